Context: an optimization exercise on an open-source flow, tuned for small area, a short achievable clock period and few clock cycles per item. The choices shown serve that exercise and are no tape-out recipe. Where RTL was checked, it was by simulation tests only, not by an equivalence proof against the original. Runs are listed by start time; runs that overlapped did not see each other's results, and the first one shown may already differ from the original design. Not every run is shown, and edits may drop behaviour that the tests do not exercise. Function not checked in runs 2 to 10, 13, 15 to 18, 23 and 24: the RTL went through the layout flow alone.

**flow/config.mk**
```make
export PLATFORM = sky130hd
export DESIGN_NAME = learning_switch_with_tree_election_unit
export DESIGN_NICKNAME = learning_switch_with_tree_election_unit
export VERILOG_FILES = /design/flow/design.v
export SDC_FILE = /design/flow/constraint.sdc
export NUM_CORES = 4
export LEC_CHECK = 0
export CAP_MARGIN = 20
export CORE_MARGIN = 2
export CORE_UTILIZATION = 40
export SLEW_MARGIN = 20
```
**flow/constraint.sdc**
```tcl
create_clock -name core_clock -period 6.0 [get_ports {clk_i}]
set_input_delay 1.2000 -clock core_clock [delete_from_list [all_inputs] [get_ports {clk_i}]]
set_output_delay 1.2000 -clock core_clock [all_outputs]
set_load 0.01 [all_outputs]
```
**flow/design.v**
```verilog
`default_nettype none
package lsw_pkg;
  localparam int unsigned PortsDefault        = 8;
  localparam int unsigned TableEntriesDefault = 256;
  localparam int unsigned CmdQueueDepth       = 2;
  localparam int unsigned ResQueueDepth       = 2;
  localparam int unsigned PortMaskW           = 8;
  localparam int unsigned CfgIdxW             = 1;
  localparam int unsigned CfgDataW            = 16;
  localparam logic [CfgIdxW-1:0] CfgSwitchId      = 1'b0;
  localparam logic [CfgIdxW-1:0] CfgControlPeriod = 1'b1;
  localparam logic [7:0]  SwitchIdReset      = 8'd0;
  localparam logic [15:0] ControlPeriodReset = 16'd10;
  localparam logic [1:0] ActNone    = 2'd0;
  localparam logic [1:0] ActForward = 2'd1;
  localparam logic [1:0] ActFlood   = 2'd2;
  localparam logic [1:0] ActControl = 2'd3;
  localparam logic [1:0] SndHost   = 2'd1;
  localparam logic [1:0] SndSwitch = 2'd2;
  typedef enum logic [1:0] {
    OpTick = 2'd0,
    OpCtrl = 2'd1,
    OpData = 2'd2,
    OpDrop = 2'd3
  } op_e;
  typedef struct packed {
    op_e        op;
    logic [2:0] in_port;
    logic [7:0] src;
    logic [7:0] dst;
    logic [1:0] sender_type;
    logic [7:0] adv_root;
    logic [7:0] adv_dist;
    logic       sender_child;
  } cmd_t;
  typedef struct packed {
    logic [1:0]           action;
    logic [2:0]           out_port;
    logic [PortMaskW-1:0] port_mask;
    logic [7:0]           ctl_root;
    logic [7:0]           ctl_dist;
    logic [PortMaskW-1:0] child_mask;
  } result_t;
  localparam int unsigned CmdW = 40;
  localparam int unsigned ResW = 37;
  function automatic logic [PortMaskW-1:0] all_ports(input integer ports);
    integer i;
    all_ports = '0;
    for (i = 0; i < PortMaskW; i = i + 1) begin
      all_ports[i] = (i < ports);
    end
  endfunction
endpackage
`default_nettype wire
`default_nettype none
module lsw_fifo #(
  parameter int unsigned W     = 8,
  parameter int unsigned DEPTH = 2
) (
  input  wire  clk_i,
  input  wire  rst_ni,
  input  wire  push_i,
  input  wire  [W-1:0] data_i,
  output logic full_o,
  input  wire  pop_i,
  output logic [W-1:0] data_o,
  output logic empty_o
);
  localparam int unsigned PtrW = (DEPTH > 1) ? $clog2(DEPTH) : 1;
  localparam int unsigned CntW = $clog2(DEPTH + 1);
  logic [W-1:0]    mem_q [DEPTH];
  logic [PtrW-1:0] wr_ptr_q, wr_ptr_d;
  logic [PtrW-1:0] rd_ptr_q, rd_ptr_d;
  logic [CntW-1:0] count_q, count_d;
  logic            do_push, do_pop;
  assign full_o  = (count_q == CntW'(DEPTH));
  assign empty_o = (count_q == '0);
  assign do_push = push_i && !full_o;
  assign do_pop  = pop_i && !empty_o;
  assign data_o  = mem_q[rd_ptr_q];
  always_comb begin
    wr_ptr_d = wr_ptr_q;
    rd_ptr_d = rd_ptr_q;
    count_d  = count_q;
    if (do_push) begin
      wr_ptr_d = (wr_ptr_q == PtrW'(DEPTH - 1)) ? '0 : wr_ptr_q + PtrW'(1);
    end
    if (do_pop) begin
      rd_ptr_d = (rd_ptr_q == PtrW'(DEPTH - 1)) ? '0 : rd_ptr_q + PtrW'(1);
    end
    if (do_push && !do_pop) begin
      count_d = count_q + CntW'(1);
    end else if (do_pop && !do_push) begin
      count_d = count_q - CntW'(1);
    end
  end
  always_ff @(posedge clk_i or negedge rst_ni) begin
    if (!rst_ni) begin
      wr_ptr_q <= '0;
      rd_ptr_q <= '0;
      count_q  <= '0;
    end else begin
      wr_ptr_q <= wr_ptr_d;
      rd_ptr_q <= rd_ptr_d;
      count_q  <= count_d;
    end
  end
  always_ff @(posedge clk_i) begin
    if (do_push) begin
      mem_q[wr_ptr_q] <= data_i;
    end
  end
endmodule
`default_nettype wire
`default_nettype none
module lsw_front #(
  parameter int unsigned PORTS = lsw_pkg::PortsDefault
) (
  input  wire               clk_i,
  input  wire               rst_ni,
  input  wire               push,
  output logic              full,
  input  wire               kind_i,
  input  wire  [2:0]        in_port_i,
  input  wire  [7:0]        pkt_src_i,
  input  wire  [7:0]        pkt_dst_i,
  input  wire               is_control_i,
  input  wire  [1:0]        sender_type_i,
  input  wire  [7:0]        adv_root_i,
  input  wire  [7:0]        adv_dist_i,
  input  wire               sender_child_i,
  output lsw_pkg::cmd_t     cmd_o,
  output logic              cmd_valid_o,
  input  wire               cmd_pop_i
);
  lsw_pkg::cmd_t cmd;
  logic          cmd_empty;
  always_comb begin
    cmd.in_port      = in_port_i;
    cmd.src          = pkt_src_i;
    cmd.dst          = pkt_dst_i;
    cmd.sender_type  = sender_type_i;
    cmd.adv_root     = adv_root_i;
    cmd.adv_dist     = adv_dist_i;
    cmd.sender_child = sender_child_i;
    if (!kind_i) begin
      cmd.op = lsw_pkg::OpTick;
    end else if (32'(in_port_i) >= 32'(PORTS)) begin
      cmd.op = lsw_pkg::OpDrop;
    end else if (is_control_i) begin
      cmd.op = lsw_pkg::OpCtrl;
    end else begin
      cmd.op = lsw_pkg::OpData;
    end
  end
  lsw_fifo #(
    .W     (lsw_pkg::CmdW),
    .DEPTH (lsw_pkg::CmdQueueDepth)
  ) u_cmd_queue (
    .clk_i   (clk_i),
    .rst_ni  (rst_ni),
    .push_i  (push),
    .data_i  (cmd),
    .full_o  (full),
    .pop_i   (cmd_pop_i),
    .data_o  (cmd_o),
    .empty_o (cmd_empty)
  );
  assign cmd_valid_o = !cmd_empty;
endmodule
`default_nettype wire
`default_nettype none
module lsw_back #(
  parameter int unsigned PORTS         = lsw_pkg::PortsDefault,
  parameter int unsigned TABLE_ENTRIES = lsw_pkg::TableEntriesDefault
) (
  input  wire                                clk_i,
  input  wire                                rst_ni,
  input  wire                                cfg_we_i,
  input  wire  [lsw_pkg::CfgIdxW-1:0]        cfg_idx_i,
  input  wire  [lsw_pkg::CfgDataW-1:0]       cfg_wdata_i,
  input  wire lsw_pkg::cmd_t                 cmd_i,
  input  wire                                cmd_valid_i,
  output logic                               cmd_pop_o,
  output lsw_pkg::result_t                   res_o,
  output logic                               res_push_o,
  input  wire                                res_full_i
);
  localparam int unsigned IdxW = $clog2(TABLE_ENTRIES);
  localparam logic [8:0] TableLimit = 9'(TABLE_ENTRIES);
  localparam logic [lsw_pkg::PortMaskW-1:0] AllPorts = lsw_pkg::all_ports(PORTS);
  logic          s1_valid_q;
  lsw_pkg::cmd_t s1_cmd_q;
  logic          fwd_hit_q;
  logic [2:0]    fwd_port_q;
  logic [2:0]    rd_port_q;
  logic [2:0]    entry_port_mem [TABLE_ENTRIES];
  logic [TABLE_ENTRIES-1:0] entry_valid_q;
  logic [15:0] period_q, period_d;
  logic [7:0]  root_id_q, root_id_d;
  logic [7:0]  root_dist_q, root_dist_d;
  logic        parent_known_q, parent_known_d;
  logic [2:0]  parent_port_q, parent_port_d;
  logic [lsw_pkg::PortMaskW-1:0] tree_q, tree_d;
  logic [15:0] tick_q, tick_d;
  logic            advance, complete;
  logic [IdxW-1:0] rd_idx, src_idx, dst_idx;
  logic            src_ok, dst_ok, dst_hit, learn_en;
  logic [15:0]     tick_inc;
  logic [8:0]      cand;
  logic [lsw_pkg::PortMaskW-1:0] in_bit;
  assign advance    = !s1_valid_q || !res_full_i;
  assign complete   = s1_valid_q && !res_full_i;
  assign cmd_pop_o  = cmd_valid_i && advance;
  assign res_push_o = complete;
  assign rd_idx   = cmd_i.dst[IdxW-1:0];
  assign src_idx  = s1_cmd_q.src[IdxW-1:0];
  assign dst_idx  = s1_cmd_q.dst[IdxW-1:0];
  assign src_ok   = ({1'b0, s1_cmd_q.src} < TableLimit);
  assign dst_ok   = ({1'b0, s1_cmd_q.dst} < TableLimit);
  assign dst_hit  = dst_ok && entry_valid_q[dst_idx];
  assign learn_en = complete && src_ok && !entry_valid_q[src_idx] &&
                    ((s1_cmd_q.op == lsw_pkg::OpCtrl) || (s1_cmd_q.op == lsw_pkg::OpData));
  assign tick_inc = tick_q + 16'd1;
  assign cand     = {1'b0, s1_cmd_q.adv_dist} + 9'd1;
  assign in_bit   = lsw_pkg::PortMaskW'(1) << s1_cmd_q.in_port;
  always_comb begin
    period_d       = period_q;
    root_id_d      = root_id_q;
    root_dist_d    = root_dist_q;
    parent_known_d = parent_known_q;
    parent_port_d  = parent_port_q;
    tree_d         = tree_q;
    tick_d         = tick_q;
    res_o          = '0;
    res_o.action   = lsw_pkg::ActNone;
    if (complete) begin
      unique case (s1_cmd_q.op)
        lsw_pkg::OpTick: begin
          if (tick_inc >= period_q) begin
            tick_d           = '0;
            res_o.action     = lsw_pkg::ActControl;
            res_o.port_mask  = AllPorts;
            res_o.ctl_root   = root_id_q;
            res_o.ctl_dist   = root_dist_q;
            res_o.child_mask = parent_known_q ?
                               ((lsw_pkg::PortMaskW'(1) << parent_port_q) & AllPorts) : '0;
          end else begin
            tick_d = tick_inc;
          end
        end
        lsw_pkg::OpCtrl: begin
          if (s1_cmd_q.sender_type == lsw_pkg::SndSwitch) begin
            if (s1_cmd_q.adv_root < root_id_q) begin
              root_id_d      = s1_cmd_q.adv_root;
              parent_known_d = 1'b1;
              parent_port_d  = s1_cmd_q.in_port;
              root_dist_d    = cand[8] ? 8'hFF : cand[7:0];
            end else if (s1_cmd_q.adv_root == root_id_q && {1'b0, root_dist_q} > cand) begin
              parent_known_d = 1'b1;
              parent_port_d  = s1_cmd_q.in_port;
              root_dist_d    = cand[7:0];
            end
          end
          if (s1_cmd_q.sender_type == lsw_pkg::SndHost) begin
            tree_d = tree_q | in_bit;
          end else if (s1_cmd_q.sender_type == lsw_pkg::SndSwitch &&
                       ((parent_known_d && parent_port_d == s1_cmd_q.in_port) ||
                        s1_cmd_q.sender_child)) begin
            tree_d = tree_q | in_bit;
          end else begin
            tree_d = tree_q & ~in_bit;
          end
        end
        lsw_pkg::OpData: begin
          if (dst_hit) begin
            res_o.action   = lsw_pkg::ActForward;
            res_o.out_port = fwd_hit_q ? fwd_port_q : rd_port_q;
          end else begin
            res_o.action    = lsw_pkg::ActFlood;
            res_o.port_mask = (parent_known_q ? tree_q : AllPorts) & AllPorts & ~in_bit;
          end
        end
        lsw_pkg::OpDrop: begin
          res_o.action = lsw_pkg::ActNone;
        end
      endcase
    end
    if (cfg_we_i) begin
      unique case (cfg_idx_i)
        lsw_pkg::CfgSwitchId: begin
          root_id_d      = cfg_wdata_i[7:0];
          root_dist_d    = '0;
          parent_known_d = 1'b0;
          parent_port_d  = '0;
        end
        lsw_pkg::CfgControlPeriod: begin
          period_d = cfg_wdata_i;
        end
      endcase
    end
  end
  always_ff @(posedge clk_i or negedge rst_ni) begin
    if (!rst_ni) begin
      s1_valid_q     <= 1'b0;
      period_q       <= lsw_pkg::ControlPeriodReset;
      root_id_q      <= lsw_pkg::SwitchIdReset;
      root_dist_q    <= '0;
      parent_known_q <= 1'b0;
      parent_port_q  <= '0;
      tree_q         <= '0;
      tick_q         <= '0;
      entry_valid_q  <= '0;
    end else begin
      if (advance) begin
        s1_valid_q <= cmd_pop_o;
      end
      period_q       <= period_d;
      root_id_q      <= root_id_d;
      root_dist_q    <= root_dist_d;
      parent_known_q <= parent_known_d;
      parent_port_q  <= parent_port_d;
      tree_q         <= tree_d;
      tick_q         <= tick_d;
      if (learn_en) begin
        entry_valid_q[src_idx] <= 1'b1;
      end
    end
  end
  always_ff @(posedge clk_i) begin
    if (cmd_pop_o) begin
      s1_cmd_q   <= cmd_i;
      fwd_hit_q  <= learn_en && (src_idx == rd_idx);
      fwd_port_q <= s1_cmd_q.in_port;
    end
  end
  always_ff @(posedge clk_i) begin
    if (learn_en) begin
      entry_port_mem[src_idx] <= s1_cmd_q.in_port;
    end
    if (cmd_pop_o) begin
      rd_port_q <= entry_port_mem[rd_idx];
    end
  end
endmodule
`default_nettype wire
`default_nettype none
module learning_switch_with_tree_election_unit #(
  parameter int unsigned PORTS         = lsw_pkg::PortsDefault,
  parameter int unsigned TABLE_ENTRIES = lsw_pkg::TableEntriesDefault
) (
  input  wire                          clk_i,
  input  wire                          rst_ni,
  input  wire                          cfg_we_i,
  input  wire  [lsw_pkg::CfgIdxW-1:0]  cfg_idx_i,
  input  wire  [lsw_pkg::CfgDataW-1:0] cfg_wdata_i,
  input  wire                          push,
  output logic                         full,
  input  wire                          kind_i,
  input  wire  [2:0]                   in_port_i,
  input  wire  [7:0]                   pkt_src_i,
  input  wire  [7:0]                   pkt_dst_i,
  input  wire                          is_control_i,
  input  wire  [1:0]                   sender_type_i,
  input  wire  [7:0]                   adv_root_i,
  input  wire  [7:0]                   adv_dist_i,
  input  wire                          sender_child_i,
  output logic                         empty,
  input  wire                          pop,
  output logic [1:0]                   action_o,
  output logic [2:0]                   out_port_o,
  output logic [7:0]                   port_mask_o,
  output logic [7:0]                   ctl_root_o,
  output logic [7:0]                   ctl_dist_o,
  output logic [7:0]                   child_mask_o
);
  lsw_pkg::cmd_t    cmd;
  logic             cmd_valid, cmd_pop;
  lsw_pkg::result_t res_in, res_out;
  logic             res_push, res_full;
  lsw_front #(
    .PORTS (PORTS)
  ) u_front (
    .clk_i          (clk_i),
    .rst_ni         (rst_ni),
    .push           (push),
    .full           (full),
    .kind_i         (kind_i),
    .in_port_i      (in_port_i),
    .pkt_src_i      (pkt_src_i),
    .pkt_dst_i      (pkt_dst_i),
    .is_control_i   (is_control_i),
    .sender_type_i  (sender_type_i),
    .adv_root_i     (adv_root_i),
    .adv_dist_i     (adv_dist_i),
    .sender_child_i (sender_child_i),
    .cmd_o          (cmd),
    .cmd_valid_o    (cmd_valid),
    .cmd_pop_i      (cmd_pop)
  );
  lsw_back #(
    .PORTS         (PORTS),
    .TABLE_ENTRIES (TABLE_ENTRIES)
  ) u_back (
    .clk_i       (clk_i),
    .rst_ni      (rst_ni),
    .cfg_we_i    (cfg_we_i),
    .cfg_idx_i   (cfg_idx_i),
    .cfg_wdata_i (cfg_wdata_i),
    .cmd_i       (cmd),
    .cmd_valid_i (cmd_valid),
    .cmd_pop_o   (cmd_pop),
    .res_o       (res_in),
    .res_push_o  (res_push),
    .res_full_i  (res_full)
  );
  lsw_fifo #(
    .W     (lsw_pkg::ResW),
    .DEPTH (lsw_pkg::ResQueueDepth)
  ) u_res_queue (
    .clk_i   (clk_i),
    .rst_ni  (rst_ni),
    .push_i  (res_push),
    .data_i  (res_in),
    .full_o  (res_full),
    .pop_i   (pop),
    .data_o  (res_out),
    .empty_o (empty)
  );
  assign action_o     = res_out.action;
  assign out_port_o   = res_out.out_port;
  assign port_mask_o  = res_out.port_mask;
  assign ctl_root_o   = res_out.ctl_root;
  assign ctl_dist_o   = res_out.ctl_dist;
  assign child_mask_o = res_out.child_mask;
endmodule
`default_nettype wire
```
**flow/run.sh**
```bash
#!/bin/bash
# synth_recipe.tcl (not shown) runs the flow's synth.tcl, then flattens the netlist and writes it again
# the make line also repeats each setting of config.mk as NAME=value (left out here)
make -C /OpenROAD-flow-scripts/flow DESIGN_CONFIG=/design/flow/config.mk WORK_HOME=/design/flow/orfs CLKGATE_MAP_FILE= SYNTH_SCRIPT=/design/flow/synth_recipe.tcl finish
```
==> results of run 1 <==
kinds of logic after synthesis:
| family | Yosys count | synth area share |
|---|---|---|
| simple gates | 1455 | 0.114 |
| flops | 1294 | 0.660 |
| compound gates | 606 | 0.0788 |
| fa+ha+maj | 44 | 0.00971 |
| xor+xnor | 53 | 0.00896 |
| mux | 383 | 0.105 |
| buf+inv | 329 | 0.0233 |
cell usage in the layout, fill, tap and decap left out, types with 90 or more instances in the layout:
cell type,Yosys,routed
sky130_fd_sc_hd__a21o_1,139,139
sky130_fd_sc_hd__buf_4,5,90
sky130_fd_sc_hd__clkbuf_16,0,146
sky130_fd_sc_hd__clkdlybuf4s50_1,0,99
sky130_fd_sc_hd__dfrtp_1,323,322
sky130_fd_sc_hd__edfxtp_1,969,969
sky130_fd_sc_hd__mux2i_1,135,131
sky130_fd_sc_hd__mux4_2,160,160
sky130_fd_sc_hd__nand2_1,629,629
sky130_fd_sc_hd__nand3_1,250,250
sky130_fd_sc_hd__nor2_1,355,353
sky130_fd_sc_hd__o21bai_1,100,100
worst max path at each step:
stage	end	startpoint	cells past startpoint	slack, ns
2_1_floorplan	flip-flop	u_back.s1_cmd_q[35]	6	1.44
3_3_place_gp	u_back.entry_port_mem[170][0]	u_back.s1_cmd_q[27]	10	1.08
3_5_place_dp	u_back.entry_port_mem[26][1]	u_back.s1_cmd_q[27]	10	0.96
4_1_cts	u_back.entry_port_mem[106][0]	u_back.s1_cmd_q[27]	10	0.98
5_1_grt	u_back.entry_port_mem[42][0]	u_back.s1_cmd_q[27]	10	0.73
6_report	u_back.entry_port_mem[26][1]	u_back.s1_cmd_q[27]	10	0.94
layer usage:
layer  part of all wire  track usage  wire length (microns)
met1               0.42        0.313                  67700
met2               0.47        0.344                  74600
met3              0.083       0.0421                  13200
met4              0.027       0.0657                   4250
met5                  0            0                      0
stage by stage:
| step | worst slack [ns] | area [sq um] | utilization |
|---|---|---|---|
| 3_3_place_gp | 1.08 | 59800 | 0.428 |
| 5_1_grt | 0.734 | 64400 | 0.461 |
| 6_report | 0.937 | 64400 | 0.461 |
| 2_1_floorplan | 1.44 | 56400 | - |
| 4_1_cts | 0.975 | 64400 | 0.461 |
| 3_5_place_dp | 0.963 | 59800 | 0.428 |
cell type report:
class / count / area, sq um / area share
sequential: 1294 / 37200 / 0.578
multi-input combinational: 2541 / 18000 / 0.279
clock buffer: 185 / 3890 / 0.0604
tap: 1876 / 2350 / 0.0364
timing repair buffer: 207 / 2010 / 0.0312
clock inverter: 74 / 726 / 0.0113
inverter: 58 / 228 / 0.00353
antenna: 1 / 2.50 / 0.0000388
registers in the layout, indices dropped and copies added, names as in the netlist, 8 cells and up, named ones only:
name	count
u_back.root_id_q	8
u_back.s1_cmd_q	40
u_res_queue.mem_q	74
u_front.u_cmd_queue.mem_q	80
u_back.tick_q	16
u_back.period_q	16
u_back.entry_port_mem	768
u_back.root_dist_q	8
u_back.entry_valid_q	256
==> impl_metrics.tcl, run 1 <==
set metrics [dict create \
    max_slew_margin 0.166 \
    timing_max_transition_violations_final 0 \
    synth.top_cell.area_share 0.516 \
    vertical_die_dimension_microns 380 \
    routedWlPerCell_microns 25.6 \
    setup_viol 0 \
    ys.warnings.count 4 \
    synth_flop_cell "sky130_fd_sc_hd__edfxtp_1" \
    dpl.hpwl_microns 99600 \
    instances_no_fill 6236 \
    avgViaCountPerCell 5.82 \
    final.period_utilization 0.844 \
    remaining_antenna_violation_count_after_routing 0 \
    worst_r2r_startpoint "u_back.s1_cmd_q[27]" \
    r2r.worst_path.cells 10 \
    achievable-frequency_mhz 197 \
    post_synth_num_cell_types 85 \
    netlist_top_cells_area "sky130_fd_sc_hd__edfxtp_1 (52%), sky130_fd_sc_hd__dfrtp_1 (14%), sky130_fd_sc_hd__mux4_2 (6.4%)" \
    postCtsSetupRepairBufs 0 \
    firstDrtPassIters 7 \
    layout-drive-gt1-share 0.146 \
    synth_top_area_cell "sky130_fd_sc_hd__edfxtp_1" \
    numPlacedInstances 5976 \
    critical-path-top-cell-by-count "sky130_fd_sc_hd__mux4_2" \
    postCtsResizedCells 0 \
    placement_rows 137 \
    path_delay_family "simple AND/OR/NAND/NOR gates" \
    hold_path.class "in2async" \
    total_clock_buffers_created_by_cts 141 \
    critical_path.endpoint_type "flip-flop" \
    grt_usage 0.220 \
    starting_density_of_the_core 0.404 \
    yosys_register_bits 1294 \
    path_clk_slew_ns 0.06 \
    finalHoldViolations 0 \
    worst_path_class_setup "reg2reg" \
    grt.overflow.total 0 \
    cp_num_buf_inv 2 \
    grt_antenna_before_repair 2 \
    die-area_sq_um 144000 \
    top_level_ports 101 \
    portBuffers 100 \
    worst_ep_required_time_ns 6.44 \
    cp_slowest_stage_delay_ns 0.69 \
    via_count_of_the_first_global_routing_pass 35900 \
    clockRootBuffer "sky130_fd_sc_hd__clkbuf_16" \
    drt-initial-drc-count 4298 \
    area_growth_pct 14.2 \
    cts_hold_repair.buffers 0 \
    fin_nets 4348 \
    fillCellCount 12300 \
    final_hold_slack_ns 0.337 \
    core-area_sq_um 140000 \
    synth_fp_nets 4269 \
    die_w_microns 380 \
    path_cells "buf_12, mux4_2, mux4_2, a22oi_1, a21boi_1, or4_4, nor2_2, buf_4, nand3_2, nor2_1" \
    drt_wl_total_microns 160000 \
    max_cap_viol_count 0 \
    grt_max_degree 221 \
    timing.critical_path.from_type "flip-flop" \
    synth-edff-count 969 \
    worst-endpoint-arrival_ns 5.50 \
    syn_area_sq_um 56400 \
    clkSinkCount 1294 \
    asyncSetResetFlopFracSynth 0.251 \
    fin_tns_setup_ns 0 \
    num_vias 36300 \
    worst_path_max_delay_cell "sky130_fd_sc_hd__or4_4" \
    cp_max_fo 74 \
    clock_latency_ns 0.79 \
    fin_skew_ns 0.0302 \
    most_frequent_cell_after_synthesis "sky130_fd_sc_hd__edfxtp_1" \
    worst-slew-pin-transition_ns 1.25 \
    postSynthCellCount 4164 \
    netlist_top_cells_count "sky130_fd_sc_hd__edfxtp_1 (969), sky130_fd_sc_hd__nand2_1 (629), sky130_fd_sc_hd__nor2_1 (355)" \
    timing.reg2reg.setup_slack_ns 0.94 \
    clock_path_buffers 3 \
    outcome "finished clean" \
    rsz0062_at_grt "no" \
    tritoncts "done" \
    grt_first_pass_wirelength_microns 239000 \
    crit-reg2reg-capture "u_back.entry_port_mem[26][1]" \
    synth_area_per_cell_sq_um 13.5 \
    yosysSeqAreaShare 0.660 \
    gp_congestion 0.871 \
    drt_drc_violations_left 0 \
    finalCriticalPeriod_ns 5.06 \
    cts.htree.levels 4 \
]
Testbench counts, summed over its fixed seeds: cycles 24,024, items 24,000.
Power of run 1 is not shown: the default activity estimate is doubtful for this run.
==> run 2, diff against run 1 <==
==> flow/design.v (replaced) <==
`default_nettype none
package lsw_pkg;
  localparam int unsigned PortsDefault        = 8;
  localparam int unsigned TableEntriesDefault = 256;
  localparam int unsigned CmdQueueDepth       = 2;
  localparam int unsigned ResQueueDepth       = 2;
  localparam int unsigned PortMaskW           = 8;
  localparam int unsigned CfgIdxW             = 1;
  localparam int unsigned CfgDataW            = 16;
  localparam logic [CfgIdxW-1:0] CfgSwitchId      = 1'b0;
  localparam logic [CfgIdxW-1:0] CfgControlPeriod = 1'b1;
  localparam logic [7:0]  SwitchIdReset      = 8'd0;
  localparam logic [15:0] ControlPeriodReset = 16'd10;
  localparam logic [1:0] ActNone    = 2'd0;
  localparam logic [1:0] ActForward = 2'd1;
  localparam logic [1:0] ActFlood   = 2'd2;
  localparam logic [1:0] ActControl = 2'd3;
  localparam logic [1:0] SndHost   = 2'd1;
  localparam logic [1:0] SndSwitch = 2'd2;
  typedef enum logic [1:0] {
    OpTick = 2'd0,
    OpCtrl = 2'd1,
    OpData = 2'd2,
    OpDrop = 2'd3
  } op_e;
  typedef struct packed {
    op_e        op;
    logic [2:0] in_port;
    logic [7:0] src;
    logic [7:0] dst;
    logic [1:0] sender_type;
    logic [7:0] adv_root;
    logic [7:0] adv_dist;
    logic       sender_child;
  } cmd_t;
  typedef struct packed {
    logic [1:0]           action;
    logic [2:0]           out_port;
    logic [PortMaskW-1:0] port_mask;
    logic [7:0]           ctl_root;
    logic [7:0]           ctl_dist;
    logic [PortMaskW-1:0] child_mask;
  } result_t;
  localparam int unsigned CmdW = 40;
  localparam int unsigned ResW = 37;
  function automatic logic [PortMaskW-1:0] all_ports(input integer ports);
    integer i;
    all_ports = '0;
    for (i = 0; i < PortMaskW; i = i + 1) begin
      all_ports[i] = (i < ports);
    end
  endfunction
endpackage
`default_nettype wire
`default_nettype none
module learning_switch_with_tree_election_unit #(
  parameter int unsigned PORTS         = lsw_pkg::PortsDefault,
  parameter int unsigned TABLE_ENTRIES = lsw_pkg::TableEntriesDefault
) (
  input  wire                          clk_i,
  input  wire                          rst_ni,
  input  wire                          cfg_we_i,
  input  wire  [lsw_pkg::CfgIdxW-1:0]  cfg_idx_i,
  input  wire  [lsw_pkg::CfgDataW-1:0] cfg_wdata_i,
  input  wire                          push,
  output logic                         full,
  input  wire                          kind_i,
  input  wire  [2:0]                   in_port_i,
  input  wire  [7:0]                   pkt_src_i,
  input  wire  [7:0]                   pkt_dst_i,
  input  wire                          is_control_i,
  input  wire  [1:0]                   sender_type_i,
  input  wire  [7:0]                   adv_root_i,
  input  wire  [7:0]                   adv_dist_i,
  input  wire                          sender_child_i,
  output logic                         empty,
  input  wire                          pop,
  output logic [1:0]                   action_o,
  output logic [2:0]                   out_port_o,
  output logic [7:0]                   port_mask_o,
  output logic [7:0]                   ctl_root_o,
  output logic [7:0]                   ctl_dist_o,
  output logic [7:0]                   child_mask_o
);
  logic       v0_q;
  logic       kind0_q, ctrl0_q, child0_q;
  logic [2:0] port0_q;
  logic [7:0] src0_q, dst0_q, aroot0_q, adist0_q;
  logic [1:0] stype0_q;
  logic       accept;
  assign accept = push && !full;
  always_ff @(posedge clk_i or negedge rst_ni) begin
    if (!rst_ni) v0_q <= 1'b0;
    else         v0_q <= accept;
  end
  always_ff @(posedge clk_i) begin
    kind0_q  <= kind_i;
    ctrl0_q  <= is_control_i;
    child0_q <= sender_child_i;
    port0_q  <= in_port_i;
    src0_q   <= pkt_src_i;
    dst0_q   <= pkt_dst_i;
    aroot0_q <= adv_root_i;
    adist0_q <= adv_dist_i;
    stype0_q <= sender_type_i;
  end
  logic [255:0] tvalid_q;
  logic [2:0]   tport_q [256];
  logic         learn0;
  assign learn0 = v0_q && kind0_q;
  always_ff @(posedge clk_i or negedge rst_ni) begin
    if (!rst_ni) begin
      tvalid_q <= '0;
    end else begin
      for (int i = 0; i < 256; i++) begin
        if (learn0 && src0_q == 8'(i)) tvalid_q[i] <= 1'b1;
      end
    end
  end
  always_ff @(posedge clk_i) begin
    for (int i = 0; i < 256; i++) begin
      if (learn0 && src0_q == 8'(i) && !tvalid_q[i]) tport_q[i] <= port0_q;
    end
  end
  logic       v1_q;
  logic       kind1_q, ctrl1_q, child1_q, host1_q, sw1_q, hit1_q, cov1_q;
  logic [2:0] port1_q, hport1_q;
  logic [7:0] aroot1_q, cand1_q;
  logic [8:0] cand0;
  assign cand0 = {1'b0, adist0_q} + 9'd1;
  always_ff @(posedge clk_i or negedge rst_ni) begin
    if (!rst_ni) v1_q <= 1'b0;
    else         v1_q <= v0_q;
  end
  always_ff @(posedge clk_i) begin
    kind1_q  <= kind0_q;
    ctrl1_q  <= ctrl0_q;
    child1_q <= child0_q;
    host1_q  <= (stype0_q == lsw_pkg::SndHost);
    sw1_q    <= (stype0_q == lsw_pkg::SndSwitch);
    port1_q  <= port0_q;
    aroot1_q <= aroot0_q;
    cand1_q  <= cand0[8] ? 8'hFF : cand0[7:0];
    cov1_q   <= cand0[8];
    hit1_q   <= tvalid_q[dst0_q];
    hport1_q <= tport_q[dst0_q];
  end
  logic [15:0] period_q, period_d;
  logic [7:0]  root_q, root_d;
  logic [7:0]  dist_q, dist_d;
  logic        pknown_q, pknown_d;
  logic [2:0]  pport_q, pport_d;
  logic [7:0]  tree_q, tree_d;
  logic [15:0] tick_q, tick_d;
  logic [15:0] tick_inc;
  logic        fire, upd_lt, upd_eq, set_bit;
  logic [7:0]  in_bit;
  logic [1:0]  r_act;
  logic [19:0] r_pay;
  assign tick_inc = tick_q + 16'd1;
  assign fire     = (tick_inc >= period_q);
  assign in_bit   = 8'd1 << port1_q;
  assign upd_lt   = sw1_q && (aroot1_q < root_q);
  assign upd_eq   = sw1_q && (aroot1_q == root_q) && !cov1_q && (dist_q > cand1_q);
  assign set_bit  = host1_q ||
                    (sw1_q && (upd_lt || upd_eq || (pknown_q && pport_q == port1_q) || child1_q));
  always_comb begin
    period_d = period_q;
    root_d   = root_q;
    dist_d   = dist_q;
    pknown_d = pknown_q;
    pport_d  = pport_q;
    tree_d   = tree_q;
    tick_d   = tick_q;
    r_act    = lsw_pkg::ActNone;
    r_pay    = '0;
    if (v1_q) begin
      if (!kind1_q) begin
        if (fire) begin
          tick_d = '0;
          r_act  = lsw_pkg::ActControl;
          r_pay  = {pport_q, pknown_q, dist_q, root_q};
        end else begin
          tick_d = tick_inc;
        end
      end else if (ctrl1_q) begin
        if (upd_lt) root_d = aroot1_q;
        if (upd_lt || upd_eq) begin
          pknown_d = 1'b1;
          pport_d  = port1_q;
          dist_d   = cand1_q;
        end
        tree_d = set_bit ? (tree_q | in_bit) : (tree_q & ~in_bit);
      end else if (hit1_q) begin
        r_act = lsw_pkg::ActForward;
        r_pay = {17'd0, hport1_q};
      end else begin
        r_act = lsw_pkg::ActFlood;
        r_pay = {12'd0, (pknown_q ? tree_q : 8'hFF) & ~in_bit};
      end
    end
    if (cfg_we_i) begin
      if (cfg_idx_i == lsw_pkg::CfgSwitchId) begin
        root_d   = cfg_wdata_i[7:0];
        dist_d   = '0;
        pknown_d = 1'b0;
        pport_d  = '0;
      end else begin
        period_d = cfg_wdata_i;
      end
    end
  end
  always_ff @(posedge clk_i or negedge rst_ni) begin
    if (!rst_ni) begin
      period_q <= lsw_pkg::ControlPeriodReset;
      root_q   <= lsw_pkg::SwitchIdReset;
      dist_q   <= '0;
      pknown_q <= 1'b0;
      pport_q  <= '0;
      tree_q   <= '0;
      tick_q   <= '0;
    end else begin
      period_q <= period_d;
      root_q   <= root_d;
      dist_q   <= dist_d;
      pknown_q <= pknown_d;
      pport_q  <= pport_d;
      tree_q   <= tree_d;
      tick_q   <= tick_d;
    end
  end
  logic [21:0] q_mem [3];
  logic [1:0]  q_wr_q, q_rd_q, q_cnt_q;
  logic        hv_q;
  logic [2:0]  cnt_q, cnt_d;
  logic        take, q_push, q_pop, head_load;
  logic [21:0] head_src;
  function automatic logic [36:0] decode(input logic [21:0] e);
    logic [1:0]  a;
    logic [19:0] p;
    a = e[21:20];
    p = e[19:0];
    decode = '0;
    decode[36:35] = a;
    unique case (a)
      lsw_pkg::ActForward: decode[34:32] = p[2:0];
      lsw_pkg::ActFlood:   decode[31:24] = p[7:0];
      lsw_pkg::ActControl: begin
        decode[31:24] = 8'hFF;
        decode[23:16] = p[7:0];
        decode[15:8]  = p[15:8];
        decode[7:0]   = p[16] ? (8'd1 << p[19:17]) : 8'd0;
      end
      default: ;
    endcase
  endfunction
  assign take      = !hv_q || pop;
  assign head_load = take && (q_cnt_q != 2'd0 || v1_q);
  assign q_pop     = take && (q_cnt_q != 2'd0);
  assign q_push    = v1_q && !(take && q_cnt_q == 2'd0);
  assign head_src  = (q_cnt_q != 2'd0) ? q_mem[q_rd_q] : {r_act, r_pay};
  always_ff @(posedge clk_i or negedge rst_ni) begin
    if (!rst_ni) begin
      hv_q    <= 1'b0;
      empty   <= 1'b1;
      q_wr_q  <= '0;
      q_rd_q  <= '0;
      q_cnt_q <= '0;
    end else begin
      hv_q  <= head_load || (hv_q && !pop);
      empty <= !(head_load || (hv_q && !pop));
      if (q_push) q_wr_q <= (q_wr_q == 2'd2) ? 2'd0 : q_wr_q + 2'd1;
      if (q_pop)  q_rd_q <= (q_rd_q == 2'd2) ? 2'd0 : q_rd_q + 2'd1;
      if (q_push && !q_pop) q_cnt_q <= q_cnt_q + 2'd1;
      else if (q_pop && !q_push) q_cnt_q <= q_cnt_q - 2'd1;
    end
  end
  always_ff @(posedge clk_i) begin
    if (q_push) q_mem[q_wr_q] <= {r_act, r_pay};
    if (head_load) begin
      {action_o, out_port_o, port_mask_o, ctl_root_o, ctl_dist_o, child_mask_o} <=
        decode(head_src);
    end
  end
  assign cnt_d = cnt_q + {2'd0, accept} - {2'd0, hv_q && pop};
  always_ff @(posedge clk_i or negedge rst_ni) begin
    if (!rst_ni) begin
      cnt_q <= '0;
      full  <= 1'b0;
    end else begin
      cnt_q <= cnt_d;
      full  <= (cnt_d == 3'd4);
    end
  end
endmodule
`default_nettype wire
==> run 2 against run 1 <==
Compared with the run above: hold slack got worse by 0.013 ns; still clean on timing, DRC and antenna; synthesized area fell by 9.3%; via count down 1.8%; setup slack better by 0.29 ns; critical endpoint is now child_mask_o[1]; critical path type unchanged; synthesized cell count down 14%; core utilization is 0.51 points higher; register-to-register slack improved by 0.29 ns; sequential share of layout area grew 2.6 points.
==> impl_metrics.tcl, run 2 <==
set metrics [dict create \
    grt.overflow.total 0 \
    post_synth_num_cell_types 74 \
    worstSetupEndpoint "child_mask_o[1]" \
    clock_path_buffers 3 \
    achievable-frequency_mhz 209 \
    via_count_of_the_first_global_routing_pass 33700 \
    final_cell_mix "sky130_fd_sc_hd__edfxtp_1 (871), sky130_fd_sc_hd__dfrtp_1 (327), sky130_fd_sc_hd__o21bai_1 (256)" \
    netlist_top_cells_count "sky130_fd_sc_hd__edfxtp_1 (871), sky130_fd_sc_hd__dfrtp_1 (327), sky130_fd_sc_hd__nor3_1 (272)" \
    worst-endpoint-arrival_ns 5.44 \
    outcome "finished clean" \
    syn_area_sq_um 51100 \
    starting_density_of_the_core 0.402 \
    max_slew_margin 0.0840 \
    numPlacedInstances 5207 \
    final.period_utilization 0.796 \
    grt_first_pass_wirelength_microns 279000 \
    yosys_register_bits 1270 \
    worst_r2r_startpoint "tick_q[0]" \
    timing.critical_path.from_type "flip-flop" \
    routedWlPerCell_microns 37.3 \
    drt_drc_violations_left 0 \
    postSynthCellCount 3564 \
    avgViaCountPerCell 6.52 \
    num_vias 35600 \
    ys.warnings.count 2 \
    timing.reg2reg.setup_slack_ns 1.22 \
    worst_path_class_setup "reg2reg" \
    remaining_antenna_violation_count_after_routing 0 \
    grt_antenna_before_repair 11 \
    die_w_microns 362 \
    worst-slew-pin-transition_ns 1.36 \
    final_common_cell "sky130_fd_sc_hd__edfxtp_1" \
    r2r.worst_path.cells 13 \
    yosysSeqAreaShare 0.700 \
    drt-initial-drc-count 6031 \
    gp_congestion 1.09 \
    finalHoldViolations 0 \
    die-area_sq_um 131000 \
    area_growth_pct 16.0 \
    synth_fp_nets 3664 \
    fin_nets 3788 \
    vertical_die_dimension_microns 362 \
    firstDrtPassIters 6 \
    tritoncts "done" \
    path_cells "nand3_1, nor2_1, nand3_1, nor4_1, xor2_1, ha_1, nand4_1, o21ai_0, o21a_1, a21oi_1, buf_4, nor3b_1, and3_1" \
    top_level_ports 101 \
    clkSinkCount 1270 \
    fillCellCount 11200 \
    layout-drive-gt1-share 0.148 \
    critical-path-top-cell-by-count "sky130_fd_sc_hd__nand3_1" \
    setup_viol 0 \
    drt_wl_total_microns 204000 \
    grt_usage 0.309 \
    critical_path.endpoint_type "flip-flop" \
    synth_flop_cell "sky130_fd_sc_hd__edfxtp_1" \
    portBuffers 100 \
    cts.htree.levels 4 \
    min-delay-start "aroot0_q[6]" \
    total_clock_buffers_created_by_cts 140 \
    grt_max_degree 212 \
    fin_tns_setup_ns 0 \
    asyncSetResetFlopFracSynth 0.260 \
    placement_rows 131 \
    rsz0062_at_grt "no" \
    place_area_sq_um 54700 \
    worst_path_max_delay_cell "sky130_fd_sc_hd__o21a_1" \
    synth.top_cell.area_share 0.511 \
    clockRootBuffer "sky130_fd_sc_hd__clkbuf_16" \
    ff_latch_area_sq_um 35800 \
    postCtsResizedCells 0 \
    worstSetupStartpoint "tick_q[0]" \
    hold_path.class "reg2reg" \
    largestRegisters "tport_q x768, tvalid_q x256, q_mem x66" \
    cts_hold_repair.buffers 0 \
    timing_max_transition_violations_final 0 \
    netlist_top_cells_area "sky130_fd_sc_hd__edfxtp_1 (51%), sky130_fd_sc_hd__dfrtp_1 (16%), sky130_fd_sc_hd__o21bai_1 (3.8%)" \
    path_clk_slew_ns 0.06 \
    top_register "tport_q" \
    largest_register_ffs 768 \
    postLayoutCellArea_sq_um 59300 \
    synth_area_per_cell_sq_um 14.4 \
    worst_ep_required_time_ns 6.66 \
    finalCriticalPeriod_ns 4.78 \
    multi_input_area_sq_um 14400 \
    synth-edff-count 871 \
    cp_slowest_stage_delay_ns 0.94 \
    core-area_sq_um 127000 \
    clock_latency_ns 0.81 \
    crit-reg2reg-capture "child_mask_o[1]" \
    fin_skew_ns 0.0566 \
    postCtsSetupRepairBufs 0 \
    dpl.hpwl_microns 143000 \
    most_frequent_cell_after_synthesis "sky130_fd_sc_hd__edfxtp_1" \
    instances_no_fill 5469 \
    synth_top_area_cell "sky130_fd_sc_hd__edfxtp_1" \
    cp_max_fo 26 \
    max_cap_viol_count 0 \
]
[run 2: cell types whose count changed after synthesis, sizes merged, moves of 62 or more]
cell    delta
mux2i    -104
a21o     -126
o21bai   +136
dfxtp     +69
nand3    -127
o22ai     +62
mux4      -80
mux2      -66
edfxtp    -98
a22oi    +195
nand2    -492
nor3     +260
nor2     -219
[run 2: worst min-delay path by stage]
stage               cells after the start           to  slack (ns)
CTS                                     0  aroot1_q[5]        0.33
finish                                  0  aroot1_q[6]        0.32
global placement                        0      ctrl1_q        0.31
floorplan                               0  aroot1_q[0]        0.31
detailed placement                      0      ctrl1_q        0.31
global route                            0      ctrl1_q        0.33
[run 2: worst max-delay path, delay by kind of cell, from the launching register on]
family / cells / cell delay (ns)
XOR/XNOR: 1 / 0.14
buffers and inverters: 1 / 0.27
AO/OA/AOI/OAI: 3 / 1.65
AND/OR/NAND/NOR: 7 / 1.83
adder cells (fa/ha/maj): 1 / 0.32
flip-flops: 1 / 0.42
[run 2: logic make-up (layout without fill, tap and decap cells)]
family,count (synthesis),after routing,share of synthesized area
compound gates,891,891,0.125
xor+xnor,26,26,0.00445
fa+ha+maj,38,38,0.00944
buf+inv,317,558,0.0260
flops,1270,1270,0.700
mux,133,133,0.0461
other cells,0,2,0
simple gates,889,889,0.0886
[run 2: cell type report]
class                      instances  area share
clock buffer                     185      0.0659
tap                             1662      0.0351
timing repair buffer             253      0.0376
sequential                      1270       0.604
clock inverter                    74      0.0114
multi-input combinational       1977       0.243
inverter                          46     0.00291
antenna                            2   0.0000844
[run 2: per-layer routing]
| layer | vias up | wire (microns) | GRT usage |
|---|---|---|---|
| li1 | 14300 | - | - |
| met1 | 18200 | 78200 | 0.420 |
| met2 | 2664 | 87800 | 0.450 |
| met3 | 472 | 25900 | 0.0964 |
| met4 | 12 | 12000 | 0.151 |
| met5 | - | 204 | 0 |
[run 2: stage by stage]
step	utilization	setup WS, ns	hold slack [ns]
after global routing	0.466	0.827	0.334
after global placement	0.430	1.16	0.312
after floorplan	-	1.75	0.310
after detailed placement	0.430	1.17	0.314
after CTS	0.466	1.17	0.327
final	0.466	1.22	0.323
Power of run 2 is not shown: the default activity estimate is doubtful for this run.
==> run 3, diff against run 2 <==
--- a/flow/design.v
+++ b/flow/design.v
@@ -87,5 +87,8 @@
   logic [2:0] port0_q;
-  logic [7:0] src0_q, dst0_q, aroot0_q, adist0_q;
-  logic [1:0] stype0_q;
+  logic [7:0] src0_q, aroot0_q, cand0_q;
+  logic       cov0_q, host0_q, sw0_q;
+  logic [15:0] dhi0_q, dlo0_q;
   logic       accept;
+  logic [8:0] cand_in;
+  assign cand_in = {1'b0, adv_dist_i} + 9'd1;
   assign accept = push && !full;
@@ -101,6 +104,9 @@
     src0_q   <= pkt_src_i;
-    dst0_q   <= pkt_dst_i;
     aroot0_q <= adv_root_i;
-    adist0_q <= adv_dist_i;
-    stype0_q <= sender_type_i;
+    cand0_q  <= cand_in[8] ? 8'hFF : cand_in[7:0];
+    cov0_q   <= cand_in[8];
+    host0_q  <= (sender_type_i == lsw_pkg::SndHost);
+    sw0_q    <= (sender_type_i == lsw_pkg::SndSwitch);
+    dhi0_q   <= 16'd1 << pkt_dst_i[7:4];
+    dlo0_q   <= 16'd1 << pkt_dst_i[3:0];
   end
@@ -128,4 +134,14 @@
   logic [7:0] aroot1_q, cand1_q;
-  logic [8:0] cand0;
-  assign cand0 = {1'b0, adist0_q} + 9'd1;
+  logic [3:0] rd_grp [16];
+  logic [3:0] rd_ent;
+  always_comb begin
+    rd_ent = '0;
+    for (int j = 0; j < 16; j++) begin
+      rd_grp[j] = '0;
+      for (int k = 0; k < 16; k++) begin
+        rd_grp[j] = rd_grp[j] | ({4{dlo0_q[k]}} & {tport_q[16*j+k], tvalid_q[16*j+k]});
+      end
+      rd_ent = rd_ent | ({4{dhi0_q[j]}} & rd_grp[j]);
+    end
+  end
   always_ff @(posedge clk_i or negedge rst_ni) begin
@@ -138,10 +154,10 @@
     child1_q <= child0_q;
-    host1_q  <= (stype0_q == lsw_pkg::SndHost);
-    sw1_q    <= (stype0_q == lsw_pkg::SndSwitch);
+    host1_q  <= host0_q;
+    sw1_q    <= sw0_q;
     port1_q  <= port0_q;
     aroot1_q <= aroot0_q;
-    cand1_q  <= cand0[8] ? 8'hFF : cand0[7:0];
-    cov1_q   <= cand0[8];
-    hit1_q   <= tvalid_q[dst0_q];
-    hport1_q <= tport_q[dst0_q];
+    cand1_q  <= cand0_q;
+    cov1_q   <= cov0_q;
+    hit1_q   <= rd_ent[0];
+    hport1_q <= rd_ent[3:1];
   end
@@ -153,3 +169,3 @@
   logic [7:0]  tree_q, tree_d;
-  logic [15:0] tick_q, tick_d;
+  logic [15:0] tick1_q, tick1_d;   
   logic [15:0] tick_inc;
@@ -159,4 +175,4 @@
   logic [19:0] r_pay;
-  assign tick_inc = tick_q + 16'd1;
-  assign fire     = (tick_inc >= period_q);
+  assign tick_inc = tick1_q + 16'd1;
+  assign fire     = (tick1_q >= period_q);
   assign in_bit   = 8'd1 << port1_q;
@@ -173,3 +189,3 @@
     tree_d   = tree_q;
-    tick_d   = tick_q;
+    tick1_d  = tick1_q;
     r_act    = lsw_pkg::ActNone;
@@ -179,3 +195,3 @@
         if (fire) begin
-          tick_d = '0;
+          tick1_d = 16'd1;
           r_act  = lsw_pkg::ActControl;
@@ -183,3 +199,3 @@
         end else begin
-          tick_d = tick_inc;
+          tick1_d = tick_inc;
         end
@@ -220,3 +236,3 @@
       tree_q   <= '0;
-      tick_q   <= '0;
+      tick1_q  <= 16'd1;
     end else begin
@@ -228,3 +244,3 @@
       tree_q   <= tree_d;
-      tick_q   <= tick_d;
+      tick1_q  <= tick1_d;
     end
--- a/flow/config.mk
+++ b/flow/config.mk
@@ -10,2 +10,3 @@
 export CORE_UTILIZATION = 40
+export SETUP_SLACK_MARGIN = 2.6
 export SLEW_MARGIN = 20
==> run 3 against run 2 <==
Compared with the run above: still clean; hold slack lost 0.0041 ns; setup slack gained 1.2 ns; first-iteration DRC count shrank 43%; sequential share of layout area grew 3.4 points; synthesized area shrank 2.8%; cell count shrank 4.8%.
==> impl_metrics.tcl, run 3 <==
set metrics [dict create \
    outcome "finished clean" \
    r2r.worst_path.cells 4 \
    grt_antenna_before_repair 4 \
    portBuffers 100 \
    synth-edff-count 871 \
    core-area_sq_um 123000 \
    postCtsSetupRepairBufs 0 \
    cp_max_fo 30 \
    clockRootBuffer "sky130_fd_sc_hd__clkbuf_16" \
    synth.top_cell.area_share 0.526 \
    placement_rows 129 \
    path_clk_slew_ns 0.06 \
    postSynthCellCount 3393 \
    grt_usage 0.219 \
    yosysSeqAreaShare 0.730 \
    rsz0062_at_grt "yes" \
    vertical_die_dimension_microns 357 \
    fin_tns_setup_ns 0 \
    avgViaCountPerCell 6.05 \
    firstDrtPassIters 5 \
    remaining_antenna_violation_count_after_routing 0 \
    placement_setup_slack_ns 2.37 \
    ff_latch_area_sq_um 36400 \
    post_synth_num_cell_types 57 \
    setup_viol 0 \
    dpl.hpwl_microns 84400 \
    final.period_utilization 0.601 \
    worst_r2r_startpoint "v0_q" \
    synth_fp_nets 3493 \
    grt_first_pass_wirelength_microns 207000 \
    most_frequent_cell_after_synthesis "sky130_fd_sc_hd__edfxtp_1" \
    worst_ep_required_time_ns 6.36 \
    worst-slew-pin-transition_ns 1.12 \
    synth_top_area_cell "sky130_fd_sc_hd__edfxtp_1" \
    largestRegisters "tport_q x768, tvalid_q x256, q_mem x66" \
    final_cell_mix "sky130_fd_sc_hd__edfxtp_1 (871), sky130_fd_sc_hd__dfrtp_1 (326), sky130_fd_sc_hd__nor3_1 (278)" \
    critical_path.endpoint_type "flip-flop" \
    clock_latency_ns 0.76 \
    tritoncts "done" \
    die-area_sq_um 127000 \
    timing.critical_path.from_type "flip-flop" \
    fin_nets 3553 \
    final_common_cell "sky130_fd_sc_hd__edfxtp_1" \
    drt_drc_violations_left 0 \
    worst-endpoint-arrival_ns 3.97 \
    clkSinkCount 1295 \
    via_count_of_the_first_global_routing_pass 30900 \
    timing_max_transition_violations_final 0 \
    top_register "tport_q" \
    synth_flop_cell "sky130_fd_sc_hd__edfxtp_1" \
    timing.reg2reg.setup_slack_ns 2.39 \
    min-delay-start "aroot0_q[3]" \
    area_growth_pct 14.8 \
    grt_max_degree 194 \
    netlist_top_cells_count "sky130_fd_sc_hd__edfxtp_1 (871), sky130_fd_sc_hd__dfrtp_1 (326), sky130_fd_sc_hd__nor3_1 (280)" \
    drt_wl_total_microns 140000 \
    fin_skew_ns 0.0364 \
    gp_congestion 0.836 \
    die_w_microns 357 \
    cts.htree.levels 4 \
    top_level_ports 101 \
    starting_density_of_the_core 0.403 \
    layout-drive-gt1-share 0.0956 \
    netlist_top_cells_area "sky130_fd_sc_hd__edfxtp_1 (53%), sky130_fd_sc_hd__dfrtp_1 (16%), sky130_fd_sc_hd__o21bai_1 (3.9%)" \
    cts_hold_repair.buffers 0 \
    yosys_register_bits 1295 \
    finalHoldViolations 0 \
    worst_hold_path.endpoint "aroot1_q[3]" \
    max_cap_viol_count 0 \
    largest_register_ffs 768 \
    asyncSetResetFlopFracSynth 0.255 \
    finalCriticalPeriod_ns 3.61 \
    achievable-frequency_mhz 277 \
    synth_area_per_cell_sq_um 14.7 \
    max_slew_margin 0.249 \
    num_vias 31500 \
    ys.warnings.count 3 \
    hold_path.class "reg2reg" \
    drt-initial-drc-count 3453 \
    fillCellCount 10800 \
    routedWlPerCell_microns 26.8 \
    hold-path-cell-count 0 \
    syn_area_sq_um 49700 \
    total_clock_buffers_created_by_cts 137 \
    worst_path_class_setup "reg2reg" \
    crit-reg2reg-capture "tport_q[246][0]" \
    worstSetupStartpoint "v0_q" \
    setup_ws_ns 2.39 \
    clock_path_buffers 3 \
    multi_input_area_sq_um 12400 \
    grt.overflow.total 0 \
]
## run 3: cell count changes after synthesis, moves of 42 or more
cell,previous run,this run
sky130_fd_sc_hd__a22o_1,36,200
sky130_fd_sc_hd__a22oi_1,213,131
sky130_fd_sc_hd__mux4_2,80,0
sky130_fd_sc_hd__a221oi_1,21,208
sky130_fd_sc_hd__nand3_1,132,54
sky130_fd_sc_hd__buf_1,28,70
sky130_fd_sc_hd__nor2_1,137,92
sky130_fd_sc_hd__o22ai_1,92,2
## run 3: cell families (layout without fill, tap and decap cells)
kind of cell | after synthesis | count (layout) | share of synthesized area
multiplexers | 44 | 44 | 0.00929
adder cells (fa/ha/maj) | 38 | 38 | 0.00972
other | 0 | 1 | 0
flip-flops | 1295 | 1295 | 0.730
buffers and inverters | 296 | 470 | 0.0227
AND/OR/NAND/NOR | 716 | 716 | 0.0718
XOR/XNOR | 21 | 21 | 0.00370
AO/OA/AOI/OAI | 983 | 983 | 0.153
## run 3: worst max path at each step
stage                 endpoint  slack, ns  depth (start not counted)
3_5_place_dp       q_mem[2][3]       2.37                          6
2_1_floorplan      action_o[0]       2.76                          2
3_3_place_gp      q_mem[1][17]       2.25                          6
5_1_grt        tport_q[246][0]       2.26                          4
6_report       tport_q[246][0]       2.39                          4
4_1_cts        tport_q[246][0]       2.57                          4
## run 3: layout make-up
class                           instances  area share
Inverter                               47     0.00309
Clock buffer                          191      0.0656
Clock inverter                         62      0.0119
Antenna cell                            1   0.0000439
Timing Repair Buffer                  170      0.0285
Tap cell                             1637      0.0359
Sequential cell                      1295       0.637
Multi-Input combinational cell       1802       0.217
## run 3: per-layer routing
layer / wire length [microns] / global-route usage / part of all wire
met1: 59900 / 0.313 / 0.43
met2: 64700 / 0.340 / 0.46
met3: 11000 / 0.0354 / 0.079
met4: 4070 / 0.0749 / 0.029
met5: 27 / 0 / 0.00019
## run 3: timing repair
action,in CTS,in global routing
cloned,0,0
setup endpoints to repair,12,114
gates resized for setup,1,3
pin swaps,0,0
## run 3: worst max-delay path, cell delays in order (launching register included)
cell and delay (ns):
sky130_fd_sc_hd__dfrtp_1 0.33, sky130_fd_sc_hd__nand2_1 0.23, sky130_fd_sc_hd__nor3b_1 0.90, sky130_fd_sc_hd__nand2_2 0.90, sky130_fd_sc_hd__nor3_1 0.81
## run 3: per-stage QoR
stage	area [sq um]	utilization	std cells	hold slack, ns
after detailed placement	52600	0.426	4949	0.312
final	57100	0.462	5205	0.319
after CTS	57000	0.462	5202	0.321
after floorplan	49700	-	3393	0.310
after global placement	52500	0.425	4946	0.311
after global routing	57100	0.462	5205	0.328
Power of run 3 is not shown: the default activity estimate is doubtful for this run.
==> run 4, diff against run 3 <==
--- a/flow/config.mk
+++ b/flow/config.mk
@@ -10,3 +10,3 @@
 export CORE_UTILIZATION = 40
-export SETUP_SLACK_MARGIN = 2.6
+export SETUP_SLACK_MARGIN = 3.2
 export SLEW_MARGIN = 20
==> run 4 against run 3 <==
Compared with the run above: still clean on timing, DRC and antenna; via count is 0.30% higher; wire length grew 2.0%; clock-buffer cell count up 17; hold slack barely moved; first-iteration DRC count rose by 3.8%; register-to-register slack better by 0.82 ns; non-clock buffer count grew 4; critical path depth up 1; cell count up 0.23%.
==> impl_metrics.tcl, run 4 <==
set metrics [dict create \
    portBuffers 100 \
    final_util 0.466 \
    critical_path.endpoint_type "flip-flop" \
    cts.htree.levels 4 \
    grt.overflow.total 0 \
    largestRegisters "tport_q x768, tvalid_q x256, q_mem x66" \
    outcome "finished clean" \
    ff_latch_area_sq_um 36400 \
    routedWlPerCell_microns 27.3 \
    drt_drc_violations_left 0 \
    die_w_microns 357 \
    cp_slowest_stage_delay_ns 0.56 \
    timing_max_transition_violations_final 0 \
    finalHoldViolations 0 \
    worst_ep_required_time_ns 6.60 \
    synth_fp_nets 3493 \
    core-area_sq_um 123000 \
    timing.critical_path.from_type "flip-flop" \
    vertical_die_dimension_microns 357 \
    synth.top_cell.area_share 0.526 \
    rsz0062_at_grt "yes" \
    worst_path_max_delay_cell "sky130_fd_sc_hd__a221oi_4" \
    starting_density_of_the_core 0.403 \
    worst_path_class_setup "reg2reg" \
    worst_r2r_startpoint "dlo0_q[8]" \
    tritoncts "done" \
    postSynthCellCount 3393 \
    num_vias 31600 \
    firstDrtPassIters 6 \
    critical-path-top-cell-by-count "sky130_fd_sc_hd__nand4_1" \
    antenna-diode-count 0 \
    max_slew_margin 0.380 \
    final_common_cell "sky130_fd_sc_hd__edfxtp_1" \
    grt_max_degree 150 \
    netlist_top_cells_area "sky130_fd_sc_hd__edfxtp_1 (53%), sky130_fd_sc_hd__dfrtp_1 (16%), sky130_fd_sc_hd__o21bai_1 (3.9%)" \
    gp_congestion 0.861 \
    drt-initial-drc-count 3584 \
    grt_usage 0.223 \
    asyncSetResetFlopFracSynth 0.255 \
    placement_rows 129 \
    remaining_antenna_violation_count_after_routing 0 \
    finalCriticalPeriod_ns 2.79 \
    achievable-frequency_mhz 359 \
    clkSinkCount 1295 \
    cp_num_buf_inv 1 \
    worst-slew-pin-transition_ns 0.930 \
    yosysSeqAreaShare 0.730 \
    synth_flop_cell "sky130_fd_sc_hd__edfxtp_1" \
    syn_area_sq_um 49700 \
    cp_max_fo 36 \
    die-area_sq_um 127000 \
    synth_top_area_cell "sky130_fd_sc_hd__edfxtp_1" \
    area_growth_pct 15.9 \
    top_level_ports 101 \
    setup_viol 0 \
    path_cells "buf_4, a221oi_1, nand4_1, a221oi_4, nand4_1" \
    min-delay-start "ctrl0_q" \
    most_frequent_cell_after_synthesis "sky130_fd_sc_hd__edfxtp_1" \
    cts_hold_repair.buffers 0 \
    grt_antenna_before_repair 2 \
    post_synth_num_cell_types 57 \
    final_cell_mix "sky130_fd_sc_hd__edfxtp_1 (871), sky130_fd_sc_hd__dfrtp_1 (326), sky130_fd_sc_hd__nor3_1 (265)" \
    dpl.hpwl_microns 84600 \
    setup_ws_ns 3.21 \
    yosys_register_bits 1295 \
    hold_path.class "reg2reg" \
    ys.warnings.count 3 \
    clockRootBuffer "sky130_fd_sc_hd__clkbuf_16" \
    largest_register_ffs 768 \
    clock_path_buffers 3 \
    multi_input_area_sq_um 12700 \
    fin_skew_ns 0.0547 \
    layout-drive-gt1-share 0.111 \
    via_count_of_the_first_global_routing_pass 31300 \
    path_clk_slew_ns 0.06 \
    worst-endpoint-arrival_ns 3.39 \
    grt_first_pass_wirelength_microns 210000 \
    max_cap_viol_count 0 \
    worstSetupStartpoint "dlo0_q[8]" \
    placement_setup_slack_ns 2.47 \
    fin_nets 3561 \
    fin_tns_setup_ns 0 \
    netlist_top_cells_count "sky130_fd_sc_hd__edfxtp_1 (871), sky130_fd_sc_hd__dfrtp_1 (326), sky130_fd_sc_hd__nor3_1 (280)" \
    drt_wl_total_microns 143000 \
    final.period_utilization 0.465 \
    clock_latency_ns 0.78 \
    synth-edff-count 871 \
    synth_area_per_cell_sq_um 14.7 \
    total_clock_buffers_created_by_cts 139 \
    top_register "tport_q" \
    avgViaCountPerCell 6.06 \
    path_delay_family "compound AO/OA/AOI/OAI gates" \
    fillCellCount 10800 \
]
run 4: cells by family after synthesis:
group	synth area share
mux	0.00929
buf+inv	0.0227
simple gates	0.0718
fa+ha+maj	0.00972
xor+xnor	0.00370
flops	0.730
compound gates	0.153
run 4: routing by layer:
layer  vias to the layer above  part of all wire  GRT usage
met5                         -           0.00026          0
met4                         4             0.024     0.0662
met3                       224             0.088     0.0461
met2                      1577              0.47      0.347
met1                     16200              0.42      0.315
li1                      13600                 -          -
run 4: final timing paths:
check / to / slack (ns) / cells after the start
worst max-delay path: hport1_q[0] / 3.21 / 5
worst min-delay path: ctrl1_q / 0.32 / 0
worst max register to register: hport1_q[0] / 3.21 / 5
worst min register to register: ctrl1_q / 0.32 / 0
max in group asynchronous: tvalid_q[165] / 4.22 / 2
min in group asynchronous: tvalid_q[207] / 0.46 / 1
run 4: layout make-up:
cell class                 count  share of cell area
sequential                  1295               0.632
multi-input combinational   1804               0.221
clock buffer                 208              0.0702
tap                         1637              0.0356
timing repair buffer         174              0.0286
clock inverter                52             0.00989
inverter                      47             0.00306
run 4: what timing repair did:
action	in CTS	in global routing
endpoints found under the setup margin	365	197
gates resized for setup	78	40
pin swaps	3	7
setup buffers	1	2
cloned	1	2
run 4: stage by stage:
step,cells,hold WS (ns),cell area (sq um)
3_3_place_gp,4950,0.311,52600
6_report,5217,0.319,57600
3_5_place_dp,4951,0.312,52600
5_1_grt,5217,0.330,57600
2_1_floorplan,3393,0.310,49700
4_1_cts,5213,0.325,57400
Power of run 4 is not shown: the default activity estimate is doubtful for this run.
==> run 5, diff against run 4 <==
--- a/flow/config.mk
+++ b/flow/config.mk
@@ -10,3 +10,3 @@
 export CORE_UTILIZATION = 40
-export SETUP_SLACK_MARGIN = 3.2
+export SETUP_SLACK_MARGIN = 3.5
 export SLEW_MARGIN = 20
==> run 5 against run 4 <==
Compared with the run above: still clean on timing, DRC and antenna; maximum frequency increased by 7.2%; wire length increased by 7.2%; synthesized area unchanged; setup slack improved by 0.19 ns; highest routed layer is now met4.
==> impl_metrics.tcl, run 5 <==
set metrics [dict create \
    outcome "finished clean" \
    timing.critical_path.from_type "flip-flop" \
    final_common_cell "sky130_fd_sc_hd__edfxtp_1" \
    finalHoldViolations 0 \
    critical-path-top-cell-by-count "sky130_fd_sc_hd__nand2b_4" \
    final_util 0.482 \
    total_clock_buffers_created_by_cts 136 \
    netlist_top_cells_count "sky130_fd_sc_hd__edfxtp_1 (871), sky130_fd_sc_hd__dfrtp_1 (326), sky130_fd_sc_hd__nor3_1 (280)" \
    fin_tns_setup_ns 0 \
    clkSinkCount 1295 \
    grt_max_degree 149 \
    via_count_of_the_first_global_routing_pass 32100 \
    firstDrtPassIters 5 \
    synth.top_cell.area_share 0.526 \
    critical_path.endpoint_type "flip-flop" \
    post_synth_num_cell_types 57 \
    area_growth_pct 19.6 \
    synth-edff-count 871 \
    drt-initial-drc-count 4057 \
    place_area_sq_um 52600 \
    ys.warnings.count 3 \
    grt_usage 0.237 \
    top_register "tport_q" \
    finalCriticalPeriod_ns 2.60 \
    remaining_antenna_violation_count_after_routing 0 \
    worst-endpoint-arrival_ns 3.10 \
    die-area_sq_um 127000 \
    numPlacedInstances 4946 \
    cts.htree.levels 4 \
    setup_viol 0 \
    netlist_top_cells_area "sky130_fd_sc_hd__edfxtp_1 (53%), sky130_fd_sc_hd__dfrtp_1 (16%), sky130_fd_sc_hd__o21bai_1 (3.9%)" \
    yosys_register_bits 1295 \
    yosysSeqAreaShare 0.730 \
    gp_congestion 0.857 \
    instances_no_fill 5279 \
    cp_slowest_stage_delay_ns 0.53 \
    largest_register_ffs 768 \
    largestRegisters "tport_q x768, tvalid_q x256, q_mem x66" \
    routedWlPerCell_microns 28.9 \
    postLayoutCellArea_sq_um 59500 \
    synth_area_per_cell_sq_um 14.7 \
    hold_path.class "reg2reg" \
    final_cell_mix "sky130_fd_sc_hd__edfxtp_1 (871), sky130_fd_sc_hd__dfrtp_1 (324), sky130_fd_sc_hd__o21bai_1 (256)" \
    path_delay_family "compound AO/OA/AOI/OAI gates" \
    worst_path_max_delay_cell "sky130_fd_sc_hd__dfstp_2" \
    rsz0062_at_grt "yes" \
    cp_max_fo 6 \
    most_frequent_cell_after_synthesis "sky130_fd_sc_hd__edfxtp_1" \
    placement_rows 129 \
    grt_antenna_before_repair 0 \
    synth_fp_nets 3493 \
    asyncSetResetFlopFracSynth 0.255 \
    antenna-diode-count 0 \
    num_vias 32500 \
    achievable-frequency_mhz 384 \
    top_level_ports 101 \
    synth_flop_cell "sky130_fd_sc_hd__edfxtp_1" \
    cp_num_buf_inv 3 \
    layout-drive-gt1-share 0.190 \
    worst_ep_required_time_ns 6.50 \
    dpl.hpwl_microns 84600 \
    grt_first_pass_wirelength_microns 221000 \
    max_cap_viol_count 0 \
    postSynthCellCount 3393 \
    path_cells "inv_2, ha_4, nand2b_4, a31oi_4, o21ai_2, a211o_4, buf_6, buf_4, a31oi_2, nand2b_4, nor2_1" \
    core-area_sq_um 123000 \
    drt_wl_total_microns 153000 \
    drt_drc_violations_left 0 \
    tritoncts "done" \
    synth_top_area_cell "sky130_fd_sc_hd__edfxtp_1" \
    fin_skew_ns 0.0375 \
    syn_area_sq_um 49700 \
    path_clk_slew_ns 0.06 \
    die_w_microns 357 \
    final.period_utilization 0.434 \
    portBuffers 100 \
    avgViaCountPerCell 6.15 \
    fin_nets 3626 \
    clock_path_buffers 3 \
    clock_latency_ns 0.76 \
    worst-slew-pin-transition_ns 1.01 \
    vertical_die_dimension_microns 357 \
    clockRootBuffer "sky130_fd_sc_hd__clkbuf_16" \
    timing_max_transition_violations_final 0 \
    max_slew_margin 0.328 \
    worst_path_class_setup "reg2reg" \
    starting_density_of_the_core 0.403 \
    grt.overflow.total 0 \
]
-- run 5: stage by stage --
stage          hold WS, ns  setup WS [ns]
2_1_floorplan        0.310           3.18
3_3_place_gp         0.312           2.54
3_5_place_dp         0.314           2.45
4_1_cts              0.313           3.38
5_1_grt              0.327           3.33
6_report             0.317           3.40
-- run 5: area by class of cell --
class | count | area (sq um)
clock buffers | 197 | 3900
clock inverters | 57 | 564
fillers | 10500 | 64000
inverters | 47 | 179
multi-input cells | 1806 | 13800
flip-flops and latches | 1295 | 36400
well taps | 1637 | 2050
repair buffers | 240 | 2570
-- run 5: kinds of logic after synthesis --
family | Yosys count | synth area share
compound gates | 983 | 0.153
xor+xnor | 21 | 0.00370
fa+ha+maj | 38 | 0.00972
buf+inv | 296 | 0.0227
flops | 1295 | 0.730
mux | 44 | 0.00929
simple gates | 716 | 0.0718
-- run 5: path summary, 6_finish.rpt --
check,cells past startpoint,to,slack (ns),from
min,0,cand1_q[4],0.32,cand0_q[4]
max reg2reg,11,child_mask_o[5],3.40,tick1_q[0]
max,11,child_mask_o[5],3.40,tick1_q[0]
min reg2reg,0,cand1_q[4],0.32,cand0_q[4]
max in group asynchronous,2,tvalid_q[11],4.10,rst_ni
min in group asynchronous,1,tvalid_q[193],0.46,rst_ni
-- run 5: timing repair --
item	CTS	global route
endpoints found under the setup margin	866	414
gates resized for setup	348	153
cloned	9	1
hold buffers	0	0
pin swaps	24	29
setup buffers	46	23
-- run 5: metal layers --
layer  GRT usage  vias up  share of wire
met5           0        -              0
met4      0.0799        0          0.032
met3      0.0492      263          0.096
met2       0.368     1773           0.46
met1       0.333    16700           0.41
li1            -    13700              -
Power of run 5 is not shown: the default activity estimate is doubtful for this run.
==> run 6, diff against run 5 <==
--- a/flow/design.v
+++ b/flow/design.v
@@ -87,3 +87,4 @@
   logic [2:0] port0_q;
-  logic [7:0] src0_q, aroot0_q, cand0_q;
+  logic [7:0] aroot0_q, cand0_q;
+  logic [15:0] shi0_q, slo0_q;
   logic       cov0_q, host0_q, sw0_q;
@@ -103,3 +104,4 @@
     port0_q  <= in_port_i;
-    src0_q   <= pkt_src_i;
+    shi0_q   <= (accept && kind_i) ? (16'd1 << pkt_src_i[7:4]) : 16'd0;
+    slo0_q   <= 16'd1 << pkt_src_i[3:0];
     aroot0_q <= adv_root_i;
@@ -114,4 +116,2 @@
   logic [2:0]   tport_q [256];
-  logic         learn0;
-  assign learn0 = v0_q && kind0_q;
   always_ff @(posedge clk_i or negedge rst_ni) begin
@@ -121,3 +121,3 @@
       for (int i = 0; i < 256; i++) begin
-        if (learn0 && src0_q == 8'(i)) tvalid_q[i] <= 1'b1;
+        if (shi0_q[i/16] && slo0_q[i%16]) tvalid_q[i] <= 1'b1;
       end
@@ -127,3 +127,3 @@
     for (int i = 0; i < 256; i++) begin
-      if (learn0 && src0_q == 8'(i) && !tvalid_q[i]) tport_q[i] <= port0_q;
+      if (shi0_q[i/16] && slo0_q[i%16] && !tvalid_q[i]) tport_q[i] <= port0_q;
     end
==> run 6 against run 5 <==
Compared with the run above: sequential cell count rose by 24; register-to-register slack better by 0.04 ns; wire length is 1.3% lower; clock-buffer cell count up 22; cell area shrank 0.65%; non-clock buffer count decreased by 32; first-iteration DRC count shrank 18%; clock skew grew 0.023 ns; via count fell by 1.6%; global-route usage shrank 1.2 points; setup slack improved by 0.010 ns; critical path depth shrank 10; critical endpoint is now empty.
==> impl_metrics.tcl, run 6 <==
set metrics [dict create \
    antenna-diode-count 0 \
    placement_rows 130 \
    netlist_top_cells_count "sky130_fd_sc_hd__edfxtp_1 (871), sky130_fd_sc_hd__nor2_1 (383), sky130_fd_sc_hd__nand2_1 (328)" \
    layout-drive-gt1-share 0.128 \
    path_cells "buf_6" \
    worst-endpoint-arrival_ns 1.39 \
    dpl.hpwl_microns 85200 \
    synth_fp_nets 3699 \
    remaining_antenna_violation_count_after_routing 0 \
    timing.critical_path.from_type "flip-flop" \
    ys.warnings.count 3 \
    outcome "finished clean" \
    post_synth_mux_area_share 0.0118 \
    via_count_of_the_first_global_routing_pass 31300 \
    largest_register_ffs 768 \
    fillCellCount 10800 \
    vertical_die_dimension_microns 359 \
    synth_compound_area_frac 0.112 \
    routedWlPerCell_microns 27.3 \
    multi_input_area_sq_um 13100 \
    gp_congestion 0.829 \
    finalCriticalPeriod_ns 2.59 \
    drt-initial-drc-count 3318 \
    final.period_utilization 0.432 \
    yosysSeqAreaShare 0.730 \
    worst-slew-pin-transition_ns 1.00 \
    top_level_ports 101 \
    synth-edff-count 871 \
    worst-path-stages 1 \
    fin_skew_ns 0.0602 \
    cp_slowest_stage_delay_ns 0.52 \
    drt_drc_violations_left 0 \
    synth.top_cell.area_share 0.519 \
    synth_area_per_cell_sq_um 14.0 \
    firstDrtPassIters 6 \
    clock_path_buffers 3 \
    grt_antenna_before_repair 5 \
    tritoncts "done" \
    cp_max_fo 1 \
    final_cell_mix "sky130_fd_sc_hd__edfxtp_1 (871), sky130_fd_sc_hd__nor2_1 (379), sky130_fd_sc_hd__nand2_1 (326)" \
    avgViaCountPerCell 5.80 \
    fin_tns_setup_ns 0 \
    largest_family_of_logic_cells_by_synthesized_area "compound AO/OA/AOI/OAI gates" \
    grt_usage 0.225 \
    worst_ep_required_time_ns 4.80 \
    largestRegisters "tport_q x768, tvalid_q x256, q_mem x66" \
    path_delay_family "flip-flops" \
    die_w_microns 359 \
    die-area_sq_um 129000 \
    ff_latch_area_sq_um 36900 \
    achievable-frequency_mhz 386 \
    r2r.worst_path.cells 10 \
    asyncSetResetFlopFracSynth 0.250 \
    drt_wl_total_microns 151000 \
    path_clk_slew_ns 0.06 \
    grt_max_degree 192 \
    clockRootBuffer "sky130_fd_sc_hd__clkbuf_16" \
    netlist_top_cells_area "sky130_fd_sc_hd__edfxtp_1 (52%), sky130_fd_sc_hd__dfrtp_1 (16%), sky130_fd_sc_hd__dfxtp_1 (4.7%)" \
    starting_density_of_the_core 0.402 \
    top_register "tport_q" \
    syn_area_sq_um 50400 \
    cts.htree.levels 4 \
    portBuffers 100 \
    cp_num_buf_inv 1 \
    synth_top_area_cell "sky130_fd_sc_hd__edfxtp_1" \
    core-area_sq_um 125000 \
    fin_nets 3843 \
    post_synth_num_cell_types 64 \
    max_cap_viol_count 0 \
    postSynthCellCount 3599 \
    most_frequent_cell_after_synthesis "sky130_fd_sc_hd__edfxtp_1" \
    max_slew_margin 0.329 \
    hold-path-cell-count 0 \
    grt_first_pass_wirelength_microns 213000 \
    timing_max_transition_violations_final 0 \
    yosys_register_bits 1319 \
    setup_viol 0 \
    worst_path_max_delay_cell "sky130_fd_sc_hd__dfstp_2" \
    yosys.area_share.xor_xnor 0.00435 \
    finalHoldViolations 0 \
    post_synth_and_or_nand_nor_area_fraction 0.112 \
    worst_path_class_setup "reg2out" \
    final_common_cell "sky130_fd_sc_hd__edfxtp_1" \
    rsz0062_at_grt "yes" \
    clkSinkCount 1319 \
    critical_path.endpoint_type "output pin" \
    clock_latency_ns 0.79 \
    total_clock_buffers_created_by_cts 139 \
    synth_flop_cell "sky130_fd_sc_hd__edfxtp_1" \
    num_vias 32000 \
    area_growth_pct 17.2 \
    hold_path.class "reg2reg" \
    synth_adder_area_share 0.00959 \
    grt.overflow.total 0 \
]
## run 6: cell count changes after synthesis, sizes merged, moves of 37 or more
cell,previous run,this run
nor2,92,384
o21bai,256,0
nand2b,22,277
nor3,281,35
nand2,121,328
clkbuf,167,130
## run 6: path summary, 6_finish.rpt
path | startpoint | endpoint | slack [ns]
min | aroot0_q[4] | aroot1_q[4] | 0.32
max reg2reg | period_q[3] | port_mask_o[7] | 3.44
min in group asynchronous | rst_ni | tvalid_q[165] | 0.42
max in group asynchronous | rst_ni | tvalid_q[236] | 4.23
max | empty | empty | 3.41
min reg2reg | aroot0_q[4] | aroot1_q[4] | 0.32
## run 6: routing by layer
metal,vias to the layer above,global-route usage,share of wire
li1,13800,-,-
met3,284,0.0577,0.092
met1,16400,0.302,0.41
met5,-,0,0.00023
met4,6,0.0931,0.039
met2,1480,0.349,0.46
## run 6: cell type report
type	count	area share
repair buffers	208	0.0365
clock inverters	41	0.00945
well taps	1650	0.0349
inverters	51	0.00324
clock buffers	219	0.0701
flip-flops and latches	1319	0.624
multi-input cells	2024	0.222
## run 6: per-stage QoR
stage	worst slack, ns	area (sq um)	cells	hold slack [ns]	utilization
finish	3.41	59100	5512	0.316	0.472
global route	3.35	59100	5512	0.322	0.472
CTS	3.35	58400	5486	0.315	0.467
detailed placement	2.67	53200	5195	0.312	0.425
global placement	2.61	53200	5194	0.311	0.425
floorplan	3.19	50500	3599	0.310	-
## run 6: cells by family (layout without fill, tap and decap cells)
| family | Yosys count | in the layout |
|---|---|---|
| buffers and inverters | 259 | 519 |
| adders and majority gates | 38 | 38 |
| AOI/OAI and AO/OA | 709 | 709 |
| xor gates and xnor gates | 25 | 25 |
| and+or+nand+nor | 1193 | 1196 |
| muxes | 56 | 56 |
| DFF | 1319 | 1319 |
## run 6: what timing repair did
action                                  CTS  global route
gates resized for setup                 224            71
cloned                                    3             0
endpoints found under the setup margin  149           113
pin swaps                                27            36
hold endpoints to repair                  0             0
hold buffers                              0             0
setup buffers                            28            26
Power of run 6 is not shown: the default activity estimate is doubtful for this run.
==> run 7, diff against run 6 <==
--- a/flow/design.v
+++ b/flow/design.v
@@ -90,3 +90,4 @@
   logic       cov0_q, host0_q, sw0_q;
-  logic [15:0] dhi0_q, dlo0_q;
+  logic [3:0]  dtop0_q, dmid0_q;
+  logic [15:0] dlo0_q;
   logic       accept;
@@ -111,3 +112,4 @@
     sw0_q    <= (sender_type_i == lsw_pkg::SndSwitch);
-    dhi0_q   <= 16'd1 << pkt_dst_i[7:4];
+    dtop0_q  <= 4'd1 << pkt_dst_i[7:6];
+    dmid0_q  <= 4'd1 << pkt_dst_i[5:4];
     dlo0_q   <= 16'd1 << pkt_dst_i[3:0];
@@ -116,10 +118,9 @@
   logic [2:0]   tport_q [256];
+  logic [255:0] twe;
+  always_comb begin
+    for (int i = 0; i < 256; i++) twe[i] = shi0_q[i/16] && slo0_q[i%16] && !tvalid_q[i];
+  end
   always_ff @(posedge clk_i or negedge rst_ni) begin
-    if (!rst_ni) begin
-      tvalid_q <= '0;
-    end else begin
-      for (int i = 0; i < 256; i++) begin
-        if (shi0_q[i/16] && slo0_q[i%16]) tvalid_q[i] <= 1'b1;
-      end
-    end
+    if (!rst_ni) tvalid_q <= '0;
+    else         tvalid_q <= tvalid_q | twe;
   end
@@ -127,3 +128,3 @@
     for (int i = 0; i < 256; i++) begin
-      if (shi0_q[i/16] && slo0_q[i%16] && !tvalid_q[i]) tport_q[i] <= port0_q;
+      if (twe[i]) tport_q[i] <= port0_q;
     end
@@ -131,9 +132,11 @@
   logic       v1_q;
-  logic       kind1_q, ctrl1_q, child1_q, host1_q, sw1_q, hit1_q, cov1_q;
-  logic [2:0] port1_q, hport1_q;
+  logic       kind1_q, ctrl1_q, child1_q, host1_q, sw1_q, hit1, cov1_q;
+  logic [2:0] port1_q, hport1;
   logic [7:0] aroot1_q, cand1_q;
   logic [3:0] rd_grp [16];
+  logic [3:0][3:0] rd_quad;
+  logic [3:0][3:0] quad1_q;
+  logic [3:0] dtop1_q;
   logic [3:0] rd_ent;
   always_comb begin
-    rd_ent = '0;
     for (int j = 0; j < 16; j++) begin
@@ -143,4 +146,13 @@
       end
-      rd_ent = rd_ent | ({4{dhi0_q[j]}} & rd_grp[j]);
     end
+    for (int g = 0; g < 4; g++) begin
+      rd_quad[g] = '0;
+      for (int m = 0; m < 4; m++) begin
+        rd_quad[g] = rd_quad[g] | ({4{dmid0_q[m]}} & rd_grp[4*g+m]);
+      end
+    end
+  end
+  always_comb begin
+    rd_ent = '0;
+    for (int g = 0; g < 4; g++) rd_ent = rd_ent | ({4{dtop1_q[g]}} & quad1_q[g]);
   end
@@ -160,4 +172,4 @@
     cov1_q   <= cov0_q;
-    hit1_q   <= rd_ent[0];
-    hport1_q <= rd_ent[3:1];
+    quad1_q  <= rd_quad;
+    dtop1_q  <= dtop0_q;
   end
@@ -175,2 +187,4 @@
   logic [19:0] r_pay;
+  assign hit1     = rd_ent[0];
+  assign hport1   = rd_ent[3:1];
   assign tick_inc = tick1_q + 16'd1;
@@ -209,5 +223,5 @@
         tree_d = set_bit ? (tree_q | in_bit) : (tree_q & ~in_bit);
-      end else if (hit1_q) begin
+      end else if (hit1) begin
         r_act = lsw_pkg::ActForward;
-        r_pay = {17'd0, hport1_q};
+        r_pay = {17'd0, hport1};
       end else begin
--- a/flow/config.mk
+++ b/flow/config.mk
@@ -10,3 +10,5 @@
 export CORE_UTILIZATION = 40
-export SETUP_SLACK_MARGIN = 3.5
+export CTS_CLUSTER_DIAMETER = 80
+export CTS_CLUSTER_SIZE = 20
+export SETUP_SLACK_MARGIN = 3.7
 export SLEW_MARGIN = 20
==> run 7 against run 6 <==
Compared with the run above: maximum frequency shrank 2.7%; critical path type is now reg2reg; cell area down 3.3%; synthesized area barely moved; wire length decreased by 6.2%; hold slack improved by 0.015 ns; core utilization shrank 1.6 points; sequential cell count is 8 higher; clock skew fell by 0.014 ns; setup slack worse by 0.071 ns.
==> impl_metrics.tcl, run 7 <==
set metrics [dict create \
    min-delay-start "cand0_q[7]" \
    path_clk_slew_ns 0.09 \
    dpl.hpwl_microns 83100 \
    globalRouteMet1Util 0.299 \
    numPlacedInstances 5208 \
    path_cells "inv_2, ha_4, nand2b_4, a2111o_1, a31oi_4, o211a_4, nor3_4, buf_12, a211o_4, nor2b_4" \
    final_common_cell "sky130_fd_sc_hd__edfxtp_1" \
    portBuffers 100 \
    grt_antenna_before_repair 6 \
    fin_tns_setup_ns 0 \
    grt_usage 0.213 \
    gp_congestion 0.793 \
    fillCellCount 11100 \
    netlist_top_cells_count "sky130_fd_sc_hd__edfxtp_1 (871), sky130_fd_sc_hd__nor2_1 (376), sky130_fd_sc_hd__nand2_1 (339)" \
    worst-endpoint-arrival_ns 3.21 \
    worst_ep_required_time_ns 6.54 \
    placement_setup_slack_ns 2.28 \
    cp_max_fo 6 \
    tritoncts "done" \
    fin_nets 3809 \
    drt-initial-drc-count 3523 \
    grt_busiest_layer "met2" \
    setup_ws_ns 3.34 \
    post_synth_num_cell_types 63 \
    hold-path-cell-count 0 \
    achievable-frequency_mhz 376 \
    cp_slowest_stage_delay_ns 0.55 \
    clkSinkCount 1327 \
    clock_path_buffers 3 \
    timing.critical_path.from_type "flip-flop" \
    rsz0062_at_grt "yes" \
    asyncSetResetFlopFracSynth 0.249 \
    yosysSeqAreaShare 0.732 \
    synth_flop_cell "sky130_fd_sc_hd__edfxtp_1" \
    synth-edff-count 871 \
    starting_density_of_the_core 0.402 \
    yosys_register_bits 1327 \
    crit-reg2reg-capture "child_mask_o[3]" \
    top_register "tport_q" \
    vertical_die_dimension_microns 359 \
    hold_path.class "reg2reg" \
    synth.top_cell.area_share 0.519 \
    drt_drc_violations_left 0 \
    syn_area_sq_um 50400 \
    multi_input_area_sq_um 13400 \
    core-area_sq_um 125000 \
    die-area_sq_um 129000 \
    worst_path_class_setup "reg2reg" \
    path_delay_family "compound AO/OA/AOI/OAI gates" \
    clock_latency_ns 0.69 \
    worst_r2r_startpoint "tick1_q[0]" \
    ff_latch_area_sq_um 37000 \
    routedWlPerCell_microns 26.1 \
    layout-drive-gt1-share 0.118 \
    synth_area_per_cell_sq_um 13.9 \
    remaining_antenna_violation_count_after_routing 0 \
    timing_max_transition_violations_final 0 \
    max_slew_margin 0.284 \
    most_frequent_cell_after_synthesis "sky130_fd_sc_hd__edfxtp_1" \
    setup_viol 0 \
    worst_hold_path.endpoint "cand1_q[7]" \
    grt_max_degree 178 \
    synth_top_area_cell "sky130_fd_sc_hd__edfxtp_1" \
    outcome "finished clean" \
    final.period_utilization 0.444 \
    area_growth_pct 13.3 \
    met2_usage 0.350 \
    cts.htree.levels 3 \
    final_hold_slack_ns 0.331 \
    r2r.worst_path.cells 10 \
    timing.reg2reg.setup_slack_ns 3.34 \
    firstDrtPassIters 5 \
    via_count_of_the_first_global_routing_pass 30500 \
    worst-slew-pin-transition_ns 1.07 \
    instances_no_fill 5425 \
    die_w_microns 359 \
    max_cap_viol_count 0 \
    fin_skew_ns 0.0465 \
    worst_path_max_delay_cell "sky130_fd_sc_hd__dfstp_2" \
    ys.warnings.count 3 \
    avgViaCountPerCell 5.71 \
    synth_fp_nets 3722 \
    critical_path.endpoint_type "flip-flop" \
    grt.overflow.total 0 \
    drt_wl_total_microns 141000 \
    grt.met3_usage 0.0309 \
    num_vias 31000 \
    grt_first_pass_wirelength_microns 206000 \
    clockRootBuffer "sky130_fd_sc_hd__clkbuf_16" \
    largestRegisters "tport_q x768, tvalid_q x256, q_mem x66" \
    cp_num_buf_inv 2 \
    total_clock_buffers_created_by_cts 78 \
    finalHoldViolations 0 \
    top_level_ports 101 \
    antenna-diode-count 0 \
    final_cell_mix "sky130_fd_sc_hd__edfxtp_1 (871), sky130_fd_sc_hd__nor2_1 (364), sky130_fd_sc_hd__dfrtp_1 (325)" \
    largest_register_ffs 768 \
    postSynthCellCount 3622 \
    netlist_top_cells_area "sky130_fd_sc_hd__edfxtp_1 (52%), sky130_fd_sc_hd__dfrtp_1 (16%), sky130_fd_sc_hd__dfxtp_1 (5.0%)" \
    placement_rows 130 \
    finalCriticalPeriod_ns 2.66 \
]
==> run 7: stage by stage <==
stage	cell area, sq um	util
2_1_floorplan	50600	-
3_3_place_gp	53300	0.425
3_5_place_dp	53300	0.425
4_1_cts	56500	0.450
5_1_grt	57100	0.456
6_report	57100	0.456
==> run 7: worst reg2reg max path, cell delays in order (launching register included) <==
cell                       delay (ns)
sky130_fd_sc_hd__dfstp_2         0.55
sky130_fd_sc_hd__inv_2           0.05
sky130_fd_sc_hd__ha_4            0.20
sky130_fd_sc_hd__nand2b_4        0.13
sky130_fd_sc_hd__a2111o_1        0.40
sky130_fd_sc_hd__a31oi_4         0.24
sky130_fd_sc_hd__o211a_4         0.26
sky130_fd_sc_hd__nor3_4          0.06
sky130_fd_sc_hd__buf_12          0.19
sky130_fd_sc_hd__a211o_4         0.38
sky130_fd_sc_hd__nor2b_4         0.11
==> run 7: routing by layer <==
layer | part of all wire | wire length [microns]
met1 | 0.43 | 60100
met2 | 0.48 | 67500
met3 | 0.069 | 9730
met4 | 0.027 | 3880
met5 | 0.00040 | 56
==> run 7: worst max path at each step <==
stage	slack, ns	endpoint	cells after the start	startpoint
finish	3.34	child_mask_o[3]	10	tick1_q[0]
global route	3.30	port_mask_o[7]	11	tick1_q[0]
CTS	3.34	child_mask_o[3]	10	tick1_q[0]
detailed placement	2.28	full	8	push
global placement	2.29	full	8	push
floorplan	3.38	full	9	pop
==> run 7: cell type report <==
type                       count  area share
timing repair buffer         215      0.0375
clock buffer                 135      0.0390
tap                         1650      0.0361
sequential                  1327       0.648
clock inverter                11     0.00263
multi-input combinational   2045       0.234
inverter                      42     0.00276
==> run 7: kinds of logic (layout without fill, tap and decap cells) <==
kind of cell             count (synthesis)  after routing  share of synthesized area
AND/OR/NAND/NOR                       1210           1213                      0.112
AO/OA/AOI/OAI                          705            706                      0.108
XOR/XNOR                                23             23                    0.00399
buffers and inverters                  254            403                     0.0195
multiplexers                            65             65                     0.0135
flip-flops                            1327           1327                      0.732
adder cells (fa/ha/maj)                 38             38                    0.00958
==> run 7: timing repair <==
action                                  4_1_cts  5_1_grt
setup buffers                                36       29
gates resized for setup                     295      102
hold buffers                                  0        0
pin swaps                                    40       36
endpoints found under the setup margin      279      259
gates cloned                                  5        1
Power of run 7 is not shown: the default activity estimate is doubtful for this run.
==> run 8, diff against run 7 <==
--- a/flow/config.mk
+++ b/flow/config.mk
@@ -9,5 +9,5 @@
 export CORE_MARGIN = 2
-export CORE_UTILIZATION = 40
-export CTS_CLUSTER_DIAMETER = 80
-export CTS_CLUSTER_SIZE = 20
+export CORE_UTILIZATION = 55
+export CTS_CLUSTER_DIAMETER = 100
+export CTS_CLUSTER_SIZE = 25
 export SETUP_SLACK_MARGIN = 3.7
==> run 8 against run 7 <==
Compared with the run above: still clean; first-iteration DRC count is 3.4% higher; clock skew shrank 0.023 ns; maximum frequency grew 1.8%; synthesized area stayed put; setup slack gained 0.046 ns; die area decreased by 27%; critical endpoint is now port_mask_o[4].
==> impl_metrics.tcl, run 8 <==
set metrics [dict create \
    synth_adder_area_share 0.00958 \
    worst_path_class_setup "reg2reg" \
    vertical_die_dimension_microns 307 \
    largest_register_ffs 768 \
    syn_area_sq_um 50400 \
    highest_layer "met5" \
    path_clk_slew_ns 0.10 \
    yosysSeqAreaShare 0.732 \
    fin_skew_ns 0.0235 \
    grt_antenna_before_repair 5 \
    routed-wl-met3_microns 11300 \
    tritoncts "done" \
    worst-endpoint-arrival_ns 3.03 \
    final_cell_mix "sky130_fd_sc_hd__edfxtp_1 (871), sky130_fd_sc_hd__nor2_1 (367), sky130_fd_sc_hd__nand2_1 (333)" \
    wl_met2_microns 68600 \
    top_level_ports 101 \
    final_util 0.606 \
    synth_flop_cell "sky130_fd_sc_hd__edfxtp_1" \
    synth.top_cell.area_share 0.519 \
    setup_viol 0 \
    setup_ws_ns 3.38 \
    clkSinkCount 1327 \
    die_w_microns 307 \
    dpl.hpwl_microns 82300 \
    asyncSetResetFlopFracSynth 0.249 \
    grt.overflow.total 0 \
    placement_setup_slack_ns 2.40 \
    grt_first_pass_wirelength_microns 203000 \
    top_register "tport_q" \
    layout-drive-gt1-share 0.0998 \
    most_frequent_cell_after_synthesis "sky130_fd_sc_hd__edfxtp_1" \
    timing_max_transition_violations_final 0 \
    numPlacedInstances 4732 \
    cts_hold_repair.buffers 0 \
    drt_wl_total_microns 140000 \
    post_synth_num_cell_types 63 \
    final_common_cell "sky130_fd_sc_hd__edfxtp_1" \
    outcome "finished clean" \
    firstDrtPassIters 6 \
    worst-slew-pin-transition_ns 1.16 \
    yosys_register_bits 1327 \
    grt_max_degree 192 \
    netlist_top_cells_area "sky130_fd_sc_hd__edfxtp_1 (52%), sky130_fd_sc_hd__dfrtp_1 (16%), sky130_fd_sc_hd__dfxtp_1 (5.0%)" \
    portBuffers 100 \
    timing.critical_path.from_type "flip-flop" \
    area_growth_pct 9.71 \
    synth-edff-count 871 \
    cp_max_fo 8 \
    largestRegisters "tport_q x768, tvalid_q x256, q_mem x66" \
    avgViaCountPerCell 6.39 \
    postSynthCellCount 3622 \
    netlist_top_cells_count "sky130_fd_sc_hd__edfxtp_1 (871), sky130_fd_sc_hd__nor2_1 (376), sky130_fd_sc_hd__nand2_1 (339)" \
    via_count_of_the_first_global_routing_pass 30900 \
    rsz0062_at_grt "yes" \
    fin_tns_setup_ns 0 \
    finalCriticalPeriod_ns 2.62 \
    total_clock_buffers_created_by_cts 59 \
    synth_top_area_cell "sky130_fd_sc_hd__edfxtp_1" \
    achievable-frequency_mhz 382 \
    ys.warnings.count 3 \
    gp_congestion 0.842 \
    die-area_sq_um 94100 \
    placement_rows 111 \
    drt_drc_violations_left 0 \
    cts.htree.levels 2 \
    ff_latch_area_sq_um 37000 \
    post_synth_and_or_nand_nor_area_fraction 0.112 \
    grt_usage 0.292 \
    largest_family_of_logic_cells_by_synthesized_area "simple AND/OR/NAND/NOR gates" \
    worst_ep_required_time_ns 6.41 \
    remaining_antenna_violation_count_after_routing 0 \
    routedWlPerCell_microns 28.7 \
    synth_area_per_cell_sq_um 13.9 \
    hold_path.class "reg2reg" \
    synth_fp_nets 3722 \
    clock_latency_ns 0.68 \
    num_vias 31300 \
    fillCellCount 6978 \
    multi_input_area_sq_um 13100 \
    starting_density_of_the_core 0.553 \
    post_synth_mux_area_share 0.0135 \
    wl_met1_microns 56200 \
    critical_path.endpoint_type "flip-flop" \
    instances_no_fill 4898 \
    drt-initial-drc-count 3642 \
    final.period_utilization 0.436 \
    fin_nets 3758 \
    clock_path_buffers 3 \
    synth_compound_area_frac 0.108 \
    finalHoldViolations 0 \
    yosys.area_share.xor_xnor 0.00399 \
    clockRootBuffer "sky130_fd_sc_hd__clkbuf_16" \
    max_slew_margin 0.226 \
    core-area_sq_um 91200 \
    max_cap_viol_count 0 \
]
run 8: changes by cell type in the layout (fill, tap and decap cells not counted), moves of 7 or more:
cell                        before  now
sky130_fd_sc_hd__nand2_1       323  333
sky130_fd_sc_hd__o21ai_2        16    8
sky130_fd_sc_hd__buf_4          53   42
sky130_fd_sc_hd__nor2_4         10    3
sky130_fd_sc_hd__clkbuf_16      81   61
sky130_fd_sc_hd__clkbuf_1       53   46
sky130_fd_sc_hd__buf_6          32   21
sky130_fd_sc_hd__o21ai_1        16   27
sky130_fd_sc_hd__dfxtp_2         2   16
sky130_fd_sc_hd__dfxtp_1       105   92
run 8: final timing paths:
check,startpoint,endpoint,slack (ns),cells after the start
max in group asynchronous,rst_ni,dist_q[1],4.26,2
min in group asynchronous,rst_ni,period_q[12],0.49,1
worst max register to register,tick1_q[0],port_mask_o[4],3.38,10
worst min register to register,cand0_q[3],cand1_q[3],0.33,0
worst min-delay path,cand0_q[3],cand1_q[3],0.33,0
worst max-delay path,tick1_q[0],port_mask_o[4],3.38,10
run 8: timing repair:
item / CTS / global route
gates cloned: 4 / 1
setup buffers: 21 / 25
pin swaps: 22 / 38
endpoints found under the setup margin: 287 / 375
resized for setup: 232 / 90
run 8: stage by stage:
| step | cell area (sq um) | hold WS [ns] |
|---|---|---|
| floorplan | 50600 | 0.310 |
| global placement | 52700 | 0.313 |
| detailed placement | 52700 | 0.312 |
| CTS | 54800 | 0.334 |
| global route | 55300 | 0.339 |
| finish | 55300 | 0.330 |
run 8: layout make-up:
cell class              count  share of cell area
flip-flops and latches   1327               0.669
well taps                1186              0.0268
clock buffers             107              0.0307
diodes                      4            0.000181
multi-input cells        2044               0.237
repair buffers            184              0.0322
inverters                  42             0.00289
clock inverters             4            0.000588
run 8: logic make-up after synthesis:
kind of cell / count (synthesis)
AO/OA/AOI/OAI: 705
XOR/XNOR: 23
adder cells (fa/ha/maj): 38
buffers and inverters: 254
flip-flops: 1327
multiplexers: 65
AND/OR/NAND/NOR: 1210
run 8: metal layers:
metal	global-route usage	vias to the layer above
li1	-	13600
met1	0.404	16100
met2	0.488	1427
met3	0.0427	208
met4	0.0769	4
met5	0	-
run 8: worst max-delay path, cell delays in order (launching register included):
cell and delay (ns):
sky130_fd_sc_hd__dfstp_2 0.55, sky130_fd_sc_hd__inv_2 0.04, sky130_fd_sc_hd__ha_4 0.20, sky130_fd_sc_hd__nand2b_4 0.12, sky130_fd_sc_hd__a2111o_1 0.40, sky130_fd_sc_hd__a31oi_4 0.22
sky130_fd_sc_hd__buf_6 0.13, sky130_fd_sc_hd__o211ai_4 0.19, sky130_fd_sc_hd__nand2_4 0.21, sky130_fd_sc_hd__and2_4 0.21, sky130_fd_sc_hd__o21ai_1 0.09
Power of run 8 is not shown: the default activity estimate is doubtful for this run.
==> run 9, diff against run 8 <==
--- a/flow/design.v
+++ b/flow/design.v
@@ -182,2 +182,3 @@
   logic [15:0] tick1_q, tick1_d;   
+  logic        fire_q, fire_d;     
   logic [15:0] tick_inc;
@@ -190,3 +191,3 @@
   assign tick_inc = tick1_q + 16'd1;
-  assign fire     = (tick1_q >= period_q);
+  assign fire     = fire_q;
   assign in_bit   = 8'd1 << port1_q;
@@ -204,2 +205,3 @@
     tick1_d  = tick1_q;
+    fire_d   = fire_q;
     r_act    = lsw_pkg::ActNone;
@@ -210,2 +212,3 @@
           tick1_d = 16'd1;
+          fire_d  = (period_q <= 16'd1);
           r_act  = lsw_pkg::ActControl;
@@ -214,2 +217,3 @@
           tick1_d = tick_inc;
+          fire_d  = (tick_inc >= period_q);
         end
@@ -239,2 +243,3 @@
         period_d = cfg_wdata_i;
+        fire_d   = (tick1_q >= cfg_wdata_i);
       end
@@ -251,2 +256,3 @@
       tick1_q  <= 16'd1;
+      fire_q   <= 1'b0;
     end else begin
@@ -259,2 +265,3 @@
       tick1_q  <= tick1_d;
+      fire_q   <= fire_d;
     end
--- a/flow/config.mk
+++ b/flow/config.mk
@@ -12,3 +12,3 @@
 export CTS_CLUSTER_SIZE = 25
-export SETUP_SLACK_MARGIN = 3.7
+export SETUP_SLACK_MARGIN = 3.5
 export SLEW_MARGIN = 20
==> run 9 against run 8 <==
Compared with the run above: still clean on timing, DRC and antenna; synthesized cell count is 3.5% higher; cell count up 2.6%; setup slack better by 0.041 ns; core utilization fell by 0.45 points; die area up 1.3%; maximum frequency grew 1.6%; first-iteration DRC count grew 13%; register-to-register slack gained 0.07 ns; sequential share of layout area rose by 0.13 points; critical endpoint is now empty.
==> impl_metrics.tcl, run 9 <==
set metrics [dict create \
    outcome "finished clean" \
    cp_slowest_stage_delay_ns 0.57 \
    die_w_microns 309 \
    setup_viol 0 \
    firstDrtPassIters 5 \
    placement_rows 111 \
    grt_busiest_layer "met2" \
    largest_register_ffs 768 \
    top_level_ports 101 \
    final.period_utilization 0.429 \
    path_delay_family "flip-flops" \
    cp_num_buf_inv 1 \
    clock_latency_ns 0.74 \
    critical_path.endpoint_type "output pin" \
    syn_area_sq_um 51100 \
    crit-reg2reg-capture "fire_q" \
    cts.htree.levels 2 \
    drt-initial-drc-count 4101 \
    finalCriticalPeriod_ns 2.58 \
    largestRegisters "tport_q x768, tvalid_q x256, q_mem x66" \
    worst_hold_path.endpoint "cand1_q[3]" \
    worst-endpoint-arrival_ns 1.38 \
    final_cell_mix "sky130_fd_sc_hd__edfxtp_1 (871), sky130_fd_sc_hd__nor2_1 (372), sky130_fd_sc_hd__nand2_1 (360)" \
    clkSinkCount 1328 \
    most_frequent_cell_after_synthesis "sky130_fd_sc_hd__edfxtp_1" \
    r2r.worst_path.cells 11 \
    dpl.hpwl_microns 83800 \
    achievable-frequency_mhz 388 \
    core-area_sq_um 91800 \
    max_slew_margin 0.274 \
    worst_path_max_delay_cell "sky130_fd_sc_hd__dfstp_2" \
    synth-edff-count 871 \
    met2_usage 0.479 \
    drt_drc_violations_left 0 \
    rsz0062_at_grt "yes" \
    synth_top_area_cell "sky130_fd_sc_hd__edfxtp_1" \
    yosysSeqAreaShare 0.724 \
    starting_density_of_the_core 0.557 \
    netlist_top_cells_area "sky130_fd_sc_hd__edfxtp_1 (51%), sky130_fd_sc_hd__dfrtp_1 (16%), sky130_fd_sc_hd__dfxtp_1 (4.9%)" \
    portBuffers 100 \
    fin_tns_setup_ns 0 \
    worst-slew-pin-transition_ns 1.09 \
    max_cap_viol_count 0 \
    grt_first_pass_wirelength_microns 205000 \
    ys.warnings.count 3 \
    hold_path.class "reg2reg" \
    synth_area_per_cell_sq_um 13.6 \
    vertical_die_dimension_microns 309 \
    path_cells "buf_6" \
    path_clk_slew_ns 0.10 \
    grt.overflow.total 0 \
    clock_path_buffers 3 \
    asyncSetResetFlopFracSynth 0.249 \
    timing.reg2reg.setup_slack_ns 3.45 \
    area_growth_pct 8.15 \
    grt_max_degree 124 \
    via_count_of_the_first_global_routing_pass 31500 \
    hold-path-cell-count 0 \
    grt_usage 0.292 \
    grt_antenna_before_repair 4 \
    cp_max_fo 1 \
    routedWlPerCell_microns 27.5 \
    worst_path_class_setup "reg2out" \
    remaining_antenna_violation_count_after_routing 0 \
    yosys_register_bits 1328 \
    layout-drive-gt1-share 0.0698 \
    finalHoldViolations 0 \
    fillCellCount 7062 \
    timing_max_transition_violations_final 0 \
    globalRouteMet1Util 0.414 \
    avgViaCountPerCell 6.28 \
    clockRootBuffer "sky130_fd_sc_hd__clkbuf_16" \
    synth_fp_nets 3863 \
    gp_congestion 0.836 \
    postSynthCellCount 3747 \
    die-area_sq_um 95300 \
    netlist_top_cells_count "sky130_fd_sc_hd__edfxtp_1 (871), sky130_fd_sc_hd__nor2_1 (376), sky130_fd_sc_hd__nand2_1 (361)" \
    ff_latch_area_sq_um 37100 \
    timing.critical_path.from_type "flip-flop" \
    min-delay-start "cand0_q[3]" \
    num_vias 31600 \
    drt_wl_total_microns 138000 \
    synth_flop_cell "sky130_fd_sc_hd__edfxtp_1" \
    antenna-diode-count 0 \
    cts_hold_repair.buffers 0 \
    total_clock_buffers_created_by_cts 59 \
    post_synth_num_cell_types 65 \
    fin_skew_ns 0.0407 \
    grt.met3_usage 0.0410 \
    top_register "tport_q" \
    worst_ep_required_time_ns 4.80 \
    synth.top_cell.area_share 0.512 \
    final_hold_slack_ns 0.335 \
    final_common_cell "sky130_fd_sc_hd__edfxtp_1" \
    fin_nets 3849 \
    worst_r2r_startpoint "tick1_q[0]" \
    tritoncts "done" \
    multi_input_area_sq_um 13300 \
]
## run 9: worst max-delay path by stage
stage,start,end,slack [ns],cells past startpoint
after CTS,empty,empty,3.37,1
after floorplan,pop,action_o[0],3.38,2
after global placement,push,full,2.34,8
after detailed placement,push,full,2.24,8
after global routing,tick1_q[0],fire_q,3.25,11
final,empty,empty,3.42,1
## run 9: cell type report
cell class | instances | area share
flip-flops and latches | 1328 | 0.671
clock inverters | 4 | 0.00154
well taps | 1243 | 0.0281
repair buffers | 151 | 0.0242
multi-input cells | 2131 | 0.241
clock buffers | 108 | 0.0300
inverters | 62 | 0.00421
## run 9: logic make-up (layout without fill, tap and decap cells)
group                      count (synthesis)  in the layout  synth area share
DFF                                     1328           1328             0.724
adders and majority gates                 54             54            0.0134
AOI/OAI and AO/OA                        747            747             0.112
buffers and inverters                    288            325            0.0218
xor gates and xnor gates                  24             24           0.00411
and+or+nand+nor                         1261           1261             0.116
muxes                                     45             45           0.00899
## run 9: stage by stage
stage	utilization	cells	worst slack (ns)	cell area, sq um
after floorplan	-	3747	3.38	51200
after global placement	0.580	4899	2.34	53300
after detailed placement	0.580	4899	2.24	53300
after CTS	0.600	5019	3.37	55100
after global routing	0.602	5027	3.25	55300
final	0.602	5027	3.42	55300
## run 9: metal layers
layer  vias up  part of all wire
li1      13900                 -
met4         6             0.023
met2      1272              0.48
met1     16200              0.42
met3       181             0.074
met5         -           0.00027
## run 9: what timing repair did
item | CTS | global route
setup buffers | 8 | 6
resized for setup | 210 | 22
pin swaps | 10 | 2
setup endpoints to repair | 148 | 65
Power of run 9 is not shown: the default activity estimate is doubtful for this run.
==> run 10, diff against run 9 <==
==> flow/flow/run.sh (new file) <==
#!/bin/bash
# Standard layout, except that clock tree synthesis inserts no dummy loads.
# Each tool's output goes to the ORFS logs under orfs/logs; make's own output to flow_make.log.
set -euo pipefail
export CTS_ARGS="-sink_clustering_enable -repair_clock_nets -dont_use_dummy_load -sink_clustering_size 25 -sink_clustering_max_diameter 100"
bash standard.sh > flow_make.log 2>&1
==> flow/standard.sh (new file) <==
#!/bin/bash
# synth_recipe.tcl (not shown) runs the flow's synth.tcl, then flattens the netlist and writes it again
# the make line also repeats each setting of config.mk as NAME=value (left out here)
make -C /OpenROAD-flow-scripts/flow DESIGN_CONFIG=/design/flow/config.mk WORK_HOME=/design/flow/orfs CLKGATE_MAP_FILE= SYNTH_SCRIPT=/design/flow/synth_recipe.tcl "${@:-finish}"
removed: flow/run.sh
==> run 10 against run 9 <==
Compared with the run above: synthesized cell count is the same; largest cell class unchanged; first-iteration DRC count decreased by 7.5%; sequential share of layout area grew 0.33 points; cell count fell by 1.1%; still clean; register-to-register slack about the same.
==> impl_metrics.tcl, run 10 <==
set metrics [dict create \
    top_register "tport_q" \
    hold-path-cell-count 0 \
    grt_antenna_before_repair 4 \
    clock_latency_ns 0.72 \
    path_clk_slew_ns 0.11 \
    dpl.hpwl_microns 83800 \
    portBuffers 100 \
    synth_adder_area_share 0.0134 \
    placement_rows 111 \
    post_synth_num_cell_types 65 \
    final_cell_mix "sky130_fd_sc_hd__edfxtp_1 (871), sky130_fd_sc_hd__nor2_1 (372), sky130_fd_sc_hd__nand2_1 (360)" \
    drt_drc_violations_left 0 \
    worst-slew-pin-transition_ns 1.08 \
    post_synth_and_or_nand_nor_area_fraction 0.116 \
    yosys_register_bits 1328 \
    layout-drive-gt1-share 0.0700 \
    worst_path_max_delay_cell "sky130_fd_sc_hd__dfstp_2" \
    fin_nets 3849 \
    grt_busiest_layer "met2" \
    most_frequent_cell_after_synthesis "sky130_fd_sc_hd__edfxtp_1" \
    finalHoldViolations 0 \
    num_vias 31600 \
    area_growth_pct 7.63 \
    top_level_ports 101 \
    firstDrtPassIters 6 \
    outcome "finished clean" \
    grt.overflow.total 0 \
    drt_wl_total_microns 138000 \
    netlist_top_cells_count "sky130_fd_sc_hd__edfxtp_1 (871), sky130_fd_sc_hd__nor2_1 (376), sky130_fd_sc_hd__nand2_1 (361)" \
    crit-reg2reg-capture "fire_q" \
    worst_hold_path.endpoint "cand1_q[3]" \
    largest_family_of_logic_cells_by_synthesized_area "simple AND/OR/NAND/NOR gates" \
    final_common_cell "sky130_fd_sc_hd__edfxtp_1" \
    tritoncts "done" \
    worst_ep_required_time_ns 6.56 \
    fillCellCount 7080 \
    worst_r2r_startpoint "tick1_q[0]" \
    synth.top_cell.area_share 0.512 \
    postSynthCellCount 3747 \
    total_clock_buffers_created_by_cts 59 \
    clkSinkCount 1328 \
    timing_max_transition_violations_final 0 \
    yosysSeqAreaShare 0.724 \
    antenna-diode-count 0 \
    fin_skew_ns 0.0655 \
    synth_compound_area_frac 0.112 \
    finalCriticalPeriod_ns 2.56 \
    syn_area_sq_um 51100 \
    r2r.worst_path.cells 11 \
    max_slew_margin 0.280 \
    yosys.area_share.xor_xnor 0.00411 \
    post_synth_mux_area_share 0.00899 \
    synth_fp_nets 3863 \
    cts_hold_repair.buffers 0 \
    timing.reg2reg.setup_slack_ns 3.44 \
    setup_viol 0 \
    ff_latch_area_sq_um 37100 \
    clockRootBuffer "sky130_fd_sc_hd__clkbuf_16" \
    synth_flop_cell "sky130_fd_sc_hd__edfxtp_1" \
    worst-endpoint-arrival_ns 3.11 \
    path_cells "ha_4, and4_4, and3_4, nand3_4, xnor2_2, ha_1, nor2b_1, o21ai_1, nand2b_1, a222oi_1, a21oi_1" \
    rsz0062_at_grt "yes" \
    grt_first_pass_wirelength_microns 205000 \
    cp_max_fo 6 \
    drt-initial-drc-count 3793 \
    gp_congestion 0.836 \
    hold_path.class "reg2reg" \
    routedWlPerCell_microns 27.8 \
    grt.met3_usage 0.0410 \
    multi_input_area_sq_um 13300 \
    starting_density_of_the_core 0.557 \
    min-delay-start "cand0_q[3]" \
    clock_path_buffers 3 \
    ys.warnings.count 3 \
    die-area_sq_um 95300 \
    timing.critical_path.from_type "flip-flop" \
    avgViaCountPerCell 6.34 \
    fin_tns_setup_ns 0 \
    vertical_die_dimension_microns 309 \
    synth_area_per_cell_sq_um 13.6 \
    final.period_utilization 0.426 \
    max_cap_viol_count 0 \
    achievable-frequency_mhz 391 \
    globalRouteMet1Util 0.414 \
    cts.htree.levels 2 \
    synth-edff-count 871 \
    die_w_microns 309 \
    largest_register_ffs 768 \
    remaining_antenna_violation_count_after_routing 0 \
    largestRegisters "tport_q x768, tvalid_q x256, q_mem x66" \
    critical_path.endpoint_type "flip-flop" \
    cp_slowest_stage_delay_ns 0.61 \
    via_count_of_the_first_global_routing_pass 31400 \
    met2_usage 0.478 \
    grt_usage 0.292 \
    core-area_sq_um 91800 \
    netlist_top_cells_area "sky130_fd_sc_hd__edfxtp_1 (51%), sky130_fd_sc_hd__dfrtp_1 (16%), sky130_fd_sc_hd__dfxtp_1 (4.9%)" \
    worst_path_class_setup "reg2reg" \
    grt_max_degree 124 \
    synth_top_area_cell "sky130_fd_sc_hd__edfxtp_1" \
    asyncSetResetFlopFracSynth 0.249 \
]
[run 10: cell counts after synthesis]
Identical to the previous run, type by type.
[run 10: critical path: cells and delay by family, from the launching register on]
| family | cells | cell delay, ns |
|---|---|---|
| simple gates | 5 | 0.71 |
| flops | 1 | 0.61 |
| compound gates | 3 | 0.52 |
| fa+ha+maj | 2 | 0.46 |
| xor+xnor | 1 | 0.15 |
[run 10: layout make-up]
cell class	instances	area share
Tap cell	1243	0.0283
Sequential cell	1328	0.674
Timing Repair Buffer	150	0.0240
Multi-Input combinational cell	2132	0.243
Clock buffer	59	0.0268
Inverter	62	0.00423
[run 10: logic make-up after synthesis]
group                    Yosys count
XOR/XNOR                          24
buffers and inverters            288
AO/OA/AOI/OAI                    747
multiplexers                      45
flip-flops                      1328
AND/OR/NAND/NOR                 1261
adder cells (fa/ha/maj)           54
[run 10: worst max-delay path by stage]
stage	startpoint	end	slack [ns]	depth (start not counted)
floorplan	pop	action_o[0]	3.38	2
global placement	push	full	2.34	8
detailed placement	push	full	2.24	8
CTS	empty	empty	3.40	1
global route	tick1_q[0]	fire_q	3.25	11
finish	tick1_q[0]	fire_q	3.44	11
[run 10: routing by layer]
layer,vias up,wire [microns]
met2,1274,66300
met1,16300,58000
met5,-,40
li1,13800,-
met3,201,10500
met4,6,3700
[run 10: stage by stage]
stage,std cells,setup WS [ns],hold slack (ns),instance area [sq um],utilization
3_5_place_dp,4899,2.24,0.312,53300,0.580
2_1_floorplan,3747,3.38,0.310,51200,-
6_report,4974,3.44,0.336,55000,0.599
5_1_grt,4974,3.25,0.338,55000,0.599
3_3_place_gp,4899,2.34,0.313,53300,0.580
4_1_cts,4967,3.40,0.335,54800,0.597
[run 10: timing repair]
| action | in CTS | in global routing |
|---|---|---|
| endpoints found under the hold margin | 0 | 0 |
| pin swaps | 10 | 2 |
| gates cloned | 1 | 0 |
| gates resized for setup | 214 | 21 |
| setup buffers | 8 | 6 |
| setup endpoints to repair | 148 | 55 |
Power of run 10 is not shown: the default activity estimate is doubtful for this run.
==> run 11, diff against run 10 <==
--- a/flow/design.v
+++ b/flow/design.v
@@ -175,3 +175,4 @@
   end
-  logic [15:0] period_q, period_d;
+  logic [15:0] pm1_q, pm1_d;       
+  logic        pz_q, pz_d;         
   logic [7:0]  root_q, root_d;
@@ -183,2 +184,3 @@
   logic        fire_q, fire_d;     
+  logic [15:0] cfg_pm1;
   logic [15:0] tick_inc;
@@ -191,2 +193,3 @@
   assign tick_inc = tick1_q + 16'd1;
+  assign cfg_pm1  = cfg_wdata_i - 16'd1;
   assign fire     = fire_q;
@@ -198,3 +201,4 @@
   always_comb begin
-    period_d = period_q;
+    pm1_d    = pm1_q;
+    pz_d     = pz_q;
     root_d   = root_q;
@@ -212,3 +216,3 @@
           tick1_d = 16'd1;
-          fire_d  = (period_q <= 16'd1);
+          fire_d  = pz_q || (pm1_q == 16'd0);
           r_act  = lsw_pkg::ActControl;
@@ -217,3 +221,3 @@
           tick1_d = tick_inc;
-          fire_d  = (tick_inc >= period_q);
+          fire_d  = pz_q || (tick1_q >= pm1_q);
         end
@@ -242,3 +246,4 @@
       end else begin
-        period_d = cfg_wdata_i;
+        pm1_d    = cfg_pm1;
+        pz_d     = (cfg_wdata_i == 16'd0);
         fire_d   = (tick1_q >= cfg_wdata_i);
@@ -249,3 +254,4 @@
     if (!rst_ni) begin
-      period_q <= lsw_pkg::ControlPeriodReset;
+      pm1_q    <= lsw_pkg::ControlPeriodReset - 16'd1;
+      pz_q     <= 1'b0;
       root_q   <= lsw_pkg::SwitchIdReset;
@@ -258,3 +264,4 @@
     end else begin
-      period_q <= period_d;
+      pm1_q    <= pm1_d;
+      pz_q     <= pz_d;
       root_q   <= root_d;
@@ -274,2 +281,3 @@
   logic [21:0] head_src;
+  logic [36:0] head_q;
   function automatic logic [36:0] decode(input logic [21:0] e);
@@ -301,3 +309,2 @@
       hv_q    <= 1'b0;
-      empty   <= 1'b1;
       q_wr_q  <= '0;
@@ -307,3 +314,2 @@
       hv_q  <= head_load || (hv_q && !pop);
-      empty <= !(head_load || (hv_q && !pop));
       if (q_push) q_wr_q <= (q_wr_q == 2'd2) ? 2'd0 : q_wr_q + 2'd1;
@@ -316,7 +322,6 @@
     if (q_push) q_mem[q_wr_q] <= {r_act, r_pay};
-    if (head_load) begin
-      {action_o, out_port_o, port_mask_o, ctl_root_o, ctl_dist_o, child_mask_o} <=
-        decode(head_src);
-    end
+    if (head_load) head_q <= decode(head_src);
   end
+  assign {action_o, out_port_o, port_mask_o, ctl_root_o, ctl_dist_o, child_mask_o} = head_q;
+  assign empty = !hv_q;
   assign cnt_d = cnt_q + {2'd0, accept} - {2'd0, hv_q && pop};
==> flow/run.sh (new file) <==
#!/bin/bash
# synth_recipe.tcl (not shown) runs the flow's synth.tcl, then flattens the netlist and writes it again
# the make line also repeats each setting of config.mk as NAME=value (left out here)
make -C /OpenROAD-flow-scripts/flow DESIGN_CONFIG=/design/flow/config.mk WORK_HOME=/design/flow/orfs CLKGATE_MAP_FILE= SYNTH_SCRIPT=/design/flow/synth_recipe.tcl finish
removed: flow/flow/run.sh
removed: flow/standard.sh
==> run 11 against run 10 <==
Compared with the run above: still clean; core utilization up 0.12 points; hold slack got worse by 0.0014 ns; synthesized cell count down 0.19%; non-clock buffer count down 12; critical endpoint is now quad1_q[12].
==> impl_metrics.tcl, run 11 <==
set metrics [dict create \
    outcome "finished clean" \
    max_slew_margin 0.241 \
    core-area_sq_um 91800 \
    clkSinkCount 1328 \
    yosysSeqAreaShare 0.724 \
    asyncSetResetFlopFracSynth 0.249 \
    avgViaCountPerCell 6.29 \
    fin_nets 3840 \
    die_w_microns 309 \
    clock_latency_ns 0.69 \
    post_synth_num_cell_types 66 \
    top_level_ports 101 \
    final.period_utilization 0.416 \
    drt_drc_violations_left 0 \
    drt_wl_total_microns 141000 \
    clock_path_buffers 3 \
    final_cell_mix "sky130_fd_sc_hd__edfxtp_1 (871), sky130_fd_sc_hd__nor2_1 (379), sky130_fd_sc_hd__nand2_1 (352)" \
    worst_ep_required_time_ns 6.53 \
    layout-drive-gt1-share 0.0655 \
    hold_path.class "reg2reg" \
    starting_density_of_the_core 0.556 \
    netlist_top_cells_count "sky130_fd_sc_hd__edfxtp_1 (871), sky130_fd_sc_hd__nor2_1 (382), sky130_fd_sc_hd__nand2_1 (353)" \
    finalCriticalPeriod_ns 2.49 \
    die-area_sq_um 95300 \
    final_common_cell "sky130_fd_sc_hd__edfxtp_1" \
    ys.warnings.count 3 \
    grt_max_degree 214 \
    drt-initial-drc-count 3781 \
    timing_max_transition_violations_final 0 \
    tritoncts "done" \
    synth.top_cell.area_share 0.512 \
    grt_first_pass_wirelength_microns 207000 \
    most_frequent_cell_after_synthesis "sky130_fd_sc_hd__edfxtp_1" \
    largest_register_ffs 768 \
    synth_area_per_cell_sq_um 13.7 \
    grt_antenna_before_repair 3 \
    top_register "tport_q" \
    grt.overflow.total 0 \
    placement_rows 111 \
    synth-edff-count 871 \
    synth_fp_nets 3857 \
    portBuffers 100 \
    path_clk_slew_ns 0.10 \
    grt_usage 0.295 \
    worst-endpoint-arrival_ns 3.02 \
    synth_top_area_cell "sky130_fd_sc_hd__edfxtp_1" \
    timing.critical_path.from_type "flip-flop" \
    setup_viol 0 \
    total_clock_buffers_created_by_cts 59 \
    antenna-diode-count 0 \
    routedWlPerCell_microns 28.0 \
    max_cap_viol_count 0 \
    netlist_top_cells_area "sky130_fd_sc_hd__edfxtp_1 (51%), sky130_fd_sc_hd__dfrtp_1 (16%), sky130_fd_sc_hd__dfxtp_1 (4.9%)" \
    fin_skew_ns 0.0382 \
    cp_max_fo 46 \
    fillCellCount 7070 \
    critical_path.endpoint_type "flip-flop" \
    firstDrtPassIters 5 \
    yosys_register_bits 1328 \
    worst-slew-pin-transition_ns 1.14 \
    dpl.hpwl_microns 85100 \
    syn_area_sq_um 51100 \
    num_vias 31500 \
    postSynthCellCount 3740 \
    remaining_antenna_violation_count_after_routing 0 \
    cts.htree.levels 2 \
    gp_congestion 0.868 \
    rsz0062_at_grt "yes" \
    largestRegisters "tport_q x768, tvalid_q x256, q_mem x66" \
    vertical_die_dimension_microns 309 \
    synth_flop_cell "sky130_fd_sc_hd__edfxtp_1" \
    worst_path_class_setup "reg2reg" \
    clockRootBuffer "sky130_fd_sc_hd__clkbuf_16" \
    area_growth_pct 7.85 \
    fin_tns_setup_ns 0 \
    finalHoldViolations 0 \
    via_count_of_the_first_global_routing_pass 31400 \
    achievable-frequency_mhz 401 \
]
## run 11: cell count changes in the layout (fill, tap and decap cells not counted), moves of 11 or more
cell                       before  now
sky130_fd_sc_hd__clkbuf_1       0   47
sky130_fd_sc_hd__o21ai_0       84   63
sky130_fd_sc_hd__a22oi_1      166  177
sky130_fd_sc_hd__o211ai_1       2   14
sky130_fd_sc_hd__a21boi_0      12    0
sky130_fd_sc_hd__o21ai_1        2   25
## run 11: cell type report
type | count | area, sq um | area share
flip-flops and latches | 1328 | 37100 | 0.672
clock buffers | 107 | 1680 | 0.0305
repair buffers | 138 | 1210 | 0.0219
inverters | 64 | 240 | 0.00436
multi-input cells | 2132 | 13300 | 0.242
clock inverters | 4 | 50.0 | 0.000908
well taps | 1243 | 1560 | 0.0282
## run 11: cells by family (layout without fill, tap and decap cells)
group,after synthesis,after routing,share of synthesized area
muxes,40,40,0.00806
adders and majority gates,55,55,0.0136
buffers and inverters,283,313,0.0213
AOI/OAI and AO/OA,752,752,0.112
and+or+nand+nor,1249,1252,0.115
xor gates and xnor gates,33,33,0.00566
DFF,1328,1328,0.724
## run 11: final timing paths
| check | start | to | slack (ns) | depth (start not counted) |
|---|---|---|---|---|
| worst max-delay path | dlo0_q[2] | quad1_q[12] | 3.51 | 6 |
| worst min-delay path | cov0_q | cov1_q | 0.33 | 0 |
| worst max register to register | dlo0_q[2] | quad1_q[12] | 3.51 | 6 |
| worst min register to register | cov0_q | cov1_q | 0.33 | 0 |
| max in group asynchronous | rst_ni | tvalid_q[236] | 4.22 | 2 |
| min in group asynchronous | rst_ni | pm1_q[14] | 0.52 | 1 |
## run 11: critical path, cell delays in order (launching register included)
cell                       delay (ns)
sky130_fd_sc_hd__dfxtp_4         0.46
sky130_fd_sc_hd__buf_4           0.39
sky130_fd_sc_hd__a22o_1          0.30
sky130_fd_sc_hd__a221oi_1        0.33
sky130_fd_sc_hd__nand4_1         0.39
sky130_fd_sc_hd__a22oi_1         0.33
sky130_fd_sc_hd__nand3_1         0.11
## run 11: routing by layer
layer  vias up  GRT usage  routed length [microns]
met2      1296      0.495                    68300
met5         -          0                       33
met1     16200      0.410                    58000
li1      13900          -                        -
met3       186     0.0445                    10900
met4         6     0.0689                     3430
## run 11: timing repair
action	in CTS	in global routing
setup buffers	4	2
endpoints found under the setup margin	136	74
pin swaps	4	10
hold buffers	0	0
gates resized for setup	189	30
hold endpoints to repair	0	0
cloned	1	2
## run 11: metrics by stage
step | hold slack, ns | area (sq um) | utilization | worst slack (ns) | cells
after floorplan | 0.310 | 51200 | - | 3.21 | 3740
after global placement | 0.311 | 53300 | 0.581 | 2.31 | 4896
after detailed placement | 0.312 | 53300 | 0.581 | 2.25 | 4896
after CTS | 0.328 | 55000 | 0.599 | 3.30 | 5012
after global routing | 0.332 | 55100 | 0.600 | 3.45 | 5016
final | 0.334 | 55100 | 0.600 | 3.51 | 5016
Testbench counts for the RTL of run 11, summed over its fixed seeds: cycles 24,024, items 24,000.
Power of run 11 is not shown: the default activity estimate is doubtful for this run.
==> run 12, diff against run 11 <==
--- a/flow/config.mk
+++ b/flow/config.mk
@@ -9,3 +9,3 @@
 export CORE_MARGIN = 2
-export CORE_UTILIZATION = 55
+export CORE_UTILIZATION = 65
 export CTS_CLUSTER_DIAMETER = 100
==> run 12 against run 11 <==
Compared with the run above: critical endpoint is now quad1_q[13]; clock-buffer cell count unchanged; cell count down 3.8%; die area down 15%; wire length down 3.8%; critical path depth unchanged; still clean on timing, DRC and antenna; synthesized cell count unchanged; sequential cell count unchanged; clock skew up 0.0022 ns; core utilization up 11 points.
==> impl_metrics.tcl, run 12 <==
set metrics [dict create \
    max_slew_margin 0.265 \
    synth_top_area_cell "sky130_fd_sc_hd__edfxtp_1" \
    cts.htree.levels 2 \
    finalCriticalPeriod_ns 2.48 \
    die_w_microns 284 \
    portBuffers 100 \
    asyncSetResetFlopFracSynth 0.249 \
    setup_viol 0 \
    achievable-frequency_mhz 403 \
    outcome "finished clean" \
    clockRootBuffer "sky130_fd_sc_hd__clkbuf_16" \
    worst-slew-pin-transition_ns 1.10 \
    synth.top_cell.area_share 0.512 \
    critical_path.endpoint_type "flip-flop" \
    path_delay_family "compound AO/OA/AOI/OAI gates" \
    clkSinkCount 1328 \
    tritoncts "done" \
    max_cap_viol_count 0 \
    placement_setup_slack_ns 2.28 \
    path_cells "buf_6, a22o_1, a221oi_1, nand4_1, a22oi_1, nand3_1" \
    cp_num_buf_inv 1 \
    worst-endpoint-arrival_ns 3.01 \
    path_clk_slew_ns 0.10 \
    ys.warnings.count 3 \
    cp_max_fo 47 \
    worst_path_max_delay_cell "sky130_fd_sc_hd__dfxtp_2" \
    worst-path-stages 6 \
    synth_flop_cell "sky130_fd_sc_hd__edfxtp_1" \
    crit-reg2reg-capture "quad1_q[13]" \
    final_cell_mix "sky130_fd_sc_hd__edfxtp_1 (871), sky130_fd_sc_hd__nor2_1 (379), sky130_fd_sc_hd__nand2_1 (352)" \
    fillCellCount 5360 \
    vertical_die_dimension_microns 284 \
    finalHoldViolations 0 \
    core-area_sq_um 77600 \
    drt_wl_total_microns 135000 \
    hold_path.class "reg2reg" \
    starting_density_of_the_core 0.658 \
    worst_ep_required_time_ns 6.53 \
    final.period_utilization 0.413 \
    layout-drive-gt1-share 0.0683 \
    netlist_top_cells_area "sky130_fd_sc_hd__edfxtp_1 (51%), sky130_fd_sc_hd__dfrtp_1 (16%), sky130_fd_sc_hd__dfxtp_1 (4.9%)" \
    firstDrtPassIters 6 \
    yosys_register_bits 1328 \
    timing.critical_path.from_type "flip-flop" \
    fin_skew_ns 0.0404 \
    area_growth_pct 7.42 \
    top_level_ports 101 \
    ff_latch_area_sq_um 37000 \
    grt_max_degree 119 \
    total_clock_buffers_created_by_cts 59 \
    largest_register_ffs 768 \
    fin_nets 3847 \
    remaining_antenna_violation_count_after_routing 0 \
    clock_latency_ns 0.68 \
    syn_area_sq_um 51100 \
    worst_path_class_setup "reg2reg" \
    netlist_top_cells_count "sky130_fd_sc_hd__edfxtp_1 (871), sky130_fd_sc_hd__nor2_1 (382), sky130_fd_sc_hd__nand2_1 (353)" \
    timing.reg2reg.setup_slack_ns 3.52 \
    avgViaCountPerCell 6.71 \
    grt.overflow.total 0 \
    yosysSeqAreaShare 0.724 \
    rsz0062_at_grt "yes" \
    top_register "tport_q" \
    r2r.worst_path.cells 6 \
    gp_congestion 0.880 \
    die-area_sq_um 80800 \
    dpl.hpwl_microns 83400 \
    postSynthCellCount 3740 \
    worstSetupStartpoint "dlo0_q[2]" \
    via_count_of_the_first_global_routing_pass 32300 \
    grt_usage 0.336 \
    largestRegisters "tport_q x768, tvalid_q x256, q_mem x66" \
    final_common_cell "sky130_fd_sc_hd__edfxtp_1" \
    setup_ws_ns 3.52 \
    drt_drc_violations_left 0 \
    cp_slowest_stage_delay_ns 0.52 \
    fin_tns_setup_ns 0 \
    routedWlPerCell_microns 28.0 \
    num_vias 32300 \
    post_synth_num_cell_types 66 \
    drt-initial-drc-count 4514 \
    grt_first_pass_wirelength_microns 203000 \
    most_frequent_cell_after_synthesis "sky130_fd_sc_hd__edfxtp_1" \
    synth_area_per_cell_sq_um 13.7 \
    worstSetupEndpoint "quad1_q[13]" \
    synth-edff-count 871 \
    timing_max_transition_violations_final 0 \
    placement_rows 102 \
    multi_input_area_sq_um 13300 \
    clock_path_buffers 3 \
    grt_antenna_before_repair 8 \
    synth_fp_nets 3857 \
    worst_r2r_startpoint "dlo0_q[2]" \
]
run 12: area by class of cell:
type / instances / area share
Timing Repair Buffer: 147 / 0.0232
Inverter: 64 / 0.00438
Clock buffer: 107 / 0.0302
Clock inverter: 4 / 0.00103
Multi-Input combinational cell: 2130 / 0.243
Sequential cell: 1328 / 0.675
Tap cell: 1040 / 0.0237
Antenna cell: 3 / 0.000137
run 12: stage by stage:
| stage | instance area [sq um] | instances | hold slack (ns) | utilization |
|---|---|---|---|---|
| global placement | 53000 | 4702 | 0.313 | 0.684 |
| CTS | 54900 | 4819 | 0.333 | 0.707 |
| floorplan | 51200 | 3740 | 0.310 | - |
| detailed placement | 53100 | 4703 | 0.316 | 0.684 |
| global route | 54900 | 4822 | 0.338 | 0.707 |
| finish | 54900 | 4823 | 0.327 | 0.707 |
run 12: what timing repair did:
| item | in CTS | in global routing |
|---|---|---|
| setup buffers | 4 | 1 |
| hold buffers | 0 | 0 |
| cloned | 1 | 0 |
| endpoints found under the setup margin | 155 | 70 |
| pin swaps | 10 | 4 |
| resized for setup | 171 | 43 |
run 12: kinds of logic (layout without fill, tap and decap cells):
family,after synthesis,in the layout,synth area share
xor gates and xnor gates,33,33,0.00566
DFF,1328,1328,0.724
buffers and inverters,283,322,0.0213
and+or+nand+nor,1249,1250,0.115
adders and majority gates,55,55,0.0136
muxes,40,40,0.00806
other,0,3,0
AOI/OAI and AO/OA,752,752,0.112
run 12: layer usage:
layer	wire length, microns	vias up	track usage
met5	56	-	0
met4	5450	8	0.122
met3	13800	309	0.0600
met2	63900	1813	0.541
met1	52000	16300	0.466
li1	-	13900	-
run 12: how the worst min path moves through the flow:
stage	from	endpoint	slack, ns	depth (start not counted)
CTS	aroot0_q[4]	aroot1_q[4]	0.33	0
floorplan	aroot0_q[0]	aroot1_q[0]	0.31	0
finish	aroot0_q[4]	aroot1_q[4]	0.33	0
global placement	dtop0_q[0]	dtop1_q[0]	0.31	0
global route	dtop0_q[2]	dtop1_q[2]	0.34	0
detailed placement	cand0_q[7]	cand1_q[7]	0.32	0
Power of run 12 is not shown: the default activity estimate is doubtful for this run.
==> run 13, diff against run 12 <==
--- a/flow/design.v
+++ b/flow/design.v
@@ -135,6 +135,6 @@
   logic [7:0] aroot1_q, cand1_q;
-  logic [3:0] rd_grp [16];
-  logic [3:0][3:0] rd_quad;
-  logic [3:0][3:0] quad1_q;
-  logic [3:0] dtop1_q;
+  logic [15:0][3:0] rd_grp;
+  logic [15:0][3:0] grp1_q;
+  logic [3:0][3:0]  rd_quad;
+  logic [3:0] dtop1_q, dmid1_q;
   logic [3:0] rd_ent;
@@ -147,2 +147,4 @@
     end
+  end
+  always_comb begin
     for (int g = 0; g < 4; g++) begin
@@ -150,9 +152,7 @@
       for (int m = 0; m < 4; m++) begin
-        rd_quad[g] = rd_quad[g] | ({4{dmid0_q[m]}} & rd_grp[4*g+m]);
+        rd_quad[g] = rd_quad[g] | ({4{dmid1_q[m]}} & grp1_q[4*g+m]);
       end
     end
-  end
-  always_comb begin
     rd_ent = '0;
-    for (int g = 0; g < 4; g++) rd_ent = rd_ent | ({4{dtop1_q[g]}} & quad1_q[g]);
+    for (int g = 0; g < 4; g++) rd_ent = rd_ent | ({4{dtop1_q[g]}} & rd_quad[g]);
   end
@@ -172,4 +172,5 @@
     cov1_q   <= cov0_q;
-    quad1_q  <= rd_quad;
+    grp1_q   <= rd_grp;
     dtop1_q  <= dtop0_q;
+    dmid1_q  <= dmid0_q;
   end
@@ -322,3 +323,6 @@
     if (q_push) q_mem[q_wr_q] <= {r_act, r_pay};
-    if (head_load) head_q <= decode(head_src);
+  end
+  always_ff @(posedge clk_i or negedge rst_ni) begin
+    if (!rst_ni)        head_q <= '0;
+    else if (head_load) head_q <= decode(head_src);
   end
--- a/flow/config.mk
+++ b/flow/config.mk
@@ -9,6 +9,6 @@
 export CORE_MARGIN = 2
-export CORE_UTILIZATION = 65
+export CORE_UTILIZATION = 60
 export CTS_CLUSTER_DIAMETER = 100
 export CTS_CLUSTER_SIZE = 25
-export SETUP_SLACK_MARGIN = 3.5
+export SETUP_SLACK_MARGIN = 3.7
 export SLEW_MARGIN = 20
==> run 13 against run 12 <==
Compared with the run above: still clean on timing, DRC and antenna; global-route usage down 1.5 points; clock-buffer cell count up 5; die area up 11%; critical path depth down 5; core utilization down 4.1 points; non-clock buffer count up 84.
==> impl_metrics.tcl, run 13 <==
set metrics [dict create \
    worst_r2r_startpoint "dist_q[7]" \
    final.period_utilization 0.417 \
    dpl.hpwl_microns 87500 \
    worst-slew-pin-transition_ns 1.14 \
    grt_first_pass_wirelength_microns 213000 \
    timing_max_transition_violations_final 0 \
    routedWlPerCell_microns 28.4 \
    finalCriticalPeriod_ns 2.50 \
    portBuffers 100 \
    synth-edff-count 834 \
    largestRegisters "tport_q x768, tvalid_q x256, q_mem x66" \
    outcome "finished clean" \
    grt_usage 0.321 \
    max_cap_viol_count 0 \
    worst_hold_path.endpoint "dmid1_q[3]" \
    synth_area_per_cell_sq_um 13.7 \
    worst_ep_required_time_ns 4.80 \
    clockRootBuffer "sky130_fd_sc_hd__clkbuf_16" \
    most_frequent_cell_after_synthesis "sky130_fd_sc_hd__edfxtp_1" \
    path_delay_family "flip-flops" \
    path_cells "buf_6" \
    num_vias 33100 \
    top_register "tport_q" \
    netlist_top_cells_area "sky130_fd_sc_hd__edfxtp_1 (48%), sky130_fd_sc_hd__dfrtp_1 (17%), sky130_fd_sc_hd__dfxtp_1 (6.8%)" \
    setup_viol 0 \
    rsz0062_at_grt "yes" \
    worst-endpoint-arrival_ns 1.30 \
    postSynthCellCount 3810 \
    die_w_microns 299 \
    worst_path_max_delay_cell "sky130_fd_sc_hd__dfrtp_2" \
    fin_nets 4002 \
    cp_slowest_stage_delay_ns 0.47 \
    timing.critical_path.from_type "flip-flop" \
    drt-initial-drc-count 3651 \
    worst_path_class_setup "reg2out" \
    firstDrtPassIters 6 \
    final_hold_slack_ns 0.332 \
    asyncSetResetFlopFracSynth 0.267 \
    max_slew_margin 0.238 \
    hold-path-cell-count 0 \
    finalHoldViolations 0 \
    netlist_top_cells_count "sky130_fd_sc_hd__edfxtp_1 (834), sky130_fd_sc_hd__nor2_1 (381), sky130_fd_sc_hd__dfrtp_1 (365)" \
    area_growth_pct 10.2 \
    timing.reg2reg.setup_slack_ns 3.62 \
    drt_wl_total_microns 145000 \
    gp_congestion 0.902 \
    yosys_register_bits 1380 \
    final_common_cell "sky130_fd_sc_hd__edfxtp_1" \
    cts.htree.levels 2 \
    layout-drive-gt1-share 0.108 \
    placement_rows 108 \
    path_clk_slew_ns 0.09 \
    grt_max_degree 172 \
    avgViaCountPerCell 6.50 \
    largest_register_ffs 768 \
    r2r.worst_path.cells 7 \
    clock_path_buffers 3 \
    top_level_ports 101 \
    fin_skew_ns 0.0272 \
    final_util 0.666 \
    die-area_sq_um 89700 \
    syn_area_sq_um 52400 \
    fin_tns_setup_ns 0 \
    synth_flop_cell "sky130_fd_sc_hd__edfxtp_1" \
    synth.top_cell.area_share 0.478 \
    yosysSeqAreaShare 0.722 \
    core-area_sq_um 86600 \
    post_synth_num_cell_types 63 \
    final_cell_mix "sky130_fd_sc_hd__edfxtp_1 (834), sky130_fd_sc_hd__nor2_1 (375), sky130_fd_sc_hd__dfrtp_1 (356)" \
    remaining_antenna_violation_count_after_routing 0 \
    ys.warnings.count 2 \
    min-delay-start "dmid0_q[3]" \
    total_clock_buffers_created_by_cts 61 \
    critical_path.endpoint_type "output pin" \
    vertical_die_dimension_microns 299 \
    drt_drc_violations_left 0 \
    synth_top_area_cell "sky130_fd_sc_hd__edfxtp_1" \
    cp_num_buf_inv 1 \
    clock_latency_ns 0.70 \
    cp_max_fo 2 \
    synth_fp_nets 3926 \
    achievable-frequency_mhz 400 \
    clkSinkCount 1380 \
    starting_density_of_the_core 0.605 \
    grt.overflow.total 0 \
    hold_path.class "reg2reg" \
    tritoncts "done" \
    grt_antenna_before_repair 3 \
    via_count_of_the_first_global_routing_pass 33000 \
]
-- run 13: how the worst max path moves through the flow --
stage / to / cells past startpoint / start
detailed placement: pm1_q[15] / 7 / cfg_wdata_i[4]
global placement: pm1_q[15] / 7 / cfg_wdata_i[4]
global route: pm1_q[14] / 7 / cfg_wdata_i[3]
finish: full / 1 / full
floorplan: pm1_q[14] / 6 / cfg_wdata_i[4]
CTS: full / 1 / full
-- run 13: final cells by class --
type,instances,area [sq um]
flip-flops and latches,1380,37900
fillers,6201,28900
multi-input cells,2149,14200
repair buffers,231,2090
clock buffers,112,1740
well taps,1155,1450
inverters,63,262
clock inverters,4,61.3
diodes,3,7.51
-- run 13: per-layer routing --
| layer | global-route usage | up-vias | wire, microns |
|---|---|---|---|
| li1 | - | 14400 | - |
| met1 | 0.436 | 16900 | 57400 |
| met2 | 0.530 | 1533 | 70100 |
| met3 | 0.0490 | 271 | 11200 |
| met4 | 0.119 | 2 | 5930 |
| met5 | 0 | - | 11 |
-- run 13: what timing repair did --
action                                  in CTS  in global routing
gates resized for setup                    244                117
pin swaps                                   22                 47
gates cloned                                 5                  4
hold buffers                                 0                  0
endpoints found under the setup margin     205                113
endpoints found under the hold margin        0                  0
setup buffers                               51                 37
-- run 13: metrics by stage --
step	instances	cell area, sq um	worst slack [ns]
2_1_floorplan	3810	52600	2.99
3_3_place_gp	4877	54600	2.28
3_5_place_dp	4879	54700	2.26
4_1_cts	5051	56900	3.46
5_1_grt	5094	57700	3.47
6_report	5097	57700	3.50
-- run 13: logic make-up (layout without fill, tap and decap cells) --
kind of cell / count (synthesis) / count (layout) / share of synthesized area
AO/OA/AOI/OAI: 780 / 781 / 0.119
XOR/XNOR: 30 / 30 / 0.00502
adder cells (fa/ha/maj): 54 / 54 / 0.0130
buffers and inverters: 285 / 410 / 0.0205
flip-flops: 1380 / 1380 / 0.722
multiplexers: 36 / 36 / 0.00719
other: 0 / 3 / 0
AND/OR/NAND/NOR: 1245 / 1248 / 0.113
Power of run 13 is not shown: the default activity estimate is doubtful for this run.
==> run 14, diff against run 13 <==
--- a/flow/design.v
+++ b/flow/design.v
@@ -135,6 +135,6 @@
   logic [7:0] aroot1_q, cand1_q;
-  logic [15:0][3:0] rd_grp;
-  logic [15:0][3:0] grp1_q;
-  logic [3:0][3:0]  rd_quad;
-  logic [3:0] dtop1_q, dmid1_q;
+  logic [3:0] rd_grp [16];
+  logic [3:0][3:0] rd_quad;
+  logic [3:0][3:0] quad1_q;
+  logic [3:0] dtop1_q;
   logic [3:0] rd_ent;
@@ -147,4 +147,2 @@
     end
-  end
-  always_comb begin
     for (int g = 0; g < 4; g++) begin
@@ -152,7 +150,9 @@
       for (int m = 0; m < 4; m++) begin
-        rd_quad[g] = rd_quad[g] | ({4{dmid1_q[m]}} & grp1_q[4*g+m]);
+        rd_quad[g] = rd_quad[g] | ({4{dmid0_q[m]}} & rd_grp[4*g+m]);
       end
     end
+  end
+  always_comb begin
     rd_ent = '0;
-    for (int g = 0; g < 4; g++) rd_ent = rd_ent | ({4{dtop1_q[g]}} & rd_quad[g]);
+    for (int g = 0; g < 4; g++) rd_ent = rd_ent | ({4{dtop1_q[g]}} & quad1_q[g]);
   end
@@ -172,5 +172,4 @@
     cov1_q   <= cov0_q;
-    grp1_q   <= rd_grp;
+    quad1_q  <= rd_quad;
     dtop1_q  <= dtop0_q;
-    dmid1_q  <= dmid0_q;
   end
--- a/flow/config.mk
+++ b/flow/config.mk
@@ -12,3 +12,3 @@
 export CTS_CLUSTER_SIZE = 25
-export SETUP_SLACK_MARGIN = 3.7
+export SETUP_SLACK_MARGIN = 3.75
 export SLEW_MARGIN = 20
==> run 14 against run 13 <==
Compared with the run above: core utilization shrank 0.083 points; critical endpoint is now ctl_root_o[5]; synthesized cell count decreased by 0.50%; largest cell class unchanged; cell count fell by 0.92%; sequential share of layout area down 0.57 points; highest routed layer unchanged; setup slack better by 0.062 ns; clock skew is essentially flat; die area down 1.9%; clock-buffer cell count decreased by 5; still clean on timing, DRC and antenna; critical path depth did not move.
==> impl_metrics.tcl, run 14 <==
set metrics [dict create \
    outcome "finished clean" \
    clock_path_buffers 3 \
    most_frequent_cell_after_synthesis "sky130_fd_sc_hd__edfxtp_1" \
    gp_congestion 0.842 \
    netlist_top_cells_count "sky130_fd_sc_hd__edfxtp_1 (834), sky130_fd_sc_hd__nor2_1 (367), sky130_fd_sc_hd__dfrtp_1 (365)" \
    worst_hold_path.endpoint "cand1_q[3]" \
    synth.top_cell.area_share 0.488 \
    min-delay-start "cand0_q[3]" \
    yosys_register_bits 1328 \
    largest_register_ffs 768 \
    timing.reg2reg.setup_slack_ns 3.75 \
    fin_tns_setup_ns 0 \
    remaining_antenna_violation_count_after_routing 0 \
    drt-initial-drc-count 3887 \
    top_level_ports 101 \
    vertical_die_dimension_microns 297 \
    worst_path_class_setup "reg2out" \
    area_growth_pct 10.2 \
    largest_family_of_logic_cells_by_synthesized_area "simple AND/OR/NAND/NOR gates" \
    placement_setup_slack_ns 2.19 \
    fillCellCount 6110 \
    synth_fp_nets 3907 \
    largestRegisters "tport_q x768, tvalid_q x256, q_mem x66" \
    tritoncts "done" \
    die-area_sq_um 87900 \
    synth_top_area_cell "sky130_fd_sc_hd__edfxtp_1" \
    crit-reg2reg-capture "root_q[2]" \
    post_synth_and_or_nand_nor_area_fraction 0.119 \
    critical_path.endpoint_type "output pin" \
    path_cells "buf_2" \
    path_clk_slew_ns 0.10 \
    firstDrtPassIters 6 \
    fin_skew_ns 0.0270 \
    final_hold_slack_ns 0.329 \
    yosys.area_share.xor_xnor 0.00529 \
    r2r.worst_path.cells 9 \
    globalRouteMet1Util 0.436 \
    setup_ws_ns 3.56 \
    cp_slowest_stage_delay_ns 0.42 \
    ys.warnings.count 3 \
    dpl.hpwl_microns 84200 \
    worst_r2r_startpoint "root_q[1]" \
    drt_drc_violations_left 0 \
    total_clock_buffers_created_by_cts 59 \
    synth_adder_area_share 0.0133 \
    timing.critical_path.from_type "flip-flop" \
    die_w_microns 297 \
    cp_max_fo 2 \
    layout-drive-gt1-share 0.106 \
    core-area_sq_um 85000 \
    grt_usage 0.322 \
    grt.met3_usage 0.0455 \
    netlist_top_cells_area "sky130_fd_sc_hd__edfxtp_1 (49%), sky130_fd_sc_hd__dfrtp_1 (18%), sky130_fd_sc_hd__dfxtp_1 (4.9%)" \
    hold_path.class "reg2reg" \
    starting_density_of_the_core 0.604 \
    achievable-frequency_mhz 410 \
    hold-path-cell-count 0 \
    worst_ep_required_time_ns 4.80 \
    synth_flop_cell "sky130_fd_sc_hd__edfxtp_1" \
    synth-edff-count 834 \
    yosysSeqAreaShare 0.716 \
    timing_max_transition_violations_final 0 \
    worst-slew-pin-transition_ns 1.05 \
    finalCriticalPeriod_ns 2.44 \
    rsz0062_at_grt "yes" \
    finalHoldViolations 0 \
    final_util 0.665 \
    syn_area_sq_um 51400 \
    path_delay_family "flip-flops" \
    max_slew_margin 0.303 \
    synth_compound_area_frac 0.119 \
    met2_usage 0.538 \
    asyncSetResetFlopFracSynth 0.277 \
    grt.overflow.total 0 \
    via_count_of_the_first_global_routing_pass 32700 \
    num_vias 33000 \
    grt_max_degree 207 \
    fin_nets 3971 \
    max_cap_viol_count 0 \
    grt_busiest_layer "met2" \
    post_synth_num_cell_types 72 \
    placement_rows 107 \
    worst_path_max_delay_cell "sky130_fd_sc_hd__dfrtp_1" \
    drt_wl_total_microns 143000 \
    post_synth_mux_area_share 0.00492 \
    avgViaCountPerCell 6.54 \
    final.period_utilization 0.406 \
    setup_viol 0 \
    top_register "tport_q" \
    cp_num_buf_inv 1 \
    routedWlPerCell_microns 28.4 \
    synth_area_per_cell_sq_um 13.5 \
    final_cell_mix "sky130_fd_sc_hd__edfxtp_1 (834), sky130_fd_sc_hd__nor2_1 (361), sky130_fd_sc_hd__dfrtp_1 (360)" \
    grt_first_pass_wirelength_microns 208000 \
    clkSinkCount 1328 \
    clock_latency_ns 0.69 \
    grt_antenna_before_repair 4 \
    cts.htree.levels 2 \
    postSynthCellCount 3791 \
    final_common_cell "sky130_fd_sc_hd__edfxtp_1" \
    portBuffers 100 \
    worst-endpoint-arrival_ns 1.24 \
    clockRootBuffer "sky130_fd_sc_hd__clkbuf_16" \
    cts_hold_repair.buffers 0 \
]
==> run 14: repair_timing <==
item                       CTS  global route
pin swaps                   30            44
setup buffers               45            27
cloned                       8             5
resized for setup          303            88
setup endpoints to repair  220           136
==> run 14: layout make-up <==
cell class,instances,area [sq um],area share
diodes,1,2.50,0.0000442
clock buffers,107,1660,0.0293
clock inverters,4,56.3,0.000995
inverters,65,279,0.00493
multi-input cells,2185,14200,0.250
flip-flops and latches,1328,36900,0.652
well taps,1144,1430,0.0253
repair buffers,216,2120,0.0374
==> run 14: layer usage <==
layer  vias to the layer above  share of wire  routed length [microns]
li1                      14300              -                        -
met1                     16900           0.40                    56600
met2                      1516           0.49                    70200
met3                       299          0.075                    10700
met4                         6          0.040                     5770
met5                         -        0.00030                       43
==> run 14: worst max-delay path by stage <==
stage | start | end | slack (ns) | depth (start not counted)
2_1_floorplan | pop | full | 3.36 | 9
3_3_place_gp | push | full | 2.26 | 8
3_5_place_dp | push | full | 2.19 | 8
5_1_grt | hv_q | empty | 3.52 | 2
6_report | head_q[21] | ctl_root_o[5] | 3.56 | 1
4_1_cts | hv_q | empty | 3.51 | 2
==> run 14: cell families after synthesis <==
logic type / after synthesis
fa+ha+maj: 54
compound gates: 790
simple gates: 1276
buf+inv: 287
mux: 25
xor+xnor: 31
flops: 1328
==> run 14: stage by stage <==
step                      cells  cell area (sq um)
final                      5050              56600
after global routing       5050              56600
after CTS                  5017              56000
after detailed placement   4853              53600
after global placement     4851              53500
after floorplan            3791              51600
Testbench counts for the RTL of run 14, summed over its fixed seeds: cycles 24,024, items 24,000.
Power of run 14 is not shown: the default activity estimate is doubtful for this run.
==> run 15, diff against run 14 <==
--- a/flow/design.v
+++ b/flow/design.v
@@ -175,4 +175,3 @@
   end
-  logic [15:0] pm1_q, pm1_d;       
-  logic        pz_q, pz_d;         
+  logic [15:0] period_q, period_d;
   logic [7:0]  root_q, root_d;
@@ -182,6 +181,6 @@
   logic [7:0]  tree_q, tree_d;
-  logic [15:0] tick1_q, tick1_d;   
-  logic        fire_q, fire_d;     
-  logic [15:0] cfg_pm1;
-  logic [15:0] tick_inc;
+  logic signed [16:0] rem_q, rem_d;
+  logic               rc_q, rc_d;
+  logic               fire_q, fire_d;   
+  logic signed [16:0] rc_rem;
   logic        fire, upd_lt, upd_eq, set_bit;
@@ -192,4 +191,3 @@
   assign hport1   = rd_ent[3:1];
-  assign tick_inc = tick1_q + 16'd1;
-  assign cfg_pm1  = cfg_wdata_i - 16'd1;
+  assign rc_rem   = $signed({1'b0, period_q}) - rem_q;
   assign fire     = fire_q;
@@ -201,4 +199,3 @@
   always_comb begin
-    pm1_d    = pm1_q;
-    pz_d     = pz_q;
+    period_d = period_q;
     root_d   = root_q;
@@ -208,4 +205,9 @@
     tree_d   = tree_q;
-    tick1_d  = tick1_q;
+    rem_d    = rem_q;
+    rc_d     = 1'b0;
     fire_d   = fire_q;
+    if (rc_q) begin
+      rem_d  = rc_rem;
+      fire_d = (rc_rem <= 0);
+    end
     r_act    = lsw_pkg::ActNone;
@@ -215,4 +217,4 @@
         if (fire) begin
-          tick1_d = 16'd1;
-          fire_d  = pz_q || (pm1_q == 16'd0);
+          rem_d   = $signed({1'b0, period_q}) - 17'sd1;
+          fire_d  = (period_q <= 16'd1);
           r_act  = lsw_pkg::ActControl;
@@ -220,4 +222,4 @@
         end else begin
-          tick1_d = tick_inc;
-          fire_d  = pz_q || (tick1_q >= pm1_q);
+          rem_d   = rem_q - 17'sd1;
+          fire_d  = (rem_q == 17'sd1);
         end
@@ -246,5 +248,5 @@
       end else begin
-        pm1_d    = cfg_pm1;
-        pz_d     = (cfg_wdata_i == 16'd0);
-        fire_d   = (tick1_q >= cfg_wdata_i);
+        period_d = cfg_wdata_i;
+        rem_d    = rc_q ? rem_q : rc_rem;
+        rc_d     = 1'b1;
       end
@@ -254,4 +256,3 @@
     if (!rst_ni) begin
-      pm1_q    <= lsw_pkg::ControlPeriodReset - 16'd1;
-      pz_q     <= 1'b0;
+      period_q <= lsw_pkg::ControlPeriodReset;
       root_q   <= lsw_pkg::SwitchIdReset;
@@ -261,7 +262,7 @@
       tree_q   <= '0;
-      tick1_q  <= 16'd1;
+      rem_q    <= 17'($signed({1'b0, lsw_pkg::ControlPeriodReset}) - 17'sd1);
+      rc_q     <= 1'b0;
       fire_q   <= 1'b0;
     end else begin
-      pm1_q    <= pm1_d;
-      pz_q     <= pz_d;
+      period_q <= period_d;
       root_q   <= root_d;
@@ -271,3 +272,4 @@
       tree_q   <= tree_d;
-      tick1_q  <= tick1_d;
+      rem_q    <= rem_d;
+      rc_q     <= rc_d;
       fire_q   <= fire_d;
--- a/flow/config.mk
+++ b/flow/config.mk
@@ -12,3 +12,3 @@
 export CTS_CLUSTER_SIZE = 25
-export SETUP_SLACK_MARGIN = 3.75
+export SETUP_SLACK_MARGIN = 3.6
 export SLEW_MARGIN = 20
==> run 15 against run 14 <==
Compared with the run above: core utilization rose by 0.33 points; die area rose by 0.83%; sequential share of layout area fell by 0.54 points; via count rose by 2.7%; synthesized cell count rose by 3.0%; non-clock buffer count rose by 17; wire length rose by 2.1%; setup slack got worse by 0.36 ns; synthesized area rose by 0.84%; cell area rose by 0.96%; hold slack got worse by 0.0067 ns; critical path type is now reg2reg.
==> impl_metrics.tcl, run 15 <==
set metrics [dict create \
    outcome "finished clean" \
    synth-edff-count 834 \
    grt_max_degree 184 \
    top_level_ports 101 \
    synth_area_per_cell_sq_um 13.3 \
    drt_drc_violations_left 0 \
    finalHoldViolations 0 \
    num_vias 33900 \
    avgViaCountPerCell 6.55 \
    placement_rows 107 \
    tritoncts "done" \
    remaining_antenna_violation_count_after_routing 0 \
    gp_congestion 0.867 \
    numPlacedInstances 4968 \
    asyncSetResetFlopFracSynth 0.278 \
    finalCriticalPeriod_ns 2.80 \
    hold_path.class "reg2reg" \
    cts_hold_repair.buffers 0 \
    worst_r2r_startpoint "period_q[7]" \
    worst_hold_path.endpoint "cand1_q[4]" \
    syn_area_sq_um 51800 \
    rsz0062_at_grt "yes" \
    worst-endpoint-arrival_ns 3.38 \
    firstDrtPassIters 6 \
    timing_max_transition_violations_final 0 \
    yosysSeqAreaShare 0.711 \
    core-area_sq_um 85400 \
    drt_wl_total_microns 146000 \
    antenna-diode-count 0 \
    die-area_sq_um 88700 \
    top_register "tport_q" \
    die_w_microns 298 \
    final.period_utilization 0.467 \
    post_synth_num_cell_types 68 \
    worst_path_class_setup "reg2reg" \
    timing.reg2reg.setup_slack_ns 3.20 \
    hold-path-cell-count 0 \
    critical_path.endpoint_type "flip-flop" \
    worst_ep_required_time_ns 6.58 \
    max_cap_viol_count 0 \
    dpl.hpwl_microns 88100 \
    max_slew_margin 0.216 \
    path_clk_slew_ns 0.10 \
    postSynthCellCount 3904 \
    crit-reg2reg-capture "fire_q" \
    worst-slew-pin-transition_ns 1.18 \
    fin_tns_setup_ns 0 \
    timing.critical_path.from_type "flip-flop" \
    clockRootBuffer "sky130_fd_sc_hd__clkbuf_16" \
    netlist_top_cells_count "sky130_fd_sc_hd__edfxtp_1 (834), sky130_fd_sc_hd__nand2_1 (401), sky130_fd_sc_hd__nor2_1 (387)" \
    most_frequent_cell_after_synthesis "sky130_fd_sc_hd__edfxtp_1" \
    largestRegisters "tport_q x768, tvalid_q x256, q_mem x66" \
    clock_latency_ns 0.71 \
    fin_skew_ns 0.0395 \
    largest_register_ffs 768 \
    clkSinkCount 1329 \
    vertical_die_dimension_microns 298 \
    r2r.worst_path.cells 8 \
    synth_fp_nets 4007 \
    ys.warnings.count 3 \
    final_common_cell "sky130_fd_sc_hd__edfxtp_1" \
    grt_usage 0.324 \
    grt_first_pass_wirelength_microns 215000 \
    area_growth_pct 10.3 \
    starting_density_of_the_core 0.606 \
    fin_nets 4084 \
    cts.htree.levels 2 \
    routedWlPerCell_microns 28.2 \
    instances_no_fill 5177 \
    synth.top_cell.area_share 0.484 \
    synth_flop_cell "sky130_fd_sc_hd__edfxtp_1" \
    via_count_of_the_first_global_routing_pass 33200 \
    drt-initial-drc-count 4139 \
    grt_antenna_before_repair 7 \
    portBuffers 100 \
    layout-drive-gt1-share 0.104 \
    final_cell_mix "sky130_fd_sc_hd__edfxtp_1 (834), sky130_fd_sc_hd__nand2_1 (399), sky130_fd_sc_hd__nor2_1 (382)" \
    total_clock_buffers_created_by_cts 60 \
    grt.overflow.total 0 \
    min-delay-start "cand0_q[4]" \
    setup_viol 0 \
    yosys_register_bits 1329 \
    fillCellCount 6162 \
    achievable-frequency_mhz 357 \
    netlist_top_cells_area "sky130_fd_sc_hd__edfxtp_1 (48%), sky130_fd_sc_hd__dfrtp_1 (18%), sky130_fd_sc_hd__dfxtp_1 (4.9%)" \
    clock_path_buffers 3 \
    synth_top_area_cell "sky130_fd_sc_hd__edfxtp_1" \
    cp_max_fo 4 \
]
==> run 15: cell count changes after synthesis, sizes merged, moves of 15 or more <==
cell and delta:
a21oi +26, mux2i +19, inv -16, a22o -17
buf -19, o22ai +15, nor2 +20, nand3 -30
nand2 +44, a22oi +54, a221oi -24, o21ai +15
clkbuf +21
==> run 15: how the worst max path moves through the flow <==
stage / from / endpoint / slack, ns / cells after the start
finish: period_q[7] / fire_q / 3.20 / 8
global route: period_q[7] / fire_q / 3.09 / 8
CTS: period_q[1] / fire_q / 3.23 / 10
detailed placement: cfg_idx_i[0] / rem_q[0] / 1.83 / 7
global placement: cfg_idx_i[0] / rem_q[0] / 1.94 / 7
floorplan: pop / full / 3.38 / 9
==> run 15: worst max-delay path, stage by stage, from the launching register on <==
cell and delay [ns]:
sky130_fd_sc_hd__dfrtp_2 0.46, sky130_fd_sc_hd__or4_4 0.61, sky130_fd_sc_hd__nor3_4 0.29, sky130_fd_sc_hd__nand3_2 0.16, sky130_fd_sc_hd__o32a_1 0.21, sky130_fd_sc_hd__a211o_1 0.34
sky130_fd_sc_hd__nor4_4 0.25, sky130_fd_sc_hd__nand4_1 0.14, sky130_fd_sc_hd__o31ai_1 0.25
==> run 15: layout make-up <==
type | count | area [sq um] | share of cell area
Sequential cell | 1329 | 36900 | 0.646
Multi-Input combinational cell | 2307 | 14700 | 0.257
Timing Repair Buffer | 233 | 2070 | 0.0363
Clock buffer | 108 | 1700 | 0.0298
Tap cell | 1144 | 1430 | 0.0251
Inverter | 50 | 203 | 0.00355
Clock inverter | 6 | 98.8 | 0.00173
==> run 15: metal layers <==
layer | GRT usage | share of wire
met3 | 0.0490 | 0.081
met2 | 0.535 | 0.48
met1 | 0.443 | 0.40
met4 | 0.119 | 0.041
met5 | 0 | 0.00049
==> run 15: through the flow <==
| stage | util | instance area (sq um) | hold WS (ns) | setup WS [ns] |
|---|---|---|---|---|
| after floorplan | - | 51900 | 0.310 | 3.38 |
| after global placement | 0.632 | 54000 | 0.313 | 1.94 |
| after detailed placement | 0.632 | 54000 | 0.314 | 1.83 |
| after CTS | 0.662 | 56500 | 0.331 | 3.23 |
| after global routing | 0.669 | 57100 | 0.333 | 3.09 |
| final | 0.669 | 57100 | 0.322 | 3.20 |
==> run 15: what timing repair did <==
item / CTS / global route
gates resized for setup: 267 / 64
gates cloned: 5 / 2
setup buffers: 53 / 35
setup endpoints to repair: 247 / 157
pin swaps: 34 / 42
==> run 15: logic make-up after synthesis <==
group,after synthesis,share of synthesized area
buffers and inverters,274,0.0199
muxes,49,0.00964
AOI/OAI and AO/OA,839,0.121
xor gates and xnor gates,44,0.00759
and+or+nand+nor,1328,0.121
DFF,1329,0.711
adders and majority gates,41,0.0102
Power of run 15 is not shown: the default activity estimate is doubtful for this run.
==> run 16, diff against run 15 <==
==> flow/flow/run.sh (new file) <==
#!/bin/bash
# Standard layout, except that clock tree synthesis inserts no dummy loads.
# Each tool's output goes to the ORFS logs under orfs/logs; make's own output to flow_make.log.
set -euo pipefail
export CTS_ARGS="-sink_clustering_enable -repair_clock_nets -dont_use_dummy_load -sink_clustering_size 25 -sink_clustering_max_diameter 100"
bash standard.sh > flow_make.log 2>&1
==> flow/standard.sh (new file) <==
#!/bin/bash
# synth_recipe.tcl (not shown) runs the flow's synth.tcl, then flattens the netlist and writes it again
# the make line also repeats each setting of config.mk as NAME=value (left out here)
make -C /OpenROAD-flow-scripts/flow DESIGN_CONFIG=/design/flow/config.mk WORK_HOME=/design/flow/orfs CLKGATE_MAP_FILE= SYNTH_SCRIPT=/design/flow/synth_recipe.tcl "${@:-finish}"
removed: flow/run.sh
==> run 16 against run 15 <==
Compared with the run above: wire length grew 0.11%; critical endpoint unchanged; hold slack lost 0.024 ns; maximum frequency grew 1.1%; sequential share of layout area grew 0.40 points; still clean on timing, DRC and antenna; sequential cell count is the same; synthesized cell count unchanged; first-iteration DRC count grew 2.8%; via count is 0.23% lower; critical path depth increased by 4; non-clock buffer count decreased by 1; die area is the same.
==> impl_metrics.tcl, run 16 <==
set metrics [dict create \
    outcome "finished clean" \
    clock_latency_ns 0.69 \
    critical-path-top-cell-by-count "sky130_fd_sc_hd__buf_4" \
    netlist_top_cells_count "sky130_fd_sc_hd__edfxtp_1 (834), sky130_fd_sc_hd__nand2_1 (401), sky130_fd_sc_hd__nor2_1 (387)" \
    grt_usage 0.325 \
    ys.warnings.count 3 \
    drt-initial-drc-count 4253 \
    cp_max_fo 3 \
    path_delay_family "compound AO/OA/AOI/OAI gates" \
    post_synth_num_cell_types 68 \
    worst_path_class_setup "reg2reg" \
    via_count_of_the_first_global_routing_pass 33200 \
    starting_density_of_the_core 0.606 \
    final_common_cell "sky130_fd_sc_hd__edfxtp_1" \
    cp_slowest_stage_delay_ns 0.57 \
    grt.overflow.total 0 \
    firstDrtPassIters 6 \
    achievable-frequency_mhz 361 \
    largest_register_ffs 768 \
    drt_wl_total_microns 146000 \
    finalHoldViolations 0 \
    yosysSeqAreaShare 0.711 \
    max_slew_margin 0.221 \
    num_vias 33800 \
    worst_ep_required_time_ns 6.53 \
    fin_skew_ns 0.0674 \
    critical_path.endpoint_type "flip-flop" \
    cts_hold_repair.buffers 0 \
    most_frequent_cell_after_synthesis "sky130_fd_sc_hd__edfxtp_1" \
    largestRegisters "tport_q x768, tvalid_q x256, q_mem x66" \
    path_cells "inv_4, fa_2, nand2b_4, a21oi_4, buf_4, buf_4, o22ai_1, o21ai_1, a21oi_1, xor2_1, nand4_1, o31ai_1" \
    die-area_sq_um 88700 \
    portBuffers 100 \
    cp_num_buf_inv 3 \
    grt_max_degree 184 \
    asyncSetResetFlopFracSynth 0.278 \
    path_clk_slew_ns 0.10 \
    fin_nets 4083 \
    synth_top_area_cell "sky130_fd_sc_hd__edfxtp_1" \
    timing_max_transition_violations_final 0 \
    grt_antenna_before_repair 7 \
    yosys_register_bits 1329 \
    max_cap_viol_count 0 \
    layout-drive-gt1-share 0.102 \
    hold_path.class "reg2reg" \
    clockRootBuffer "sky130_fd_sc_hd__clkbuf_16" \
    timing.critical_path.from_type "flip-flop" \
    clkSinkCount 1329 \
    placement_rows 107 \
    dpl.hpwl_microns 88100 \
    core-area_sq_um 85400 \
    syn_area_sq_um 51800 \
    avgViaCountPerCell 6.60 \
    setup_viol 0 \
    numPlacedInstances 4968 \
    tritoncts "done" \
    cts.htree.levels 2 \
    vertical_die_dimension_microns 298 \
    worst-endpoint-arrival_ns 3.29 \
    rsz0062_at_grt "yes" \
    total_clock_buffers_created_by_cts 60 \
    final_cell_mix "sky130_fd_sc_hd__edfxtp_1 (834), sky130_fd_sc_hd__nand2_1 (397), sky130_fd_sc_hd__nor2_1 (383)" \
    grt_first_pass_wirelength_microns 215000 \
    fillCellCount 6182 \
    instances_no_fill 5125 \
    synth.top_cell.area_share 0.484 \
    die_w_microns 298 \
    gp_congestion 0.867 \
    top_register "tport_q" \
    synth_area_per_cell_sq_um 13.3 \
    postSynthCellCount 3904 \
    routedWlPerCell_microns 28.6 \
    top_level_ports 101 \
    synth_fp_nets 4007 \
    worst-slew-pin-transition_ns 1.17 \
    finalCriticalPeriod_ns 2.77 \
    remaining_antenna_violation_count_after_routing 0 \
    clock_path_buffers 3 \
    drt_drc_violations_left 0 \
    area_growth_pct 9.62 \
    netlist_top_cells_area "sky130_fd_sc_hd__edfxtp_1 (48%), sky130_fd_sc_hd__dfrtp_1 (18%), sky130_fd_sc_hd__dfxtp_1 (4.9%)" \
    synth_flop_cell "sky130_fd_sc_hd__edfxtp_1" \
    fin_tns_setup_ns 0 \
    synth-edff-count 834 \
    worst_path_max_delay_cell "sky130_fd_sc_hd__dfstp_2" \
    final.period_utilization 0.461 \
]
-- run 16: cell counts after synthesis --
No cell type changed its count.
-- run 16: cell type report --
class | instances | area, sq um | area share
Timing Repair Buffer | 232 | 2060 | 0.0362
Inverter | 50 | 203 | 0.00357
Clock buffer | 60 | 1500 | 0.0264
Antenna cell | 3 | 7.51 | 0.000132
Multi-Input combinational cell | 2307 | 14700 | 0.258
Sequential cell | 1329 | 36900 | 0.650
Tap cell | 1144 | 1430 | 0.0252
-- run 16: path summary, 6_finish.rpt --
check                           cells after the start        start  slack [ns]     endpoint
worst max-delay path                               12  period_q[1]        3.23       fire_q
worst min-delay path                                0   cand0_q[5]        0.30   cand1_q[5]
worst max register to register                     12  period_q[1]        3.23       fire_q
worst min register to register                      0   cand0_q[5]        0.30   cand1_q[5]
max in group asynchronous                           2       rst_ni        4.21    root_q[4]
min in group asynchronous                           1       rst_ni        0.50  period_q[9]
-- run 16: repair_timing --
item | in CTS | in global routing
endpoints found under the setup margin | 247 | 301
gates resized for setup | 262 | 56
pin swaps | 33 | 29
setup buffers | 62 | 24
gates cloned | 5 | 3
-- run 16: metrics by stage --
step	util	instance area (sq um)	setup slack (ns)	hold slack [ns]
after floorplan	-	51900	3.38	0.310
final	0.665	56800	3.23	0.298
after detailed placement	0.632	54000	1.83	0.314
after global routing	0.665	56800	3.14	0.302
after global placement	0.632	54000	1.94	0.313
after CTS	0.659	56300	3.27	0.313
-- run 16: logic make-up after synthesis --
group / count (synthesis) / share of synthesized area
XOR/XNOR: 44 / 0.00759
AND/OR/NAND/NOR: 1328 / 0.121
multiplexers: 49 / 0.00964
AO/OA/AOI/OAI: 839 / 0.121
adder cells (fa/ha/maj): 41 / 0.0102
buffers and inverters: 274 / 0.0199
flip-flops: 1329 / 0.711
-- run 16: metal layers --
metal  GRT usage  share of wire  vias to the layer above
met1       0.443           0.40                    17200
met4       0.117          0.041                       10
li1            -              -                    14600
met5           0        0.00040                        -
met2       0.535           0.48                     1650
met3      0.0505          0.082                      275
Power of run 16 is not shown: the default activity estimate is doubtful for this run.
==> run 17, diff against run 16 <==
--- a/flow/design.v
+++ b/flow/design.v
@@ -182,3 +182,3 @@
   logic signed [16:0] rem_q, rem_d;
-  logic               rc_q, rc_d;
+  logic               rc_q, rc_d, rc2_q;
   logic               fire_q, fire_d;   
@@ -208,6 +208,4 @@
     fire_d   = fire_q;
-    if (rc_q) begin
-      rem_d  = rc_rem;
-      fire_d = (rc_rem <= 0);
-    end
+    if (rc_q) rem_d = rc_rem;
+    if (rc2_q) fire_d = (rem_q <= 0);
     r_act    = lsw_pkg::ActNone;
@@ -264,2 +262,3 @@
       rc_q     <= 1'b0;
+      rc2_q    <= 1'b0;
       fire_q   <= 1'b0;
@@ -274,2 +273,3 @@
       rc_q     <= rc_d;
+      rc2_q    <= rc_q;
       fire_q   <= fire_d;
==> flow/run.sh (new file) <==
#!/bin/bash
# synth_recipe.tcl (not shown) runs the flow's synth.tcl, then flattens the netlist and writes it again
# the make line also repeats each setting of config.mk as NAME=value (left out here)
make -C /OpenROAD-flow-scripts/flow DESIGN_CONFIG=/design/flow/config.mk WORK_HOME=/design/flow/orfs CLKGATE_MAP_FILE= SYNTH_SCRIPT=/design/flow/synth_recipe.tcl finish
removed: flow/flow/run.sh
removed: flow/standard.sh
==> run 17 against run 16 <==
Compared with the run above: setup slack improved by 0.27 ns; wire length fell by 1.2%; critical path type unchanged; sequential share of layout area rose by 0.15 points; sequential cell count rose by 1; synthesized cell count rose by 0.38%; register-to-register slack improved by 0.27 ns; critical endpoint is now rem_q[10]; still clean on timing, DRC and antenna; non-clock buffer count fell by 21.
==> impl_metrics.tcl, run 17 <==
set metrics [dict create \
    finalCriticalPeriod_ns 2.50 \
    yosysSeqAreaShare 0.709 \
    clock_latency_ns 0.70 \
    die_w_microns 298 \
    finalHoldViolations 0 \
    synth.top_cell.area_share 0.482 \
    postSynthCellCount 3919 \
    timing.reg2reg.setup_slack_ns 3.50 \
    grt_max_degree 201 \
    tritoncts "done" \
    max_slew_margin 0.182 \
    rsz0062_at_grt "yes" \
    placement_rows 107 \
    drt-initial-drc-count 4460 \
    via_count_of_the_first_global_routing_pass 33400 \
    path_cells "inv_2, ha_4, fa_2, nand2b_4, a211oi_4, o21ai_2, a21boi_2, buf_4, or3_1, a31oi_1, a211o_1" \
    gp_congestion 0.917 \
    worst_r2r_startpoint "period_q[0]" \
    setup_ws_ns 3.50 \
    clockRootBuffer "sky130_fd_sc_hd__clkbuf_16" \
    hold_path.class "reg2reg" \
    final.period_utilization 0.417 \
    grt.overflow.total 0 \
    hold-path-cell-count 0 \
    clkSinkCount 1330 \
    clock_path_buffers 3 \
    grt_usage 0.321 \
    routedWlPerCell_microns 28.1 \
    place_area_sq_um 54100 \
    cp_num_buf_inv 2 \
    netlist_top_cells_area "sky130_fd_sc_hd__edfxtp_1 (48%), sky130_fd_sc_hd__dfrtp_1 (18%), sky130_fd_sc_hd__dfxtp_1 (4.9%)" \
    firstDrtPassIters 6 \
    worst_hold_path.endpoint "cand1_q[1]" \
    grt_antenna_before_repair 4 \
    fin_tns_setup_ns 0 \
    fin_nets 4060 \
    postLayoutCellArea_sq_um 56700 \
    synth_area_per_cell_sq_um 13.3 \
    most_frequent_cell_after_synthesis "sky130_fd_sc_hd__edfxtp_1" \
    worst-endpoint-arrival_ns 3.06 \
    r2r.worst_path.cells 11 \
    setup_viol 0 \
    asyncSetResetFlopFracSynth 0.278 \
    layout-drive-gt1-share 0.0871 \
    min-delay-start "cand0_q[1]" \
    worst_path_class_setup "reg2reg" \
    antenna-diode-count 0 \
    portBuffers 100 \
    syn_area_sq_um 52000 \
    synth_fp_nets 4022 \
    cts.htree.levels 2 \
    post_synth_num_cell_types 74 \
    dpl.hpwl_microns 86200 \
    max_cap_viol_count 0 \
    largest_register_ffs 768 \
    fin_skew_ns 0.0422 \
    worst_ep_required_time_ns 6.56 \
    highest_layer "met5" \
    area_growth_pct 9.04 \
    die-area_sq_um 89000 \
    path_delay_family "compound AO/OA/AOI/OAI gates" \
    synth_top_area_cell "sky130_fd_sc_hd__edfxtp_1" \
    num_vias 33900 \
    outcome "finished clean" \
    netlist_top_cells_count "sky130_fd_sc_hd__edfxtp_1 (834), sky130_fd_sc_hd__nand2_1 (401), sky130_fd_sc_hd__nor2_1 (378)" \
    drt_wl_total_microns 145000 \
    cp_slowest_stage_delay_ns 0.39 \
    top_level_ports 101 \
    worst_path_max_delay_cell "sky130_fd_sc_hd__dfrtp_1" \
    wl_met1_microns 57300 \
    fillCellCount 6133 \
    vertical_die_dimension_microns 298 \
    final_common_cell "sky130_fd_sc_hd__edfxtp_1" \
    achievable-frequency_mhz 400 \
    crit-reg2reg-capture "rem_q[10]" \
    path_clk_slew_ns 0.10 \
    final_hold_slack_ns 0.334 \
    cts_hold_repair.buffers 0 \
    worst-slew-pin-transition_ns 1.22 \
    synth-edff-count 834 \
    timing_max_transition_violations_final 0 \
    placement_setup_slack_ns 2.21 \
    worstSetupStartpoint "period_q[0]" \
    avgViaCountPerCell 6.58 \
    starting_density_of_the_core 0.608 \
    routed-wl-met3_microns 13100 \
    top_register "tport_q" \
    drt_drc_violations_left 0 \
    wl_met2_microns 70100 \
    largestRegisters "tport_q x768, tvalid_q x256, q_mem x66" \
    final_cell_mix "sky130_fd_sc_hd__edfxtp_1 (834), sky130_fd_sc_hd__nand2_1 (400), sky130_fd_sc_hd__nor2_1 (371)" \
    core-area_sq_um 85500 \
    grt_first_pass_wirelength_microns 213000 \
    remaining_antenna_violation_count_after_routing 0 \
    timing.critical_path.from_type "flip-flop" \
    ys.warnings.count 3 \
    cp_max_fo 3 \
    total_clock_buffers_created_by_cts 59 \
    synth_flop_cell "sky130_fd_sc_hd__edfxtp_1" \
    yosys_register_bits 1330 \
    critical_path.endpoint_type "flip-flop" \
]
==> run 17: cell count changes in the layout (fill, tap and decap cells not counted), sizes merged, moves of 20 or more <==
cell,before,now
a21oi,67,96
a221oi,153,178
a22o,174,206
a22oi,240,187
buf,171,151
clkbuf,61,107
o21ai,118,87
==> run 17: area by class of cell <==
cell class | instances | area [sq um] | area share
timing repair buffer | 211 | 1920 | 0.0340
inverter | 53 | 199 | 0.00351
tap | 1144 | 1430 | 0.0253
clock inverter | 4 | 75.1 | 0.00132
multi-input combinational | 2302 | 14400 | 0.255
clock buffer | 107 | 1670 | 0.0294
sequential | 1330 | 36900 | 0.652
==> run 17: repair_timing <==
action | in CTS | in global routing
resized for setup | 223 | 58
pin swaps | 11 | 20
cloned | 2 | 0
endpoints found under the hold margin | 0 | 0
setup buffers | 54 | 16
endpoints found under the setup margin | 214 | 92
==> run 17: logic make-up (layout without fill, tap and decap cells) <==
group           after synthesis  after routing  synth area share
fa+ha+maj                    41             41            0.0102
compound gates              854            854             0.124
buf+inv                     289            375            0.0211
simple gates               1323           1325             0.121
xor+xnor                     36             36           0.00607
mux                          46             46           0.00888
flops                      1330           1330             0.709
==> run 17: worst max-delay path by stage <==
stage / to / depth (start not counted)
floorplan: full / 9
global placement: full / 8
detailed placement: full / 8
CTS: quad1_q[8] / 6
global route: rem_q[10] / 11
finish: rem_q[10] / 11
==> run 17: routing by layer <==
metal,vias up,GRT usage
met5,-,0
met4,4,0.0855
met3,266,0.0487
met2,1798,0.530
met1,17100,0.450
li1,14700,-
==> run 17: per-stage QoR <==
| step | std cells | utilization |
|---|---|---|
| 3_5_place_dp | 4967 | 0.632 |
| 4_1_cts | 5134 | 0.658 |
| 6_report | 5151 | 0.662 |
| 2_1_floorplan | 3919 | - |
| 5_1_grt | 5151 | 0.662 |
| 3_3_place_gp | 4966 | 0.632 |
Power of run 17 is not shown: the default activity estimate is doubtful for this run.
==> run 18, diff against run 17 <==
--- a/flow/config.mk
+++ b/flow/config.mk
@@ -14 +14,2 @@
 export SLEW_MARGIN = 20
+export TNS_END_PERCENT = 10
==> run 18 against run 17 <==
Compared with the run above: sequential share of layout area up 0.12 points; clock skew up 0.0029 ns; maximum frequency decreased by 2.6%; wire length grew 0.63%; core utilization decreased by 0.13 points; global-route usage barely moved; clock-buffer cell count decreased by 1; non-clock buffer count is 8 lower; register-to-register slack got worse by 0.02 ns; sequential cell count unchanged; cell area decreased by 0.20%; critical endpoint is now ctl_root_o[7]; cell count decreased by 0.16%.
==> impl_metrics.tcl, run 18 <==
set metrics [dict create \
    die-area_sq_um 89000 \
    dpl.hpwl_microns 87100 \
    post_synth_num_cell_types 74 \
    fin_nets 4052 \
    clock_path_buffers 3 \
    area_growth_pct 8.82 \
    largestRegisters "tport_q x768, tvalid_q x256, q_mem x66" \
    die_w_microns 298 \
    timing_max_transition_violations_final 0 \
    grt_usage 0.321 \
    remaining_antenna_violation_count_after_routing 0 \
    netlist_top_cells_count "sky130_fd_sc_hd__edfxtp_1 (834), sky130_fd_sc_hd__nand2_1 (401), sky130_fd_sc_hd__nor2_1 (378)" \
    syn_area_sq_um 52000 \
    most_frequent_cell_after_synthesis "sky130_fd_sc_hd__edfxtp_1" \
    total_clock_buffers_created_by_cts 59 \
    yosys_register_bits 1330 \
    tritoncts "done" \
    max_slew_margin 0.254 \
    timing.critical_path.from_type "flip-flop" \
    path_clk_slew_ns 0.10 \
    drt-initial-drc-count 4389 \
    finalCriticalPeriod_ns 2.57 \
    hold_path.class "reg2reg" \
    gp_congestion 0.902 \
    clkSinkCount 1330 \
    starting_density_of_the_core 0.608 \
    worst_ep_required_time_ns 4.80 \
    achievable-frequency_mhz 390 \
    ys.warnings.count 3 \
    worst-slew-pin-transition_ns 1.12 \
    setup_viol 0 \
    placement_rows 107 \
    synth.top_cell.area_share 0.482 \
    top_register "tport_q" \
    num_vias 34100 \
    yosysSeqAreaShare 0.709 \
    fin_skew_ns 0.0452 \
    firstDrtPassIters 8 \
    outcome "finished clean" \
    path_delay_family "flip-flops" \
    synth-edff-count 834 \
    drt_wl_total_microns 146000 \
    path_cells "dlygate4sd2_1" \
    critical_path.endpoint_type "output pin" \
    synth_flop_cell "sky130_fd_sc_hd__edfxtp_1" \
    routedWlPerCell_microns 28.3 \
    core-area_sq_um 85500 \
    setup_ws_ns 3.43 \
    postSynthCellCount 3919 \
    cp_num_buf_inv 1 \
    portBuffers 100 \
    worst-endpoint-arrival_ns 1.37 \
    synth_top_area_cell "sky130_fd_sc_hd__edfxtp_1" \
    via_count_of_the_first_global_routing_pass 33300 \
    avgViaCountPerCell 6.62 \
    layout-drive-gt1-share 0.0735 \
    final_cell_mix "sky130_fd_sc_hd__edfxtp_1 (834), sky130_fd_sc_hd__nand2_1 (400), sky130_fd_sc_hd__nor2_1 (374)" \
    clockRootBuffer "sky130_fd_sc_hd__clkbuf_16" \
    max_cap_viol_count 0 \
    grt_first_pass_wirelength_microns 213000 \
    clock_latency_ns 0.70 \
    asyncSetResetFlopFracSynth 0.278 \
    fin_tns_setup_ns 0 \
    finalHoldViolations 0 \
    rsz0062_at_grt "yes" \
    synth_area_per_cell_sq_um 13.3 \
    worst_path_max_delay_cell "sky130_fd_sc_hd__dfrtp_1" \
    cts.htree.levels 2 \
    grt_max_degree 99 \
    worst_path_class_setup "reg2out" \
    placement_setup_slack_ns 2.43 \
    cp_slowest_stage_delay_ns 0.39 \
    final_common_cell "sky130_fd_sc_hd__edfxtp_1" \
    cts_hold_repair.buffers 0 \
    synth_fp_nets 4022 \
    cp_max_fo 2 \
    drt_drc_violations_left 0 \
    grt.overflow.total 0 \
    netlist_top_cells_area "sky130_fd_sc_hd__edfxtp_1 (48%), sky130_fd_sc_hd__dfrtp_1 (18%), sky130_fd_sc_hd__dfxtp_1 (4.9%)" \
    vertical_die_dimension_microns 298 \
    top_level_ports 101 \
    largest_register_ffs 768 \
    grt_antenna_before_repair 4 \
    final.period_utilization 0.428 \
]
[run 18: cell counts after synthesis]
Identical to the previous run, type by type.
[run 18: metrics by stage]
step	hold WS (ns)	instances	util	cell area, sq um
3_3_place_gp	0.310	4971	0.632	54100
6_report	0.321	5143	0.661	56600
4_1_cts	0.318	5099	0.654	56000
3_5_place_dp	0.312	4972	0.632	54100
2_1_floorplan	0.310	3919	-	52100
5_1_grt	0.331	5142	0.661	56600
[run 18: per-layer routing]
| metal | track usage | up-vias | share of wire | wire length, microns |
|---|---|---|---|---|
| li1 | - | 14600 | - | - |
| met1 | 0.455 | 17400 | 0.40 | 58900 |
| met2 | 0.526 | 1763 | 0.47 | 68900 |
| met3 | 0.0403 | 250 | 0.089 | 12900 |
| met4 | 0.0944 | 2 | 0.033 | 4860 |
| met5 | 0 | - | 0.000076 | 11 |
[run 18: area by class of cell]
cell class                      instances  area, sq um
Multi-Input combinational cell       2302        14400
Inverter                               53          201
Sequential cell                      1330        36900
Fill cell                            6192        29000
Clock inverter                          4         52.6
Antenna cell                            1         2.50
Timing Repair Buffer                  203         1900
Tap cell                             1144         1430
Clock buffer                          106         1660
[run 18: logic make-up (layout without fill, tap and decap cells)]
kind of cell             Yosys count  after routing  share of synthesized area
AO/OA/AOI/OAI                    854            854                      0.124
flip-flops                      1330           1330                      0.709
buffers and inverters            289            366                     0.0211
XOR/XNOR                          36             36                    0.00607
other                              0              1                          0
multiplexers                      46             46                    0.00888
adder cells (fa/ha/maj)           41             41                     0.0102
AND/OR/NAND/NOR                 1323           1325                      0.121
[run 18: worst paths after layout]
path | to | slack (ns) | startpoint | cells after the start
setup / recovery | ctl_root_o[7] | 3.43 | head_q[23] | 1
hold / removal | aroot1_q[7] | 0.32 | aroot0_q[7] | 0
setup reg to reg | rem_q[10] | 3.48 | period_q[1] | 9
hold reg to reg | aroot1_q[7] | 0.32 | aroot0_q[7] | 0
max in group asynchronous | tvalid_q[9] | 4.29 | rst_ni | 2
min in group asynchronous | rem_q[15] | 0.60 | rst_ni | 1
[run 18: worst register-to-register path, stage by stage, from the launching register on]
cell                       delay [ns]
sky130_fd_sc_hd__dfstp_2         0.57
sky130_fd_sc_hd__inv_4           0.04
sky130_fd_sc_hd__fa_2            0.39
sky130_fd_sc_hd__nand2b_4        0.16
sky130_fd_sc_hd__a211oi_4        0.30
sky130_fd_sc_hd__o21ai_2         0.12
sky130_fd_sc_hd__a21boi_2        0.21
sky130_fd_sc_hd__mux2i_1         0.21
sky130_fd_sc_hd__a31oi_1         0.11
sky130_fd_sc_hd__a211o_1         0.27
[run 18: repair_timing]
action | CTS | global route
setup endpoints to repair | 177 | 196
gates resized for setup | 91 | 89
setup buffers | 16 | 41
gates cloned | 1 | 1
pin swaps | 9 | 16
Power of run 18 is not shown: the default activity estimate is doubtful for this run.
==> run 19, diff against run 18 <==
==> flow/design.v: back to that of run 14 <==
==> run 19 against run 18 <==
Compared with the run above: clock skew down 0.014 ns; wire length is 3.4% lower; cell count decreased by 3.0%; die area shrank 1.2%; critical endpoint is now quad1_q[2]; critical path depth grew 5; non-clock buffer count down 45; via count decreased by 3.8%; largest cell class unchanged; synthesized cell count decreased by 3.3%; core utilization is 0.85 points lower; clock-buffer cell count up 1.
==> impl_metrics.tcl, run 19 <==
set metrics [dict create \
    outcome "finished clean" \
    largest_register_ffs 768 \
    synth_area_per_cell_sq_um 13.5 \
    syn_area_sq_um 51400 \
    fin_skew_ns 0.0316 \
    finalHoldViolations 0 \
    max_slew_margin 0.207 \
    achievable-frequency_mhz 381 \
    synth_top_area_cell "sky130_fd_sc_hd__edfxtp_1" \
    tritoncts "done" \
    worstSetupStartpoint "dlo0_q[9]" \
    worst_ep_required_time_ns 6.53 \
    die_w_microns 297 \
    path_cells "buf_4, a22o_1, a221oi_1, nand4_1, a22oi_1, nand3_1" \
    top_level_ports 101 \
    drt-initial-drc-count 3963 \
    netlist_top_cells_count "sky130_fd_sc_hd__edfxtp_1 (834), sky130_fd_sc_hd__nor2_1 (367), sky130_fd_sc_hd__dfrtp_1 (365)" \
    core-area_sq_um 85000 \
    timing.critical_path.from_type "flip-flop" \
    portBuffers 100 \
    fin_tns_setup_ns 0 \
    starting_density_of_the_core 0.604 \
    grt_antenna_before_repair 2 \
    finalCriticalPeriod_ns 2.62 \
    final_common_cell "sky130_fd_sc_hd__edfxtp_1" \
    synth.top_cell.area_share 0.488 \
    max_cap_viol_count 0 \
    most_frequent_cell_after_synthesis "sky130_fd_sc_hd__edfxtp_1" \
    vertical_die_dimension_microns 297 \
    placement_rows 107 \
    path_clk_slew_ns 0.10 \
    drt_drc_violations_left 0 \
    synth_flop_cell "sky130_fd_sc_hd__edfxtp_1" \
    asyncSetResetFlopFracSynth 0.277 \
    num_vias 32800 \
    fin_nets 3908 \
    grt_usage 0.320 \
    drt_wl_total_microns 141000 \
    yosysSeqAreaShare 0.716 \
    synth_fp_nets 3907 \
    cp_slowest_stage_delay_ns 0.56 \
    avgViaCountPerCell 6.57 \
    ys.warnings.count 3 \
    min-delay-start "cand0_q[6]" \
    remaining_antenna_violation_count_after_routing 0 \
    largestRegisters "tport_q x768, tvalid_q x256, q_mem x66" \
    die-area_sq_um 87900 \
    r2r.worst_path.cells 6 \
    grt_max_degree 205 \
    via_count_of_the_first_global_routing_pass 31700 \
    grt.overflow.total 0 \
    cts.htree.levels 2 \
    top_register "tport_q" \
    worst_hold_path.endpoint "cand1_q[6]" \
    worst_path_class_setup "reg2reg" \
    hold_path.class "reg2reg" \
    clock_path_buffers 3 \
    timing_max_transition_violations_final 0 \
    hold-path-cell-count 0 \
    worst_path_max_delay_cell "sky130_fd_sc_hd__a22oi_1" \
    cts_hold_repair.buffers 0 \
    routedWlPerCell_microns 28.2 \
    grt_first_pass_wirelength_microns 206000 \
    clkSinkCount 1328 \
    setup_viol 0 \
    clock_latency_ns 0.68 \
    post_synth_num_cell_types 72 \
    cp_max_fo 42 \
    timing.reg2reg.setup_slack_ns 3.38 \
    synth-edff-count 834 \
    clockRootBuffer "sky130_fd_sc_hd__clkbuf_16" \
    critical_path.endpoint_type "flip-flop" \
    worst-slew-pin-transition_ns 1.19 \
    total_clock_buffers_created_by_cts 59 \
    final_cell_mix "sky130_fd_sc_hd__edfxtp_1 (834), sky130_fd_sc_hd__nor2_1 (363), sky130_fd_sc_hd__nand2_1 (357), sky130_fd_sc_hd__dfrtp_1 (357), sky130_fd_sc_hd__nand2b_1 (275)" \
    rsz0062_at_grt "yes" \
    crit-reg2reg-capture "quad1_q[2]" \
    fillCellCount 6271 \
    yosys_register_bits 1328 \
    final.period_utilization 0.437 \
    firstDrtPassIters 6 \
    worst_r2r_startpoint "dlo0_q[9]" \
    netlist_top_cells_area "sky130_fd_sc_hd__edfxtp_1 (49%), sky130_fd_sc_hd__dfrtp_1 (18%), sky130_fd_sc_hd__dfxtp_1 (4.9%)" \
    area_growth_pct 8.05 \
    layout-drive-gt1-share 0.0658 \
    postSynthCellCount 3791 \
    dpl.hpwl_microns 85400 \
    gp_congestion 0.869 \
    worst-endpoint-arrival_ns 3.15 \
]
-- run 19: cell types whose count changed after synthesis, sizes merged, moves of 12 or more --
cell,previous run,this run
a21oi,96,41
nand2,403,358
nand3,80,121
mux2i,45,23
clkbuf,166,150
a22o,206,191
ha,39,53
o21ai,87,101
inv,53,65
nor2,379,367
-- run 19: worst max path at each step --
stage / cells after the start / slack [ns] / to
2_1_floorplan: 8 / 3.32 / pm1_q[10]
3_3_place_gp: 8 / 2.30 / full
3_5_place_dp: 8 / 2.22 / full
4_1_cts: 8 / 3.32 / root_q[5]
5_1_grt: 1 / 3.38 / port_mask_o[2]
6_report: 6 / 3.38 / quad1_q[2]
-- run 19: area by class of cell --
class	instances	area, sq um	area share
antenna	1	2.50	0.0000451
clock buffer	107	1680	0.0302
clock inverter	5	51.3	0.000925
inverter	65	244	0.00440
multi-input combinational	2180	13700	0.247
sequential	1328	36900	0.665
tap	1144	1430	0.0258
timing repair buffer	158	1500	0.0270
-- run 19: per-stage QoR --
stage	area, sq um	utilization	worst slack (ns)	cells	hold WS, ns
finish	55500	0.653	3.38	4988	0.336
global route	55500	0.653	3.38	4987	0.336
CTS	55200	0.649	3.32	4966	0.334
floorplan	51500	-	3.32	3791	0.310
detailed placement	53400	0.628	2.22	4847	0.312
global placement	53400	0.628	2.30	4846	0.310
-- run 19: metal layers --
metal  track usage  routed length, microns  vias up
met5             0                      30        -
met4         0.105                    5060        4
met3        0.0424                   11400      242
met2         0.524                   67500     1635
met1         0.448                   56700    16700
li1              -                       -    14200
-- run 19: cells by family after synthesis --
group,Yosys count,synth area share
buf+inv,287,0.0220
flops,1328,0.716
mux,25,0.00492
simple gates,1276,0.119
compound gates,790,0.119
xor+xnor,31,0.00529
fa+ha+maj,54,0.0133
-- run 19: worst max-delay path, delay by kind of cell (launching register included) --
| kind | cells | cell delay [ns] |
|---|---|---|
| AOI/OAI and AO/OA | 3 | 1.23 |
| DFF | 1 | 0.49 |
| buffers and inverters | 1 | 0.42 |
| and+or+nand+nor | 2 | 0.33 |
-- run 19: what timing repair did --
action,4_1_cts,5_1_grt
gates resized for setup,52,72
pin swaps,4,11
setup buffers,3,21
setup endpoints to repair,226,336
gates cloned,4,0
Testbench counts for the RTL of run 19, summed over its fixed seeds: cycles 24,024, items 24,000.
Power of run 19 is not shown: the default activity estimate is doubtful for this run.
==> run 20, diff against run 19 <==
--- a/flow/config.mk
+++ b/flow/config.mk
@@ -14,2 +14 @@
 export SLEW_MARGIN = 20
-export TNS_END_PERCENT = 10
==> run 20 against run 19 <==
Compared with the run above: non-clock buffer count rose by 39; synthesized area did not move; first-iteration DRC count fell by 5.6%; sequential cell count did not move; critical path depth fell by 5; setup slack improved by 0.17 ns.
==> impl_metrics.tcl, run 20 <==
set metrics [dict create \
    vertical_die_dimension_microns 297 \
    drt_drc_violations_left 0 \
    max_slew_margin 0.301 \
    yosys_register_bits 1328 \
    top_level_ports 101 \
    cp_slowest_stage_delay_ns 0.43 \
    syn_area_sq_um 51400 \
    netlist_top_cells_count "sky130_fd_sc_hd__edfxtp_1 (834), sky130_fd_sc_hd__nor2_1 (367), sky130_fd_sc_hd__dfrtp_1 (365)" \
    die-area_sq_um 87900 \
    worst_ep_required_time_ns 4.80 \
    setup_ws_ns 3.55 \
    grt_first_pass_wirelength_microns 204000 \
    tritoncts "done" \
    multi_input_area_sq_um 13800 \
    layout-drive-gt1-share 0.0873 \
    cp_max_fo 2 \
    achievable-frequency_mhz 407 \
    outcome "finished clean" \
    finalHoldViolations 0 \
    via_count_of_the_first_global_routing_pass 32300 \
    timing_max_transition_violations_final 0 \
    cts_hold_repair.buffers 0 \
    timing.reg2reg.setup_slack_ns 3.63 \
    core-area_sq_um 85000 \
    synth_flop_cell "sky130_fd_sc_hd__edfxtp_1" \
    dpl.hpwl_microns 84600 \
    worst-slew-pin-transition_ns 1.05 \
    path_delay_family "flip-flops" \
    firstDrtPassIters 5 \
    timing.critical_path.from_type "flip-flop" \
    min-delay-start "dtop0_q[0]" \
    antenna-diode-count 0 \
    worst_path_class_setup "reg2out" \
    post_synth_num_cell_types 72 \
    path_cells "buf_2" \
    final.period_utilization 0.409 \
    max_cap_viol_count 0 \
    fin_tns_setup_ns 0 \
    path_clk_slew_ns 0.10 \
    cp_num_buf_inv 1 \
    final_common_cell "sky130_fd_sc_hd__edfxtp_1" \
    fillCellCount 6164 \
    hold-path-cell-count 0 \
    postSynthCellCount 3791 \
    rsz0062_at_grt "yes" \
    worst-endpoint-arrival_ns 1.25 \
    gp_congestion 0.886 \
    clockRootBuffer "sky130_fd_sc_hd__clkbuf_16" \
    critical_path.endpoint_type "output pin" \
    clock_latency_ns 0.69 \
    fin_skew_ns 0.0283 \
    clkSinkCount 1328 \
    final_cell_mix "sky130_fd_sc_hd__edfxtp_1 (834), sky130_fd_sc_hd__nor2_1 (364), sky130_fd_sc_hd__nand2_1 (358)" \
    crit-reg2reg-capture "quad1_q[4]" \
    finalCriticalPeriod_ns 2.45 \
    worst_r2r_startpoint "dlo0_q[9]" \
    hold_path.class "reg2reg" \
    largestRegisters "tport_q x768, tvalid_q x256, q_mem x66" \
    remaining_antenna_violation_count_after_routing 0 \
    setup_viol 0 \
    placement_setup_slack_ns 2.27 \
    synth_fp_nets 3907 \
    worst_path_max_delay_cell "sky130_fd_sc_hd__dfrtp_1" \
    clock_path_buffers 3 \
    grt.overflow.total 0 \
    num_vias 32600 \
    synth-edff-count 834 \
    synth_area_per_cell_sq_um 13.5 \
    r2r.worst_path.cells 6 \
    final_hold_slack_ns 0.331 \
    largest_register_ffs 768 \
    area_growth_pct 8.71 \
    drt-initial-drc-count 3740 \
    top_register "tport_q" \
    routedWlPerCell_microns 27.7 \
    drt_wl_total_microns 139000 \
    synth_top_area_cell "sky130_fd_sc_hd__edfxtp_1" \
    ys.warnings.count 3 \
    yosysSeqAreaShare 0.716 \
    grt_antenna_before_repair 3 \
    asyncSetResetFlopFracSynth 0.277 \
    portBuffers 100 \
    starting_density_of_the_core 0.604 \
    total_clock_buffers_created_by_cts 59 \
    grt_usage 0.318 \
    most_frequent_cell_after_synthesis "sky130_fd_sc_hd__edfxtp_1" \
    synth.top_cell.area_share 0.488 \
    netlist_top_cells_area "sky130_fd_sc_hd__edfxtp_1 (49%), sky130_fd_sc_hd__dfrtp_1 (18%), sky130_fd_sc_hd__dfxtp_1 (4.9%)" \
    fin_nets 3947 \
    ff_latch_area_sq_um 36900 \
    die_w_microns 297 \
    placement_rows 107 \
    cts.htree.levels 2 \
    avgViaCountPerCell 6.49 \
    worst_hold_path.endpoint "dtop1_q[0]" \
    grt_max_degree 182 \
]
## run 20: cells by family after synthesis
family,Yosys count,synth area share
and+or+nand+nor,1276,0.119
xor gates and xnor gates,31,0.00529
adders and majority gates,54,0.0133
DFF,1328,0.716
buffers and inverters,287,0.0220
AOI/OAI and AO/OA,790,0.119
muxes,25,0.00492
## run 20: metal layers
layer	vias to the layer above	routed length, microns	part of all wire	GRT usage
met5	-	8	0.000058	0
met4	2	5720	0.041	0.117
met3	273	11200	0.081	0.0525
met2	1520	67600	0.49	0.527
met1	16600	54500	0.39	0.426
li1	14200	-	-	-
## run 20: worst max-delay path by stage
stage / start / endpoint / slack (ns) / cells past startpoint
6_report: head_q[30] / port_mask_o[6] / 3.55 / 1
5_1_grt: hv_q / empty / 3.51 / 2
4_1_cts: head_q[30] / port_mask_o[6] / 3.53 / 1
3_3_place_gp: push / full / 2.34 / 8
2_1_floorplan: pop / full / 3.36 / 9
3_5_place_dp: push / full / 2.27 / 8
## run 20: cell type report
| type | instances | share of cell area |
|---|---|---|
| tap | 1144 | 0.0256 |
| multi-input combinational | 2180 | 0.247 |
| timing repair buffer | 197 | 0.0308 |
| inverter | 65 | 0.00480 |
| clock inverter | 3 | 0.000874 |
| sequential | 1328 | 0.660 |
| clock buffer | 108 | 0.0299 |
## run 20: through the flow
stage                util  instance area, sq um  instances
floorplan               -                 51600       3791
global placement    0.630                 53600       4853
detailed placement  0.630                 53600       4855
CTS                 0.653                 55500       5008
global route        0.657                 55800       5025
finish              0.657                 55800       5025
## run 20: timing repair
action / CTS / global route
pin swaps: 11 / 10
endpoints found under the setup margin: 224 / 117
gates resized for setup: 214 / 45
setup buffers: 38 / 17
gates cloned: 4 / 0
Power of run 20 is not shown: the default activity estimate is doubtful for this run.
==> run 21, diff against run 20 <==
==> flow/flow/run.sh (new file) <==
#!/bin/bash
# Standard layout, except that clock tree synthesis inserts no dummy loads.
# Each tool's output goes to the ORFS logs under orfs/logs; make's own output to flow_make.log.
set -euo pipefail
export CTS_ARGS="-sink_clustering_enable -repair_clock_nets -dont_use_dummy_load -sink_clustering_size 25 -sink_clustering_max_diameter 100"
bash standard.sh > flow_make.log 2>&1
==> flow/standard.sh (new file) <==
#!/bin/bash
# synth_recipe.tcl (not shown) runs the flow's synth.tcl, then flattens the netlist and writes it again
# the make line also repeats each setting of config.mk as NAME=value (left out here)
make -C /OpenROAD-flow-scripts/flow DESIGN_CONFIG=/design/flow/config.mk WORK_HOME=/design/flow/orfs CLKGATE_MAP_FILE= SYNTH_SCRIPT=/design/flow/synth_recipe.tcl "${@:-finish}"
removed: flow/run.sh
==> run 21 against run 20 <==
Compared with the run above: wire length about the same; setup slack improved by 0.028 ns; maximum frequency increased by 1.2%; sequential cell count unchanged; core utilization decreased by 0.23 points; sequential share of layout area increased by 0.23 points; cell count decreased by 1.0%; non-clock buffer count unchanged; clock-buffer cell count decreased by 49; register-to-register slack got worse by 0.04 ns; critical endpoint is now ctl_root_o[6]; largest cell class unchanged.
==> impl_metrics.tcl, run 21 <==
set metrics [dict create \
    remaining_antenna_violation_count_after_routing 0 \
    cp_num_buf_inv 1 \
    synth.top_cell.area_share 0.488 \
    synth_fp_nets 3907 \
    netlist_top_cells_count "sky130_fd_sc_hd__edfxtp_1 (834), sky130_fd_sc_hd__nor2_1 (367), sky130_fd_sc_hd__dfrtp_1 (365)" \
    avgViaCountPerCell 6.52 \
    ys.warnings.count 3 \
    worst_r2r_startpoint "dlo0_q[15]" \
    drt-initial-drc-count 3700 \
    timing.critical_path.from_type "flip-flop" \
    drt_wl_total_microns 139000 \
    outcome "finished clean" \
    clock_path_buffers 3 \
    largestRegisters "tport_q x768, tvalid_q x256, q_mem x66" \
    path_cells "buf_2" \
    cts_hold_repair.buffers 0 \
    yosysSeqAreaShare 0.716 \
    cp_max_fo 2 \
    worst_path_max_delay_cell "sky130_fd_sc_hd__dfrtp_1" \
    setup_viol 0 \
    via_count_of_the_first_global_routing_pass 32200 \
    firstDrtPassIters 6 \
    max_slew_margin 0.299 \
    yosys_register_bits 1328 \
    clockRootBuffer "sky130_fd_sc_hd__clkbuf_16" \
    hold-path-cell-count 0 \
    area_growth_pct 8.33 \
    die-area_sq_um 87900 \
    drt_drc_violations_left 0 \
    total_clock_buffers_created_by_cts 59 \
    critical_path.endpoint_type "output pin" \
    largest_register_ffs 768 \
    syn_area_sq_um 51400 \
    synth_flop_cell "sky130_fd_sc_hd__edfxtp_1" \
    max_cap_viol_count 0 \
    hold_path.class "reg2reg" \
    final_common_cell "sky130_fd_sc_hd__edfxtp_1" \
    most_frequent_cell_after_synthesis "sky130_fd_sc_hd__edfxtp_1" \
    path_delay_family "flip-flops" \
    rsz0062_at_grt "yes" \
    synth-edff-count 834 \
    clock_latency_ns 0.68 \
    top_register "tport_q" \
    portBuffers 100 \
    grt.overflow.total 0 \
    synth_area_per_cell_sq_um 13.5 \
    dpl.hpwl_microns 84600 \
    r2r.worst_path.cells 6 \
    worst_path_class_setup "reg2out" \
    grt_usage 0.317 \
    netlist_top_cells_area "sky130_fd_sc_hd__edfxtp_1 (49%), sky130_fd_sc_hd__dfrtp_1 (18%), sky130_fd_sc_hd__dfxtp_1 (4.9%)" \
    fin_tns_setup_ns 0 \
    min-delay-start "cand0_q[7]" \
    core-area_sq_um 85000 \
    num_vias 32500 \
    asyncSetResetFlopFracSynth 0.277 \
    tritoncts "done" \
    placement_rows 107 \
    fin_skew_ns 0.0579 \
    crit-reg2reg-capture "quad1_q[11]" \
    top_level_ports 101 \
    clkSinkCount 1328 \
    achievable-frequency_mhz 412 \
    worst-endpoint-arrival_ns 1.23 \
    synth_top_area_cell "sky130_fd_sc_hd__edfxtp_1" \
    timing_max_transition_violations_final 0 \
    final.period_utilization 0.404 \
    routedWlPerCell_microns 27.9 \
    starting_density_of_the_core 0.604 \
    timing.reg2reg.setup_slack_ns 3.59 \
    cp_slowest_stage_delay_ns 0.42 \
    final_cell_mix "sky130_fd_sc_hd__edfxtp_1 (834), sky130_fd_sc_hd__nor2_1 (364), sky130_fd_sc_hd__nand2_1 (358)" \
    grt_first_pass_wirelength_microns 204000 \
    worst_hold_path.endpoint "cand1_q[7]" \
    grt_max_degree 182 \
    layout-drive-gt1-share 0.0880 \
    fin_nets 3947 \
    path_clk_slew_ns 0.09 \
    die_w_microns 297 \
    postSynthCellCount 3791 \
    worst_ep_required_time_ns 4.80 \
    vertical_die_dimension_microns 297 \
    worst-slew-pin-transition_ns 1.05 \
    final_util 0.654 \
    finalHoldViolations 0 \
    finalCriticalPeriod_ns 2.43 \
    cts.htree.levels 2 \
    post_synth_num_cell_types 72 \
    gp_congestion 0.886 \
    grt_antenna_before_repair 3 \
]
run 21: kinds of logic after synthesis:
group | Yosys count | share of synthesized area
AOI/OAI and AO/OA | 790 | 0.119
xor gates and xnor gates | 31 | 0.00529
adders and majority gates | 54 | 0.0133
buffers and inverters | 287 | 0.0220
DFF | 1328 | 0.716
muxes | 25 | 0.00492
and+or+nand+nor | 1276 | 0.119
run 21: area by class of cell:
| type | count | area, sq um |
|---|---|---|
| antenna | 2 | 5.00 |
| clock buffer | 59 | 1480 |
| fill | 6166 | 29400 |
| inverter | 65 | 268 |
| multi-input combinational | 2180 | 13800 |
| sequential | 1328 | 36900 |
| tap | 1144 | 1430 |
| timing repair buffer | 197 | 1730 |
run 21: metrics by stage:
stage | hold WS (ns) | instances | instance area [sq um] | worst slack (ns)
finish | 0.333 | 4975 | 55600 | 3.57
global route | 0.341 | 4973 | 55600 | 3.53
CTS | 0.330 | 4956 | 55300 | 3.55
detailed placement | 0.313 | 4855 | 53600 | 2.27
global placement | 0.315 | 4853 | 53600 | 2.34
floorplan | 0.310 | 3791 | 51600 | 3.36
run 21: routing by layer:
layer,track usage,share of wire,vias up
met4,0.118,0.040,0
met2,0.526,0.49,1490
met3,0.0533,0.083,259
li1,-,-,14200
met1,0.425,0.39,16600
met5,0,0,-
run 21: worst max-delay path by stage:
stage / startpoint / cells after the start / slack, ns / end
global placement: push / 8 / 2.34 / full
finish: head_q[22] / 1 / 3.57 / ctl_root_o[6]
floorplan: pop / 9 / 3.36 / full
detailed placement: push / 8 / 2.27 / full
global route: hv_q / 2 / 3.53 / empty
CTS: head_q[30] / 1 / 3.55 / port_mask_o[6]
run 21: timing repair:
item                                    in CTS  in global routing
gates cloned                                 4                  0
resized for setup                          219                 49
pin swaps                                   12                 12
endpoints found under the setup margin     222                131
setup buffers                               38                 17
Power of run 21 is not shown: the default activity estimate is doubtful for this run.
==> run 22, diff against run 21 <==
==> flow/run.sh (new file) <==
#!/bin/bash
# synth_recipe.tcl (not shown) runs the flow's synth.tcl, then flattens the netlist and writes it again
# the make line also repeats each setting of config.mk as NAME=value (left out here)
make -C /OpenROAD-flow-scripts/flow DESIGN_CONFIG=/design/flow/config.mk WORK_HOME=/design/flow/orfs CLKGATE_MAP_FILE= SYNTH_SCRIPT=/design/flow/synth_recipe.tcl finish
--- a/flow/config.mk
+++ b/flow/config.mk
@@ -12,3 +12,3 @@
 export CTS_CLUSTER_SIZE = 25
-export SETUP_SLACK_MARGIN = 3.6
+export SETUP_SLACK_MARGIN = 3.65
 export SLEW_MARGIN = 20
removed: flow/flow/run.sh
removed: flow/standard.sh
==> run 22 against run 21 <==
Compared with the run above: cell count up 1.0%; setup slack worse by 0.030 ns; synthesized cell count unchanged; register-to-register slack better by 0.04 ns; synthesized area unchanged; maximum frequency down 1.2%; first-iteration DRC count down 9.1%; via count up 0.58%; wire length up 0.71%.
==> impl_metrics.tcl, run 22 <==
set metrics [dict create \
    outcome "finished clean" \
    worst-path-stages 1 \
    cts.htree.levels 2 \
    layout-drive-gt1-share 0.0918 \
    final_common_cell "sky130_fd_sc_hd__edfxtp_1" \
    worst_path_class_setup "reg2out" \
    final_cell_mix "sky130_fd_sc_hd__edfxtp_1 (834), sky130_fd_sc_hd__nor2_1 (363), sky130_fd_sc_hd__dfrtp_1 (359)" \
    placement_setup_slack_ns 2.25 \
    yosys_register_bits 1328 \
    num_vias 32600 \
    asyncSetResetFlopFracSynth 0.277 \
    synth_area_per_cell_sq_um 13.5 \
    gp_congestion 0.865 \
    fin_skew_ns 0.0400 \
    dpl.hpwl_microns 83400 \
    routedWlPerCell_microns 27.8 \
    drt_drc_violations_left 0 \
    synth_flop_cell "sky130_fd_sc_hd__edfxtp_1" \
    critical_path.endpoint_type "output pin" \
    finalCriticalPeriod_ns 2.46 \
    drt_wl_total_microns 140000 \
    vertical_die_dimension_microns 297 \
    largest_register_ffs 768 \
    remaining_antenna_violation_count_after_routing 0 \
    timing.critical_path.from_type "flip-flop" \
    via_count_of_the_first_global_routing_pass 32100 \
    cp_slowest_stage_delay_ns 0.43 \
    top_level_ports 101 \
    core-area_sq_um 85000 \
    fillCellCount 6172 \
    worstSetupStartpoint "full" \
    cp_num_buf_inv 1 \
    syn_area_sq_um 51400 \
    setup_viol 0 \
    yosysSeqAreaShare 0.716 \
    cp_max_fo 2 \
    r2r.worst_path.cells 6 \
    grt_max_degree 249 \
    clock_path_buffers 3 \
    max_cap_viol_count 0 \
    final.period_utilization 0.409 \
    ys.warnings.count 3 \
    fin_nets 3946 \
    hold_path.class "reg2reg" \
    timing.reg2reg.setup_slack_ns 3.63 \
    max_slew_margin 0.0765 \
    path_clk_slew_ns 0.10 \
    grt_first_pass_wirelength_microns 205000 \
    achievable-frequency_mhz 407 \
    netlist_top_cells_count "sky130_fd_sc_hd__edfxtp_1 (834), sky130_fd_sc_hd__nor2_1 (367), sky130_fd_sc_hd__dfrtp_1 (365)" \
    total_clock_buffers_created_by_cts 59 \
    fin_tns_setup_ns 0 \
    placement_rows 107 \
    clockRootBuffer "sky130_fd_sc_hd__clkbuf_16" \
    timing_max_transition_violations_final 0 \
    worst-slew-pin-transition_ns 1.38 \
    most_frequent_cell_after_synthesis "sky130_fd_sc_hd__edfxtp_1" \
    netlist_top_cells_area "sky130_fd_sc_hd__edfxtp_1 (49%), sky130_fd_sc_hd__dfrtp_1 (18%), sky130_fd_sc_hd__dfxtp_1 (4.9%)" \
    portBuffers 100 \
    clkSinkCount 1328 \
    synth-edff-count 834 \
    grt_antenna_before_repair 4 \
    finalHoldViolations 0 \
    die_w_microns 297 \
    setup_ws_ns 3.54 \
    worst-endpoint-arrival_ns 1.26 \
    worstSetupEndpoint "full" \
    path_cells "buf_2" \
    area_growth_pct 9.20 \
    rsz0062_at_grt "yes" \
    synth_fp_nets 3907 \
    cts_hold_repair.buffers 0 \
    worst_ep_required_time_ns 4.80 \
    grt_usage 0.317 \
    top_register "tport_q" \
    firstDrtPassIters 8 \
    post_synth_num_cell_types 72 \
    die-area_sq_um 87900 \
    min-delay-start "dtop0_q[2]" \
    postSynthCellCount 3791 \
    path_delay_family "flip-flops" \
    starting_density_of_the_core 0.604 \
    crit-reg2reg-capture "quad1_q[6]" \
    clock_latency_ns 0.70 \
    worst_r2r_startpoint "dlo0_q[6]" \
    grt.overflow.total 0 \
    synth_top_area_cell "sky130_fd_sc_hd__edfxtp_1" \
    synth.top_cell.area_share 0.488 \
    avgViaCountPerCell 6.50 \
    worst_path_max_delay_cell "sky130_fd_sc_hd__dfrtp_1" \
    drt-initial-drc-count 3364 \
    tritoncts "done" \
    largestRegisters "tport_q x768, tvalid_q x256, q_mem x66" \
]
run 22: what timing repair did:
item                                    4_1_cts  5_1_grt
gates resized for setup                     218       89
endpoints found under the setup margin      205      117
pin swaps                                    14       22
setup buffers                                35       19
cloned                                        4        3
run 22: cells by family after synthesis:
| kind of cell | Yosys count | share of synthesized area |
|---|---|---|
| flops | 1328 | 0.716 |
| simple gates | 1276 | 0.119 |
| compound gates | 790 | 0.119 |
| buf+inv | 287 | 0.0220 |
| fa+ha+maj | 54 | 0.0133 |
| xor+xnor | 31 | 0.00529 |
| mux | 25 | 0.00492 |
run 22: how the worst min path moves through the flow:
stage                  end  slack, ns  cells after the start
2_1_floorplan  aroot1_q[0]       0.31                      0
3_3_place_gp        cov1_q       0.31                      0
3_5_place_dp    dtop1_q[2]       0.31                      0
4_1_cts         dtop1_q[2]       0.33                      0
5_1_grt         dtop1_q[0]       0.35                      0
6_report        dtop1_q[2]       0.34                      0
run 22: routing by layer:
metal | global-route usage | routed length [microns]
met5 | 0 | 37
met1 | 0.427 | 54500
met4 | 0.120 | 5830
met2 | 0.527 | 68300
met3 | 0.0490 | 11200
run 22: metrics by stage:
step                utilization  instances  hold WS, ns  cell area (sq um)
finish                    0.660       5025        0.335              56100
global route              0.660       5025        0.346              56100
CTS                       0.653       5001        0.335              55500
detailed placement        0.630       4851        0.312              53500
global placement          0.630       4850        0.314              53500
floorplan                     -       3791        0.310              51600
run 22: final cells by class:
class | instances | area, sq um | share of cell area
Clock inverter | 3 | 58.8 | 0.00105
Clock buffer | 108 | 1660 | 0.0296
Inverter | 65 | 268 | 0.00477
Tap cell | 1144 | 1430 | 0.0255
Sequential cell | 1328 | 36900 | 0.657
Multi-Input combinational cell | 2183 | 14000 | 0.249
Antenna cell | 1 | 2.50 | 0.0000446
Timing Repair Buffer | 193 | 1800 | 0.0322
Power of run 22 is not shown: the default activity estimate is doubtful for this run.
==> run 23, diff against run 22 <==
--- a/flow/design.v
+++ b/flow/design.v
@@ -128,3 +128,3 @@
     for (int i = 0; i < 256; i++) begin
-      if (twe[i]) tport_q[i] <= port0_q;
+      tport_q[i] <= ({3{tvalid_q[i]}} & tport_q[i]) | ({3{twe[i]}} & port0_q);
     end
--- a/flow/config.mk
+++ b/flow/config.mk
@@ -12,3 +12,3 @@
 export CTS_CLUSTER_SIZE = 25
-export SETUP_SLACK_MARGIN = 3.65
+export SETUP_SLACK_MARGIN = 3.6
 export SLEW_MARGIN = 20
==> run 23 against run 22 <==
Compared with the run above: cell count rose by 27%; hold slack got worse by 0.0056 ns; cell area decreased by 1.6%; wire length rose by 32%; sequential share of layout area decreased by 13 points; still clean on timing, DRC and antenna; register-to-register slack worse by 0.08 ns; critical endpoint is now empty; critical path depth up 1; clock-buffer cell count decreased by 2; synthesized cell count increased by 36%; setup slack lost 0.0073 ns; largest cell class unchanged; die area down 1.2%.
==> impl_metrics.tcl, run 23 <==
set metrics [dict create \
    grt_first_pass_wirelength_microns 265000 \
    postSynthCellCount 5170 \
    worst_ep_required_time_ns 4.80 \
    remaining_antenna_violation_count_after_routing 0 \
    starting_density_of_the_core 0.606 \
    clock_latency_ns 0.69 \
    path_delay_family "flip-flops" \
    synth_flop_cell "sky130_fd_sc_hd__dfxtp_1" \
    die_w_microns 295 \
    grt_usage 0.420 \
    clkSinkCount 1328 \
    achievable-frequency_mhz 406 \
    crit-reg2reg-capture "quad1_q[5]" \
    yosys_register_bits 1328 \
    yosysSeqAreaShare 0.574 \
    timing.critical_path.from_type "flip-flop" \
    cts_hold_repair.buffers 0 \
    grt_antenna_before_repair 23 \
    die-area_sq_um 86900 \
    core-area_sq_um 83700 \
    final_util 0.659 \
    netlist_top_cells_area "sky130_fd_sc_hd__dfxtp_1 (35%), sky130_fd_sc_hd__dfrtp_1 (18%), sky130_fd_sc_hd__o21ai_0 (8.5%)" \
    clock_path_buffers 3 \
    hold_path.class "reg2reg" \
    cts.htree.levels 2 \
    avgViaCountPerCell 6.64 \
    largestRegisters "tport_q x768, tvalid_q x256, q_mem x66" \
    setup_viol 0 \
    top_level_ports 101 \
    synth_area_per_cell_sq_um 9.81 \
    cp_max_fo 2 \
    drt_wl_total_microns 185000 \
    post_synth_num_cell_types 74 \
    worst_path_class_setup "reg2out" \
    synth_fp_nets 5286 \
    worst-slew-pin-transition_ns 1.25 \
    largest_register_ffs 768 \
    layout-drive-gt1-share 0.0730 \
    final_common_cell "sky130_fd_sc_hd__nand2_1" \
    via_count_of_the_first_global_routing_pass 38800 \
    r2r.worst_path.cells 6 \
    cp_num_buf_inv 2 \
    fin_tns_setup_ns 0 \
    firstDrtPassIters 7 \
    cp_slowest_stage_delay_ns 0.41 \
    worst_hold_path.endpoint "dtop1_q[3]" \
    syn_area_sq_um 50700 \
    synth_top_area_cell "sky130_fd_sc_hd__dfxtp_1" \
    top_register "tport_q" \
    fin_nets 5285 \
    min-delay-start "dtop0_q[3]" \
    grt_max_degree 137 \
    total_clock_buffers_created_by_cts 59 \
    vertical_die_dimension_microns 295 \
    final.period_utilization 0.410 \
    final_cell_mix "sky130_fd_sc_hd__nand2_1 (875), sky130_fd_sc_hd__o21ai_0 (862), sky130_fd_sc_hd__dfxtp_1 (861)" \
    dpl.hpwl_microns 111000 \
    finalHoldViolations 0 \
    max_cap_viol_count 0 \
    finalCriticalPeriod_ns 2.46 \
    worst_r2r_startpoint "dlo0_q[6]" \
    ys.warnings.count 3 \
    clockRootBuffer "sky130_fd_sc_hd__clkbuf_16" \
    hold-path-cell-count 0 \
    routedWlPerCell_microns 29.0 \
    outcome "finished clean" \
    tritoncts "done" \
    synth.top_cell.area_share 0.353 \
    fin_skew_ns 0.0245 \
    worst-endpoint-arrival_ns 1.26 \
    num_vias 42300 \
    path_clk_slew_ns 0.10 \
    asyncSetResetFlopFracSynth 0.277 \
    worst_path_max_delay_cell "sky130_fd_sc_hd__dfrtp_1" \
    fillCellCount 6942 \
    timing.reg2reg.setup_slack_ns 3.55 \
    portBuffers 100 \
    timing_max_transition_violations_final 0 \
    netlist_top_cells_count "sky130_fd_sc_hd__nand2_1 (907), sky130_fd_sc_hd__dfxtp_1 (894), sky130_fd_sc_hd__o21ai_0 (864)" \
    max_slew_margin 0.166 \
    drt_drc_violations_left 0 \
    placement_rows 106 \
    synth-edff-count 66 \
    most_frequent_cell_after_synthesis "sky130_fd_sc_hd__nand2_1" \
    grt.overflow.total 0 \
    path_cells "inv_1, buf_2" \
    area_growth_pct 8.83 \
    critical_path.endpoint_type "output pin" \
    drt-initial-drc-count 5890 \
    rsz0062_at_grt "yes" \
    gp_congestion 0.905 \
]
run 23: worst max path at each step:
stage | cells after the start | end | start
2_1_floorplan | 9 | full | pop
3_3_place_gp | 6 | head_q[13] | pop
3_5_place_dp | 6 | head_q[20] | pop
4_1_cts | 2 | empty | hv_q
5_1_grt | 2 | empty | hv_q
6_report | 2 | empty | hv_q
run 23: cell families (layout without fill, tap and decap cells):
kind of cell             after synthesis  count (layout)  share of synthesized area
AO/OA/AOI/OAI                       1803            1803                      0.233
XOR/XNOR                              32              32                    0.00553
adder cells (fa/ha/maj)               54              54                     0.0135
buffers and inverters                353             393                     0.0266
flip-flops                          1328            1328                      0.574
multiplexers                          33              33                    0.00676
other                                  0              14                          0
AND/OR/NAND/NOR                     1567            1573                      0.141
run 23: what timing repair did:
item	in CTS	in global routing
endpoints found under the setup margin	177	105
gates cloned	3	3
pin swaps	5	16
setup buffers	19	18
gates resized for setup	207	49
run 23: metrics by stage:
step | hold slack, ns | area [sq um] | setup WS [ns] | cells
floorplan | 0.310 | 50800 | 3.36 | 5170
global placement | 0.312 | 52900 | 2.56 | 6198
detailed placement | 0.312 | 52900 | 2.47 | 6198
CTS | 0.336 | 54900 | 3.37 | 6328
global route | 0.334 | 55200 | 3.49 | 6350
finish | 0.329 | 55200 | 3.54 | 6364
run 23: final cells by class:
cell class | instances | area, sq um | share of cell area
clock buffer | 106 | 1700 | 0.0307
clock inverter | 2 | 27.5 | 0.000499
timing repair buffer | 225 | 1900 | 0.0344
antenna | 14 | 35.0 | 0.000635
tap | 1134 | 1420 | 0.0257
sequential | 1328 | 29200 | 0.528
inverter | 60 | 225 | 0.00408
multi-input combinational | 3495 | 20700 | 0.375
run 23: worst register-to-register path, stage by stage (launching register included):
cell and delay (ns):
sky130_fd_sc_hd__dfxtp_2 0.54, sky130_fd_sc_hd__buf_6 0.34, sky130_fd_sc_hd__a22o_1 0.27, sky130_fd_sc_hd__a221oi_1 0.32, sky130_fd_sc_hd__nand4_1 0.21, sky130_fd_sc_hd__a22oi_1 0.41, sky130_fd_sc_hd__nand3_1 0.21
run 23: metal layers:
metal	track usage	wire length, microns	vias up
li1	-	-	18600
met1	0.563	71200	20500
met2	0.637	81100	2699
met3	0.0886	21500	549
met4	0.229	10800	8
met5	0	50	-
Power of run 23 is not shown: the default activity estimate is doubtful for this run.
==> run 24, diff against run 23 <==
--- a/flow/config.mk
+++ b/flow/config.mk
@@ -9,3 +9,3 @@
 export CORE_MARGIN = 2
-export CORE_UTILIZATION = 60
+export CORE_UTILIZATION = 70
 export CTS_CLUSTER_DIAMETER = 100
==> run 24 against run 23 <==
Compared with the run above: still clean on timing, DRC and antenna; non-clock buffer count grew 21; clock-buffer cell count grew 2; clock skew shrank 0.0021 ns; cell count shrank 2.1%; register-to-register slack lost 0.10 ns; cell area is essentially flat; sequential cell count is the same; synthesized area is the same; core utilization grew 11 points; setup slack lost 0.087 ns; synthesized cell count is the same; wire length shrank 2.9%; largest cell class unchanged; highest routed layer unchanged.
==> impl_metrics.tcl, run 24 <==
set metrics [dict create \
    fillCellCount 5091 \
    via_count_of_the_first_global_routing_pass 40200 \
    worst-endpoint-arrival_ns 3.16 \
    top_register "tport_q" \
    synth-edff-count 66 \
    die-area_sq_um 74600 \
    worst_ep_required_time_ns 6.61 \
    hold_path.class "reg2reg" \
    outcome "finished clean" \
    netlist_top_cells_area "sky130_fd_sc_hd__dfxtp_1 (35%), sky130_fd_sc_hd__dfrtp_1 (18%), sky130_fd_sc_hd__o21ai_0 (8.5%)" \
    clkSinkCount 1328 \
    asyncSetResetFlopFracSynth 0.277 \
    yosys_register_bits 1328 \
    timing_max_transition_violations_final 0 \
    die_w_microns 273 \
    final_cell_mix "sky130_fd_sc_hd__nand2_1 (895), sky130_fd_sc_hd__dfxtp_1 (867), sky130_fd_sc_hd__o21ai_0 (862)" \
    grt_first_pass_wirelength_microns 257000 \
    num_vias 44100 \
    finalCriticalPeriod_ns 2.55 \
    post_synth_num_cell_types 74 \
    most_frequent_cell_after_synthesis "sky130_fd_sc_hd__nand2_1" \
    fin_tns_setup_ns 0 \
    grt_usage 0.469 \
    critical_path.endpoint_type "flip-flop" \
    synth.top_cell.area_share 0.353 \
    grt_antenna_before_repair 23 \
    final_common_cell "sky130_fd_sc_hd__nand2_1" \
    worstSetupStartpoint "slo0_q[11]" \
    ys.warnings.count 3 \
    postSynthCellCount 5170 \
    synth_top_area_cell "sky130_fd_sc_hd__dfxtp_1" \
    grt_max_degree 108 \
    cp_max_fo 21 \
    syn_area_sq_um 50700 \
    cts.htree.levels 2 \
    tritoncts "done" \
    avgViaCountPerCell 7.07 \
    yosysSeqAreaShare 0.574 \
    worst-slew-pin-transition_ns 1.34 \
    clock_latency_ns 0.72 \
    drt_wl_total_microns 179000 \
    synth_flop_cell "sky130_fd_sc_hd__dfxtp_1" \
    fin_nets 5306 \
    total_clock_buffers_created_by_cts 59 \
    placement_rows 98 \
    drt_drc_violations_left 0 \
    vertical_die_dimension_microns 273 \
    min-delay-start "aroot0_q[3]" \
    layout-drive-gt1-share 0.0710 \
    timing.critical_path.from_type "flip-flop" \
    portBuffers 100 \
    clock_path_buffers 3 \
    area_growth_pct 8.74 \
    achievable-frequency_mhz 392 \
    drt-initial-drc-count 7419 \
    top_level_ports 101 \
    fin_skew_ns 0.0224 \
    cts_hold_repair.buffers 0 \
    core-area_sq_um 71600 \
    setup_viol 0 \
    dpl.hpwl_microns 107000 \
    synth_fp_nets 5286 \
    path_clk_slew_ns 0.10 \
    max_slew_margin 0.103 \
    max_cap_viol_count 0 \
    synth_area_per_cell_sq_um 9.81 \
    routedWlPerCell_microns 28.8 \
    worst_path_class_setup "reg2reg" \
    firstDrtPassIters 7 \
    netlist_top_cells_count "sky130_fd_sc_hd__nand2_1 (907), sky130_fd_sc_hd__dfxtp_1 (894), sky130_fd_sc_hd__o21ai_0 (864)" \
    largest_register_ffs 768 \
    remaining_antenna_violation_count_after_routing 0 \
    largestRegisters "tport_q x768, tvalid_q x256, q_mem x66" \
    clockRootBuffer "sky130_fd_sc_hd__clkbuf_16" \
    gp_congestion 0.949 \
    finalHoldViolations 0 \
    place_area_sq_um 52700 \
    rsz0062_at_grt "yes" \
    starting_density_of_the_core 0.708 \
    postLayoutCellArea_sq_um 55100 \
    grt.overflow.total 0 \
    worst_r2r_startpoint "slo0_q[11]" \
    final.period_utilization 0.425 \
]
[run 24: area by class of cell]
type / count / area, sq um / area share
Clock buffer: 108 / 1680 / 0.0305
Inverter: 60 / 225 / 0.00408
Timing Repair Buffer: 246 / 2060 / 0.0374
Multi-Input combinational cell: 3495 / 20700 / 0.375
Sequential cell: 1328 / 29200 / 0.529
Antenna cell: 38 / 95.1 / 0.00172
Clock inverter: 3 / 55.1 / 0.000998
Tap cell: 950 / 1190 / 0.0216
[run 24: logic make-up after synthesis]
family | Yosys count | share of synthesized area
DFF | 1328 | 0.574
and+or+nand+nor | 1567 | 0.141
xor gates and xnor gates | 32 | 0.00553
buffers and inverters | 353 | 0.0266
AOI/OAI and AO/OA | 1803 | 0.233
muxes | 33 | 0.00676
adders and majority gates | 54 | 0.0135
[run 24: repair_timing]
| item | in CTS | in global routing |
|---|---|---|
| endpoints found under the setup margin | 211 | 137 |
| gates resized for setup | 205 | 46 |
| setup buffers | 18 | 28 |
| pin swaps | 8 | 14 |
| cloned | 4 | 2 |
[run 24: path summary, 6_finish.rpt]
| path | end | slack (ns) | cells past startpoint |
|---|---|---|---|
| hold reg to reg | aroot1_q[3] | 0.33 | 0 |
| setup reg to reg | tport_q[155][0] | 3.45 | 2 |
| setup / recovery | tport_q[155][0] | 3.45 | 2 |
| hold / removal | aroot1_q[3] | 0.33 | 0 |
| max in group asynchronous | tvalid_q[191] | 4.14 | 2 |
| min in group asynchronous | head_q[10] | 0.49 | 1 |
[run 24: stage by stage]
stage               hold slack (ns)  instances   util  worst slack (ns)
floorplan                     0.310       5170      -              3.36
global placement              0.310       6025  0.736              2.56
detailed placement            0.314       6026  0.736              2.52
CTS                           0.337       6159  0.763              3.48
global route                  0.340       6191  0.769              3.50
finish                        0.333       6228  0.770              3.45
[run 24: routing by layer]
| metal | GRT usage | wire length [microns] |
|---|---|---|
| met5 | 0 | 55 |
| met4 | 0.338 | 14000 |
| met3 | 0.128 | 24700 |
| met1 | 0.604 | 63000 |
| met2 | 0.686 | 77600 |
[run 24: worst max-delay path: stages, from the launching register on]
cell and delay (ns):
sky130_fd_sc_hd__dfxtp_2 1.15, sky130_fd_sc_hd__nand2_2 0.88, sky130_fd_sc_hd__o21ai_0 0.40
Power of run 24 is not shown: the default activity estimate is doubtful for this run.
==> run 25, diff against run 24 <==
--- a/flow/design.v
+++ b/flow/design.v
@@ -128,3 +128,3 @@
     for (int i = 0; i < 256; i++) begin
-      tport_q[i] <= ({3{tvalid_q[i]}} & tport_q[i]) | ({3{twe[i]}} & port0_q);
+      if (twe[i]) tport_q[i] <= port0_q;
     end
==> run 25 against run 24 <==
Compared with the run above: hold slack got worse by 0.0025 ns; register-to-register slack better by 0.18 ns; maximum frequency grew 4.1%; die area grew 1.2%; clock skew up 0.0098 ns; cell count decreased by 22%; synthesized area is 1.3% higher; non-clock buffer count shrank 62; setup slack improved by 0.10 ns; sequential share of layout area rose by 13 points; via count down 25%; critical endpoint is now ctl_root_o[7].
==> impl_metrics.tcl, run 25 <==
set metrics [dict create \
    outcome "finished clean" \
    placement_setup_slack_ns 2.23 \
    setup_ws_ns 3.55 \
    fin_skew_ns 0.0322 \
    crit-reg2reg-capture "quad1_q[8]" \
    layout-drive-gt1-share 0.0858 \
    area_growth_pct 8.38 \
    synth.top_cell.area_share 0.488 \
    critical_path.endpoint_type "output pin" \
    synth_fp_nets 3907 \
    yosysSeqAreaShare 0.716 \
    netlist_top_cells_area "sky130_fd_sc_hd__edfxtp_1 (49%), sky130_fd_sc_hd__dfrtp_1 (18%), sky130_fd_sc_hd__dfxtp_1 (4.9%)" \
    grt_first_pass_wirelength_microns 200000 \
    cp_slowest_stage_delay_ns 0.42 \
    routedWlPerCell_microns 28.1 \
    final_cell_mix "sky130_fd_sc_hd__edfxtp_1 (834), sky130_fd_sc_hd__nor2_1 (364), sky130_fd_sc_hd__dfrtp_1 (361)" \
    path_delay_family "flip-flops" \
    post_synth_num_cell_types 72 \
    worst_hold_path.endpoint "dtop1_q[2]" \
    postSynthCellCount 3791 \
    timing.critical_path.from_type "flip-flop" \
    via_count_of_the_first_global_routing_pass 32600 \
    instances_no_fill 4833 \
    grt.overflow.total 0 \
    fillCellCount 4404 \
    synth_area_per_cell_sq_um 13.5 \
    clock_latency_ns 0.70 \
    synth-edff-count 834 \
    portBuffers 100 \
    hold-path-cell-count 0 \
    grt_antenna_before_repair 3 \
    final.period_utilization 0.408 \
    final_hold_slack_ns 0.330 \
    gp_congestion 0.903 \
    syn_area_sq_um 51400 \
    total_clock_buffers_created_by_cts 59 \
    path_cells "buf_2" \
    largestRegisters "tport_q x768, tvalid_q x256, q_mem x66" \
    firstDrtPassIters 6 \
    tritoncts "done" \
    worst_r2r_startpoint "dlo0_q[2]" \
    starting_density_of_the_core 0.705 \
    synth_top_area_cell "sky130_fd_sc_hd__edfxtp_1" \
    core-area_sq_um 72800 \
    worst_ep_required_time_ns 4.80 \
    top_register "tport_q" \
    max_slew_margin 0.149 \
    asyncSetResetFlopFracSynth 0.277 \
    drt-initial-drc-count 4295 \
    cp_num_buf_inv 1 \
    top_level_ports 101 \
    min-delay-start "dtop0_q[2]" \
    die_w_microns 275 \
    cts.htree.levels 2 \
    worst_path_max_delay_cell "sky130_fd_sc_hd__dfrtp_1" \
    most_frequent_cell_after_synthesis "sky130_fd_sc_hd__edfxtp_1" \
    hold_path.class "reg2reg" \
    avgViaCountPerCell 6.87 \
    num_vias 33200 \
    worst-endpoint-arrival_ns 1.25 \
    largest_register_ffs 768 \
    numPlacedInstances 4659 \
    clock_path_buffers 3 \
    setup_viol 0 \
    placement_rows 99 \
    yosys_register_bits 1328 \
    vertical_die_dimension_microns 275 \
    achievable-frequency_mhz 408 \
    clkSinkCount 1328 \
    finalCriticalPeriod_ns 2.45 \
    final_common_cell "sky130_fd_sc_hd__edfxtp_1" \
    path_clk_slew_ns 0.10 \
    netlist_top_cells_count "sky130_fd_sc_hd__edfxtp_1 (834), sky130_fd_sc_hd__nor2_1 (367), sky130_fd_sc_hd__dfrtp_1 (365)" \
    fin_nets 3937 \
    rsz0062_at_grt "yes" \
    die-area_sq_um 75500 \
    cp_max_fo 2 \
    drt_drc_violations_left 0 \
    remaining_antenna_violation_count_after_routing 0 \
    grt_max_degree 215 \
    ys.warnings.count 3 \
    drt_wl_total_microns 136000 \
    timing.reg2reg.setup_slack_ns 3.63 \
    max_cap_viol_count 0 \
    synth_flop_cell "sky130_fd_sc_hd__edfxtp_1" \
    worst_path_class_setup "reg2out" \
    cts_hold_repair.buffers 0 \
    grt_usage 0.359 \
    dpl.hpwl_microns 80200 \
    worst-slew-pin-transition_ns 1.27 \
    r2r.worst_path.cells 6 \
    fin_tns_setup_ns 0 \
    finalHoldViolations 0 \
    clockRootBuffer "sky130_fd_sc_hd__clkbuf_16" \
    timing_max_transition_violations_final 0 \
]
## run 25: cell types whose count changed after synthesis, moves of 257 or more
cell                       previous run  this run
sky130_fd_sc_hd__a21o_1             269        12
sky130_fd_sc_hd__nand2_1            907       358
sky130_fd_sc_hd__edfxtp_1            66       834
sky130_fd_sc_hd__dfxtp_1            894       126
sky130_fd_sc_hd__o21ai_0            864        91
sky130_fd_sc_hd__nor2_1              98       367
## run 25: worst max-delay path by stage
stage	startpoint	end	slack, ns	cells after the start
finish	head_q[23]	ctl_root_o[7]	3.55	1
global route	hv_q	empty	3.51	2
global placement	push	full	2.38	8
CTS	dlo0_q[2]	quad1_q[2]	3.47	6
floorplan	pop	full	3.36	9
detailed placement	push	full	2.23	8
## run 25: through the flow
stage | instance area [sq um] | utilization
finish | 55700 | 0.764
global route | 55600 | 0.764
CTS | 55200 | 0.758
detailed placement | 53200 | 0.731
global placement | 53200 | 0.731
floorplan | 51600 | -
## run 25: worst register-to-register path: stages (launching register included)
cell	delay (ns)
sky130_fd_sc_hd__dfxtp_4	0.51
sky130_fd_sc_hd__buf_8	0.32
sky130_fd_sc_hd__a22o_1	0.25
sky130_fd_sc_hd__a221oi_1	0.35
sky130_fd_sc_hd__nand4_1	0.21
sky130_fd_sc_hd__a22oi_2	0.37
sky130_fd_sc_hd__nand3_1	0.20
## run 25: area by class of cell
class	count	area (sq um)	area share
well taps	959	1200	0.0216
inverters	65	268	0.00481
clock buffers	107	1660	0.0298
flip-flops and latches	1328	36900	0.662
multi-input cells	2183	13900	0.250
clock inverters	4	60.1	0.00108
diodes	3	7.51	0.000135
repair buffers	184	1690	0.0304
## run 25: repair_timing
action | 4_1_cts | 5_1_grt
gates cloned | 5 | 2
endpoints found under the setup margin | 223 | 129
resized for setup | 218 | 57
setup buffers | 31 | 22
pin swaps | 13 | 13
## run 25: kinds of logic after synthesis
logic type,after synthesis,share of synthesized area
and+or+nand+nor,1276,0.119
DFF,1328,0.716
muxes,25,0.00492
xor gates and xnor gates,31,0.00529
buffers and inverters,287,0.0220
adders and majority gates,54,0.0133
AOI/OAI and AO/OA,790,0.119
## run 25: layer usage
metal	wire length, microns	vias to the layer above	GRT usage
met5	26	-	0
met4	6110	4	0.149
met3	13400	325	0.0636
met2	65500	1943	0.585
met1	50600	16700	0.485
li1	-	14200	-
Testbench counts for the RTL of run 25, summed over its fixed seeds: cycles 24,024, items 24,000.
Power of run 25 is not shown: the default activity estimate is doubtful for this run.

## port drivers added, routing unchanged
The flow's constraints put no driver on any port. The routed layouts listed below were extracted and timed again, unchanged, in two steps.
Step 1 (the two cells are an assumption about what drives the block):
set clk [get_ports {clk_i}]
set_driving_cell -lib_cell sky130_fd_sc_hd__clkbuf_16 $clk
set_driving_cell -lib_cell sky130_fd_sc_hd__buf_2 [delete_from_list [all_inputs] $clk]
Step 2 times the ports against the registers' clock, not the clock port: input delays grow and output delays shrink by t, the midpoint of the rising clock arrivals with the driver on.
Three values: ideal ports, drivers, drivers and shift; two values: the first two.
| run | t (ns) | setup WS [ns] | worst slew at a driven data input, ns | pins driven straight from the clock port |
|---|---|---|---|---|
| run 1 | 0.849 | 0.937 / 0.937 / 0.937 | 0.16 | 1 |
| run 2 | 0.850 | 1.223 / 1.223 / 1.223 | 0.09 | 1 |
| run 3 | 0.812 | 2.395 / 2.395 / 2.371 | 0.09 | 1 |
| run 4 | 0.819 | 3.212 / 3.212 / 2.674 | 0.07 | 1 |
| run 5 | 0.805 | 3.399 / 3.372 / 2.925 | 0.09 | 1 |
| run 6 | 0.835 | 3.409 / 3.337 / 2.782 | 0.18 | 1 |
| run 7 | 0.733 | 3.338 / 3.338 / 3.074 | 0.08 | 1 |
| run 8 | 0.741 | 3.384 / 3.384 / 3.050 | 0.11 | 1 |
| run 9 | 0.788 | 3.425 / 3.355 / 2.803 | 0.10 | 1 |
| run 10 | 0.760 | 3.443 / 3.381 / 2.767 | 0.11 | 1 |
| run 11 | 0.740 | 3.507 / 3.455 / 2.836 | 0.11 | 1 |
| run 12 | 0.730 | 3.520 / 3.457 / 2.875 | 0.13 | 1 |
| run 13 | 0.748 | 3.500 / 3.437 / 2.789 | 0.15 | 1 |
| run 14 | 0.742 | 3.562 / 3.490 / 3.034 | 0.10 | 1 |
| run 15 | 0.756 | 3.201 / 3.201 / 2.887 | 0.12 | 1 |
| run 16 | 0.717 | 3.232 / 3.232 / 2.931 | 0.12 | 1 |
| run 17 | 0.748 | 3.500 / 3.478 / 2.982 | 0.09 | 1 |
| run 18 | 0.744 | 3.433 / 3.362 / 2.828 | 0.16 | 1 |
| run 19 | 0.727 | 3.376 / 3.362 / 2.940 | 0.09 | 1 |
| run 20 | 0.745 | 3.546 / 3.474 / 2.958 | 0.12 | 1 |
| run 21 | 0.725 | 3.574 / 3.504 / 2.969 | 0.12 | 1 |
| run 22 | 0.755 | 3.544 / 3.471 / 2.978 | 0.13 | 1 |
| run 23 | 0.754 | 3.537 / 3.463 / 3.006 | 0.16 | 1 |
| run 24 | 0.774 | 3.450 / 3.424 / 2.945 | 0.13 | 1 |
| run 25 | 0.748 | 3.550 / 3.480 / 2.933 | 0.10 | 1 |
After both steps setup and hold are still met in every run listed. The setup slack of run 13, which loses most, moves by -0.063 ns with the drivers and by -0.711 ns with both steps.
